This design comes from an exercise in tuning for small area on the open sky130 flow, not from production work.
At most, simulation tests tie the RTL to the original design; equivalence was not proved.
Order is by start time. A run may have started before the one above it ended, and the first run may already hold edits.
Some runs may be left out. An edit can pass the tests and still lose a function that they never use.
No functional check of the RTL was part of runs 4 and 5.

`design/flow/config.mk`:
```
export PLATFORM = sky130hd
export DESIGN_NAME = hdmi_frame_dma_ctrl
export DESIGN_NICKNAME = hdmi_frame_dma_ctrl
export VERILOG_FILES = /design/flow/design.v
export SDC_FILE = /design/flow/constraint.sdc
export NUM_CORES = 4
export LEC_CHECK = 0
export CAP_MARGIN = 20
export CORE_MARGIN = 2
export CORE_UTILIZATION = 40
export SLEW_MARGIN = 20
```
`design/flow/constraint.sdc`:
```
create_clock -name core_clock -period 10.0 [get_ports {clk_sys}]
set_input_delay 2.0000 -clock core_clock [delete_from_list [all_inputs] [get_ports {clk_sys}]]
set_output_delay 2.0000 -clock core_clock [all_outputs]
set_load 0.01 [all_outputs]
```
`design/flow/design.v`:
```
package hdmi_dma_pkg;
    typedef enum logic [1:0] {
        IDLE    = 2'd0,
        ARMED   = 2'd1,
        CAPTURE = 2'd2,
        DONE    = 2'd3
    } dma_state_e;
    localparam int unsigned BYTES_PER_WORD = 4;
    localparam int unsigned WORDS_NUMBER_W = 30;
    function automatic logic [31:0] min(input logic [31:0] a, input logic [31:0] b);
        logic [31:0] r;
        if (a < b) begin
            r = a;
        end else begin
            r = b;
        end
        min = r;
    endfunction
endpackage
module hdmi_dma_word_fifo #(
    parameter  int unsigned DEPTH = 32,
    localparam int unsigned AW    = $clog2(DEPTH),
    localparam int unsigned CW    = AW + 1
) (
    input  logic          clk_sys,
    input  logic          rst_sys_n,
    input  logic          srst,
    input  logic          push,
    input  logic [31:0]   wdata,
    input  logic          pop,
    output logic [31:0]   rdata,
    output logic [CW-1:0] count
);
    logic [31:0]   mem_r [DEPTH];
    logic [AW-1:0] wr_ptr_r;
    logic [AW-1:0] rd_ptr_r;
    logic [CW-1:0] count_r;
    logic          do_push_s;
    logic          do_pop_s;
    assign do_push_s = push && (count_r != CW'(DEPTH));
    assign do_pop_s  = pop && (count_r != '0);
    assign rdata     = mem_r[rd_ptr_r];
    assign count     = count_r;
    always_ff @(posedge clk_sys) begin
        if (do_push_s) begin
            mem_r[wr_ptr_r] <= wdata;
        end
    end
    always_ff @(posedge clk_sys or negedge rst_sys_n) begin
        if (!rst_sys_n) begin
            wr_ptr_r <= '0;
            rd_ptr_r <= '0;
            count_r  <= '0;
        end else if (srst) begin
            wr_ptr_r <= '0;
            rd_ptr_r <= '0;
            count_r  <= '0;
        end else begin
            if (do_push_s) begin
                wr_ptr_r <= wr_ptr_r + AW'(1);
            end
            if (do_pop_s) begin
                rd_ptr_r <= rd_ptr_r + AW'(1);
            end
            case ({do_push_s, do_pop_s})
                2'b10:   count_r <= count_r + CW'(1);
                2'b01:   count_r <= count_r - CW'(1);
                default: count_r <= count_r;
            endcase
        end
    end
endmodule
module hdmi_frame_dma_ctrl
#(
    parameter int unsigned ADDR_WIDTH   = 32,
    parameter int unsigned BURST_LEN    = 16,
    parameter int unsigned BURSTCOUNT_W = 5,
    parameter int unsigned FIFO_DEPTH   = 32
) (
    input  logic                    clk_sys,
    input  logic                    rst_sys_n,
    input  logic                    cfg_enable,
    input  logic [ADDR_WIDTH-1:0]   cfg_start_addr,
    input  logic [29:0]             cfg_words_number,
    input  logic                    frame_sync,
    input  logic [31:0]             st_data,
    input  logic                    st_valid,
    output logic                    st_ready,
    output logic [ADDR_WIDTH-1:0]   avm_address,
    output logic                    avm_write,
    output logic [31:0]             avm_writedata,
    output logic [BURSTCOUNT_W-1:0] avm_burstcount,
    input  logic                    avm_waitrequest,
    output logic                    sts_busy,
    output logic                    sts_frame_done,
    output logic                    sts_overflow
);
    localparam int unsigned CW = $clog2(FIFO_DEPTH) + 1;
    hdmi_dma_pkg::dma_state_e              state_r;
    hdmi_dma_pkg::dma_state_e              state_next_s;
    logic [ADDR_WIDTH-1:0]   addr_q_r;
    logic [29:0]             acc_rem_r;
    logic [29:0]             acc_rem_next_s;
    logic [29:0]             wr_rem_r;
    logic [BURSTCOUNT_W-1:0] beats_left_r;
    logic                    abort_r;
    logic                    abort_next_s;
    logic                    latch_s;
    logic                    fifo_flush_s;
    logic                    push_s;
    logic                    pop_s;
    logic                    last_beat_s;
    logic                    launch_s;
    logic [31:0]             burst_len_s;
    logic [CW-1:0]           fifo_count_s;
    logic [CW-1:0]           fifo_count_next_s;
    logic [31:0]             fifo_rdata_s;
    logic                    st_ready_next_s;
    logic                    st_ready_r;
    logic                    avm_write_r;
    logic [ADDR_WIDTH-1:0]   avm_address_r;
    logic [BURSTCOUNT_W-1:0] avm_burstcount_r;
    logic                    sts_busy_r;
    logic                    sts_frame_done_r;
    logic                    sts_overflow_r;
    hdmi_dma_word_fifo #(
        .DEPTH (FIFO_DEPTH)
    ) u_word_fifo (
        .clk_sys   (clk_sys),
        .rst_sys_n (rst_sys_n),
        .srst      (fifo_flush_s),
        .push      (push_s),
        .wdata     (st_data),
        .pop       (pop_s),
        .rdata     (fifo_rdata_s),
        .count     (fifo_count_s)
    );
    assign push_s      = (state_r == hdmi_dma_pkg::CAPTURE) && !abort_r && (acc_rem_r != 30'd0)
                         && st_valid && st_ready_r;
    assign pop_s       = avm_write_r && !avm_waitrequest;
    assign last_beat_s = pop_s && (beats_left_r == BURSTCOUNT_W'(1));
    assign burst_len_s = hdmi_dma_pkg::min(32'(BURST_LEN), {2'b00, wr_rem_r});
    assign launch_s    = (state_r == hdmi_dma_pkg::CAPTURE) && !abort_r && cfg_enable && !avm_write_r
                         && (wr_rem_r != 30'd0) && (32'(fifo_count_s) >= burst_len_s);
    always_comb begin
        state_next_s = state_r;
        abort_next_s = 1'b0;
        latch_s      = 1'b0;
        fifo_flush_s = 1'b0;
        case (state_r)
            hdmi_dma_pkg::IDLE: begin
                if (cfg_enable) begin
                    state_next_s = hdmi_dma_pkg::ARMED;
                end else begin
                    state_next_s = hdmi_dma_pkg::IDLE;
                end
            end
            hdmi_dma_pkg::ARMED: begin
                if (!cfg_enable) begin
                    state_next_s = hdmi_dma_pkg::IDLE;
                end else if (frame_sync) begin
                    latch_s      = 1'b1;
                    state_next_s = (cfg_words_number == 30'd0) ? hdmi_dma_pkg::DONE : hdmi_dma_pkg::CAPTURE;
                end else begin
                    state_next_s = hdmi_dma_pkg::ARMED;
                end
            end
            hdmi_dma_pkg::CAPTURE: begin
                if (abort_r || !cfg_enable) begin
                    if (abort_r && !avm_write_r) begin
                        fifo_flush_s = 1'b1;
                        state_next_s = hdmi_dma_pkg::IDLE;
                    end else begin
                        abort_next_s = 1'b1;
                        state_next_s = hdmi_dma_pkg::CAPTURE;
                    end
                end else if ((wr_rem_r == 30'd0) && !avm_write_r) begin
                    state_next_s = hdmi_dma_pkg::DONE;
                end else begin
                    state_next_s = hdmi_dma_pkg::CAPTURE;
                end
            end
            hdmi_dma_pkg::DONE: begin
                if (frame_sync && cfg_enable) begin
                    latch_s      = 1'b1;
                    state_next_s = (cfg_words_number == 30'd0) ? hdmi_dma_pkg::DONE : hdmi_dma_pkg::CAPTURE;
                end else if (cfg_enable) begin
                    state_next_s = hdmi_dma_pkg::ARMED;
                end else begin
                    state_next_s = hdmi_dma_pkg::IDLE;
                end
            end
            default: begin
                state_next_s = hdmi_dma_pkg::IDLE;
            end
        endcase
    end
    always_comb begin
        acc_rem_next_s    = acc_rem_r;
        fifo_count_next_s = fifo_count_s;
        if (latch_s) begin
            acc_rem_next_s = cfg_words_number;
        end else if (push_s) begin
            acc_rem_next_s = acc_rem_r - 30'd1;
        end else begin
            acc_rem_next_s = acc_rem_r;
        end
        if (fifo_flush_s) begin
            fifo_count_next_s = '0;
        end else if (push_s && !pop_s) begin
            fifo_count_next_s = fifo_count_s + CW'(1);
        end else if (!push_s && pop_s) begin
            fifo_count_next_s = fifo_count_s - CW'(1);
        end else begin
            fifo_count_next_s = fifo_count_s;
        end
        st_ready_next_s = !((state_next_s == hdmi_dma_pkg::CAPTURE) && !abort_next_s
                            && (acc_rem_next_s != 30'd0)
                            && (fifo_count_next_s == CW'(FIFO_DEPTH)));
    end
    always_ff @(posedge clk_sys or negedge rst_sys_n) begin
        if (!rst_sys_n) begin
            state_r          <= hdmi_dma_pkg::IDLE;
            abort_r          <= 1'b0;
            acc_rem_r        <= 30'd0;
            st_ready_r       <= 1'b0;
            sts_busy_r       <= 1'b0;
            sts_frame_done_r <= 1'b0;
            sts_overflow_r   <= 1'b0;
        end else begin
            state_r          <= state_next_s;
            abort_r          <= abort_next_s;
            acc_rem_r        <= acc_rem_next_s;
            st_ready_r       <= st_ready_next_s;
            sts_busy_r       <= (state_next_s == hdmi_dma_pkg::CAPTURE) || (state_next_s == hdmi_dma_pkg::DONE);
            sts_frame_done_r <= (state_next_s == hdmi_dma_pkg::DONE);
            if (!cfg_enable) begin
                sts_overflow_r <= 1'b0;
            end else if ((state_r == hdmi_dma_pkg::CAPTURE) && frame_sync) begin
                sts_overflow_r <= 1'b1;
            end else begin
                sts_overflow_r <= sts_overflow_r;
            end
        end
    end
    always_ff @(posedge clk_sys or negedge rst_sys_n) begin
        if (!rst_sys_n) begin
            addr_q_r         <= '0;
            wr_rem_r         <= 30'd0;
            beats_left_r     <= '0;
            avm_write_r      <= 1'b0;
            avm_address_r    <= '0;
            avm_burstcount_r <= '0;
        end else begin
            if (latch_s) begin
                addr_q_r <= cfg_start_addr;
                wr_rem_r <= cfg_words_number;
            end else if (pop_s) begin
                wr_rem_r <= wr_rem_r - 30'd1;
                if (last_beat_s) begin
                    addr_q_r <= addr_q_r + (ADDR_WIDTH'(avm_burstcount_r) * ADDR_WIDTH'(hdmi_dma_pkg::BYTES_PER_WORD));
                end
            end
            if (launch_s) begin
                avm_write_r      <= 1'b1;
                avm_address_r    <= addr_q_r;
                avm_burstcount_r <= burst_len_s[BURSTCOUNT_W-1:0];
                beats_left_r     <= burst_len_s[BURSTCOUNT_W-1:0];
            end else if (pop_s) begin
                beats_left_r <= beats_left_r - BURSTCOUNT_W'(1);
                if (last_beat_s) begin
                    avm_write_r <= 1'b0;
                end
            end
        end
    end
    assign st_ready       = st_ready_r;
    assign avm_write      = avm_write_r;
    assign avm_address    = avm_address_r;
    assign avm_burstcount = avm_burstcount_r;
    assign avm_writedata  = avm_write_r ? fifo_rdata_s : 32'h0000_0000;
    assign sts_busy       = sts_busy_r;
    assign sts_frame_done = sts_frame_done_r;
    assign sts_overflow   = sts_overflow_r;
endmodule
```
`design/flow/run.sh`:
```
#!/bin/bash
# synth_recipe.tcl (not shown) runs the flow's synth.tcl, then flattens the netlist and writes it again
# the make line also repeats each setting of config.mk as NAME=value (left out here)
make -C /OpenROAD-flow-scripts/flow DESIGN_CONFIG=/design/flow/config.mk WORK_HOME=/design/flow/orfs CLKGATE_MAP_FILE= SYNTH_SCRIPT=/design/flow/synth_recipe.tcl finish
```
==> metrics.log, run 1 <==
INFO  metric max_cap_violations = 0
INFO  metric numPlacedInstances = 4,085
INFO  metric fp.dieArea = 122,000 µm²
INFO  metric timing.reg2reg.worst_path_depth = 16
INFO  metric tritoncts.num_buffers = 121
INFO  metric rows = 126
INFO  metric synth_cells = 2,452
INFO  metric critPathMostFrequentCell = sky130_fd_sc_hd__mux4_2
INFO  metric yosysSeqAreaShare = 0.726
INFO  metric tritoncts = done
INFO  metric net_count_after_synthesis = 2,576
INFO  metric period_needed = 6.72 ns
INFO  metric r2r_end = avm_address_r[19]
INFO  metric start_kind = flop
INFO  metric critical_path.max_fanout = 112
INFO  metric routed_wire_length_per_instance = 27.9 µm
INFO  metric status = finished clean
INFO  metric timing_max_transition_violations_final = 0
INFO  metric layout.core_utilization = 0.471
INFO  metric synth-edff-count = 1,024
INFO  metric grt_first_pass_wirelength = 178,000 µm
INFO  metric timing.setup.critical_path_class = flop to primary output
INFO  metric gr-usage-all-layers = 0.199
INFO  metric pin_count_of_the_biggest_net_entering_global_routing = 113
INFO  metric worst_slew_margin_rel = 0.292
INFO  metric hold_path_end = addr_q_r[0]
INFO  metric cts.repair_timing.setup_buffer_count = 0
INFO  metric post_route_cells_drive_above_1_share = 0.240
INFO  metric synthTopCellsByArea = sky130_fd_sc_hd__edfxtp_1, sky130_fd_sc_hd__mux4_2, sky130_fd_sc_hd__dfrtp_1
INFO  metric postRouteWirelength = 120,000 µm
INFO  metric clock_path_buffers = 3
INFO  metric ff2ff_setup_slack = 4.73 ns
INFO  metric dieHeight = 350 µm
INFO  metric synthesis.area_per_instance = 19.5 µm²
INFO  metric fmax = 149 MHz
INFO  metric fin_setup_tns = 0 ns
INFO  metric ctsResizeCount = 0
INFO  metric critical_register_to_register_path_startpoint = wr_rem_r[5]
INFO  metric finalClockSkew = 0.0830 ns
INFO  metric cts_sinks = 1,182
INFO  metric warning_count_from_the_yosys_run = 2
INFO  metric cpMaxStageDelayCell = sky130_fd_sc_hd__dfrtp_4
INFO  metric grt_overflow_total = 0
INFO  metric worst_ep_required_time = 8.00 ns
INFO  metric drc = 0
INFO  metric io_pins = 174
INFO  metric critical_path.max_stage_delay = 0.81 ns
INFO  metric grt_antenna_before_repair = 5
INFO  metric ys_seq_elements = 1,182
INFO  metric grt_setup_unrepaired = false
INFO  metric dr_vias_cell = 5.69
INFO  metric synth_cell_types = 69
INFO  metric fillers = 9,729
INFO  metric ys_dominant_reg_cell = sky130_fd_sc_hd__edfxtp_1
INFO  metric holdWs = 0.498 ns
INFO  metric setup_viol = 0
INFO  metric areaGrowthSynthToFinish = 16.6%
INFO  metric worst_pin_slew = 1.06 ns
INFO  metric coreArea = 118,000 µm²
INFO  metric routed-via-count = 24,600
INFO  metric number_of_i_o_port_buffers = 173
INFO  metric area_leader_netlist = sky130_fd_sc_hd__edfxtp_1
INFO  metric fp.dieW = 350 µm
INFO  metric hold_class = flop to flop
INFO  metric cts-hold-fix-buffers = 0
INFO  metric min-delay-start = addr_q_r[0]
INFO  metric floorplan.initialDensity = 0.404
INFO  metric final_cell_count_no_fill = 4,318
INFO  metric detail_route.first_pass.iterations = 5
INFO  metric first_global_vias = 25,600
INFO  metric cts.reportedPaths.clkPinSlew = 0.06 ns
INFO  metric place.gp.congestion = 0.852
INFO  metric timing.critical_path.arrival = 4.72 ns
INFO  metric post-route-period-util = 0.672
INFO  metric hpwlAfterDp = 65,500 µm
INFO  metric timing.final.hold_violations = 0
INFO  metric first_iter_violations = 2,214
INFO  metric hold_depth = 2
INFO  metric yosysTopAreaCellShare = 0.643
INFO  metric clk-insertion-delay-late = 0.77 ns
INFO  metric final_nets = 2,796
INFO  metric crit_end_element = primary output
INFO  metric clock-root-buffer = sky130_fd_sc_hd__clkbuf_16
INFO  metric detail-route-antenna-nets = 0
INFO  metric synth.cell_area = 47,800 µm²
INFO  metric htree_num_levels = 3
INFO  metric synth-async-reset-ratio = 0.134
INFO  metric critical_path.cell_chain = buf_12 -> mux4_2 -> mux4_2 -> mux2i_1 -> nor2b_1 -> clkdlybuf4s50_1
-- flip-flops by register name, indices dropped and copies added (netlist names) --
register	cells
avm_burstcount_r	5
sts_frame_done_r	1
u_word_fifo.rd_ptr_r	5
beats_left_r	5
st_ready_r	1
u_word_fifo.mem_r	1024
wr_rem_r	30
abort_r	1
avm_address_r	32
u_word_fifo.count_r	6
addr_q_r	32
state_r	2
sts_overflow_r	1
sts_busy_r	1
avm_write_r	1
u_word_fifo.wr_ptr_r	5
acc_rem_r	30
-- synthesized netlist by cell type (18+ instances only) --
cell type                  instances
sky130_fd_sc_hd__a21oi_1          52
sky130_fd_sc_hd__a31oi_1          20
sky130_fd_sc_hd__buf_1            35
sky130_fd_sc_hd__clkbuf_1         86
sky130_fd_sc_hd__dfrtp_1         158
sky130_fd_sc_hd__edfxtp_1       1024
sky130_fd_sc_hd__ha_1             23
sky130_fd_sc_hd__inv_1            29
sky130_fd_sc_hd__mux2_4           31
sky130_fd_sc_hd__mux2i_1          42
sky130_fd_sc_hd__mux4_2          320
sky130_fd_sc_hd__nand2_1          92
sky130_fd_sc_hd__nand3_1          25
sky130_fd_sc_hd__nand4_1          18
sky130_fd_sc_hd__nor2_1          126
sky130_fd_sc_hd__nor2b_1          38
sky130_fd_sc_hd__nor3_1           26
sky130_fd_sc_hd__nor4_1           31
sky130_fd_sc_hd__o21ai_0          41
sky130_fd_sc_hd__or3_1            18
sky130_fd_sc_hd__or4_1            18
sky130_fd_sc_hd__xnor2_1          45
sky130_fd_sc_hd__xor2_1           37
-- layout make-up --
type	instances	area, µm²	area share
flip-flops and latches	1182	34700	0.623
clock inverters	93	1070	0.0192
well taps	1536	1920	0.0345
diodes	3	7.51	0.000135
inverters	29	109	0.00195
multi-input cells	1116	12700	0.228
repair buffers	222	2060	0.0369
clock buffers	137	3120	0.0559
-- worst max path at each step --
| stage | from | end | slack, ns |
|---|---|---|---|
| after global placement | u_word_fifo.rd_ptr_r[0] | avm_writedata[25] | 3.99 |
| final | u_word_fifo.rd_ptr_r[0] | avm_writedata[25] | 3.28 |
| after global routing | u_word_fifo.rd_ptr_r[0] | avm_writedata[25] | 2.99 |
| after CTS | u_word_fifo.rd_ptr_r[0] | avm_writedata[25] | 3.19 |
| after floorplan | st_valid | u_word_fifo.mem_r[15][0] | 4.57 |
| after detailed placement | u_word_fifo.rd_ptr_r[0] | avm_writedata[25] | 4.00 |
-- through the flow --
step	cell area (µm²)	setup WS, ns
3_5_place_dp	51600	4.00
4_1_cts	55800	3.19
6_report	55700	3.28
3_3_place_gp	51600	3.99
5_1_grt	55700	2.99
2_1_floorplan	47800	4.57
-- critical path: cells and delay by family (launching register included) --
family | cells | cell delay, ns
multiplexers | 3 | 1.54
buffers and inverters | 2 | 1.23
flip-flops | 1 | 0.81
AND/OR/NAND/NOR | 1 | 0.14
-- cells by family (layout without fill, tap and decap cells) --
group / Yosys count / after routing / synth area share
AOI/OAI and AO/OA: 166 / 166 / 0.0215
xor gates and xnor gates: 82 / 82 / 0.0150
adders and majority gates: 24 / 24 / 0.00644
buffers and inverters: 154 / 481 / 0.0127
DFF: 1182 / 1182 / 0.726
muxes: 397 / 397 / 0.170
other: 1 / 4 / 0.0000785
and+or+nand+nor: 446 / 446 / 0.0479
-- layer usage --
| layer | routed length (µm) | vias up | share of wire | track usage |
|---|---|---|---|---|
| met2 | 59800 | 861 | 0.50 | 0.333 |
| met5 | 11 | - | 0.000091 | 0 |
| met4 | 3000 | 2 | 0.025 | 0.0536 |
| met3 | 7790 | 175 | 0.065 | 0.0345 |
| li1 | - | 10400 | - | - |
| met1 | 49800 | 13100 | 0.41 | 0.270 |
-- cell usage in the layout (no fill, tap or decap), drive strengths merged, types with 45 or more instances in the layout --
master         synthesis  routed
edfxtp              1024    1024
mux4                 320     320
dfrtp                158     158
clkdlybuf4s50          0     156
clkbuf                86     137
nor2                 126     126
nand2                 92      92
clkinv                 0      68
buf                   39      66
a21oi                 52      52
xnor2                 45      45
Power of run 1 is not shown: the default activity estimate is doubtful for this run.
==> run 2, diff against run 1 <==
==> design/flow/design.v (replaced) <==
package hdmi_dma_pkg;
    typedef enum logic [1:0] {
        IDLE    = 2'd0,
        ARMED   = 2'd1,
        CAPTURE = 2'd2,
        DONE    = 2'd3
    } dma_state_e;
    localparam int unsigned BYTES_PER_WORD = 4;
    localparam int unsigned WORDS_NUMBER_W = 30;
    function automatic logic [31:0] min(input logic [31:0] a, input logic [31:0] b);
        logic [31:0] r;
        if (a < b) begin
            r = a;
        end else begin
            r = b;
        end
        min = r;
    endfunction
endpackage
module hdmi_dma_word_fifo #(
    parameter  int unsigned DEPTH = 32,
    localparam int unsigned AW    = $clog2(DEPTH)
) (
    input  logic          clk_sys,
    input  logic          push,
    input  logic [AW-1:0] wr_ptr,
    input  logic [31:0]   wdata,
    input  logic [AW-1:0] rd_ptr_next,
    output logic [31:0]   rdata
);
    logic [31:0]    mem_r [DEPTH];
    logic [DEPTH-1:0] rd_sel_r;
    always_ff @(posedge clk_sys) begin
        for (int i = 0; i < DEPTH; i++) begin
            if (push && (wr_ptr == AW'(i))) begin
                mem_r[i] <= wdata;
            end
        end
    end
    always_ff @(posedge clk_sys) begin
        for (int i = 0; i < DEPTH; i++) begin
            rd_sel_r[i] <= (rd_ptr_next == AW'(i));
        end
    end
    always_comb begin
        rdata = '0;
        for (int i = 0; i < DEPTH; i++) begin
            rdata = rdata | ({32{rd_sel_r[i]}} & mem_r[i]);
        end
    end
endmodule
module hdmi_frame_dma_ctrl
#(
    parameter int unsigned ADDR_WIDTH   = 32,
    parameter int unsigned BURST_LEN    = 16,
    parameter int unsigned BURSTCOUNT_W = 5,
    parameter int unsigned FIFO_DEPTH   = 32
) (
    input  logic                    clk_sys,
    input  logic                    rst_sys_n,
    input  logic                    cfg_enable,
    input  logic [ADDR_WIDTH-1:0]   cfg_start_addr,
    input  logic [29:0]             cfg_words_number,
    input  logic                    frame_sync,
    input  logic [31:0]             st_data,
    input  logic                    st_valid,
    output logic                    st_ready,
    output logic [ADDR_WIDTH-1:0]   avm_address,
    output logic                    avm_write,
    output logic [31:0]             avm_writedata,
    output logic [BURSTCOUNT_W-1:0] avm_burstcount,
    input  logic                    avm_waitrequest,
    output logic                    sts_busy,
    output logic                    sts_frame_done,
    output logic                    sts_overflow
);
    hdmi_dma_pkg::dma_state_e state_r;
    hdmi_dma_pkg::dma_state_e state_next_s;
    logic        started_r;
    logic        abort_r;
    logic        abort_next_s;
    logic        avm_write_r;
    logic        sts_overflow_r;
    logic [29:0] acc_rem_r;
    logic [31:0] addr_r;
    logic [5:0]  wr_ptr_r;
    logic [5:0]  rd_ptr_r;
    logic [5:0]  rd_ptr_next_s;
    logic [5:0]  fifo_count_s;
    logic        capture_s;
    logic        acc_zero_s;
    logic        fifo_empty_s;
    logic        fifo_full_s;
    logic        hi_ne_s;
    logic        push_s;
    logic        pop_s;
    logic        last_beat_s;
    logic        launch_s;
    hdmi_dma_word_fifo #(
        .DEPTH (FIFO_DEPTH)
    ) u_word_fifo (
        .clk_sys (clk_sys),
        .push    (push_s),
        .wr_ptr  (wr_ptr_r[4:0]),
        .wdata   (st_data),
        .rd_ptr_next (rd_ptr_next_s[4:0]),
        .rdata   (avm_writedata)
    );
    assign capture_s    = (state_r == hdmi_dma_pkg::CAPTURE);
    assign acc_zero_s   = (acc_rem_r == 30'd0);
    assign fifo_count_s = wr_ptr_r - rd_ptr_r;
    assign fifo_empty_s = (wr_ptr_r == rd_ptr_r);
    assign fifo_full_s  = (wr_ptr_r[4:0] == rd_ptr_r[4:0]) && (wr_ptr_r[5] != rd_ptr_r[5]);
    assign hi_ne_s      = (wr_ptr_r[5:4] != rd_ptr_r[5:4]);
    assign push_s      = capture_s && !abort_r && !acc_zero_s && !fifo_full_s && st_valid;
    assign pop_s       = avm_write_r && !avm_waitrequest;
    assign rd_ptr_next_s = !capture_s ? 6'd0 : pop_s ? (rd_ptr_r + 6'd1) : rd_ptr_r;
    assign last_beat_s = pop_s && ((rd_ptr_r[3:0] == 4'hF) || (fifo_count_s == 6'd1));
    assign launch_s    = capture_s && !abort_r && cfg_enable && !avm_write_r
                         && (hi_ne_s || (acc_zero_s && !fifo_empty_s));
    always_comb begin
        state_next_s = state_r;
        abort_next_s = 1'b0;
        case (state_r)
            hdmi_dma_pkg::IDLE: begin
                state_next_s = cfg_enable ? hdmi_dma_pkg::ARMED : hdmi_dma_pkg::IDLE;
            end
            hdmi_dma_pkg::ARMED: begin
                if (!cfg_enable) begin
                    state_next_s = hdmi_dma_pkg::IDLE;
                end else if (frame_sync) begin
                    state_next_s = (cfg_words_number == 30'd0) ? hdmi_dma_pkg::DONE : hdmi_dma_pkg::CAPTURE;
                end
            end
            hdmi_dma_pkg::CAPTURE: begin
                if (abort_r || !cfg_enable) begin
                    if (abort_r && !avm_write_r) begin
                        state_next_s = hdmi_dma_pkg::IDLE;
                    end else begin
                        abort_next_s = 1'b1;
                    end
                end else if (acc_zero_s && fifo_empty_s && !avm_write_r) begin
                    state_next_s = hdmi_dma_pkg::DONE;
                end
            end
            default: begin
                if (frame_sync && cfg_enable) begin
                    state_next_s = (cfg_words_number == 30'd0) ? hdmi_dma_pkg::DONE : hdmi_dma_pkg::CAPTURE;
                end else if (cfg_enable) begin
                    state_next_s = hdmi_dma_pkg::ARMED;
                end else begin
                    state_next_s = hdmi_dma_pkg::IDLE;
                end
            end
        endcase
    end
    always_ff @(posedge clk_sys or negedge rst_sys_n) begin
        if (!rst_sys_n) begin
            state_r        <= hdmi_dma_pkg::IDLE;
            started_r      <= 1'b0;
            avm_write_r    <= 1'b0;
            sts_overflow_r <= 1'b0;
        end else begin
            state_r   <= state_next_s;
            started_r <= 1'b1;
            if (launch_s) begin
                avm_write_r <= 1'b1;
            end else if (last_beat_s) begin
                avm_write_r <= 1'b0;
            end
            if (!cfg_enable) begin
                sts_overflow_r <= 1'b0;
            end else if (capture_s && frame_sync) begin
                sts_overflow_r <= 1'b1;
            end
        end
    end
    always_ff @(posedge clk_sys) begin
        abort_r  <= abort_next_s;
        rd_ptr_r <= rd_ptr_next_s;
        if (!capture_s) begin
            acc_rem_r <= cfg_words_number;
            addr_r    <= cfg_start_addr;
            wr_ptr_r  <= 6'd0;
        end else begin
            if (push_s) begin
                acc_rem_r <= acc_rem_r - 30'd1;
                wr_ptr_r  <= wr_ptr_r + 6'd1;
            end
            if (last_beat_s) begin
                addr_r[31:6] <= addr_r[31:6] + 26'd1;
            end
        end
    end
    assign st_ready       = started_r && !(capture_s && !abort_r && !acc_zero_s && fifo_full_s);
    assign avm_write      = avm_write_r;
    assign avm_address    = addr_r;
    assign avm_burstcount = hi_ne_s ? 5'd16 : {1'b0, wr_ptr_r[3:0]};
    assign sts_busy       = state_r[1];
    assign sts_frame_done = (state_r == hdmi_dma_pkg::DONE);
    assign sts_overflow   = sts_overflow_r;
endmodule
--- a/design/flow/config.mk
+++ b/design/flow/config.mk
@@ -6,6 +6,6 @@
 export NUM_CORES = 4
 export LEC_CHECK = 0
 export CAP_MARGIN = 20
-export CORE_MARGIN = 2
-export CORE_UTILIZATION = 40
+export CORE_AREA = 2.3 2.72 347.3 345.44
+export DIE_AREA = 0 0 349.66 349.66
 export SLEW_MARGIN = 20
==> metrics.log, run 2 <==
INFO  metric worst_ep_required_time = 8.00 ns (about the same)
INFO  metric timing.final.hold_violations = 0 (unchanged)
INFO  metric critical_path.max_stage_delay = 0.76 ns (-0.05 ns)
INFO  metric start_kind = flop
INFO  metric rows = 126 (unchanged)
INFO  metric critical_path.max_fanout = 5 (-96%)
INFO  metric dr_vias_cell = 5.89 (+3.6%)
INFO  metric crit_end_element = primary output
INFO  metric synth-async-reset-ratio = 0.00440 (-0.129)
INFO  metric final_nets = 2,744 (-1.9%)
INFO  metric synthesis.area_per_instance = 17.4 µm² (-11%)
INFO  metric pin_count_of_the_biggest_net_entering_global_routing = 115 (+1.8%)
INFO  metric finalClockSkew = 0.0549 ns (-0.0281 ns)
INFO  metric largest_register_ff_count = 1,024 (unchanged)
INFO  metric io_pins = 174 (unchanged)
INFO  metric status = finished clean
INFO  metric routed_wire_length_per_instance = 30.2 µm (+8.5%)
INFO  metric period_needed = 5.59 ns (-1.13 ns)
INFO  metric synth_cells = 2,395 (-2.3%)
INFO  metric fin_setup_tns = 0 ns (unchanged)
INFO  metric first_iter_violations = 3,527 (+59%)
INFO  metric htree_num_levels = 3 (unchanged)
INFO  metric final_cell_count_no_fill = 4,262 (-1.3%)
INFO  metric number_of_i_o_port_buffers = 173 (unchanged)
INFO  metric yosysSeqAreaShare = 0.806 (+0.0796)
INFO  metric worst_slew_margin_rel = 0.144 (-0.149)
INFO  metric cts.repair_timing.setup_buffer_count = 0 (unchanged)
INFO  metric net_count_after_synthesis = 2,510 (-2.6%)
INFO  metric routed-via-count = 25,100 (+2.2%)
INFO  metric timing.setup.critical_path_class = flop to primary output
INFO  metric mostFrequentLayoutCells = sky130_fd_sc_hd__edfxtp_1, sky130_fd_sc_hd__a22oi_1, sky130_fd_sc_hd__clkdlybuf4s50_1, sky130_fd_sc_hd__clkbuf_16, sky130_fd_sc_hd__nand2_1
INFO  metric fp.dieArea = 122,000 µm² (unchanged)
INFO  metric placement.setup.worst_slack = 4.90 ns (+0.895 ns)
INFO  metric clock-root-buffer = sky130_fd_sc_hd__clkbuf_16
INFO  metric area_leader_netlist = sky130_fd_sc_hd__edfxtp_1
INFO  metric synth-edff-count = 1,086 (+6.1%)
INFO  metric layout.core_utilization = 0.417 (-0.0547)
INFO  metric worst_pin_slew = 1.28 ns (+0.223 ns)
INFO  metric place.gp.congestion = 0.808 (-5.1%)
INFO  metric fp.dieW = 350 µm (unchanged)
INFO  metric post_route_cells_drive_above_1_share = 0.117 (-0.123)
INFO  metric yosysTopAreaCellShare = 0.781 (+0.138)
INFO  metric cts_sinks = 1,136 (-3.9%)
INFO  metric critical_path.top_delay_family = simple AND/OR/NAND/NOR gates
INFO  metric top_register = u_word_fifo.mem_r
INFO  metric post-route-period-util = 0.559 (-0.113)
INFO  metric cpMaxStageDelayCell = sky130_fd_sc_hd__nor4b_1
INFO  metric grt_antenna_before_repair = 4 (-1)
INFO  metric ys_dominant_reg_cell = sky130_fd_sc_hd__edfxtp_1
INFO  metric clk-insertion-delay-late = 0.73 ns (-0.04 ns)
INFO  metric tritoncts.num_buffers = 112 (-7.4%)
INFO  metric layout_commonest_cell = sky130_fd_sc_hd__edfxtp_1
INFO  metric grt_setup_unrepaired = false
INFO  metric gr-usage-all-layers = 0.207 (+0.00789)
INFO  metric cts-hold-fix-buffers = 0 (unchanged)
INFO  metric setup_viol = 0 (unchanged)
INFO  metric critical_path.cell_chain = nor4_1 -> nand3_1 -> nor4b_1 -> o41a_1 -> clkdlybuf4s50_1
INFO  metric synth_cell_types = 59 (-14%)
INFO  metric detail_route.first_pass.iterations = 6 (+1)
INFO  metric grt_first_pass_wirelength = 181,000 µm (+2.0%)
INFO  metric fmax = 179 MHz (+20%)
INFO  metric drc = 0 (unchanged)
INFO  metric final_critical_path_setup_slack = 4.41 ns (+1.13 ns)
INFO  metric netlist_top_cells_count = sky130_fd_sc_hd__edfxtp_1, sky130_fd_sc_hd__a22oi_1, sky130_fd_sc_hd__nor2_1, sky130_fd_sc_hd__nand2_1, sky130_fd_sc_hd__clkbuf_1
INFO  metric grt_overflow_total = 0 (unchanged)
INFO  metric synth.cell_area = 41,700 µm² (-13%)
INFO  metric ys_seq_elements = 1,136 (-3.9%)
INFO  metric ctsResizeCount = 0 (unchanged)
INFO  metric hpwlAfterDp = 63,400 µm (-3.2%)
INFO  metric areaGrowthSynthToFinish = 18.0%
INFO  metric dieHeight = 350 µm (unchanged)
INFO  metric antenna_cells = 0 (-3)
INFO  metric synth_most_common_cell = sky130_fd_sc_hd__edfxtp_1
INFO  metric warning_count_from_the_yosys_run = 3 (+1)
INFO  metric timing.critical_path.arrival = 3.59 ns (-1.13 ns)
INFO  metric worst-path-buf-inv = 1 (-1)
INFO  metric cts.reportedPaths.clkPinSlew = 0.06 ns (about the same)
INFO  metric tritoncts = done
INFO  metric max_cap_violations = 0 (unchanged)
INFO  metric coreArea = 118,000 µm² (unchanged)
INFO  metric postRouteWirelength = 129,000 µm (+7.1%)
INFO  metric synthTopCellsByArea = sky130_fd_sc_hd__edfxtp_1, sky130_fd_sc_hd__a22oi_1, sky130_fd_sc_hd__dfxtp_1
INFO  metric biggestRegsByFlops = u_word_fifo.mem_r x1024, addr_r x32, u_word_fifo.rd_sel_r x32
INFO  metric timing_max_transition_violations_final = 0 (unchanged)
INFO  metric hold_class = flop to flop
INFO  metric clock_path_buffers = 3 (unchanged)
INFO  metric floorplan.initialDensity = 0.353 (-0.0511)
INFO  metric numPlacedInstances = 4,050 (-0.86%)
INFO  metric first_global_vias = 25,200 (-1.5%)
INFO  metric detail-route-antenna-nets = 0 (unchanged)
run 2: changes by cell type in the layout (fill, tap and decap cells not counted), sizes merged, moves of 35 or more:
cell,before,now
a21oi,52,7
a221oi,1,64
a22o,0,64
a22oi,2,384
dfrtp,158,5
dfxtp,0,45
edfxtp,1024,1086
mux2,35,0
mux2i,42,3
mux4,320,0
nand3,25,80
nand4,18,73
run 2: cells by family after synthesis:
group,synth area share
simple gates,0.0568
fa+ha+maj,0.00468
buf+inv,0.0122
mux,0.000719
xor+xnor,0.0128
compound gates,0.107
flops,0.806
other cells,0.0000898
run 2: final timing paths:
| kind | start | to | slack (ns) | cells after the start |
|---|---|---|---|---|
| worst max register to register | acc_rem_r[18] | u_word_fifo.mem_r[19][3] | 6.09 | 8 |
| max in group asynchronous | rst_sys_n | started_r | 8.26 | 1 |
| worst min register to register | wr_ptr_r[5] | wr_ptr_r[5] | 0.49 | 1 |
| worst min-delay path | wr_ptr_r[5] | wr_ptr_r[5] | 0.49 | 1 |
| min in group asynchronous | rst_sys_n | sts_overflow_r | 1.54 | 1 |
| worst max-delay path | acc_rem_r[18] | st_ready | 4.41 | 5 |
run 2: layout make-up:
type	instances	area, µm²
flip-flops and latches	1136	33700
clock inverters	73	674
multi-input cells	1128	7830
well taps	1536	1920
clock buffers	138	2970
repair buffers	238	2150
fillers	10300	69000
inverters	13	50.0
run 2: stage by stage:
step	area [µm²]	hold WS, ns
after floorplan	41700	0.450
after global placement	45700	0.466
after detailed placement	45700	0.479
after CTS	49300	0.490
after global routing	49300	0.526
final	49300	0.486
run 2: worst reg2reg max path, stage by stage (launching register included):
cell and delay (ns):
sky130_fd_sc_hd__edfxtp_1 0.45, sky130_fd_sc_hd__nor4_1 0.63, sky130_fd_sc_hd__nand3_1 0.27, sky130_fd_sc_hd__nor4b_1 0.76, sky130_fd_sc_hd__nor4_2 0.06, sky130_fd_sc_hd__buf_4 0.22
sky130_fd_sc_hd__nand2_1 0.57, sky130_fd_sc_hd__nor2_4 0.29, sky130_fd_sc_hd__buf_4 0.36
run 2: per-layer routing:
layer | track usage | part of all wire | vias to the layer above
met2 | 0.345 | 0.48 | 1612
li1 | - | - | 10400
met1 | 0.270 | 0.38 | 12900
met3 | 0.0434 | 0.10 | 272
met4 | 0.0662 | 0.033 | 6
met5 | 0 | 0.00032 | -
Power of run 2 is not shown: the default activity estimate is doubtful for this run.
==> run 3, diff against run 2 <==
==> design/flow/flow/run.sh (new file) <==
#!/bin/bash
set -euo pipefail
export BUFFER_PORTS_ARGS="-buffer_cell sky130_fd_sc_hd__buf_1"
export CTS_ARGS="-sink_clustering_enable -repair_clock_nets -dont_use_dummy_load -buf_list {sky130_fd_sc_hd__clkbuf_4 sky130_fd_sc_hd__clkbuf_8} -sink_clustering_size 20"
bash standard.sh > standard_sh.log 2>&1
==> design/flow/standard.sh (new file) <==
#!/bin/bash
# synth_recipe.tcl (not shown) runs the flow's synth.tcl, then flattens the netlist and writes it again
# the make line also repeats each setting of config.mk as NAME=value (left out here)
make -C /OpenROAD-flow-scripts/flow DESIGN_CONFIG=/design/flow/config.mk WORK_HOME=/design/flow/orfs CLKGATE_MAP_FILE= SYNTH_SCRIPT=/design/flow/synth_recipe.tcl "${@:-finish}"
removed: design/flow/run.sh
==> metrics.log, run 3 <==
INFO  metric timing.setup.critical_path_class = flop to primary output
INFO  metric setup_viol = 0 (unchanged)
INFO  metric synth-async-reset-ratio = 0.00440 (unchanged)
INFO  metric floorplan.initialDensity = 0.353 (unchanged)
INFO  metric drc = 0 (unchanged)
INFO  metric synth-edff-count = 1,086 (unchanged)
INFO  metric timing_max_transition_violations_final = 0 (unchanged)
INFO  metric routed_wire_length_per_instance = 30.7 µm (+1.7%)
INFO  metric crit_end_element = primary output
INFO  metric cts-hold-fix-buffers = 0 (unchanged)
INFO  metric period_needed = 5.10 ns (-0.485 ns)
INFO  metric dr_vias_cell = 5.90 (about the same)
INFO  metric ys_seq_elements = 1,136 (unchanged)
INFO  metric critical_path_depth = 6 (+1)
INFO  metric cts_sinks = 1,136 (unchanged)
INFO  metric pin_count_of_the_biggest_net_entering_global_routing = 119 (+3.5%)
INFO  metric cts.reportedPaths.clkPinSlew = 0.05 ns (about the same)
INFO  metric fin_setup_tns = 0 ns (unchanged)
INFO  metric synth.cell_area = 41,700 µm² (unchanged)
INFO  metric first_iter_violations = 3,183 (-9.8%)
INFO  metric tritoncts.num_buffers = 180 (+61%)
INFO  metric gr-usage-all-layers = 0.210 (+0.00347)
INFO  metric htree_num_levels = 4 (+1)
INFO  metric worst_pin_slew = 1.12 ns (-0.162 ns)
INFO  metric areaGrowthSynthToFinish = 13.1%
INFO  metric start_kind = flop
INFO  metric critical_path.max_fanout = 17 (+12)
INFO  metric largest_register_ff_count = 1,024 (unchanged)
INFO  metric worst-path-buf-inv = 2 (+1)
INFO  metric max_cap_violations = 0 (unchanged)
INFO  metric critical_path.cell_chain = buf_4 -> a22o_1 -> a221oi_1 -> nand3_1 -> or4_1 -> buf_1
INFO  metric cpMaxStageDelayCell = sky130_fd_sc_hd__or4_1
INFO  metric holdWs = 0.487 ns (+0.000832 ns)
INFO  metric ff2ff_setup_slack = 5.79 ns (-0.30 ns)
INFO  metric detail_route.first_pass.iterations = 6 (unchanged)
INFO  metric top_register = u_word_fifo.mem_r
INFO  metric timing.final.hold_violations = 0 (unchanged)
INFO  metric timing.critical_path.arrival = 3.10 ns (-0.49 ns)
INFO  metric hpwlAfterDp = 63,600 µm (+0.21%)
INFO  metric final_cell_count_no_fill = 4,245 (-0.40%)
INFO  metric grt_overflow_total = 0 (unchanged)
INFO  metric routed-via-count = 25,000 (-0.31%)
INFO  metric synth_most_common_cell = sky130_fd_sc_hd__edfxtp_1
INFO  metric post_route_cells_drive_above_1_share = 0.132 (+0.0149)
INFO  metric ctsResizeCount = 0 (unchanged)
INFO  metric number_of_i_o_port_buffers = 173 (unchanged)
INFO  metric grt_first_pass_wirelength = 182,000 µm (+0.35%)
INFO  metric worst_slew_margin_rel = 0.252 (+0.108)
INFO  metric synthTopCellsByArea = sky130_fd_sc_hd__edfxtp_1, sky130_fd_sc_hd__a22oi_1, sky130_fd_sc_hd__dfxtp_1
INFO  metric fmax = 196 MHz (+9.5%)
INFO  metric first_global_vias = 24,500 (-2.7%)
INFO  metric biggestRegsByFlops = u_word_fifo.mem_r x1024, addr_r x32, u_word_fifo.rd_sel_r x32
INFO  metric tritoncts = done
INFO  metric yosysTopAreaCellShare = 0.781 (unchanged)
INFO  metric io_pins = 174 (unchanged)
INFO  metric hold_class = flop to flop
INFO  metric cts.repair_timing.setup_buffer_count = 0 (unchanged)
INFO  metric fp.dieW = 350 µm (unchanged)
INFO  metric synthesis.area_per_instance = 17.4 µm² (unchanged)
INFO  metric net_count_after_synthesis = 2,510 (unchanged)
INFO  metric detail-route-antenna-nets = 0 (unchanged)
INFO  metric finalClockSkew = 0.128 ns (+0.0735 ns)
INFO  metric clock-root-buffer = sky130_fd_sc_hd__clkbuf_8
INFO  metric yosysSeqAreaShare = 0.806 (unchanged)
INFO  metric final_nets = 2,823 (+2.9%)
INFO  metric layout_commonest_cell = sky130_fd_sc_hd__edfxtp_1
INFO  metric setup.worst_path.start = u_word_fifo.rd_sel_r[21]
INFO  metric grt_antenna_before_repair = 5 (+1)
INFO  metric critical_path.max_stage_delay = 0.66 ns (-0.10 ns)
INFO  metric mostFrequentLayoutCells = sky130_fd_sc_hd__edfxtp_1, sky130_fd_sc_hd__a22oi_1, sky130_fd_sc_hd__clkbuf_8, sky130_fd_sc_hd__buf_1, sky130_fd_sc_hd__nand2_1
INFO  metric critical_path_sink = avm_writedata[30]
INFO  metric fp.dieArea = 122,000 µm² (unchanged)
INFO  metric area_leader_netlist = sky130_fd_sc_hd__edfxtp_1
INFO  metric warning_count_from_the_yosys_run = 3 (unchanged)
INFO  metric clk-insertion-delay-late = 0.88 ns (+0.15 ns)
INFO  metric post-route-period-util = 0.510 (-0.0485)
INFO  metric worst_ep_required_time = 8.00 ns (about the same)
INFO  metric place.gp.congestion = 0.763 (-5.7%)
INFO  metric synth_cell_types = 59 (unchanged)
INFO  metric postRouteWirelength = 130,000 µm (+1.2%)
INFO  metric synth_cells = 2,395 (unchanged)
INFO  metric status = finished clean
INFO  metric clock_path_buffers = 3 (unchanged)
INFO  metric grt_setup_unrepaired = false
INFO  metric dieHeight = 350 µm (unchanged)
INFO  metric critical_register_to_register_path_startpoint = state_r[0]
INFO  metric numPlacedInstances = 4,062 (+0.30%)
INFO  metric ys_dominant_reg_cell = sky130_fd_sc_hd__edfxtp_1
INFO  metric critical_path.top_delay_family = simple AND/OR/NAND/NOR gates
INFO  metric timing.reg2reg.worst_path_depth = 9 (+1)
INFO  metric rows = 126 (unchanged)
INFO  metric netlist_top_cells_count = sky130_fd_sc_hd__edfxtp_1, sky130_fd_sc_hd__a22oi_1, sky130_fd_sc_hd__nor2_1, sky130_fd_sc_hd__nand2_1, sky130_fd_sc_hd__clkbuf_1
INFO  metric r2r_end = u_word_fifo.mem_r[18][5]
INFO  metric coreArea = 118,000 µm² (unchanged)
## run 3: worst register-to-register path, stage by stage, from the launching register on
cell                       delay [ns]
sky130_fd_sc_hd__dfrtp_1         0.41
sky130_fd_sc_hd__nor2b_1         0.18
sky130_fd_sc_hd__buf_4           0.25
sky130_fd_sc_hd__clkinv_2        0.21
sky130_fd_sc_hd__buf_6           0.33
sky130_fd_sc_hd__nor4_2          0.38
sky130_fd_sc_hd__buf_4           0.27
sky130_fd_sc_hd__nand2_1         0.52
sky130_fd_sc_hd__nor2_4          0.81
sky130_fd_sc_hd__buf_4           0.52
## run 3: worst min-delay path by stage
stage / end / slack [ns] / start / cells after the start
final: wr_ptr_r[5] / 0.49 / wr_ptr_r[5] / 1
after global routing: wr_ptr_r[5] / 0.52 / wr_ptr_r[5] / 1
after detailed placement: wr_ptr_r[5] / 0.48 / wr_ptr_r[5] / 1
after CTS: wr_ptr_r[5] / 0.49 / wr_ptr_r[5] / 1
after global placement: wr_ptr_r[5] / 0.46 / wr_ptr_r[5] / 1
after floorplan: wr_ptr_r[5] / 0.45 / wr_ptr_r[5] / 1
## run 3: area by class of cell
class                           instances  area (µm²)
Timing Repair Buffer                  249        1260
Fill cell                           10700       71000
Inverter                               13        50.0
Sequential cell                      1136       33700
Tap cell                             1536        1920
Antenna cell                            3        7.51
Multi-Input combinational cell       1128        7830
Clock buffer                          180        2480
## run 3: cell families after synthesis
group / share of synthesized area
other: 0.0000898
AND/OR/NAND/NOR: 0.0568
XOR/XNOR: 0.0128
adder cells (fa/ha/maj): 0.00468
flip-flops: 0.806
AO/OA/AOI/OAI: 0.107
multiplexers: 0.000719
buffers and inverters: 0.0122
## run 3: per-stage QoR
step	util	area, µm²	worst slack [ns]
floorplan	-	41700	5.36
global placement	0.378	44700	5.10
detailed placement	0.378	44700	5.10
CTS	0.399	47200	4.84
global route	0.399	47200	4.71
finish	0.399	47200	4.90
## run 3: routing by layer
layer	vias to the layer above	wire (µm)	GRT usage	part of all wire
met5	-	27	0	0.00021
met4	4	3270	0.0660	0.025
met3	233	12900	0.0439	0.099
met2	1548	63000	0.346	0.48
met1	12900	51300	0.280	0.39
li1	10400	-	-	-
Power of run 3 is not shown: the default activity estimate is doubtful for this run.
==> run 4, diff against run 3 <==
--- a/design/flow/design.v
+++ b/design/flow/design.v
@@ -179,17 +179,16 @@
         abort_r  <= abort_next_s;
         rd_ptr_r <= rd_ptr_next_s;
         if (!capture_s) begin
-            acc_rem_r <= cfg_words_number;
-            addr_r    <= cfg_start_addr;
-            wr_ptr_r  <= 6'd0;
+            acc_rem_r       <= cfg_words_number;
+            addr_r[31:6]    <= cfg_start_addr[31:6];
+            wr_ptr_r        <= 6'd0;
         end else begin
-            if (push_s) begin
-                acc_rem_r <= acc_rem_r - 30'd1;
-                wr_ptr_r  <= wr_ptr_r + 6'd1;
-            end
-            if (last_beat_s) begin
-                addr_r[31:6] <= addr_r[31:6] + 26'd1;
-            end
+            acc_rem_r       <= acc_rem_r - 30'(push_s);
+            addr_r[31:6]    <= addr_r[31:6] + 26'(last_beat_s);
+            wr_ptr_r        <= wr_ptr_r + 6'(push_s);
+        end
+        if (!capture_s) begin
+            addr_r[5:0] <= cfg_start_addr[5:0];
         end
     end
     assign st_ready       = started_r && !(capture_s && !abort_r && !acc_zero_s && fifo_full_s);
==> design/flow/flow/run.sh (replaced) <==
#!/bin/bash
# The standard layout, with minimum-size port buffers and a clock tree
# of few, large leaf clusters and no dummy loads.
set -euo pipefail
export BUFFER_PORTS_ARGS="-buffer_cell sky130_fd_sc_hd__buf_1"
export CTS_ARGS="-sink_clustering_enable -repair_clock_nets -dont_use_dummy_load -buf_list {sky130_fd_sc_hd__clkbuf_8 sky130_fd_sc_hd__clkbuf_16} -sink_clustering_size 30 -sink_clustering_max_diameter 60"
bash standard.sh > standard_sh.log 2>&1
==> metrics.log, run 4 <==
INFO  metric net_count_after_synthesis = 2,526 (+0.64%)
INFO  metric first_iter_violations = 4,311 (+35%)
INFO  metric cts_sinks = 1,136 (unchanged)
INFO  metric rows = 126 (unchanged)
INFO  metric timing.critical_path.arrival = 3.10 ns (about the same)
INFO  metric critical_path.max_fanout = 18 (+1)
INFO  metric synth_most_common_cell = sky130_fd_sc_hd__edfxtp_1
INFO  metric fp.dieArea = 122,000 µm² (unchanged)
INFO  metric timing.final.hold_violations = 0 (unchanged)
INFO  metric drc = 0 (unchanged)
INFO  metric post_route_cells_drive_above_1_share = 0.0962 (-0.0358)
INFO  metric synthesis.area_per_instance = 17.1 µm² (-1.6%)
INFO  metric pin_count_of_the_biggest_net_entering_global_routing = 117 (-1.7%)
INFO  metric largest_register_ff_count = 1,024 (unchanged)
INFO  metric fin_setup_tns = 0 ns (unchanged)
INFO  metric dieHeight = 350 µm (unchanged)
INFO  metric max_cap_violations = 0 (unchanged)
INFO  metric area_leader_netlist = sky130_fd_sc_hd__edfxtp_1
INFO  metric cts-hold-fix-buffers = 0 (unchanged)
INFO  metric finalClockSkew = 0.118 ns (-0.0106 ns)
INFO  metric grt_overflow_total = 0 (unchanged)
INFO  metric start_kind = flop
INFO  metric ys_seq_elements = 1,136 (unchanged)
INFO  metric io_pins = 174 (unchanged)
INFO  metric synth_cell_types = 57 (-3.4%)
INFO  metric clock_path_buffers = 3 (unchanged)
INFO  metric hpwlAfterDp = 61,600 µm (-3.1%)
INFO  metric areaGrowthSynthToFinish = 10.9%
INFO  metric worst-path-buf-inv = 2 (unchanged)
INFO  metric crit_end_element = primary output
INFO  metric place.gp.congestion = 0.759 (-0.42%)
INFO  metric r2r_end = addr_r[30]
INFO  metric hold_depth = 2 (+1)
INFO  metric clk-insertion-delay-late = 0.69 ns (-0.19 ns)
INFO  metric routed-via-count = 25,000 (-0.24%)
INFO  metric ff2ff_setup_slack = 6.20 ns (+0.41 ns)
INFO  metric top_register = u_word_fifo.mem_r
INFO  metric critical_register_to_register_path_startpoint = wr_ptr_r[0]
INFO  metric groute.layer.met3.usage = 0.0444 (+0.000478)
INFO  metric post-route-period-util = 0.510 (-0.000513)
INFO  metric holdWs = 0.508 ns (+0.0216 ns)
INFO  metric dr_vias_cell = 6.04 (+2.4%)
INFO  metric ys_dominant_reg_cell = sky130_fd_sc_hd__edfxtp_1
INFO  metric netlist_top_cells_count = sky130_fd_sc_hd__edfxtp_1, sky130_fd_sc_hd__a22oi_1, sky130_fd_sc_hd__clkbuf_1, sky130_fd_sc_hd__dfxtp_1, sky130_fd_sc_hd__nand2_1
INFO  metric hold_path_end = rd_ptr_r[5]
INFO  metric layout_commonest_cell = sky130_fd_sc_hd__edfxtp_1
INFO  metric grt_first_pass_wirelength = 181,000 µm (-0.14%)
INFO  metric grt_antenna_before_repair = 6 (+1)
INFO  metric postRouteWirelength = 133,000 µm (+1.7%)
INFO  metric cpMaxStageDelayCell = sky130_fd_sc_hd__or4_1
INFO  metric fp.dieW = 350 µm (unchanged)
INFO  metric synth-async-reset-ratio = 0.00440 (unchanged)
INFO  metric gr-usage-all-layers = 0.212 (+0.00160)
INFO  metric htree_num_levels = 3 (-1)
INFO  metric worst_slew_margin_rel = 0.321 (+0.0695)
INFO  metric grt_setup_unrepaired = false
INFO  metric synth.cell_area = 41,400 µm² (-0.90%)
INFO  metric fillers = 10,800 (+0.17%)
INFO  metric met1_usage = 0.311 (+0.0314)
INFO  metric grtUsageMet2 = 0.319 (-0.0266)
INFO  metric coreArea = 118,000 µm² (unchanged)
INFO  metric status = finished clean
INFO  metric timing.setup.critical_path_class = flop to primary output
INFO  metric mostFrequentLayoutCells = sky130_fd_sc_hd__edfxtp_1, sky130_fd_sc_hd__a22oi_1, sky130_fd_sc_hd__buf_1, sky130_fd_sc_hd__nand2_1, sky130_fd_sc_hd__nand3_1
INFO  metric final_nets = 2,715 (-3.8%)
INFO  metric global_route.peak_usage_layer = met2
INFO  metric cts.reportedPaths.clkPinSlew = 0.11 ns (+0.06 ns)
INFO  metric ctsResizeCount = 0 (unchanged)
INFO  metric setup_viol = 0 (unchanged)
INFO  metric timing.reg2reg.worst_path_depth = 14 (+5)
INFO  metric yosysTopAreaCellShare = 0.748 (-0.0336)
INFO  metric critical_path.max_stage_delay = 0.70 ns (+0.04 ns)
INFO  metric tritoncts.num_buffers = 67 (-63%)
INFO  metric tritoncts = done
INFO  metric min-delay-start = rd_ptr_r[5]
INFO  metric critical_path.cell_chain = buf_4 -> a221oi_1 -> nand3_1 -> or4_1 -> buf_1
INFO  metric warning_count_from_the_yosys_run = 3 (unchanged)
INFO  metric period_needed = 5.10 ns (-0.00513 ns)
INFO  metric clock-root-buffer = sky130_fd_sc_hd__clkbuf_16
INFO  metric cts.repair_timing.setup_buffer_count = 0 (unchanged)
INFO  metric worst_ep_required_time = 8.00 ns (about the same)
INFO  metric timing_max_transition_violations_final = 0 (unchanged)
INFO  metric synthTopCellsByArea = sky130_fd_sc_hd__edfxtp_1, sky130_fd_sc_hd__a22oi_1, sky130_fd_sc_hd__dfxtp_1
INFO  metric first_global_vias = 23,500 (-4.3%)
INFO  metric floorplan.initialDensity = 0.350 (-0.00316)
INFO  metric biggestRegsByFlops = u_word_fifo.mem_r x1024, addr_r x32, u_word_fifo.rd_sel_r x32
INFO  metric worst_pin_slew = 1.02 ns (-0.104 ns)
INFO  metric synth_cells = 2,413 (+0.75%)
INFO  metric routed_wire_length_per_instance = 32.1 µm (+4.3%)
INFO  metric detail-route-antenna-nets = 0 (unchanged)
INFO  metric yosysSeqAreaShare = 0.799 (-0.00626)
INFO  metric detail_route.first_pass.iterations = 5 (-1)
INFO  metric number_of_i_o_port_buffers = 173 (unchanged)
INFO  metric synth-edff-count = 1,030 (-5.2%)
INFO  metric hold_class = flop to flop
INFO  metric critical_path.top_delay_family = simple AND/OR/NAND/NOR gates
INFO  metric fmax = 196 MHz (+0.10%)
## run 4: cell types whose count changed after synthesis, moves of 5 or more
cell,change
sky130_fd_sc_hd__dfxtp_1,+56
sky130_fd_sc_hd__edfxtp_1,-56
sky130_fd_sc_hd__nor3_1,+46
sky130_fd_sc_hd__nor2_1,-38
sky130_fd_sc_hd__xnor2_1,+10
sky130_fd_sc_hd__xor2_1,-9
sky130_fd_sc_hd__nand2_1,-8
sky130_fd_sc_hd__clkbuf_1,+7
sky130_fd_sc_hd__buf_1,-5
sky130_fd_sc_hd__nand3_1,+5
sky130_fd_sc_hd__nor4_1,+5
## run 4: worst register-to-register path, delay by kind of cell (launching register included)
family | cells | cell delay (ns)
buffers and inverters | 1 | 0.15
AO/OA/AOI/OAI | 3 | 0.65
adder cells (fa/ha/maj) | 4 | 1.04
AND/OR/NAND/NOR | 4 | 1.11
flip-flops | 1 | 0.39
XOR/XNOR | 2 | 0.29
## run 4: logic make-up after synthesis
group | count (synthesis) | share of synthesized area
flops | 1136 | 0.799
mux | 6 | 0.00148
simple gates | 459 | 0.0597
compound gates | 594 | 0.108
buf+inv | 142 | 0.0143
xor+xnor | 62 | 0.0131
other cells | 1 | 0.0000906
fa+ha+maj | 13 | 0.00411
## run 4: worst max path at each step
| stage | end | slack [ns] | depth (start not counted) | startpoint |
|---|---|---|---|---|
| floorplan | u_word_fifo.mem_r[4][0] | 5.02 | 3 | st_valid |
| global placement | addr_r[30] | 5.06 | 12 | avm_waitrequest |
| detailed placement | addr_r[30] | 4.99 | 12 | avm_waitrequest |
| CTS | avm_writedata[16] | 4.91 | 6 | u_word_fifo.rd_sel_r[0] |
| global route | avm_writedata[16] | 4.83 | 6 | u_word_fifo.rd_sel_r[0] |
| finish | avm_writedata[30] | 4.90 | 5 | u_word_fifo.rd_sel_r[13] |
## run 4: metrics by stage
step / cells / instance area, µm² / util / worst slack, ns
floorplan: 2413 / 41400 / - / 5.02
CTS: 4136 / 45800 / 0.388 / 4.91
global placement: 4069 / 44200 / 0.373 / 5.06
global route: 4136 / 45900 / 0.388 / 4.83
detailed placement: 4069 / 44200 / 0.373 / 4.99
finish: 4137 / 45900 / 0.388 / 4.90
## run 4: routing by layer
| layer | wire, µm | part of all wire |
|---|---|---|
| met2 | 58200 | 0.44 |
| met5 | 34 | 0.00026 |
| met1 | 54500 | 0.41 |
| met3 | 16100 | 0.12 |
| met4 | 3820 | 0.029 |
## run 4: layout make-up
type,count,area [µm²],share of cell area
diodes,1,2.50,0.0000545
clock buffers,67,1680,0.0365
inverters,17,65.1,0.00142
multi-input cells,1135,7870,0.171
flip-flops and latches,1136,33100,0.722
well taps,1536,1920,0.0419
repair buffers,245,1230,0.0268
Power of run 4 is not shown: the default activity estimate is doubtful for this run.
==> run 5, diff against run 4 <==
==> design/flow/flow/run.sh (replaced) <==
#!/bin/bash
# The standard layout, with minimum-size port buffers and a clock tree
# of few, large leaf clusters and no dummy loads.
set -euo pipefail
export BUFFER_PORTS_ARGS="-buffer_cell sky130_fd_sc_hd__buf_1"
export CTS_ARGS="-sink_clustering_enable -repair_clock_nets -dont_use_dummy_load -buf_list {sky130_fd_sc_hd__clkbuf_16} -sink_clustering_size 30 -sink_clustering_max_diameter 60 -sink_buffer_max_cap_derate 1.0"
bash standard.sh > standard_sh.log 2>&1
--- a/design/flow/config.mk
+++ b/design/flow/config.mk
@@ -5,7 +5,8 @@
 export SDC_FILE = /design/flow/constraint.sdc
 export NUM_CORES = 4
 export LEC_CHECK = 0
-export CAP_MARGIN = 20
+export CAP_MARGIN = 0
 export CORE_AREA = 2.3 2.72 347.3 345.44
 export DIE_AREA = 0 0 349.66 349.66
-export SLEW_MARGIN = 20
+export PLACE_DENSITY = 0.8
+export SLEW_MARGIN = 0
==> metrics.log, run 5 <==
INFO  metric timing.final.hold_violations = 0 (unchanged)
INFO  metric period_needed = 5.09 ns (-0.0126 ns)
INFO  metric yosysSeqAreaShare = 0.799 (unchanged)
INFO  metric post_synthesis_share_of_cell_area_spent_on_full_adders_half_adders_and_majority_gates = 0.00411 (unchanged)
INFO  metric cts-hold-fix-buffers = 0 (unchanged)
INFO  metric fp.dieArea = 122,000 µm² (unchanged)
INFO  metric combinational_family_with_the_most_area_after_synthesis = compound AO/OA/AOI/OAI gates
INFO  metric dieHeight = 350 µm (unchanged)
INFO  metric yosysTopAreaCellShare = 0.748 (unchanged)
INFO  metric layout_commonest_cell = sky130_fd_sc_hd__edfxtp_1
INFO  metric grt_first_pass_wirelength = 176,000 µm (-3.2%)
INFO  metric worst_pin_slew = 1.31 ns (+0.290 ns)
INFO  metric postRouteWirelength = 127,000 µm (-4.0%)
INFO  metric simple_gate_area_share_of_the_yosys_netlist = 0.0597 (unchanged)
INFO  metric grt_antenna_before_repair = 11 (+5)
INFO  metric critical_path.cell_chain = buf_4 -> a221oi_1 -> nand3_1 -> or4_1 -> buf_1
INFO  metric worst_ep_required_time = 8.00 ns (about the same)
INFO  metric clock_path_buffers = 3 (unchanged)
INFO  metric warning_count_from_the_yosys_run = 3 (unchanged)
INFO  metric netlist_top_cells_count = sky130_fd_sc_hd__edfxtp_1, sky130_fd_sc_hd__a22oi_1, sky130_fd_sc_hd__clkbuf_1, sky130_fd_sc_hd__dfxtp_1, sky130_fd_sc_hd__nand2_1
INFO  metric routed-via-count = 25,800 (+3.2%)
INFO  metric io_pins = 174 (unchanged)
INFO  metric floorplan.initialDensity = 0.350 (unchanged)
INFO  metric tritoncts = done
INFO  metric crit_end_element = primary output
INFO  metric multi_input_comb_area = 7870 µm² (unchanged)
INFO  metric synth_cells = 2,413 (unchanged)
INFO  metric htree_num_levels = 2 (-1)
INFO  metric synth-edff-count = 1,030 (unchanged)
INFO  metric status = finished clean
INFO  metric post_route_cells_drive_above_1_share = 0.0778 (-0.0183)
INFO  metric ys_dominant_reg_cell = sky130_fd_sc_hd__edfxtp_1
INFO  metric critical_path.max_fanout = 18 (unchanged)
INFO  metric rows = 126 (unchanged)
INFO  metric pin_count_of_the_biggest_net_entering_global_routing = 116 (-0.85%)
INFO  metric timing.critical_path.arrival = 3.09 ns (about the same)
INFO  metric gr-usage-all-layers = 0.201 (-0.0110)
INFO  metric cpMaxStageDelayCell = sky130_fd_sc_hd__or4_1
INFO  metric cts.reportedPaths.clkPinSlew = 0.11 ns (about the same)
INFO  metric place.gp.congestion = 0.851 (+12%)
INFO  metric max_cap_violations = 0 (unchanged)
INFO  metric area_leader_netlist = sky130_fd_sc_hd__edfxtp_1
INFO  metric fmax = 197 MHz (+0.25%)
INFO  metric detail_route.first_pass.iterations = 6 (+1)
INFO  metric areaGrowthSynthToFinish = 9.78%
INFO  metric synth-async-reset-ratio = 0.00440 (unchanged)
INFO  metric clk-insertion-delay-late = 0.68 ns (about the same)
INFO  metric grt_setup_unrepaired = false
INFO  metric clock-root-buffer = sky130_fd_sc_hd__clkbuf_16
INFO  metric fin_setup_tns = 0 ns (unchanged)
INFO  metric ys_seq_elements = 1,136 (unchanged)
INFO  metric net_count_after_synthesis = 2,526 (unchanged)
INFO  metric grt_overflow_total = 0 (unchanged)
INFO  metric final_nets = 2,698 (-0.63%)
INFO  metric worst_slew_margin_rel = 0.128 (-0.193)
INFO  metric synthXorXnorAreaFrac = 0.0131 (unchanged)
INFO  metric synthesis.area_per_instance = 17.1 µm² (unchanged)
INFO  metric tritoncts.num_buffers = 50 (-25%)
INFO  metric first_global_vias = 24,400 (+3.8%)
INFO  metric synth.cell_area = 41,400 µm² (unchanged)
INFO  metric cts_sinks = 1,136 (unchanged)
INFO  metric hold_class = flop to flop
INFO  metric timing.setup.critical_path_class = flop to primary output
INFO  metric synthTopCellsByArea = sky130_fd_sc_hd__edfxtp_1, sky130_fd_sc_hd__a22oi_1, sky130_fd_sc_hd__dfxtp_1
INFO  metric start_kind = flop
INFO  metric timing_max_transition_violations_final = 0 (unchanged)
INFO  metric routed_wire_length_per_instance = 30.9 µm (-3.7%)
INFO  metric detail-route-antenna-nets = 0 (unchanged)
INFO  metric post-route-period-util = 0.509 (-0.00126)
INFO  metric setup_viol = 0 (unchanged)
INFO  metric fillers = 10,600 (-1.8%)
INFO  metric synth_most_common_cell = sky130_fd_sc_hd__edfxtp_1
INFO  metric biggestRegsByFlops = u_word_fifo.mem_r x1024, addr_r x32, u_word_fifo.rd_sel_r x32
INFO  metric ctsResizeCount = 0 (unchanged)
INFO  metric seq_area = 33,100 µm² (unchanged)
INFO  metric dr_vias_cell = 6.25 (+3.5%)
INFO  metric hpwlAfterDp = 62,300 µm (+1.2%)
INFO  metric first_iter_violations = 5,935 (+38%)
INFO  metric drc = 0 (unchanged)
INFO  metric worst-path-buf-inv = 2 (unchanged)
INFO  metric synth_cell_types = 57 (unchanged)
INFO  metric critical_path.top_delay_family = simple AND/OR/NAND/NOR gates
INFO  metric top_register = u_word_fifo.mem_r
INFO  metric largest_register_ff_count = 1,024 (unchanged)
INFO  metric mostFrequentLayoutCells = sky130_fd_sc_hd__edfxtp_1, sky130_fd_sc_hd__a22oi_1, sky130_fd_sc_hd__buf_1, sky130_fd_sc_hd__nand2_1, sky130_fd_sc_hd__nand3_1
INFO  metric finalClockSkew = 0.0848 ns (-0.0330 ns)
INFO  metric post_synth_mux_area_share = 0.00148 (unchanged)
INFO  metric number_of_i_o_port_buffers = 173 (unchanged)
INFO  metric fp.dieW = 350 µm (unchanged)
INFO  metric critical_path.max_stage_delay = 0.68 ns (-0.02 ns)
INFO  metric synth-compound-area-share = 0.108 (unchanged)
INFO  metric cts.repair_timing.setup_buffer_count = 0 (unchanged)
INFO  metric coreArea = 118,000 µm² (unchanged)
run 5: metal layers:
layer  vias up  GRT usage  routed length, µm
li1      10200          -                  -
met1     12600      0.272              42900
met2      2611      0.304              55400
met3       400     0.0652              23700
met4        12     0.0699               5220
met5         -          0                 85
run 5: final timing paths:
path | from | to | slack (ns) | cells after the start
min reg2reg | rd_ptr_r[5] | rd_ptr_r[5] | 0.51 | 2
min in group asynchronous | rst_sys_n | started_r | 1.25 | 1
max reg2reg | wr_ptr_r[0] | addr_r[30] | 6.09 | 14
max in group asynchronous | rst_sys_n | avm_write_r | 8.45 | 1
max | u_word_fifo.rd_sel_r[2] | avm_writedata[0] | 4.91 | 5
min | rd_ptr_r[5] | rd_ptr_r[5] | 0.51 | 2
run 5: worst register-to-register path, stage by stage (launching register included):
cell and delay [ns]:
sky130_fd_sc_hd__dfxtp_1 0.41, sky130_fd_sc_hd__inv_1 0.16, sky130_fd_sc_hd__ha_1 0.24, sky130_fd_sc_hd__fa_1 0.38, sky130_fd_sc_hd__xor2_1 0.15, sky130_fd_sc_hd__nand4b_1 0.12
sky130_fd_sc_hd__a221o_1 0.28, sky130_fd_sc_hd__o21ai_0 0.29, sky130_fd_sc_hd__ha_1 0.26, sky130_fd_sc_hd__ha_1 0.19, sky130_fd_sc_hd__and3_1 0.24, sky130_fd_sc_hd__nand4_1 0.31
sky130_fd_sc_hd__nor4_1 0.44, sky130_fd_sc_hd__xnor2_1 0.16, sky130_fd_sc_hd__o21ai_0 0.08
run 5: metrics by stage:
| step | setup WS (ns) | cell area [µm²] | instances | hold WS [ns] | util |
|---|---|---|---|---|---|
| after floorplan | 5.02 | 41400 | 2413 | 0.470 | - |
| after global placement | 5.08 | 44200 | 4069 | 0.484 | 0.373 |
| after detailed placement | 5.03 | 44200 | 4069 | 0.492 | 0.373 |
| after CTS | 4.95 | 45400 | 4119 | 0.502 | 0.384 |
| after global routing | 4.87 | 45400 | 4121 | 0.529 | 0.384 |
| final | 4.91 | 45400 | 4123 | 0.511 | 0.384 |
run 5: cells by family (layout without fill, tap and decap cells):
logic type | after synthesis | after routing
other | 1 | 5
buffers and inverters | 142 | 312
AND/OR/NAND/NOR | 459 | 459
adder cells (fa/ha/maj) | 13 | 13
multiplexers | 6 | 6
XOR/XNOR | 62 | 62
flip-flops | 1136 | 1136
AO/OA/AOI/OAI | 594 | 594
run 5: layout make-up:
| class | count | area share |
|---|---|---|
| inverters | 17 | 0.00143 |
| clock buffers | 50 | 0.0275 |
| flip-flops and latches | 1136 | 0.729 |
| repair buffers | 245 | 0.0262 |
| well taps | 1536 | 0.0423 |
| diodes | 4 | 0.000220 |
| multi-input cells | 1135 | 0.173 |
Power of run 5 is not shown: the default activity estimate is doubtful for this run.
==> run 6, diff against run 5 <==
--- a/design/flow/design.v
+++ b/design/flow/design.v
@@ -86,7 +86,7 @@
     logic [5:0]  wr_ptr_r;
     logic [5:0]  rd_ptr_r;
     logic [5:0]  rd_ptr_next_s;
-    logic [5:0]  fifo_count_s;
+    logic [5:0]  rd_ptr_inc_s;
     logic        capture_s;
     logic        acc_zero_s;
     logic        fifo_empty_s;
@@ -108,14 +108,14 @@
     );
     assign capture_s    = (state_r == hdmi_dma_pkg::CAPTURE);
     assign acc_zero_s   = (acc_rem_r == 30'd0);
-    assign fifo_count_s = wr_ptr_r - rd_ptr_r;
     assign fifo_empty_s = (wr_ptr_r == rd_ptr_r);
     assign fifo_full_s  = (wr_ptr_r[4:0] == rd_ptr_r[4:0]) && (wr_ptr_r[5] != rd_ptr_r[5]);
     assign hi_ne_s      = (wr_ptr_r[5:4] != rd_ptr_r[5:4]);
     assign push_s      = capture_s && !abort_r && !acc_zero_s && !fifo_full_s && st_valid;
     assign pop_s       = avm_write_r && !avm_waitrequest;
-    assign rd_ptr_next_s = !capture_s ? 6'd0 : pop_s ? (rd_ptr_r + 6'd1) : rd_ptr_r;
-    assign last_beat_s = pop_s && ((rd_ptr_r[3:0] == 4'hF) || (fifo_count_s == 6'd1));
+    assign rd_ptr_inc_s  = rd_ptr_r + 6'd1;
+    assign rd_ptr_next_s = !capture_s ? 6'd0 : pop_s ? rd_ptr_inc_s : rd_ptr_r;
+    assign last_beat_s = pop_s && (rd_ptr_inc_s[3:0] == avm_burstcount[3:0]);
     assign launch_s    = capture_s && !abort_r && cfg_enable && !avm_write_r
                          && (hi_ne_s || (acc_zero_s && !fifo_empty_s));
     always_comb begin
==> design/flow/flow/run.sh (replaced) <==
#!/bin/bash
# The standard layout, with minimum-size port buffers and a clock tree
# of few, large leaf clusters and no dummy loads.
set -euo pipefail
export BUFFER_PORTS_ARGS="-buffer_cell sky130_fd_sc_hd__buf_1"
export CTS_ARGS="-sink_clustering_enable -repair_clock_nets -dont_use_dummy_load -buf_list {sky130_fd_sc_hd__clkbuf_8 sky130_fd_sc_hd__clkbuf_16} -sink_clustering_size 30 -sink_clustering_max_diameter 60"
bash standard.sh > standard_sh.log 2>&1
--- a/design/flow/config.mk
+++ b/design/flow/config.mk
@@ -5,8 +5,7 @@
 export SDC_FILE = /design/flow/constraint.sdc
 export NUM_CORES = 4
 export LEC_CHECK = 0
-export CAP_MARGIN = 0
+export CAP_MARGIN = 20
 export CORE_AREA = 2.3 2.72 347.3 345.44
 export DIE_AREA = 0 0 349.66 349.66
-export PLACE_DENSITY = 0.8
-export SLEW_MARGIN = 0
+export SLEW_MARGIN = 20
==> metrics.log, run 6 <==
INFO  metric status = finished clean
INFO  metric synth_cells = 2,422 (+0.37%)
INFO  metric timing_max_transition_violations_final = 0 (unchanged)
INFO  metric gr-usage-all-layers = 0.214 (+0.0129)
INFO  metric post-route-period-util = 0.513 (+0.00450)
INFO  metric fin_setup_tns = 0 ns (unchanged)
INFO  metric finalClockSkew = 0.0861 ns (+0.00127 ns)
INFO  metric synthesis.area_per_instance = 17.1 µm² (-0.49%)
INFO  metric ys_dominant_reg_cell = sky130_fd_sc_hd__edfxtp_1
INFO  metric synth_cell_types = 54 (-5.3%)
INFO  metric areaGrowthSynthToFinish = 10.4%
INFO  metric synth-edff-count = 1,030 (unchanged)
INFO  metric netlist_top_cells_count = sky130_fd_sc_hd__edfxtp_1, sky130_fd_sc_hd__a22oi_1, sky130_fd_sc_hd__clkbuf_1, sky130_fd_sc_hd__dfxtp_1, sky130_fd_sc_hd__nand2_1
INFO  metric synth.cell_area = 41,300 µm² (-0.11%)
INFO  metric postRouteWirelength = 135,000 µm (+5.7%)
INFO  metric post_route_cells_drive_above_1_share = 0.0909 (+0.0131)
INFO  metric yosysTopAreaCellShare = 0.748 (+0.000860)
INFO  metric yosysSeqAreaShare = 0.800 (+0.000920)
INFO  metric coreArea = 118,000 µm² (unchanged)
INFO  metric clk-insertion-delay-late = 0.70 ns (+0.02 ns)
INFO  metric number_of_i_o_port_buffers = 173 (unchanged)
INFO  metric layout_commonest_cell = sky130_fd_sc_hd__edfxtp_1
INFO  metric dr_vias_cell = 6.10 (-2.4%)
INFO  metric htree_num_levels = 2 (unchanged)
INFO  metric hold_class = flop to flop
INFO  metric max_cap_violations = 0 (unchanged)
INFO  metric crit_end_element = primary output
INFO  metric dieHeight = 350 µm (unchanged)
INFO  metric grt_overflow_total = 0 (unchanged)
INFO  metric worst_ep_required_time = 8.00 ns (about the same)
INFO  metric clock_path_buffers = 3 (unchanged)
INFO  metric ctsResizeCount = 0 (unchanged)
INFO  metric first_global_vias = 23,600 (-3.2%)
INFO  metric hold_path_end = wr_ptr_r[5]
INFO  metric floorplan.initialDensity = 0.350 (-0.000402)
INFO  metric final_critical_path_setup_slack = 4.87 ns (-0.0450 ns)
INFO  metric largest_register_ff_count = 1,024 (unchanged)
INFO  metric first_iter_violations = 4,549 (-23%)
INFO  metric fp.dieW = 350 µm (unchanged)
INFO  metric detail-route-antenna-nets = 0 (unchanged)
INFO  metric net_count_after_synthesis = 2,529 (+0.12%)
INFO  metric routed-via-count = 25,200 (-2.4%)
INFO  metric critical_path.max_fanout = 33 (+15)
INFO  metric synth-async-reset-ratio = 0.00440 (unchanged)
INFO  metric grt_setup_unrepaired = false
INFO  metric pin_count_of_the_biggest_net_entering_global_routing = 118 (+1.7%)
INFO  metric worst_pin_slew = 1.03 ns (-0.282 ns)
INFO  metric routed_wire_length_per_instance = 32.6 µm (+5.7%)
INFO  metric biggestRegsByFlops = u_word_fifo.mem_r x1024, addr_r x32, u_word_fifo.rd_sel_r x32
INFO  metric rows = 126 (unchanged)
INFO  metric start_kind = flop
INFO  metric timing.critical_path.arrival = 3.13 ns (+0.04 ns)
INFO  metric ys_seq_elements = 1,136 (unchanged)
INFO  metric grt_antenna_before_repair = 7 (-4)
INFO  metric layout.core_utilization = 0.386 (+0.00161)
INFO  metric min-delay-start = wr_ptr_r[5]
INFO  metric tritoncts.num_buffers = 56 (+12%)
INFO  metric timing.setup.critical_path_class = flop to primary output
INFO  metric fp.dieArea = 122,000 µm² (unchanged)
INFO  metric place.gp.congestion = 0.759 (-11%)
INFO  metric critical_register_to_register_path_startpoint = rd_ptr_r[0]
INFO  metric io_pins = 174 (unchanged)
INFO  metric fmax = 195 MHz (-0.88%)
INFO  metric tritoncts = done
INFO  metric cts.reportedPaths.clkPinSlew = 0.06 ns (-0.05 ns)
INFO  metric grt_first_pass_wirelength = 183,000 µm (+4.2%)
INFO  metric setup_viol = 0 (unchanged)
INFO  metric final_nets = 2,695 (-0.11%)
INFO  metric mostFrequentLayoutCells = sky130_fd_sc_hd__edfxtp_1, sky130_fd_sc_hd__a22oi_1, sky130_fd_sc_hd__buf_1, sky130_fd_sc_hd__nand2_1, sky130_fd_sc_hd__nand3_1
INFO  metric timing.final.hold_violations = 0 (unchanged)
INFO  metric cts.repair_timing.setup_buffer_count = 0 (unchanged)
INFO  metric cts_sinks = 1,136 (unchanged)
INFO  metric placement.setup.worst_slack = 5.28 ns (+0.246 ns)
INFO  metric clock-root-buffer = sky130_fd_sc_hd__clkbuf_16
INFO  metric period_needed = 5.13 ns (+0.0450 ns)
INFO  metric worst_slew_margin_rel = 0.316 (+0.188)
INFO  metric synthTopCellsByArea = sky130_fd_sc_hd__edfxtp_1, sky130_fd_sc_hd__a22oi_1, sky130_fd_sc_hd__dfxtp_1
INFO  metric synth_most_common_cell = sky130_fd_sc_hd__edfxtp_1
INFO  metric hpwlAfterDp = 59,700 µm (-4.2%)
INFO  metric top_register = u_word_fifo.mem_r
INFO  metric area_leader_netlist = sky130_fd_sc_hd__edfxtp_1
INFO  metric ff2ff_setup_slack = 6.15 ns (+0.06 ns)
INFO  metric warning_count_from_the_yosys_run = 3 (unchanged)
INFO  metric hold_depth = 2 (unchanged)
INFO  metric detail_route.first_pass.iterations = 6 (unchanged)
INFO  metric r2r_end = acc_rem_r[11]
INFO  metric timing.reg2reg.worst_path_depth = 10 (-4)
INFO  metric drc = 0 (unchanged)
INFO  metric cts-hold-fix-buffers = 0 (unchanged)
==> run 6: metal layers <==
layer  vias up  track usage  wire length [µm]
li1      10200            -                 -
met1     13000        0.309             53000
met2      1756        0.330             60700
met3       224       0.0392             16800
met4         8       0.0615              3980
met5         -            0                51
==> run 6: final cells by class <==
cell class	instances	area [µm²]
fill	10900	72600
sequential	1136	33100
multi-input combinational	1142	7910
tap	1536	1920
clock buffer	56	1400
timing repair buffer	244	1230
inverter	8	31.3
antenna	2	5.00
==> run 6: worst max-delay path by stage <==
stage                         start                  endpoint  slack, ns  cells after the start
floorplan                  st_valid  u_word_fifo.mem_r[15][0]       3.99                      3
global placement    avm_waitrequest                addr_r[26]       5.35                     12
detailed placement  avm_waitrequest                addr_r[26]       5.28                     12
CTS                     rd_ptr_r[0]                  st_ready       4.81                      5
global route            rd_ptr_r[0]                  st_ready       4.61                      5
finish                  rd_ptr_r[0]                  st_ready       4.87                      5
==> run 6: critical path, cell delays in order (launching register included) <==
cell and delay [ns]:
sky130_fd_sc_hd__dfxtp_1 0.58, sky130_fd_sc_hd__xor2_1 0.15, sky130_fd_sc_hd__nor4_1 0.46, sky130_fd_sc_hd__and3b_2 0.87, sky130_fd_sc_hd__a21boi_1 0.25, sky130_fd_sc_hd__buf_1 0.19
==> run 6: kinds of logic (layout without fill, tap and decap cells) <==
family,Yosys count,count (layout),share of synthesized area
other cells,1,3,0.0000907
fa+ha+maj,7,7,0.00212
mux,1,1,0.000242
compound gates,595,595,0.108
buf+inv,144,308,0.0134
flops,1136,1136,0.800
simple gates,472,472,0.0617
xor+xnor,66,66,0.0140
==> run 6: through the flow <==
step / cells / hold slack, ns / instance area, µm²
3_5_place_dp: 4066 / 0.498 / 44200
5_1_grt: 4123 / 0.559 / 45600
2_1_floorplan: 2422 / 0.471 / 41300
3_3_place_gp: 4066 / 0.488 / 44200
6_report: 4124 / 0.514 / 45600
4_1_cts: 4122 / 0.511 / 45600
Power of run 6 is not shown: the default activity estimate is doubtful for this run.
==> run 7, diff against run 6 <==
==> design/flow/flow/run.sh (replaced) <==
#!/bin/bash
# The standard layout, with minimum-size port buffers and a clock tree
# of few, large leaf clusters and no dummy loads.
set -euo pipefail
export BUFFER_PORTS_ARGS="-buffer_cell sky130_fd_sc_hd__buf_1"
export CTS_ARGS="-sink_clustering_enable -repair_clock_nets -dont_use_dummy_load -buf_list {sky130_fd_sc_hd__clkbuf_16} -sink_clustering_size 30 -sink_clustering_max_diameter 60 -sink_buffer_max_cap_derate 1.0"
bash standard.sh > standard_sh.log 2>&1
--- a/design/flow/config.mk
+++ b/design/flow/config.mk
@@ -5,7 +5,8 @@
 export SDC_FILE = /design/flow/constraint.sdc
 export NUM_CORES = 4
 export LEC_CHECK = 0
-export CAP_MARGIN = 20
+export CAP_MARGIN = 0
 export CORE_AREA = 2.3 2.72 347.3 345.44
 export DIE_AREA = 0 0 349.66 349.66
-export SLEW_MARGIN = 20
+export PLACE_DENSITY = 0.8
+export SLEW_MARGIN = 0
==> metrics.log, run 7 <==
INFO  metric top_signal_layer_used = met5
INFO  metric met3_length = 22,100 µm (+31%)
INFO  metric cts.reportedPaths.clkPinSlew = 0.07 ns (about the same)
INFO  metric first_iter_violations = 5,559 (+22%)
INFO  metric synth-edff-count = 1,030 (unchanged)
INFO  metric setup_viol = 0 (unchanged)
INFO  metric fp.dieW = 350 µm (unchanged)
INFO  metric critical_path.max_fanout = 33 (unchanged)
INFO  metric cts_sinks = 1,136 (unchanged)
INFO  metric netlist_top_cells_count = sky130_fd_sc_hd__edfxtp_1, sky130_fd_sc_hd__a22oi_1, sky130_fd_sc_hd__clkbuf_1, sky130_fd_sc_hd__dfxtp_1, sky130_fd_sc_hd__nand2_1
INFO  metric cts-hold-fix-buffers = 0 (unchanged)
INFO  metric mostFrequentLayoutCells = sky130_fd_sc_hd__edfxtp_1, sky130_fd_sc_hd__a22oi_1, sky130_fd_sc_hd__buf_1, sky130_fd_sc_hd__nand2_1, sky130_fd_sc_hd__nand3_1
INFO  metric routed-via-count = 25,800 (+2.6%)
INFO  metric hpwlAfterDp = 62,000 µm (+3.8%)
INFO  metric worst_pin_slew = 1.28 ns (+0.259 ns)
INFO  metric warning_count_from_the_yosys_run = 3 (unchanged)
INFO  metric synth-async-reset-ratio = 0.00440 (unchanged)
INFO  metric coreArea = 118,000 µm² (unchanged)
INFO  metric rows = 126 (unchanged)
INFO  metric top_register = u_word_fifo.mem_r
INFO  metric postRouteWirelength = 125,000 µm (-6.8%)
INFO  metric synth_most_common_cell = sky130_fd_sc_hd__edfxtp_1
INFO  metric floorplan.initialDensity = 0.350 (unchanged)
INFO  metric placement.setup.worst_slack = 5.28 ns (+0.00184 ns)
INFO  metric grt_antenna_before_repair = 12 (+5)
INFO  metric dieHeight = 350 µm (unchanged)
INFO  metric m1WireLength = 42,800 µm (-19%)
INFO  metric post_route_cells_drive_above_1_share = 0.0774 (-0.0134)
INFO  metric grt_setup_unrepaired = false
INFO  metric final_critical_path_setup_slack = 4.97 ns (+0.102 ns)
INFO  metric io_pins = 174 (unchanged)
INFO  metric post-route-period-util = 0.503 (-0.0102)
INFO  metric grt_overflow_total = 0 (unchanged)
INFO  metric placement.cell_area = 44,200 µm² (about the same)
INFO  metric areaGrowthSynthToFinish = 10.0%
INFO  metric crit_end_element = primary output
INFO  metric place.gp.congestion = 0.818 (+7.8%)
INFO  metric period_needed = 5.03 ns (-0.102 ns)
INFO  metric ys_seq_elements = 1,136 (unchanged)
INFO  metric fin_setup_tns = 0 ns (unchanged)
INFO  metric detail_route.first_pass.iterations = 6 (unchanged)
INFO  metric worst_slew_margin_rel = 0.144 (-0.172)
INFO  metric synth.cell_area = 41,300 µm² (unchanged)
INFO  metric hold_class = flop to flop
INFO  metric finalClockSkew = 0.0912 ns (+0.00513 ns)
INFO  metric yosysTopAreaCellShare = 0.748 (unchanged)
INFO  metric final_cell_count_no_fill = 4,122 (-0.048%)
INFO  metric grt_first_pass_wirelength = 174,000 µm (-5.0%)
INFO  metric clk-insertion-delay-late = 0.69 ns (about the same)
INFO  metric synthesis.area_per_instance = 17.1 µm² (unchanged)
INFO  metric layout_commonest_cell = sky130_fd_sc_hd__edfxtp_1
INFO  metric fp.dieArea = 122,000 µm² (unchanged)
INFO  metric tritoncts = done
INFO  metric detail-route-antenna-nets = 0 (unchanged)
INFO  metric htree_num_levels = 2 (unchanged)
INFO  metric timing.critical_path.arrival = 3.03 ns (-0.10 ns)
INFO  metric status = finished clean
INFO  metric numPlacedInstances = 4,068 (+0.049%)
INFO  metric met2WireLength = 54,800 µm (-9.7%)
INFO  metric clock_path_buffers = 3 (unchanged)
INFO  metric synth_cells = 2,422 (unchanged)
INFO  metric max_cap_violations = 0 (unchanged)
INFO  metric routed_wire_length_per_instance = 30.4 µm (-6.7%)
INFO  metric dr_vias_cell = 6.26 (+2.6%)
INFO  metric area_leader_netlist = sky130_fd_sc_hd__edfxtp_1
INFO  metric worst_ep_required_time = 8.00 ns (about the same)
INFO  metric tritoncts.num_buffers = 51 (-8.9%)
INFO  metric area_of_all_placed_cells_without_fillers = 45,500 µm² (-0.33%)
INFO  metric timing_max_transition_violations_final = 0 (unchanged)
INFO  metric gr-usage-all-layers = 0.198 (-0.0159)
INFO  metric synthTopCellsByArea = sky130_fd_sc_hd__edfxtp_1, sky130_fd_sc_hd__a22oi_1, sky130_fd_sc_hd__dfxtp_1
INFO  metric drc = 0 (unchanged)
INFO  metric largest_register_ff_count = 1,024 (unchanged)
INFO  metric biggestRegsByFlops = u_word_fifo.mem_r x1024, addr_r x32, u_word_fifo.rd_sel_r x32
INFO  metric synth_cell_types = 54 (unchanged)
INFO  metric start_kind = flop
INFO  metric fmax = 199 MHz (+2.0%)
INFO  metric ys_dominant_reg_cell = sky130_fd_sc_hd__edfxtp_1
INFO  metric cts.repair_timing.setup_buffer_count = 0 (unchanged)
INFO  metric first_global_vias = 24,400 (+3.3%)
INFO  metric net_count_after_synthesis = 2,529 (unchanged)
INFO  metric timing.setup.critical_path_class = flop to primary output
INFO  metric clock-root-buffer = sky130_fd_sc_hd__clkbuf_16
INFO  metric pin_count_of_the_biggest_net_entering_global_routing = 74 (-37%)
INFO  metric ctsResizeCount = 0 (unchanged)
INFO  metric number_of_i_o_port_buffers = 173 (unchanged)
INFO  metric final_nets = 2,692 (-0.11%)
INFO  metric timing.final.hold_violations = 0 (unchanged)
INFO  metric yosysSeqAreaShare = 0.800 (unchanged)
==> run 7: through the flow <==
step,hold slack [ns],util
finish,0.528,0.384
global route,0.562,0.384
CTS,0.535,0.384
detailed placement,0.517,0.374
global placement,0.482,0.374
floorplan,0.471,-
==> run 7: worst paths after layout <==
| check | startpoint | to | slack, ns | cells after the start |
|---|---|---|---|---|
| setup reg to reg | rd_ptr_r[0] | acc_rem_r[20] | 6.08 | 11 |
| hold / removal | wr_ptr_r[5] | wr_ptr_r[5] | 0.53 | 2 |
| min in group asynchronous | rst_sys_n | sts_overflow_r | 1.23 | 1 |
| setup / recovery | rd_ptr_r[0] | st_ready | 4.97 | 5 |
| max in group asynchronous | rst_sys_n | avm_write_r | 8.56 | 1 |
| hold reg to reg | wr_ptr_r[5] | wr_ptr_r[5] | 0.53 | 2 |
==> run 7: cells by family after synthesis <==
logic type               after synthesis  share of synthesized area
multiplexers                           1                   0.000242
AO/OA/AOI/OAI                        595                      0.108
AND/OR/NAND/NOR                      472                     0.0617
buffers and inverters                144                     0.0134
XOR/XNOR                              66                     0.0140
adder cells (fa/ha/maj)                7                    0.00212
flip-flops                          1136                      0.800
other                                  1                  0.0000907
==> run 7: critical path, stage by stage (launching register included) <==
cell	delay, ns
sky130_fd_sc_hd__dfxtp_1	0.59
sky130_fd_sc_hd__xor2_1	0.15
sky130_fd_sc_hd__nor4_1	0.48
sky130_fd_sc_hd__and3b_2	0.87
sky130_fd_sc_hd__a21boi_1	0.15
sky130_fd_sc_hd__buf_1	0.18
==> run 7: layout make-up <==
cell class / count / area (µm²)
fillers: 10500 / 72800
multi-input cells: 1142 / 7910
inverters: 8 / 31.3
flip-flops and latches: 1136 / 33100
well taps: 1536 / 1920
diodes: 3 / 7.51
clock buffers: 51 / 1280
repair buffers: 246 / 1200
==> run 7: routing by layer <==
| metal | global-route usage | vias to the layer above |
|---|---|---|
| li1 | - | 10200 |
| met2 | 0.299 | 2581 |
| met3 | 0.0551 | 396 |
| met1 | 0.272 | 12600 |
| met4 | 0.0758 | 8 |
| met5 | 0 | - |
Power of run 7 is not shown: the default activity estimate is doubtful for this run.
==> run 8, diff against run 7 <==
==> design/flow/flow/run.sh (replaced) <==
#!/bin/bash
# The standard layout, with minimum-size port buffers, a clock tree of
# few, large leaf clusters and no dummy loads, and power recovery (which
# downsizes gates off the critical paths) after global routing.
set -euo pipefail
export BUFFER_PORTS_ARGS="-buffer_cell sky130_fd_sc_hd__buf_1"
export CTS_ARGS="-sink_clustering_enable -repair_clock_nets -dont_use_dummy_load -buf_list {sky130_fd_sc_hd__clkbuf_16} -sink_clustering_size 30 -sink_clustering_max_diameter 60 -sink_buffer_max_cap_derate 1.0"
export RECOVER_POWER=100
bash standard.sh > standard_sh.log 2>&1
==> metrics.log, run 8 <==
INFO  metric multi_input_comb_area = 7760 µm² (-1.9%)
INFO  metric hpwlAfterDp = 62,000 µm (unchanged)
INFO  metric worst_pin_slew = 3.96 ns (+2.68 ns)
INFO  metric crit_end_element = primary output
INFO  metric post_route_cells_drive_above_1_share = 0.0519 (-0.0256)
INFO  metric synthTopCellsByArea = sky130_fd_sc_hd__edfxtp_1, sky130_fd_sc_hd__a22oi_1, sky130_fd_sc_hd__dfxtp_1
INFO  metric synth.cell_area = 41,300 µm² (unchanged)
INFO  metric timing_max_transition_violations_final = 1,148 (+1,148)
INFO  metric fp.dieArea = 122,000 µm² (unchanged)
INFO  metric synth-edff-count = 1,030 (unchanged)
INFO  metric gr-usage-all-layers = 0.198 (unchanged)
INFO  metric cts_sinks = 1,136 (unchanged)
INFO  metric routed_wire_length_per_instance = 30.5 µm (+0.11%)
INFO  metric so_faults = capacitance limit, slew limit
INFO  metric timing.setup.critical_path_class = flop to primary output
INFO  metric yosysTopAreaCellShare = 0.748 (unchanged)
INFO  metric area_leader_netlist = sky130_fd_sc_hd__edfxtp_1
INFO  metric setup.worst_path.start = u_word_fifo.rd_sel_r[1]
INFO  metric cts.reportedPaths.clkPinSlew = 0.07 ns (about the same)
INFO  metric status = complete, but fails checks
INFO  metric final_nets = 2,692 (unchanged)
INFO  metric r2r_end = u_word_fifo.mem_r[20][30]
INFO  metric synth_most_common_cell = sky130_fd_sc_hd__edfxtp_1
INFO  metric cts.repair_timing.setup_buffer_count = 0 (unchanged)
INFO  metric grt_overflow_total = 0 (unchanged)
INFO  metric synthesis.area_per_instance = 17.1 µm² (unchanged)
INFO  metric period_needed = 6.56 ns (+1.53 ns)
INFO  metric layout_commonest_cell = sky130_fd_sc_hd__edfxtp_1
INFO  metric ys_dominant_reg_cell = sky130_fd_sc_hd__edfxtp_1
INFO  metric timing.reg2reg.worst_path_depth = 5 (-6)
INFO  metric clock-root-buffer = sky130_fd_sc_hd__clkbuf_16
INFO  metric netlist_top_cells_count = sky130_fd_sc_hd__edfxtp_1, sky130_fd_sc_hd__a22oi_1, sky130_fd_sc_hd__clkbuf_1, sky130_fd_sc_hd__dfxtp_1, sky130_fd_sc_hd__nand2_1
INFO  metric critical_register_to_register_path_startpoint = rd_ptr_r[0]
INFO  metric areaGrowthSynthToFinish = 9.29%
INFO  metric clk-insertion-delay-late = 0.70 ns (about the same)
INFO  metric worst_ep_required_time = 8.00 ns (about the same)
INFO  metric critical_path.max_fanout = 32 (-3.0%)
INFO  metric first_iter_violations = 5,276 (-5.1%)
INFO  metric synth-async-reset-ratio = 0.00440 (unchanged)
INFO  metric floorplan.initialDensity = 0.350 (unchanged)
INFO  metric dr_vias_cell = 6.26 (about the same)
INFO  metric fillers = 10,600 (+0.75%)
INFO  metric dieHeight = 350 µm (unchanged)
INFO  metric timing.critical_path.arrival = 4.56 ns (+1.53 ns)
INFO  metric post-route-period-util = 0.656 (+0.153)
INFO  metric ys_seq_elements = 1,136 (unchanged)
INFO  metric max_cap_violations = 37 (+37)
INFO  metric setup_viol = 0 (unchanged)
INFO  metric grt_setup_unrepaired = false
INFO  metric io_pins = 174 (unchanged)
INFO  metric biggestRegsByFlops = u_word_fifo.mem_r x1024, addr_r x32, u_word_fifo.rd_sel_r x32
INFO  metric postRouteWirelength = 126,000 µm (+0.18%)
INFO  metric rows = 126 (unchanged)
INFO  metric number_of_i_o_port_buffers = 173 (unchanged)
INFO  metric grt_first_pass_wirelength = 174,000 µm (unchanged)
INFO  metric clock_path_buffers = 3 (unchanged)
INFO  metric detail_route.first_pass.iterations = 6 (unchanged)
INFO  metric largest_register_ff_count = 1,024 (unchanged)
INFO  metric htree_num_levels = 2 (unchanged)
INFO  metric ff2ff_setup_slack = 4.26 ns (-1.82 ns)
INFO  metric start_kind = flop
INFO  metric fmax = 153 MHz (-23%)
INFO  metric place.gp.congestion = 0.818 (unchanged)
INFO  metric detail-route-antenna-nets = 0 (unchanged)
INFO  metric warning_count_from_the_yosys_run = 3 (unchanged)
INFO  metric seq_area = 33,100 µm² (unchanged)
INFO  metric pin_count_of_the_biggest_net_entering_global_routing = 74 (unchanged)
INFO  metric mostFrequentLayoutCells = sky130_fd_sc_hd__edfxtp_1, sky130_fd_sc_hd__a22oi_1, sky130_fd_sc_hd__buf_1, sky130_fd_sc_hd__nand2_1, sky130_fd_sc_hd__nand3_1
INFO  metric tritoncts = done
INFO  metric critical_path_sink = avm_writedata[31]
INFO  metric finalClockSkew = 0.0948 ns (+0.00357 ns)
INFO  metric yosysSeqAreaShare = 0.800 (unchanged)
INFO  metric timing.final.hold_violations = 0 (unchanged)
INFO  metric fp.dieW = 350 µm (unchanged)
INFO  metric drc = 0 (unchanged)
INFO  metric tritoncts.num_buffers = 51 (unchanged)
INFO  metric ctsResizeCount = 0 (unchanged)
INFO  metric grt_antenna_before_repair = 12 (unchanged)
INFO  metric net_count_after_synthesis = 2,529 (unchanged)
INFO  metric synth_cell_types = 54 (unchanged)
INFO  metric fin_setup_tns = 0 ns (unchanged)
INFO  metric top_register = u_word_fifo.mem_r
INFO  metric cts-hold-fix-buffers = 0 (unchanged)
INFO  metric routed-via-count = 25,800 (+0.14%)
INFO  metric hold_class = flop to flop
INFO  metric worst_slew_margin_rel = -1.64 (-1.79)
INFO  metric synth_cells = 2,422 (unchanged)
INFO  metric coreArea = 118,000 µm² (unchanged)
INFO  metric first_global_vias = 24,400 (unchanged)
-- run 8: cell counts after synthesis --
No cell type changed its count.
-- run 8: worst max-delay path: stages, from the launching register on --
cell and delay (ns):
sky130_fd_sc_hd__dfxtp_2 0.32, sky130_fd_sc_hd__clkbuf_1 2.40, sky130_fd_sc_hd__a22oi_1 0.42, sky130_fd_sc_hd__nand4_1 0.28, sky130_fd_sc_hd__or4_1 0.32, sky130_fd_sc_hd__buf_1 0.19
-- run 8: logic make-up (layout without fill, tap and decap cells) --
kind of cell / after synthesis / after routing / share of synthesized area
other: 1 / 7 / 0.0000907
flip-flops: 1136 / 1136 / 0.800
multiplexers: 1 / 1 / 0.000242
buffers and inverters: 144 / 305 / 0.0134
AO/OA/AOI/OAI: 595 / 595 / 0.108
AND/OR/NAND/NOR: 472 / 472 / 0.0617
XOR/XNOR: 66 / 66 / 0.0140
adder cells (fa/ha/maj): 7 / 7 / 0.00212
-- run 8: final cells by class --
| type | instances | share of cell area |
|---|---|---|
| antenna | 6 | 0.000332 |
| clock buffer | 51 | 0.0283 |
| inverter | 8 | 0.000693 |
| multi-input combinational | 1142 | 0.172 |
| sequential | 1136 | 0.733 |
| tap | 1536 | 0.0426 |
| timing repair buffer | 246 | 0.0231 |
-- run 8: routing by layer --
metal  vias up  routed length [µm]  global-route usage
met5         -                  43                   0
met4         8                5470              0.0758
met3       387               21600              0.0551
met2      2524               55200               0.299
met1     12700               43400               0.272
li1      10200                   -                   -
-- run 8: per-stage QoR --
stage / setup slack (ns) / instances / instance area (µm²) / utilization / hold slack, ns
3_3_place_gp: 5.40 / 4068 / 44200 / 0.374 / 0.482
4_1_cts: 4.97 / 4119 / 45500 / 0.384 / 0.535
6_report: 3.44 / 4125 / 45200 / 0.382 / 0.531
3_5_place_dp: 5.28 / 4068 / 44200 / 0.374 / 0.517
2_1_floorplan: 3.99 / 2422 / 41300 / - / 0.471
5_1_grt: 3.58 / 4120 / 45200 / 0.382 / 0.562
-- run 8: how the worst min path moves through the flow --
stage                              start              to  slack, ns  cells past startpoint
after global routing         wr_ptr_r[5]     wr_ptr_r[5]       0.56                      2
after global placement       wr_ptr_r[5]     wr_ptr_r[5]       0.48                      2
after detailed placement  sts_overflow_r  sts_overflow_r       0.52                      2
after floorplan              wr_ptr_r[5]     wr_ptr_r[5]       0.47                      2
after CTS                    wr_ptr_r[5]     wr_ptr_r[5]       0.54                      2
final                        wr_ptr_r[5]     wr_ptr_r[5]       0.53                      2
Power of run 8 is not shown: the default activity estimate is doubtful for this run.
==> run 9, diff against run 8 <==
--- a/design/flow/design.v
+++ b/design/flow/design.v
@@ -17,6 +17,26 @@
         min = r;
     endfunction
 endpackage
+module hdmi_dma_bitcell (
+    input  logic clk_sys,
+    input  logic we,
+    input  logic wen,
+    input  logic d,
+    output logic q
+);
+    always_ff @(posedge clk_sys) begin
+        q <= (we & d) | (wen & q);
+    end
+endmodule
+module hdmi_dma_rdpair (
+    input  logic sel0_n,
+    input  logic q0,
+    input  logic sel1_n,
+    input  logic q1,
+    output logic y
+);
+    assign y = ~((sel0_n | q0) & (sel1_n | q1));
+endmodule
 module hdmi_dma_word_fifo #(
     parameter  int unsigned DEPTH = 32,
     localparam int unsigned AW    = $clog2(DEPTH)
@@ -28,24 +48,46 @@
     input  logic [AW-1:0] rd_ptr_next,
     output logic [31:0]   rdata
 );
-    logic [31:0]    mem_r [DEPTH];
-    logic [DEPTH-1:0] rd_sel_r;
+    logic [31:0]      wdata_n_s;
+    logic [DEPTH-1:0] we_s;
+    logic [DEPTH-1:0] wen_s;
+    logic [31:0]      mem_q [DEPTH];
+    logic [DEPTH-1:0] rd_sel_n_r;
+    logic [31:0]      pair_y [DEPTH/2];
+    assign wdata_n_s = ~wdata;
+    for (genvar i = 0; i < DEPTH; i++) begin : g_word
+        assign we_s[i]  = push && (wr_ptr == AW'(i));
+        assign wen_s[i] = !(push && (wr_ptr == AW'(i)));
+        for (genvar b = 0; b < 32; b++) begin : g_bit
+            hdmi_dma_bitcell u_cell (
+                .clk_sys (clk_sys),
+                .we      (we_s[i]),
+                .wen     (wen_s[i]),
+                .d       (wdata_n_s[b]),
+                .q       (mem_q[i][b])
+            );
+        end
+    end
     always_ff @(posedge clk_sys) begin
         for (int i = 0; i < DEPTH; i++) begin
-            if (push && (wr_ptr == AW'(i))) begin
-                mem_r[i] <= wdata;
-            end
-        end
-    end
-    always_ff @(posedge clk_sys) begin
-        for (int i = 0; i < DEPTH; i++) begin
-            rd_sel_r[i] <= (rd_ptr_next == AW'(i));
+            rd_sel_n_r[i] <= (rd_ptr_next != AW'(i));
+        end
+    end
+    for (genvar p = 0; p < DEPTH / 2; p++) begin : g_pair
+        for (genvar b = 0; b < 32; b++) begin : g_bit
+            hdmi_dma_rdpair u_pair (
+                .sel0_n (rd_sel_n_r[2*p]),
+                .q0     (mem_q[2*p][b]),
+                .sel1_n (rd_sel_n_r[2*p+1]),
+                .q1     (mem_q[2*p+1][b]),
+                .y      (pair_y[p][b])
+            );
         end
     end
     always_comb begin
         rdata = '0;
-        for (int i = 0; i < DEPTH; i++) begin
-            rdata = rdata | ({32{rd_sel_r[i]}} & mem_r[i]);
+        for (int p = 0; p < DEPTH / 2; p++) begin
+            rdata = rdata | pair_y[p];
         end
     end
 endmodule
==> design/flow/flow/run.sh (replaced) <==
#!/bin/bash
# The standard layout, with minimum-size port buffers and a clock tree
# of few, large leaf clusters and no dummy loads.
set -euo pipefail
export BUFFER_PORTS_ARGS="-buffer_cell sky130_fd_sc_hd__buf_1"
export CTS_ARGS="-sink_clustering_enable -repair_clock_nets -dont_use_dummy_load -buf_list {sky130_fd_sc_hd__clkbuf_16} -sink_clustering_size 30 -sink_clustering_max_diameter 60 -sink_buffer_max_cap_derate 1.0"
bash standard.sh > standard_sh.log 2>&1
--- a/design/flow/config.mk
+++ b/design/flow/config.mk
@@ -10,3 +10,5 @@
 export DIE_AREA = 0 0 349.66 349.66
 export PLACE_DENSITY = 0.8
 export SLEW_MARGIN = 0
+export SYNTH_HIERARCHICAL = 1
+export SYNTH_MINIMUM_KEEP_SIZE = 0
==> metrics.log, run 9 <==
INFO  metric status = complete, but fails checks
INFO  metric so_faults = capacitance limit, slew limit
INFO  metric dieHeight = 350 µm (unchanged)
INFO  metric crit_end_element = primary output
INFO  metric synth-compound-area-share = 0.321 (+0.213)
INFO  metric timing.final.hold_violations = 0 (unchanged)
INFO  metric post_synthesis_share_of_cell_area_spent_on_full_adders_half_adders_and_majority_gates = 0.00224 (+0.000119)
INFO  metric met3_length = 20,500 µm (-5.2%)
INFO  metric grt_antenna_before_repair = 21 (+9)
INFO  metric synthesis.area_per_instance = 11.5 µm² (-33%)
INFO  metric layout.core_utilization = 0.373 (-0.00849)
INFO  metric first_iter_violations = 4,603 (-13%)
INFO  metric synthTopCellsByArea = sky130_fd_sc_hd__dfxtp_1, sky130_fd_sc_hd__a22o_1, sky130_fd_sc_hd__o22ai_1
INFO  metric synth_cell_types = 55 (+1.9%)
INFO  metric routed-via-count = 34,400 (+33%)
INFO  metric start_kind = flop
INFO  metric clock_path_buffers = 3 (unchanged)
INFO  metric gr-usage-all-layers = 0.214 (+0.0160)
INFO  metric rows = 126 (unchanged)
INFO  metric fin_setup_tns = 0 ns (unchanged)
INFO  metric synth_most_common_cell = sky130_fd_sc_hd__dfxtp_1
INFO  metric dr_vias_cell = 6.51 (+4.0%)
INFO  metric coreArea = 118,000 µm² (unchanged)
INFO  metric yosysTopAreaCellShare = 0.576 (-0.173)
INFO  metric timing_max_transition_violations_final = 5 (-99.6%)
INFO  metric net_count_after_synthesis = 3,507 (+39%)
INFO  metric worst_ep_required_time = 8.00 ns (about the same)
INFO  metric critical_path.max_fanout = 32 (unchanged)
INFO  metric number_of_i_o_port_buffers = 173 (unchanged)
INFO  metric worst_slew_margin_rel = -0.127 (+1.51)
INFO  metric htree_num_levels = 2 (unchanged)
INFO  metric tritoncts = done
INFO  metric postRouteWirelength = 138,000 µm (+9.5%)
INFO  metric areaGrowthSynthToFinish = 12.9%
INFO  metric place.gp.congestion = 0.916 (+12%)
INFO  metric finalClockSkew = 0.102 ns (+0.00736 ns)
INFO  metric synth-async-reset-ratio = 0.00440 (unchanged)
INFO  metric simple_gate_area_share_of_the_yosys_netlist = 0.0701 (+0.00841)
INFO  metric timing.critical_path.arrival = 3.66 ns (-0.90 ns)
INFO  metric pin_count_of_the_biggest_net_entering_global_routing = 79 (+6.8%)
INFO  metric cts-hold-fix-buffers = 0 (unchanged)
INFO  metric grt_first_pass_wirelength = 203,000 µm (+17%)
INFO  metric placement.cell_area = 42,900 µm² (-2.9%)
INFO  metric final_nets = 3,856 (+43%)
INFO  metric top_register = u_word_fifo.g_word.g_bit.u_cell.q
INFO  metric critical_path.cell_chain = buf_4 -> o22ai_1 -> nor4_1 -> nand4_1 -> buf_1
INFO  metric synth-edff-count = 6 (-99%)
INFO  metric clk-insertion-delay-late = 0.70 ns (about the same)
INFO  metric io_pins = 174 (unchanged)
INFO  metric cts.repair_timing.setup_buffer_count = 0 (unchanged)
INFO  metric first_global_vias = 32,900 (+35%)
INFO  metric yosysSeqAreaShare = 0.583 (-0.217)
INFO  metric ctsResizeCount = 0 (unchanged)
INFO  metric area_leader_netlist = sky130_fd_sc_hd__dfxtp_1
INFO  metric largest_register_ff_count = 1,024 (unchanged)
INFO  metric post_synth_mux_area_share = 0.000512 (+0.000269)
INFO  metric fillers = 11,500 (+8.8%)
INFO  metric netlist_top_cells_count = sky130_fd_sc_hd__dfxtp_1, sky130_fd_sc_hd__a22o_1, sky130_fd_sc_hd__o22ai_1, sky130_fd_sc_hd__nand2_1, sky130_fd_sc_hd__nor4_1
INFO  metric mostFrequentLayoutCells = sky130_fd_sc_hd__dfxtp_1, sky130_fd_sc_hd__a22o_1, sky130_fd_sc_hd__o22ai_1, sky130_fd_sc_hd__buf_1, sky130_fd_sc_hd__buf_4
INFO  metric fp.dieArea = 122,000 µm² (unchanged)
INFO  metric timing.setup.critical_path_class = flop to primary output
INFO  metric detail-route-antenna-nets = 0 (unchanged)
INFO  metric grt_setup_unrepaired = false
INFO  metric period_needed = 5.66 ns (-0.893 ns)
INFO  metric worst_pin_slew = 1.67 ns (-2.29 ns)
INFO  metric top_signal_layer_used = met5
INFO  metric fmax = 177 MHz (+16%)
INFO  metric post-route-period-util = 0.566 (-0.0893)
INFO  metric routed_wire_length_per_instance = 26.0 µm (-15%)
INFO  metric critical_path.max_stage_delay = 1.37 ns (-1.03 ns)
INFO  metric combinational_family_with_the_most_area_after_synthesis = compound AO/OA/AOI/OAI gates
INFO  metric grt_overflow_total = 0 (unchanged)
INFO  metric detail_route.first_pass.iterations = 7 (+1)
INFO  metric synthXorXnorAreaFrac = 0.0152 (+0.00123)
INFO  metric layout_commonest_cell = sky130_fd_sc_hd__dfxtp_1
INFO  metric m1WireLength = 52,700 µm (+21%)
INFO  metric tritoncts.num_buffers = 51 (unchanged)
INFO  metric cts.reportedPaths.clkPinSlew = 0.11 ns (+0.04 ns)
INFO  metric hpwlAfterDp = 79,700 µm (+29%)
INFO  metric drc = 0 (unchanged)
INFO  metric area_of_all_placed_cells_without_fillers = 44,200 µm² (-2.2%)
INFO  metric biggestRegsByFlops = u_word_fifo.g_word.g_bit.u_cell.q x1024, addr_r x32, u_word_fifo.rd_sel_n_r x32
INFO  metric synth_cells = 3,400 (+40%)
INFO  metric max_cap_violations = 3 (-92%)
INFO  metric hold_class = flop to flop
INFO  metric fp.dieW = 350 µm (unchanged)
INFO  metric synth.cell_area = 39,100 µm² (-5.3%)
INFO  metric ys_seq_elements = 1,136 (unchanged)
INFO  metric warning_count_from_the_yosys_run = 11 (+8)
INFO  metric cts_sinks = 1,136 (unchanged)
INFO  metric met2WireLength = 57,500 µm (+4.1%)
INFO  metric setup_viol = 0 (unchanged)
INFO  metric post_route_cells_drive_above_1_share = 0.0689 (+0.0170)
INFO  metric holdWs = 0.467 ns (-0.0635 ns)
INFO  metric floorplan.initialDensity = 0.331 (-0.0186)
INFO  metric clock-root-buffer = sky130_fd_sc_hd__clkbuf_16
INFO  metric ys_dominant_reg_cell = sky130_fd_sc_hd__dfxtp_1
INFO  metric cpMaxStageDelayCell = sky130_fd_sc_hd__nor4_1
==> run 9: routing by layer <==
| layer | global-route usage | vias up |
|---|---|---|
| li1 | - | 14600 |
| met3 | 0.0836 | 398 |
| met1 | 0.274 | 16900 |
| met2 | 0.313 | 2480 |
| met5 | 0 | - |
| met4 | 0.106 | 38 |
==> run 9: through the flow <==
step	cells	setup WS (ns)
2_1_floorplan	3400	5.75
3_3_place_gp	5232	5.16
3_5_place_dp	5232	5.04
4_1_cts	5283	4.63
5_1_grt	5283	4.46
6_report	5286	4.34
==> run 9: critical path, delay by kind of cell (launching register included) <==
family | cells | cell delay, ns
AOI/OAI and AO/OA | 1 | 0.14
buffers and inverters | 2 | 0.67
DFF | 1 | 0.33
and+or+nand+nor | 2 | 1.85
==> run 9: kinds of logic after synthesis <==
family | after synthesis
AO/OA/AOI/OAI | 1607
flip-flops | 1136
AND/OR/NAND/NOR | 502
buffers and inverters | 77
XOR/XNOR | 68
adder cells (fa/ha/maj) | 7
multiplexers | 2
other | 1
==> run 9: Yosys stat by module (local to each module, per instance), a selection <==
module / cell area (µm²) / flops+latches / copies in the design
hdmi_frame_dma_ctrl: 3990 / 80 / 1
hdmi_dma_rdpair: 6.26 / 0 / 512
hdmi_dma_bitcell: 28.8 / 1 / 1024
==> run 9: area by class of cell <==
type	count	area, µm²	share of cell area
Inverter	42	159	0.00360
Multi-Input combinational cell	2187	16100	0.365
Clock buffer	51	1280	0.0289
Tap cell	1536	1920	0.0435
Antenna cell	3	7.51	0.000170
Sequential cell	1136	22800	0.517
Timing Repair Buffer	331	1840	0.0416
==> run 9: final timing paths <==
path / startpoint / to / slack [ns] / cells past startpoint
worst min register to register: u_word_fifo.g_word[5].g_bit[13].u_cell.q / u_word_fifo.g_word[5].g_bit[13].u_cell.q / 0.47 / 1
worst min-delay path: u_word_fifo.g_word[5].g_bit[13].u_cell.q / u_word_fifo.g_word[5].g_bit[13].u_cell.q / 0.47 / 1
min in group asynchronous: rst_sys_n / avm_write_r / 1.25 / 1
max in group asynchronous: rst_sys_n / sts_overflow_r / 8.48 / 1
worst max register to register: state_r[1] / acc_rem_r[28] / 4.87 / 14
worst max-delay path: u_word_fifo.rd_sel_n_r[24] / avm_writedata[6] / 4.34 / 5
Power of run 9 is not shown: the default activity estimate is doubtful for this run.
==> run 10, diff against run 9 <==
--- a/design/flow/config.mk
+++ b/design/flow/config.mk
@@ -5,10 +5,10 @@
 export SDC_FILE = /design/flow/constraint.sdc
 export NUM_CORES = 4
 export LEC_CHECK = 0
-export CAP_MARGIN = 0
+export CAP_MARGIN = 20
 export CORE_AREA = 2.3 2.72 347.3 345.44
 export DIE_AREA = 0 0 349.66 349.66
 export PLACE_DENSITY = 0.8
-export SLEW_MARGIN = 0
+export SLEW_MARGIN = 20
 export SYNTH_HIERARCHICAL = 1
 export SYNTH_MINIMUM_KEEP_SIZE = 0
==> metrics.log, run 10 <==
INFO  metric netlist_top_cells_count = sky130_fd_sc_hd__dfxtp_1, sky130_fd_sc_hd__a22o_1, sky130_fd_sc_hd__o22ai_1, sky130_fd_sc_hd__nand2_1, sky130_fd_sc_hd__nor4_1
INFO  metric met3_length = 19,800 µm (-3.3%)
INFO  metric area_of_all_placed_cells_without_fillers = 44,200 µm² (about the same)
INFO  metric multi_input_comb_area = 16,200 µm² (+0.19%)
INFO  metric tritoncts = done
INFO  metric worst_ep_required_time = 8.00 ns (about the same)
INFO  metric synth_cell_types = 55 (unchanged)
INFO  metric grt_first_pass_wirelength = 203,000 µm (-0.25%)
INFO  metric placement.cell_area = 42,900 µm² (about the same)
INFO  metric fillers = 11,400 (-0.57%)
INFO  metric cts_sinks = 1,136 (unchanged)
INFO  metric area_leader_netlist = sky130_fd_sc_hd__dfxtp_1
INFO  metric warning_count_from_the_yosys_run = 11 (unchanged)
INFO  metric detail-route-antenna-nets = 0 (unchanged)
INFO  metric setup_viol = 0 (unchanged)
INFO  metric cpMaxStageDelayCell = sky130_fd_sc_hd__nor4_1
INFO  metric synth-async-reset-ratio = 0.00440 (unchanged)
INFO  metric critical_path.max_stage_delay = 0.97 ns (-0.40 ns)
INFO  metric dieHeight = 350 µm (unchanged)
INFO  metric yosysSeqAreaShare = 0.583 (unchanged)
INFO  metric fmax = 176 MHz (-0.44%)
INFO  metric ctsResizeCount = 0 (unchanged)
INFO  metric net_count_after_synthesis = 3,507 (unchanged)
INFO  metric areaGrowthSynthToFinish = 12.9% (about the same)
INFO  metric cts.repair_timing.setup_buffer_count = 0 (unchanged)
INFO  metric synthTopCellsByArea = sky130_fd_sc_hd__dfxtp_1, sky130_fd_sc_hd__a22o_1, sky130_fd_sc_hd__o22ai_1
INFO  metric seq_area = 22,800 µm² (unchanged)
INFO  metric critical_path_sink = avm_writedata[12]
INFO  metric final_nets = 3,856 (unchanged)
INFO  metric dr_vias_cell = 6.50 (-0.27%)
INFO  metric fin_setup_tns = 0 ns (unchanged)
INFO  metric ff2ff_setup_slack = 4.88 ns (about the same)
INFO  metric tritoncts.num_buffers = 51 (unchanged)
INFO  metric finalClockSkew = 0.0707 ns (-0.0315 ns)
INFO  metric place.gp.congestion = 0.916 (unchanged)
INFO  metric cts.reportedPaths.clkPinSlew = 0.11 ns (about the same)
INFO  metric worst_pin_slew = 1.36 ns (-0.315 ns)
INFO  metric top_signal_layer_used = met5
INFO  metric timing.setup.critical_path_class = flop to primary output
INFO  metric worst-path-buf-inv = 2 (unchanged)
INFO  metric fp.dieArea = 122,000 µm² (unchanged)
INFO  metric postRouteWirelength = 138,000 µm (+0.19%)
INFO  metric synthesis.area_per_instance = 11.5 µm² (unchanged)
INFO  metric first_iter_violations = 4,667 (+1.4%)
INFO  metric period_needed = 5.69 ns (+0.0251 ns)
INFO  metric critical_register_to_register_path_startpoint = state_r[1]
INFO  metric max_cap_violations = 0 (-3)
INFO  metric detail_route.first_pass.iterations = 8 (+1)
INFO  metric ys_dominant_reg_cell = sky130_fd_sc_hd__dfxtp_1
INFO  metric grt_overflow_total = 0 (unchanged)
INFO  metric hpwlAfterDp = 79,800 µm (+0.16%)
INFO  metric start_kind = flop
INFO  metric number_of_i_o_port_buffers = 173 (unchanged)
INFO  metric clock-root-buffer = sky130_fd_sc_hd__clkbuf_16
INFO  metric layout_commonest_cell = sky130_fd_sc_hd__dfxtp_1
INFO  metric htree_num_levels = 2 (unchanged)
INFO  metric hold_class = flop to flop
INFO  metric io_pins = 174 (unchanged)
INFO  metric mostFrequentLayoutCells = sky130_fd_sc_hd__dfxtp_1, sky130_fd_sc_hd__a22o_1, sky130_fd_sc_hd__o22ai_1, sky130_fd_sc_hd__buf_1, sky130_fd_sc_hd__buf_4
INFO  metric first_global_vias = 32,700 (-0.46%)
INFO  metric synth_most_common_cell = sky130_fd_sc_hd__dfxtp_1
INFO  metric crit_end_element = primary output
INFO  metric biggestRegsByFlops = u_word_fifo.g_word.g_bit.u_cell.q x1024, addr_r x32, u_word_fifo.rd_sel_n_r x32
INFO  metric yosysTopAreaCellShare = 0.576 (unchanged)
INFO  metric worst_slew_margin_rel = 0.0854 (+0.212)
INFO  metric met2WireLength = 57,500 µm (about the same)
INFO  metric critical_path.top_delay_family = simple AND/OR/NAND/NOR gates
INFO  metric post-route-period-util = 0.569 (+0.00251)
INFO  metric setup.worst_path.start = u_word_fifo.rd_sel_n_r[26]
INFO  metric status = finished clean
INFO  metric largest_register_ff_count = 1,024 (unchanged)
INFO  metric routed_wire_length_per_instance = 26.1 µm (+0.25%)
INFO  metric timing.critical_path.arrival = 3.69 ns (+0.03 ns)
INFO  metric critical_path.max_fanout = 19 (-41%)
INFO  metric r2r_end = acc_rem_r[28]
INFO  metric synth.cell_area = 39,100 µm² (unchanged)
INFO  metric synth-edff-count = 6 (unchanged)
INFO  metric routed-via-count = 34,300 (-0.33%)
INFO  metric m1WireLength = 53,500 µm (+1.5%)
INFO  metric timing.reg2reg.worst_path_depth = 14 (unchanged)
INFO  metric coreArea = 118,000 µm² (unchanged)
INFO  metric placement.setup.worst_slack = 5.06 ns (+0.0175 ns)
INFO  metric layout.core_utilization = 0.374 (about the same)
INFO  metric grt_antenna_before_repair = 14 (-33%)
INFO  metric grt_setup_unrepaired = false
INFO  metric ys_seq_elements = 1,136 (unchanged)
INFO  metric rows = 126 (unchanged)
INFO  metric synth_cells = 3,400 (unchanged)
INFO  metric critical_path_depth = 5 (unchanged)
INFO  metric timing_max_transition_violations_final = 0 (-5)
INFO  metric fp.dieW = 350 µm (unchanged)
INFO  metric cts-hold-fix-buffers = 0 (unchanged)
INFO  metric final_critical_path_setup_slack = 4.31 ns (-0.0251 ns)
INFO  metric post_route_cells_drive_above_1_share = 0.0705 (+0.00160)
INFO  metric clk-insertion-delay-late = 0.68 ns (-0.02 ns)
INFO  metric clock_path_buffers = 3 (unchanged)
INFO  metric critical_path.cell_chain = buf_4 -> o22ai_1 -> nor4_1 -> nand4_1 -> buf_1
INFO  metric floorplan.initialDensity = 0.331 (unchanged)
INFO  metric gr-usage-all-layers = 0.213 (-0.00117)
INFO  metric antenna_cells = 0 (-3)
INFO  metric drc = 0 (unchanged)
INFO  metric top_register = u_word_fifo.g_word.g_bit.u_cell.q
INFO  metric timing.final.hold_violations = 0 (unchanged)
INFO  metric pin_count_of_the_biggest_net_entering_global_routing = 79 (unchanged)
-- run 10: Yosys stat by module (local to each module, per instance), a selection --
module	cells	cell area, µm²	flops+latches
hdmi_frame_dma_ctrl	471	3990	80
hdmi_dma_rdpair	1	6.26	0
hdmi_dma_bitcell	2	28.8	1
-- run 10: how the worst min path moves through the flow --
stage                                                    from                                         to  slack [ns]  depth (start not counted)
finish               u_word_fifo.g_word[5].g_bit[19].u_cell.q   u_word_fifo.g_word[5].g_bit[19].u_cell.q        0.47                          1
global route          u_word_fifo.g_word[5].g_bit[5].u_cell.q    u_word_fifo.g_word[5].g_bit[5].u_cell.q        0.48                          1
floorplan             u_word_fifo.g_word[0].g_bit[0].u_cell.q    u_word_fifo.g_word[0].g_bit[0].u_cell.q        0.44                          1
detailed placement  u_word_fifo.g_word[26].g_bit[27].u_cell.q  u_word_fifo.g_word[26].g_bit[27].u_cell.q        0.45                          1
CTS                  u_word_fifo.g_word[5].g_bit[30].u_cell.q   u_word_fifo.g_word[5].g_bit[30].u_cell.q        0.47                          1
global placement    u_word_fifo.g_word[26].g_bit[11].u_cell.q  u_word_fifo.g_word[26].g_bit[11].u_cell.q        0.45                          1
-- run 10: layout make-up --
type | instances | area share
Sequential cell | 1136 | 0.517
Multi-Input combinational cell | 2187 | 0.366
Clock buffer | 51 | 0.0289
Tap cell | 1536 | 0.0435
Timing Repair Buffer | 331 | 0.0415
Inverter | 42 | 0.00360
-- run 10: worst reg2reg max path, delay by kind of cell, from the launching register on --
family                   cells  cell delay, ns
buffers and inverters        3            1.11
XOR/XNOR                     1            0.17
flip-flops                   1            0.38
adder cells (fa/ha/maj)      2            0.47
AND/OR/NAND/NOR              7            2.78
AO/OA/AOI/OAI                1            0.12
-- run 10: logic make-up (layout without fill, tap and decap cells) --
family	Yosys count	after routing	synth area share
AOI/OAI and AO/OA	1607	1607	0.321
DFF	1136	1136	0.583
and+or+nand+nor	502	502	0.0701
buffers and inverters	77	424	0.00767
xor gates and xnor gates	68	68	0.0152
adders and majority gates	7	7	0.00224
muxes	2	2	0.000512
other	1	1	0.0000958
-- run 10: per-layer routing --
layer,track usage,up-vias
met5,0,-
met4,0.103,28
met3,0.0730,374
met2,0.315,2510
met1,0.277,16800
li1,-,14600
-- run 10: per-stage QoR --
step,instances,hold slack (ns)
detailed placement,5232,0.453
global placement,5232,0.452
global route,5283,0.481
finish,5283,0.467
CTS,5283,0.471
floorplan,3400,0.440
Power of run 10 is not shown: the default activity estimate is doubtful for this run.
==> run 11, diff against run 10 <==
==> design/flow/flow/run.sh (replaced) <==
#!/bin/bash
# The standard layout, with minimum-size port buffers and a clock tree
# of few, large leaf clusters and no dummy loads.
set -euo pipefail
export BUFFER_PORTS_ARGS="-buffer_cell sky130_fd_sc_hd__buf_1"
export CTS_ARGS="-sink_clustering_enable -repair_clock_nets -dont_use_dummy_load -buf_list {sky130_fd_sc_hd__clkbuf_8 sky130_fd_sc_hd__clkbuf_16} -sink_clustering_size 30 -sink_clustering_max_diameter 60"
bash standard.sh > standard_sh.log 2>&1
--- a/design/flow/config.mk
+++ b/design/flow/config.mk
@@ -8,7 +8,6 @@
 export CAP_MARGIN = 20
 export CORE_AREA = 2.3 2.72 347.3 345.44
 export DIE_AREA = 0 0 349.66 349.66
-export PLACE_DENSITY = 0.8
 export SLEW_MARGIN = 20
 export SYNTH_HIERARCHICAL = 1
 export SYNTH_MINIMUM_KEEP_SIZE = 0
==> metrics.log, run 11 <==
INFO  metric status = finished clean
INFO  metric synth-edff-count = 6 (unchanged)
INFO  metric rows = 126 (unchanged)
INFO  metric post_synthesis_share_of_cell_area_spent_on_full_adders_half_adders_and_majority_gates = 0.00224 (unchanged)
INFO  metric layout.core_utilization = 0.380 (+0.00589)
INFO  metric fin_setup_tns = 0 ns (unchanged)
INFO  metric ys_seq_elements = 1,136 (unchanged)
INFO  metric detail_route.first_pass.iterations = 5 (-3)
INFO  metric netlist_top_cells_count = sky130_fd_sc_hd__dfxtp_1, sky130_fd_sc_hd__a22o_1, sky130_fd_sc_hd__o22ai_1, sky130_fd_sc_hd__nand2_1, sky130_fd_sc_hd__nor4_1
INFO  metric period_needed = 5.26 ns (-0.431 ns)
INFO  metric layout_commonest_cell = sky130_fd_sc_hd__dfxtp_1
INFO  metric grt_antenna_before_repair = 11 (-3)
INFO  metric top_register = u_word_fifo.g_word.g_bit.u_cell.q
INFO  metric grt_setup_unrepaired = false
INFO  metric area_leader_netlist = sky130_fd_sc_hd__dfxtp_1
INFO  metric timing.critical_path.arrival = 3.26 ns (-0.43 ns)
INFO  metric final_nets = 3,861 (+0.13%)
INFO  metric areaGrowthSynthToFinish = 14.7%
INFO  metric cts_sinks = 1,136 (unchanged)
INFO  metric combinational_family_with_the_most_area_after_synthesis = compound AO/OA/AOI/OAI gates
INFO  metric timing.final.hold_violations = 0 (unchanged)
INFO  metric fp.dieW = 350 µm (unchanged)
INFO  metric ff2ff_setup_slack = 5.56 ns (+0.68 ns)
INFO  metric post_route_cells_drive_above_1_share = 0.0762 (+0.00577)
INFO  metric synthTopCellsByArea = sky130_fd_sc_hd__dfxtp_1, sky130_fd_sc_hd__a22o_1, sky130_fd_sc_hd__o22ai_1
INFO  metric largest_register_ff_count = 1,024 (unchanged)
INFO  metric warning_count_from_the_yosys_run = 11 (unchanged)
INFO  metric hold_depth = 1 (unchanged)
INFO  metric synthXorXnorAreaFrac = 0.0152 (unchanged)
INFO  metric synthesis.area_per_instance = 11.5 µm² (unchanged)
INFO  metric post-route-period-util = 0.526 (-0.0431)
INFO  metric first_global_vias = 30,900 (-5.5%)
INFO  metric finalClockSkew = 0.0989 ns (+0.0283 ns)
INFO  metric synth-async-reset-ratio = 0.00440 (unchanged)
INFO  metric final_cell_count_no_fill = 5,292 (+0.17%)
INFO  metric gr-usage-all-layers = 0.229 (+0.0162)
INFO  metric routed_wire_length_per_instance = 27.6 µm (+5.7%)
INFO  metric timing.setup.critical_path_class = flop to primary output
INFO  metric place.gp.congestion = 0.839 (-8.4%)
INFO  metric cts.reportedPaths.clkPinSlew = 0.08 ns (-0.03 ns)
INFO  metric detail-route-antenna-nets = 0 (unchanged)
INFO  metric clock_path_buffers = 3 (unchanged)
INFO  metric grt_first_pass_wirelength = 212,000 µm (+4.4%)
INFO  metric min-delay-start = u_word_fifo.g_word[13].g_bit[19].u_cell.q
INFO  metric start_kind = flop
INFO  metric post_synth_mux_area_share = 0.000512 (unchanged)
INFO  metric timing_max_transition_violations_final = 0 (unchanged)
INFO  metric fmax = 190 MHz (+8.2%)
INFO  metric number_of_i_o_port_buffers = 173 (unchanged)
INFO  metric clock-root-buffer = sky130_fd_sc_hd__clkbuf_16
INFO  metric coreArea = 118,000 µm² (unchanged)
INFO  metric holdWs = 0.469 ns (+0.00149 ns)
INFO  metric tritoncts = done
INFO  metric synth_cells = 3,400 (unchanged)
INFO  metric max_cap_violations = 0 (unchanged)
INFO  metric dr_vias_cell = 6.26 (-3.7%)
INFO  metric timing.reg2reg.worst_path_depth = 11 (-3)
INFO  metric routed-via-count = 33,100 (-3.5%)
INFO  metric setup.worst_path.start = u_word_fifo.rd_sel_n_r[24]
INFO  metric synth.cell_area = 39,100 µm² (unchanged)
INFO  metric ys_dominant_reg_cell = sky130_fd_sc_hd__dfxtp_1
INFO  metric hold_path_end = u_word_fifo.g_word[13].g_bit[19].u_cell.q
INFO  metric r2r_end = u_word_fifo.g_word[24].g_bit[8].u_cell.q
INFO  metric synth-compound-area-share = 0.321 (unchanged)
INFO  metric synth_cell_types = 55 (unchanged)
INFO  metric hold_class = flop to flop
INFO  metric worst_ep_required_time = 8.00 ns (about the same)
INFO  metric floorplan.initialDensity = 0.331 (unchanged)
INFO  metric yosysSeqAreaShare = 0.583 (unchanged)
INFO  metric tritoncts.num_buffers = 75 (+47%)
INFO  metric dieHeight = 350 µm (unchanged)
INFO  metric fp.dieArea = 122,000 µm² (unchanged)
INFO  metric biggestRegsByFlops = u_word_fifo.g_word.g_bit.u_cell.q x1024, addr_r x32, u_word_fifo.rd_sel_n_r x32
INFO  metric grt_overflow_total = 0 (unchanged)
INFO  metric critical_path.max_fanout = 32 (+13)
INFO  metric setup_viol = 0 (unchanged)
INFO  metric yosysTopAreaCellShare = 0.576 (unchanged)
INFO  metric synth_most_common_cell = sky130_fd_sc_hd__dfxtp_1
INFO  metric cts.repair_timing.setup_buffer_count = 0 (unchanged)
INFO  metric critical_register_to_register_path_startpoint = state_r[1]
INFO  metric hpwlAfterDp = 80,800 µm (+1.3%)
INFO  metric numPlacedInstances = 5,212 (-0.38%)
INFO  metric io_pins = 174 (unchanged)
INFO  metric first_iter_violations = 4,156 (-11%)
INFO  metric htree_num_levels = 3 (+1)
INFO  metric drc = 0 (unchanged)
INFO  metric clk-insertion-delay-late = 0.69 ns (about the same)
INFO  metric ctsResizeCount = 0 (unchanged)
INFO  metric worst_pin_slew = 1.28 ns (-0.0824 ns)
INFO  metric postRouteWirelength = 146,000 µm (+5.9%)
INFO  metric crit_end_element = primary output
INFO  metric mostFrequentLayoutCells = sky130_fd_sc_hd__dfxtp_1, sky130_fd_sc_hd__a22o_1, sky130_fd_sc_hd__o22ai_1, sky130_fd_sc_hd__buf_1, sky130_fd_sc_hd__nand2_1
INFO  metric simple_gate_area_share_of_the_yosys_netlist = 0.0701 (unchanged)
INFO  metric worst_slew_margin_rel = 0.141 (+0.0554)
INFO  metric cts-hold-fix-buffers = 0 (unchanged)
INFO  metric pin_count_of_the_biggest_net_entering_global_routing = 97 (+23%)
INFO  metric net_count_after_synthesis = 3,507 (unchanged)
[run 11: cell counts after synthesis]
No cell type changed its count.
[run 11: critical path, stage by stage, from the launching register on]
cell                      delay, ns
sky130_fd_sc_hd__dfxtp_1       0.31
sky130_fd_sc_hd__buf_4         0.44
sky130_fd_sc_hd__o22ai_1       0.16
sky130_fd_sc_hd__nor4_2        0.94
sky130_fd_sc_hd__nand4_1       0.49
sky130_fd_sc_hd__buf_1         0.25
[run 11: logic make-up after synthesis]
kind of cell    count (synthesis)
other cells                     1
compound gates               1607
flops                        1136
mux                             2
buf+inv                        77
xor+xnor                       68
simple gates                  502
fa+ha+maj                       7
[run 11: routing by layer]
metal,up-vias,GRT usage,share of wire
met5,-,0,0.00076
met4,16,0.0800,0.034
met3,222,0.0623,0.11
met2,1769,0.336,0.42
met1,16500,0.321,0.44
li1,14600,-,-
[run 11: worst max path at each step]
stage	endpoint	slack, ns	cells past startpoint
floorplan	u_word_fifo.g_word[3].g_bit[0].u_cell.q	5.75	5
global placement	acc_rem_r[28]	5.17	11
detailed placement	acc_rem_r[28]	5.09	14
CTS	avm_writedata[25]	4.86	5
global route	st_ready	4.58	7
finish	avm_writedata[25]	4.74	5
[run 11: through the flow]
stage                     setup slack, ns  instance area (µm²)
final                                4.74                44900
after global routing                 4.58                44900
after CTS                            4.86                44800
after detailed placement             5.09                43000
after global placement               5.17                42900
after floorplan                      5.75                39100
[run 11: Yosys stat by module (local to each module, per instance), excerpt]
| module | cells | flops+latches | cell area (µm²) | times used |
|---|---|---|---|---|
| hdmi_dma_bitcell | 2 | 1 | 28.8 | 1024 |
| hdmi_dma_rdpair | 1 | 0 | 6.26 | 512 |
| hdmi_frame_dma_ctrl | 471 | 80 | 3990 | 1 |
[run 11: cell type report]
type                    instances  area, µm²
multi-input cells            2187      16400
diodes                          4       10.0
repair buffers                312       1710
well taps                    1536       1920
clock buffers                  75       1880
fillers                     11500      73400
inverters                      42        159
flip-flops and latches       1136      22800
Power of run 11 is not shown: the default activity estimate is doubtful for this run.
==> run 12, diff against run 11 <==
--- a/design/flow/design.v
+++ b/design/flow/design.v
@@ -45,14 +45,14 @@
     input  logic          push,
     input  logic [AW-1:0] wr_ptr,
     input  logic [31:0]   wdata,
-    input  logic [AW-1:0] rd_ptr_next,
+    input  logic [AW-1:0] rd_ptr,
     output logic [31:0]   rdata
 );
     logic [31:0]      wdata_n_s;
     logic [DEPTH-1:0] we_s;
     logic [DEPTH-1:0] wen_s;
     logic [31:0]      mem_q [DEPTH];
-    logic [DEPTH-1:0] rd_sel_n_r;
+    logic [DEPTH-1:0] rd_sel_n_s;
     logic [31:0]      pair_y [DEPTH/2];
     assign wdata_n_s = ~wdata;
     for (genvar i = 0; i < DEPTH; i++) begin : g_word
@@ -68,17 +68,17 @@
             );
         end
     end
-    always_ff @(posedge clk_sys) begin
+    always_comb begin
         for (int i = 0; i < DEPTH; i++) begin
-            rd_sel_n_r[i] <= (rd_ptr_next != AW'(i));
+            rd_sel_n_s[i] = (rd_ptr != AW'(i));
         end
     end
     for (genvar p = 0; p < DEPTH / 2; p++) begin : g_pair
         for (genvar b = 0; b < 32; b++) begin : g_bit
             hdmi_dma_rdpair u_pair (
-                .sel0_n (rd_sel_n_r[2*p]),
+                .sel0_n (rd_sel_n_s[2*p]),
                 .q0     (mem_q[2*p][b]),
-                .sel1_n (rd_sel_n_r[2*p+1]),
+                .sel1_n (rd_sel_n_s[2*p+1]),
                 .q1     (mem_q[2*p+1][b]),
                 .y      (pair_y[p][b])
             );
@@ -145,7 +145,7 @@
         .push    (push_s),
         .wr_ptr  (wr_ptr_r[4:0]),
         .wdata   (st_data),
-        .rd_ptr_next (rd_ptr_next_s[4:0]),
+        .rd_ptr  (rd_ptr_r[4:0]),
         .rdata   (avm_writedata)
     );
     assign capture_s    = (state_r == hdmi_dma_pkg::CAPTURE);
==> design/flow/flow/run.sh (replaced) <==
#!/bin/bash
# The standard layout, with minimum-size port buffers and a clock tree
# of few, large leaf clusters and no dummy loads.
set -euo pipefail
export BUFFER_PORTS_ARGS="-buffer_cell sky130_fd_sc_hd__buf_1"
export CTS_ARGS="-sink_clustering_enable -repair_clock_nets -dont_use_dummy_load -buf_list {sky130_fd_sc_hd__clkbuf_16} -sink_clustering_size 30 -sink_clustering_max_diameter 60 -sink_buffer_max_cap_derate 1.0"
bash standard.sh > standard_sh.log 2>&1
--- a/design/flow/config.mk
+++ b/design/flow/config.mk
@@ -5,9 +5,10 @@
 export SDC_FILE = /design/flow/constraint.sdc
 export NUM_CORES = 4
 export LEC_CHECK = 0
-export CAP_MARGIN = 20
+export CAP_MARGIN = 40
 export CORE_AREA = 2.3 2.72 347.3 345.44
 export DIE_AREA = 0 0 349.66 349.66
-export SLEW_MARGIN = 20
+export PLACE_DENSITY = 0.8
+export SLEW_MARGIN = 40
 export SYNTH_HIERARCHICAL = 1
 export SYNTH_MINIMUM_KEEP_SIZE = 0
==> metrics.log, run 12 <==
INFO  metric status = finished clean
INFO  metric r2r_end = addr_r[30]
INFO  metric top_register = u_word_fifo.g_word.g_bit.u_cell.q
INFO  metric layout_commonest_cell = sky130_fd_sc_hd__dfxtp_1
INFO  metric timing.setup.critical_path_class = flop to primary output
INFO  metric ys_seq_elements = 1,104 (-2.8%)
INFO  metric fmax = 168 MHz (-12%)
INFO  metric clock_path_buffers = 3 (unchanged)
INFO  metric synth-async-reset-ratio = 0.00453 (+0.000128)
INFO  metric hpwlAfterDp = 80,000 µm (-0.96%)
INFO  metric yosysTopAreaCellShare = 0.569 (-0.00638)
INFO  metric clk-insertion-delay-late = 0.73 ns (+0.04 ns)
INFO  metric routed_wire_length_per_instance = 26.5 µm (-3.8%)
INFO  metric crit_end_element = primary output
INFO  metric synth-edff-count = 6 (unchanged)
INFO  metric critical_path.max_fanout = 32 (unchanged)
INFO  metric floorplan.initialDensity = 0.325 (-0.00581)
INFO  metric synthesis.area_per_instance = 11.4 µm² (-0.79%)
INFO  metric cts-hold-fix-buffers = 0 (unchanged)
INFO  metric timing.final.hold_violations = 0 (unchanged)
INFO  metric fp.dieW = 350 µm (unchanged)
INFO  metric final_nets = 3,815 (-1.2%)
INFO  metric cts_sinks = 1,104 (-2.8%)
INFO  metric hold_class = flop to flop
INFO  metric net_count_after_synthesis = 3,474 (-0.94%)
INFO  metric rows = 126 (unchanged)
INFO  metric pin_count_of_the_biggest_net_entering_global_routing = 124 (+28%)
INFO  metric timing.reg2reg.worst_path_depth = 11 (unchanged)
INFO  metric place.gp.congestion = 0.919 (+9.6%)
INFO  metric worst_ep_required_time = 8.00 ns (about the same)
INFO  metric routed-via-count = 34,200 (+3.4%)
INFO  metric max_cap_violations = 0 (unchanged)
INFO  metric setup_viol = 0 (unchanged)
INFO  metric worst_slew_margin_rel = 0.346 (+0.205)
INFO  metric fp.dieArea = 122,000 µm² (unchanged)
INFO  metric synth_most_common_cell = sky130_fd_sc_hd__dfxtp_1
INFO  metric first_iter_violations = 5,017 (+21%)
INFO  metric io_pins = 174 (unchanged)
INFO  metric period_needed = 5.95 ns (+0.695 ns)
INFO  metric synth_cells = 3,367 (-0.97%)
INFO  metric start_kind = flop
INFO  metric grt_overflow_total = 0 (unchanged)
INFO  metric detail-route-antenna-nets = 0 (unchanged)
INFO  metric dr_vias_cell = 6.53 (+4.4%)
INFO  metric finalClockSkew = 0.166 ns (+0.0668 ns)
INFO  metric gr-usage-all-layers = 0.216 (-0.0127)
INFO  metric area_leader_netlist = sky130_fd_sc_hd__dfxtp_1
INFO  metric ys_dominant_reg_cell = sky130_fd_sc_hd__dfxtp_1
INFO  metric worst_pin_slew = 0.972 ns (-0.305 ns)
INFO  metric synth.cell_area = 38,400 µm² (-1.8%)
INFO  metric dieHeight = 350 µm (unchanged)
INFO  metric first_global_vias = 32,800 (+6.2%)
INFO  metric timing.critical_path.arrival = 3.95 ns (+0.69 ns)
INFO  metric netlist_top_cells_count = sky130_fd_sc_hd__dfxtp_1, sky130_fd_sc_hd__a22o_1, sky130_fd_sc_hd__o22ai_1, sky130_fd_sc_hd__nand2_1, sky130_fd_sc_hd__nor4_1
INFO  metric ff2ff_setup_slack = 5.69 ns (+0.13 ns)
INFO  metric yosysSeqAreaShare = 0.577 (-0.00624)
INFO  metric tritoncts = done
INFO  metric number_of_i_o_port_buffers = 173 (unchanged)
INFO  metric synthTopCellsByArea = sky130_fd_sc_hd__dfxtp_1, sky130_fd_sc_hd__a22o_1, sky130_fd_sc_hd__o22ai_1
INFO  metric drc = 0 (unchanged)
INFO  metric hold_path_end = u_word_fifo.g_word[7].g_bit[13].u_cell.q
INFO  metric htree_num_levels = 2 (-1)
INFO  metric warning_count_from_the_yosys_run = 11 (unchanged)
INFO  metric grt_first_pass_wirelength = 205,000 µm (-3.0%)
INFO  metric fin_setup_tns = 0 ns (unchanged)
INFO  metric clock-root-buffer = sky130_fd_sc_hd__clkbuf_16
INFO  metric fillers = 11,400 (-1.3%)
INFO  metric critical_register_to_register_path_startpoint = rd_ptr_r[4]
INFO  metric grt_setup_unrepaired = false
INFO  metric mostFrequentLayoutCells = sky130_fd_sc_hd__dfxtp_1, sky130_fd_sc_hd__a22o_1, sky130_fd_sc_hd__o22ai_1, sky130_fd_sc_hd__buf_1, sky130_fd_sc_hd__buf_4
INFO  metric hold_depth = 1 (unchanged)
INFO  metric areaGrowthSynthToFinish = 13.6%
INFO  metric postRouteWirelength = 139,000 µm (-4.7%)
INFO  metric largest_register_ff_count = 1,024 (unchanged)
INFO  metric post_route_cells_drive_above_1_share = 0.0756 (-0.000673)
INFO  metric cts.repair_timing.setup_buffer_count = 0 (unchanged)
INFO  metric min-delay-start = u_word_fifo.g_word[7].g_bit[13].u_cell.q
INFO  metric biggestRegsByFlops = u_word_fifo.g_word.g_bit.u_cell.q x1024, addr_r x32, acc_rem_r x30
INFO  metric post-route-period-util = 0.595 (+0.0695)
INFO  metric cts.reportedPaths.clkPinSlew = 0.09 ns (about the same)
INFO  metric synth_cell_types = 53 (-3.6%)
INFO  metric timing_max_transition_violations_final = 0 (unchanged)
INFO  metric coreArea = 118,000 µm² (unchanged)
INFO  metric grt_antenna_before_repair = 13 (+2)
INFO  metric tritoncts.num_buffers = 52 (-31%)
INFO  metric detail_route.first_pass.iterations = 9 (+4)
INFO  metric ctsResizeCount = 0 (unchanged)
## run 12: changes by cell type after synthesis, moves of 4 or more
cell,change
sky130_fd_sc_hd__xnor2_1,-6
sky130_fd_sc_hd__dfxtp_1,-32
sky130_fd_sc_hd__xor2_1,+4
sky130_fd_sc_hd__and3_1,+5
sky130_fd_sc_hd__a31oi_1,+4
sky130_fd_sc_hd__nand2_1,+8
sky130_fd_sc_hd__a21oi_1,+4
## run 12: routing by layer
layer  share of wire  track usage  vias up  wire length [µm]
li1                -            -    14500                 -
met1            0.38        0.275    16600             53100
met2            0.42        0.323     2602             58400
met3            0.14       0.0744      482             19700
met4           0.055        0.112       24              7680
met5          0.0011            0        -               154
## run 12: metrics by stage
stage	hold slack [ns]	worst slack, ns	std cells	cell area (µm²)	util
2_1_floorplan	0.440	5.26	3367	38400	-
3_3_place_gp	0.452	4.30	5187	42100	0.356
3_5_place_dp	0.453	4.35	5187	42300	0.358
4_1_cts	0.473	4.24	5239	43600	0.369
5_1_grt	0.484	4.02	5242	43700	0.369
6_report	0.474	4.05	5243	43700	0.369
## run 12: cell type report
class	count	area, µm²	area share
flip-flops and latches	1104	22200	0.508
clock buffers	52	1300	0.0298
diodes	1	2.50	0.0000573
multi-input cells	2187	16300	0.374
inverters	40	151	0.00347
repair buffers	323	1800	0.0413
well taps	1536	1920	0.0440
## run 12: kinds of logic after synthesis
group                    share of synthesized area
AND/OR/NAND/NOR                             0.0712
buffers and inverters                      0.00755
adder cells (fa/ha/maj)                    0.00228
multiplexers                              0.000260
XOR/XNOR                                    0.0150
other                                    0.0000975
flip-flops                                   0.577
AO/OA/AOI/OAI                                0.326
## run 12: how the worst max path moves through the flow
stage	from	endpoint	depth (start not counted)
final	rd_ptr_r[2]	avm_writedata[29]	7
after global routing	rd_ptr_r[3]	avm_writedata[29]	7
after CTS	rd_ptr_r[3]	avm_writedata[29]	7
after detailed placement	avm_waitrequest	addr_r[30]	11
after global placement	avm_waitrequest	addr_r[30]	11
after floorplan	avm_waitrequest	addr_r[30]	11
## run 12: worst max-delay path, stage by stage (launching register included)
cell	delay [ns]
sky130_fd_sc_hd__dfxtp_1	0.72
sky130_fd_sc_hd__nor3b_1	0.25
sky130_fd_sc_hd__nand2_1	0.12
sky130_fd_sc_hd__buf_4	0.44
sky130_fd_sc_hd__o22ai_1	0.14
sky130_fd_sc_hd__nor4_1	0.81
sky130_fd_sc_hd__nand4_1	0.56
sky130_fd_sc_hd__buf_1	0.27
## run 12: Yosys stat by module (local to each module, per instance), a selection
module	cells	times used
hdmi_frame_dma_ctrl	470	1
hdmi_dma_bitcell	2	1024
hdmi_dma_rdpair	1	512
Power of run 12 is not shown: the default activity estimate is doubtful for this run.
==> run 13, diff against run 12 <==
--- a/design/flow/config.mk
+++ b/design/flow/config.mk
@@ -5,10 +5,10 @@
 export SDC_FILE = /design/flow/constraint.sdc
 export NUM_CORES = 4
 export LEC_CHECK = 0
-export CAP_MARGIN = 40
+export CAP_MARGIN = 25
 export CORE_AREA = 2.3 2.72 347.3 345.44
 export DIE_AREA = 0 0 349.66 349.66
 export PLACE_DENSITY = 0.8
-export SLEW_MARGIN = 40
+export SLEW_MARGIN = 25
 export SYNTH_HIERARCHICAL = 1
 export SYNTH_MINIMUM_KEEP_SIZE = 0
==> metrics.log, run 13 <==
INFO  metric status = finished clean
INFO  metric gr-usage-all-layers = 0.215 (-0.000873)
INFO  metric net_count_after_synthesis = 3,474 (unchanged)
INFO  metric dr_vias_cell = 6.51 (-0.33%)
INFO  metric grt_first_pass_wirelength = 204,000 µm (-0.43%)
INFO  metric io_pins = 174 (unchanged)
INFO  metric ctsResizeCount = 0 (unchanged)
INFO  metric final_cell_count_no_fill = 5,243 (unchanged)
INFO  metric synth_most_common_cell = sky130_fd_sc_hd__dfxtp_1
INFO  metric areaGrowthSynthToFinish = 13.2%
INFO  metric crit_end_element = primary output
INFO  metric numPlacedInstances = 5,187 (unchanged)
INFO  metric synth_cells = 3,367 (unchanged)
INFO  metric start_kind = flop
INFO  metric floorplan.initialDensity = 0.325 (unchanged)
INFO  metric warning_count_from_the_yosys_run = 11 (unchanged)
INFO  metric coreArea = 118,000 µm² (unchanged)
INFO  metric holdWs = 0.469 ns (-0.00498 ns)
INFO  metric routed_wire_length_per_instance = 26.4 µm (-0.46%)
INFO  metric cts_sinks = 1,104 (unchanged)
INFO  metric synthesis.area_per_instance = 11.4 µm² (unchanged)
INFO  metric first_iter_violations = 5,337 (+6.4%)
INFO  metric layout_commonest_cell = sky130_fd_sc_hd__dfxtp_1
INFO  metric detail-route-antenna-nets = 0 (unchanged)
INFO  metric cts.reportedPaths.clkPinSlew = 0.10 ns (about the same)
INFO  metric timing.setup.critical_path_class = flop to primary output
INFO  metric timing.final.hold_violations = 0 (unchanged)
INFO  metric post-route-period-util = 0.622 (+0.0267)
INFO  metric tritoncts.num_buffers = 54 (+3.8%)
INFO  metric clock_path_buffers = 3 (unchanged)
INFO  metric period_needed = 6.22 ns (+0.267 ns)
INFO  metric fmax = 161 MHz (-4.3%)
INFO  metric setup_viol = 0 (unchanged)
INFO  metric fp.dieW = 350 µm (unchanged)
INFO  metric grt_overflow_total = 0 (unchanged)
INFO  metric worst_pin_slew = 1.18 ns (+0.204 ns)
INFO  metric finalClockSkew = 0.126 ns (-0.0393 ns)
INFO  metric grt_antenna_before_repair = 14 (+1)
INFO  metric postRouteWirelength = 138,000 µm (-0.46%)
INFO  metric htree_num_levels = 2 (unchanged)
INFO  metric area_leader_netlist = sky130_fd_sc_hd__dfxtp_1
INFO  metric critical_path.max_fanout = 32 (unchanged)
INFO  metric critical_path.cell_chain = and3b_1 -> nand2_1 -> buf_4 -> o22ai_1 -> nor4_2 -> nand4_1 -> buf_1
INFO  metric routed-via-count = 34,100 (-0.33%)
INFO  metric top_register = u_word_fifo.g_word.g_bit.u_cell.q
INFO  metric ys_seq_elements = 1,104 (unchanged)
INFO  metric cpMaxStageDelayCell = sky130_fd_sc_hd__nor4_2
INFO  metric ys_dominant_reg_cell = sky130_fd_sc_hd__dfxtp_1
INFO  metric netlist_top_cells_count = sky130_fd_sc_hd__dfxtp_1, sky130_fd_sc_hd__a22o_1, sky130_fd_sc_hd__o22ai_1, sky130_fd_sc_hd__nand2_1, sky130_fd_sc_hd__nor4_1
INFO  metric number_of_i_o_port_buffers = 173 (unchanged)
INFO  metric timing_max_transition_violations_final = 0 (unchanged)
INFO  metric synthTopCellsByArea = sky130_fd_sc_hd__dfxtp_1, sky130_fd_sc_hd__a22o_1, sky130_fd_sc_hd__o22ai_1
INFO  metric critical_path.top_delay_family = simple AND/OR/NAND/NOR gates
INFO  metric mostFrequentLayoutCells = sky130_fd_sc_hd__dfxtp_1, sky130_fd_sc_hd__a22o_1, sky130_fd_sc_hd__o22ai_1, sky130_fd_sc_hd__buf_1, sky130_fd_sc_hd__buf_4
INFO  metric synth-async-reset-ratio = 0.00453 (unchanged)
INFO  metric first_global_vias = 32,700 (-0.40%)
INFO  metric post_route_cells_drive_above_1_share = 0.0704 (-0.00513)
INFO  metric detail_route.first_pass.iterations = 8 (-1)
INFO  metric final_nets = 3,815 (unchanged)
INFO  metric clock-root-buffer = sky130_fd_sc_hd__clkbuf_16
INFO  metric hold_class = flop to flop
INFO  metric tritoncts = done
INFO  metric drc = 0 (unchanged)
INFO  metric timing.critical_path.arrival = 4.22 ns (+0.27 ns)
INFO  metric synth_cell_types = 53 (unchanged)
INFO  metric final_critical_path_setup_slack = 3.78 ns (-0.267 ns)
INFO  metric rows = 126 (unchanged)
INFO  metric yosysTopAreaCellShare = 0.569 (unchanged)
INFO  metric fin_setup_tns = 0 ns (unchanged)
INFO  metric critical_path.max_stage_delay = 0.98 ns (+0.17 ns)
INFO  metric cts.repair_timing.setup_buffer_count = 0 (unchanged)
INFO  metric worst_ep_required_time = 8.00 ns (about the same)
INFO  metric clk-insertion-delay-late = 0.70 ns (-0.03 ns)
INFO  metric synth.cell_area = 38,400 µm² (unchanged)
INFO  metric worst-path-buf-inv = 2 (unchanged)
INFO  metric placement.setup.worst_slack = 4.28 ns (-0.0624 ns)
INFO  metric yosysSeqAreaShare = 0.577 (unchanged)
INFO  metric pin_count_of_the_biggest_net_entering_global_routing = 124 (unchanged)
INFO  metric fp.dieArea = 122,000 µm² (unchanged)
INFO  metric worst_slew_margin_rel = 0.209 (-0.137)
INFO  metric hpwlAfterDp = 79,900 µm (-0.18%)
INFO  metric grt_setup_unrepaired = false
INFO  metric dieHeight = 350 µm (unchanged)
INFO  metric biggestRegsByFlops = u_word_fifo.g_word.g_bit.u_cell.q x1024, addr_r x32, acc_rem_r x30
INFO  metric max_cap_violations = 0 (unchanged)
INFO  metric cts-hold-fix-buffers = 0 (unchanged)
INFO  metric largest_register_ff_count = 1,024 (unchanged)
INFO  metric synth-edff-count = 6 (unchanged)
INFO  metric place.gp.congestion = 0.919 (unchanged)
## run 13: kinds of logic after synthesis
| family | share of synthesized area |
|---|---|
| adder cells (fa/ha/maj) | 0.00228 |
| other | 0.0000975 |
| buffers and inverters | 0.00755 |
| flip-flops | 0.577 |
| multiplexers | 0.000260 |
| XOR/XNOR | 0.0150 |
| AND/OR/NAND/NOR | 0.0712 |
| AO/OA/AOI/OAI | 0.326 |
## run 13: routing by layer
layer	share of wire	GRT usage	vias up	routed length, µm
met2	0.42	0.320	2575	58200
li1	-	-	14500	-
met4	0.055	0.115	22	7550
met5	0.00097	0	-	134
met1	0.38	0.277	16600	51900
met3	0.15	0.0694	446	20500
## run 13: final cells by class
cell class                      count  area (µm²)
Multi-Input combinational cell   2187       16200
Fill cell                       11500       74700
Sequential cell                  1104       22200
Timing Repair Buffer              321        1760
Inverter                           40         151
Antenna cell                        1        2.50
Clock buffer                       54        1350
Tap cell                         1536        1920
## run 13: per-stage QoR
step,util,cell area [µm²]
2_1_floorplan,-,38400
3_3_place_gp,0.356,42100
3_5_place_dp,0.356,42100
4_1_cts,0.368,43500
5_1_grt,0.368,43500
6_report,0.368,43500
## run 13: modules after synthesis (local to each module, per instance), excerpt
module,flip-flops and latches,times used
hdmi_dma_rdpair,0,512
hdmi_dma_bitcell,1,1024
hdmi_frame_dma_ctrl,80,1
## run 13: worst paths after layout
check / slack, ns / cells after the start / start / end
hold reg to reg: 0.47 / 1 / u_word_fifo.g_word[12].g_bit[1].u_cell.q / u_word_fifo.g_word[12].g_bit[1].u_cell.q
min in group asynchronous: 1.26 / 1 / rst_sys_n / sts_overflow_r
setup / recovery: 3.78 / 7 / rd_ptr_r[3] / avm_writedata[20]
setup reg to reg: 5.63 / 11 / rd_ptr_r[4] / addr_r[30]
max in group asynchronous: 8.51 / 1 / rst_sys_n / avm_write_r
hold / removal: 0.47 / 1 / u_word_fifo.g_word[12].g_bit[1].u_cell.q / u_word_fifo.g_word[12].g_bit[1].u_cell.q
Power of run 13 is not shown: the default activity estimate is doubtful for this run.

-- static timing again, ports no longer ideal --
Ports are ideal in the flow. The routed layouts listed here were re-timed in OpenROAD. Step 1 (the two cells are an assumption about what drives the block):
set clk [get_ports {clk_sys}]
set_driving_cell -lib_cell sky130_fd_sc_hd__clkbuf_16 $clk
set_driving_cell -lib_cell sky130_fd_sc_hd__buf_2 [delete_from_list [all_inputs] $clk]
Step 2, shift: input delay + t, output delay - t, t = (earliest + latest rising clock arrival at the registers) / 2. This alone moves slack from input paths to output paths. Three values: no drivers, after step 1, after step 2; two values: the first two.
| run | t, ns | setup WS [ns] | worst setup path after step 2 | worst register clock-pin slew, ns |
|---|---|---|---|---|
| run 1 | 0.794 | 3.280 / 3.209 / 4.003 | register to output | 0.07 / 0.07 |
| run 2 | 0.769 | 4.411 / 4.345 / 4.923 | input to register | 0.07 / 0.07 |
| run 3 | 0.884 | 4.896 / 4.829 / 5.092 | input to register | 0.07 / 0.07 |
| run 4 | 0.703 | 4.902 / 4.827 / 4.983 | input to register | 0.11 / 0.11 |
| run 5 | 0.686 | 4.914 / 4.849 / 4.969 | input to register | 0.11 / 0.11 |
| run 6 | 0.721 | 4.869 / 4.802 / 5.257 | input to register | 0.11 / 0.11 |
| run 7 | 0.706 | 4.971 / 4.908 / 5.262 | input to register | 0.11 / 0.11 |
| run 8 | 0.708 | 3.444 / 3.382 / 3.458 | input to register | 0.11 / 0.11 |
| run 9 | 0.705 | 4.337 / 4.271 / 4.868 | register to register | 0.11 / 0.11 |
| run 10 | 0.697 | 4.312 / 4.247 / 4.877 | register to register | 0.11 / 0.11 |
| run 11 | 0.706 | 4.743 / 4.672 / 5.316 | input to register | 0.11 / 0.11 |
| run 12 | 0.704 | 4.048 / 3.988 / 4.315 | input to register | 0.11 / 0.11 |
| run 13 | 0.689 | 3.780 / 3.724 / 4.257 | input to register | 0.12 / 0.12 |
